What follows belongs to an exercise in optimizing a design on an open flow for small area and few clock cycles; a production flow would make more cautious choices. At most, simulation tests tie the RTL to the original design; equivalence was not proved. The runs stand in the order in which they began. Some may have run side by side, so a run need not build on the results above it, and the first need not be the original design. Some runs may be left out. An edit can pass the tests and still lose a function that they never use. No functional check of the RTL was part of runs 7, 9 and 11 to 14. Power figures rest on the tool's default switching activity, not on a simulated workload.

**design/flow/config.mk**
```make
export PLATFORM = sky130hd
export DESIGN_NAME = mvuTop
export DESIGN_NICKNAME = mvuTop
export VERILOG_FILES = /design/flow/design.v
export SDC_FILE = /design/flow/constraint.sdc
export NUM_CORES = 4
export LEC_CHECK = 0
export CAP_MARGIN = 20
export CORE_MARGIN = 2
export CORE_UTILIZATION = 40
export SLEW_MARGIN = 20
```
**design/flow/design.v**
```verilog
package mvuPkg;
	localparam int unsigned PE = 2;	 
	localparam int unsigned SIMD = 4;	 
	localparam int unsigned WEIGHT_WIDTH = 4;	 
	localparam int unsigned ACTIVATION_WIDTH = 4;	 
	localparam int unsigned ACCU_WIDTH = 16;	 
	localparam int unsigned PROD_WIDTH = WEIGHT_WIDTH + ACTIVATION_WIDTH;
	localparam int unsigned SUM_WIDTH = PROD_WIDTH + $clog2(SIMD);	 
	localparam int unsigned MAX_FOLD = 8;
	localparam int unsigned FOLD_WIDTH = $clog2(MAX_FOLD);
	localparam int unsigned OUT_WIDTH = 8;
	localparam int unsigned OUT_SHIFT = 2;
	localparam int unsigned OUT_MAX = (1 << OUT_WIDTH) - 1;	 
	localparam int unsigned LANE_WIDTH = (PE > 1) ? $clog2(PE) : 1;
	localparam int unsigned FIFO_DEPTH = 8;
	localparam int unsigned PTR_WIDTH = $clog2(FIFO_DEPTH);
	localparam int unsigned CNT_WIDTH = PTR_WIDTH + 1;	 
	localparam int unsigned HOLD_LEVEL = FIFO_DEPTH - 4;	 
	localparam int unsigned WTILE_WIDTH = PE * SIMD * WEIGHT_WIDTH;
	localparam int unsigned ATILE_WIDTH = SIMD * ACTIVATION_WIDTH;
	localparam int unsigned RES_WIDTH = PE * ACCU_WIDTH;
	typedef enum logic {
		SER_IDLE,	 
		SER_SEND	 
	} serState_t;
endpackage
`timescale 1ns/1ns
import mvuPkg::*;
module weightMem (
	input  logic                            clk,
	input  logic                            wWr,	 
	input  logic [mvuPkg::FOLD_WIDTH-1:0]   wAddr,
	input  logic [mvuPkg::WTILE_WIDTH-1:0]  wData,
	input  logic [mvuPkg::FOLD_WIDTH-1:0]   rdAddr,	 
	output logic [mvuPkg::WTILE_WIDTH-1:0]  rdData
);
	logic [WTILE_WIDTH-1:0] mem [MAX_FOLD];
	always_ff @(posedge clk) begin
		if (wWr) begin
			mem[wAddr] <= wData;
		end
	end
	always_ff @(posedge clk) begin
		rdData <= mem[rdAddr];
	end
endmodule
`timescale 1ns/1ns
import mvuPkg::*;
module mvuSequencer (
	input  logic                            clk,
	input  logic                            rst,
	input  logic                            aStrobe,	 
	input  logic [mvuPkg::ATILE_WIDTH-1:0]  aData,
	input  logic                            aPad,	 
	input  logic [mvuPkg::FOLD_WIDTH-1:0]   foldCount,	 
	output logic [mvuPkg::FOLD_WIDTH-1:0]   rdAddr,
	output logic [mvuPkg::ATILE_WIDTH-1:0]  a,
	output logic                            last,
	output logic                            zero
);
	logic [FOLD_WIDTH-1:0] foldCnt;	 
	logic                  atEnd;
	assign atEnd = (foldCnt == foldCount);
	always_ff @(posedge clk) begin
		if (rst) begin
			foldCnt <= '0;
		end else if (aStrobe) begin
			if (atEnd)
				foldCnt <= '0;	 
			else
				foldCnt <= foldCnt + 1'b1;
		end
	end
	assign rdAddr = foldCnt;
	always_ff @(posedge clk) begin
		if (rst) begin
			last <= 1'b0;
			zero <= 1'b1;	 
		end else begin
			last <= aStrobe && atEnd;
			zero <= !aStrobe || aPad;	 
		end
	end
	always_ff @(posedge clk) begin
		a <= aData;
	end
endmodule
`timescale 1ns/1ns
import mvuPkg::*;
module mvuCore (
	input  logic                            clk,
	input  logic                            rst,
	input  logic                            last,	 
	input  logic                            zero,	 
	input  logic [mvuPkg::WTILE_WIDTH-1:0]  w,	 
	input  logic [mvuPkg::ATILE_WIDTH-1:0]  a,	 
	output logic                            vld,
	output logic [mvuPkg::RES_WIDTH-1:0]    p	 
);
	function automatic logic signed [PROD_WIDTH-1:0] laneProd(
		input logic signed [WEIGHT_WIDTH-1:0] wv,
		input logic [ACTIVATION_WIDTH-1:0]    av
	);
		logic signed [PROD_WIDTH-1:0] wExt;
		logic signed [PROD_WIDTH-1:0] aExt;
		wExt = PROD_WIDTH'(wv);	 
		aExt = $signed(PROD_WIDTH'(av));	 
		laneProd = wExt * aExt;
	endfunction
	logic [1:5] L;	 
	logic [1:3] Z;	 
	logic [WTILE_WIDTH-1:0]         w1;
	logic [ATILE_WIDTH-1:0]         a1;
	logic signed [PROD_WIDTH-1:0]   m2 [PE][SIMD];
	logic signed [SUM_WIDTH-1:0]    sum2 [PE];	 
	logic signed [SUM_WIDTH-1:0]    s3 [PE];
	logic signed [ACCU_WIDTH-1:0]   acc4 [PE];
	logic signed [ACCU_WIDTH-1:0]   res5 [PE];
	always_ff @(posedge clk) begin
		if (rst) begin
			L <= '0;
			Z <= '1;	 
		end else begin
			L <= {last, L[1:4]};
			Z <= {zero, Z[1:2]};
		end
	end
	assign vld = L[5];
	always_ff @(posedge clk) begin
		w1 <= w;
		a1 <= a;
	end
	always_ff @(posedge clk) begin
		for (int pe = 0; pe < PE; pe++) begin
			for (int s = 0; s < SIMD; s++) begin
				m2[pe][s] <= laneProd(w1[(pe*SIMD + s)*WEIGHT_WIDTH +: WEIGHT_WIDTH],
					a1[s*ACTIVATION_WIDTH +: ACTIVATION_WIDTH]);
			end
		end
	end
	always_comb begin
		for (int pe = 0; pe < PE; pe++) begin
			sum2[pe] = '0;
			for (int s = 0; s < SIMD; s++)
				sum2[pe] = sum2[pe] + SUM_WIDTH'(m2[pe][s]);	 
		end
	end
	always_ff @(posedge clk) begin
		for (int pe = 0; pe < PE; pe++)
			s3[pe] <= sum2[pe];
	end
	always_ff @(posedge clk) begin
		if (rst) begin
			for (int pe = 0; pe < PE; pe++)
				acc4[pe] <= '0;
		end else begin
			for (int pe = 0; pe < PE; pe++) begin
				acc4[pe] <= (L[4] ? '0 : acc4[pe])
					+ (Z[3] ? '0 : ACCU_WIDTH'(s3[pe]));	 
			end
		end
	end
	always_ff @(posedge clk) begin
		for (int pe = 0; pe < PE; pe++)
			res5[pe] <= acc4[pe];
	end
	always_comb begin
		for (int pe = 0; pe < PE; pe++)
			p[pe*ACCU_WIDTH +: ACCU_WIDTH] = res5[pe];
	end
endmodule
`timescale 1ns/1ns
import mvuPkg::*;
module resultFifo (
	input  logic                          clk,
	input  logic                          rst,
	input  logic                          push,	 
	input  logic [mvuPkg::RES_WIDTH-1:0]  pushData,
	input  logic                          pop,
	output logic [mvuPkg::RES_WIDTH-1:0]  popData,	 
	output logic                          empty,
	output logic                          hold	 
);
	logic [RES_WIDTH-1:0] mem [FIFO_DEPTH];
	logic [PTR_WIDTH-1:0] wrPtr;
	logic [PTR_WIDTH-1:0] rdPtr;
	logic [CNT_WIDTH-1:0] occ;	 
	logic                 full;
	always_ff @(posedge clk) begin
		if (rst) begin
			wrPtr <= '0;
			rdPtr <= '0;
			occ <= '0;
		end else begin
			if (push)
				wrPtr <= wrPtr + 1'b1;	 
			if (pop)
				rdPtr <= rdPtr + 1'b1;
			case ({push, pop})
				2'b10: occ <= occ + 1'b1;
				2'b01: occ <= occ - 1'b1;
				default: occ <= occ;	 
			endcase
		end
	end
	always_ff @(posedge clk) begin
		if (push)
			mem[wrPtr] <= pushData;
		if (pop)
			popData <= mem[rdPtr];
	end
	assign empty = (occ == '0);
	assign full = (occ == CNT_WIDTH'(FIFO_DEPTH));
	assign hold = (occ >= CNT_WIDTH'(HOLD_LEVEL));	 
endmodule
`timescale 1ns/1ns
import mvuPkg::*;
module requantSerializer (
	input  logic                           clk,
	input  logic                           rst,
	input  logic                           empty,
	input  logic [mvuPkg::RES_WIDTH-1:0]   popData,
	output logic                           pop,
	output logic                           outVld,
	output logic [mvuPkg::OUT_WIDTH-1:0]   outData,
	output logic [mvuPkg::LANE_WIDTH-1:0]  outLane	 
);
	mvuPkg::serState_t       state;
	logic [LANE_WIDTH-1:0]   lane;	 
	logic                    lastLane;
	logic signed [ACCU_WIDTH-1:0] accSel;
	logic signed [ACCU_WIDTH-1:0] shifted;
	logic [OUT_WIDTH-1:0]    quant;
	assign lastLane = (lane == LANE_WIDTH'(PE - 1));
	assign pop = !empty && ((state == SER_IDLE) || lastLane);
	always_comb begin
		accSel = $signed(popData[lane*ACCU_WIDTH +: ACCU_WIDTH]);
		shifted = (accSel < 0) ? '0 : (accSel >>> OUT_SHIFT);
		if (shifted > $signed(ACCU_WIDTH'(OUT_MAX)))
			quant = OUT_WIDTH'(OUT_MAX);
		else
			quant = OUT_WIDTH'(shifted);
	end
	always_ff @(posedge clk) begin
		if (rst) begin
			state <= SER_IDLE;
			lane <= '0;
			outVld <= 1'b0;
		end else begin
			outVld <= (state == SER_SEND);
			case (state)
				SER_IDLE: if (pop) state <= SER_SEND;	 
				SER_SEND: begin
					if (lastLane) begin
						lane <= '0;
						state <= pop ? SER_SEND : SER_IDLE;
					end else begin
						lane <= lane + 1'b1;
					end
				end
				default: state <= SER_IDLE;
			endcase
		end
	end
	always_ff @(posedge clk) begin
		outData <= quant;
		outLane <= lane;
	end
endmodule
`timescale 1ns/1ns
import mvuPkg::*;
module mvuTop (
	input  logic                           clk,
	input  logic                           rst,
	input  logic                           wWr,
	input  logic [mvuPkg::FOLD_WIDTH-1:0]  wAddr,
	input  logic [mvuPkg::WTILE_WIDTH-1:0] wData,
	input  logic [mvuPkg::FOLD_WIDTH-1:0]  foldCount,
	input  logic                           aStrobe,
	input  logic [mvuPkg::ATILE_WIDTH-1:0] aData,
	input  logic                           aPad,
	output logic                           outVld,
	output logic [mvuPkg::OUT_WIDTH-1:0]   outData,
	output logic [mvuPkg::LANE_WIDTH-1:0]  outLane,
	output logic                           hold
);
	logic [FOLD_WIDTH-1:0]  rdAddr;
	logic [WTILE_WIDTH-1:0] rdData;
	logic [ATILE_WIDTH-1:0] a;
	logic                   last;
	logic                   zero;
	logic                   vld;
	logic [RES_WIDTH-1:0]   p;
	logic                   pop;
	logic [RES_WIDTH-1:0]   popData;
	logic                   empty;
	weightMem weightMem_i (
		.clk    (clk),
		.wWr    (wWr),
		.wAddr  (wAddr),
		.wData  (wData),
		.rdAddr (rdAddr),
		.rdData (rdData)
	);
	mvuSequencer mvuSequencer_i (
		.clk       (clk),
		.rst       (rst),
		.aStrobe   (aStrobe),
		.aData     (aData),
		.aPad      (aPad),
		.foldCount (foldCount),
		.rdAddr    (rdAddr),
		.a         (a),
		.last      (last),
		.zero      (zero)
	);
	mvuCore mvuCore_i (
		.clk  (clk),
		.rst  (rst),
		.last (last),
		.zero (zero),
		.w    (rdData),
		.a    (a),
		.vld  (vld),
		.p    (p)
	);
	resultFifo resultFifo_i (
		.clk      (clk),
		.rst      (rst),
		.push     (vld),
		.pushData (p),
		.pop      (pop),
		.popData  (popData),
		.empty    (empty),
		.hold     (hold)
	);
	requantSerializer requantSerializer_i (
		.clk     (clk),
		.rst     (rst),
		.empty   (empty),
		.popData (popData),
		.pop     (pop),
		.outVld  (outVld),
		.outData (outData),
		.outLane (outLane)
	);
endmodule
```
**design/flow/run.sh**
```bash
#!/bin/bash
# synth_recipe.tcl (not shown) runs the flow's synth.tcl, then flattens the netlist and writes it again
# the make line also repeats each setting of config.mk as NAME=value (left out here)
make -C /OpenROAD-flow-scripts/flow DESIGN_CONFIG=/design/flow/config.mk WORK_HOME=/design/flow/orfs CLKGATE_MAP_FILE= SYNTH_SCRIPT=/design/flow/synth_recipe.tcl finish
```
**design/flow/constraint.sdc**
```tcl
create_clock -name core_clock -period 5.0 [get_ports {clk}]
set_input_delay 1.0000 -clock core_clock [delete_from_list [all_inputs] [get_ports {clk}]]
set_output_delay 1.0000 -clock core_clock [all_outputs]
set_load 0.01 [all_outputs]
```
==> run notes, run 1 <==
* Clock Pin Slew Worst Setup and Hold Paths at 0.06 ns
* Root Driver: clkbuf_16
* Post-synthesis xor/xnor area fraction at 0.0203
* Wire length per cell at 18.2 um
* Relative slew slack at 0.368
* Row count at 104
* Num CTS Buffers at 82
* Syn_nets at 2333
* Initial antenna violation count at 0
* Worst r2r src: mvuCore_i.a1[2]
* Critical R2R Capture: mvuCore_i.m2[0][7]
* H-tree levels at 3
* Post-Place Cell Area at 34500 um2
* GRT Overall Usage at 0.148
* Hold depth at 0
* Hold/Removal Path Class: reg2reg
* Largest net degree at the start of global routing at 59
* Setup TNS Final at 0 ns
* Sinks on Clock Net at 783
* Max-cap violations at 0
* Mux contribution to synthesized area at 0.111
* Post-Place Cells at 3131
* Post-synth EDFFs at 508
* Final Critical Period at 3.36 ns
* RD Place Congestion at 0.800
* Simple-gate share of the synthesized area at 0.0592
* Area Growth Syn to Fin at 15.2%
* Distinct cells, synth at 49
* CP most frequent cell: fa_1
* Worst Path Max Fanout at 8
* FF-to-FF setup slack at 1.64 ns
* Post-DP HPWL at 38700 um
* Slew Viols, Final at 0
* Yosys reg bits at 783
* Worst Setup Slack post-DPL at 1.63 ns
* Async SR Flop Fraction at 0
* Die height at 289 um
* CP startpoint: mvuCore_i.a1[2]
* DR iter-0 viols at 804
* Commonest cells after routing, fill and taps aside: edfxtp_1, dfxtp_1, ha_1
* RSZ-0062 raised after global routing: false
* Max Clk Rate at 0.298 GHz
* Ys flop type: edfxtp_1
* Hold Crit Start: weightMem_i.rdData[16]
* Share of layout cells above drive strength 1 at 0.169
* Final Non-Filler Cells at 3286
* Worst skew pair latency at 0.64 ns
* Mapped Cells at 2023
* Required @ worst endpoint at 5.56 ns
* Ys Warns at 10
* Worst VDD drop at 0.294 mV
* Worst Hold Path EP: mvuCore_i.w1[16]
* Drt first pass iters at 5
* Hold WS at 0.321 ns
* Syn avg cell area at 16.0 um2
* CP endpoint kind: flop
* # hold bufs at CTS at 0
* # Post-CTS Setup Buffers at 0
* Most common cell after layout, fill and taps aside: edfxtp_1
* Final Hold Viols at 0
* R2R depth at 10
* Number of nets with antenna violations after routing at 0
* Post-synthesis compound-gate area fraction at 0.0308
* CTS Buffer Depth at 3
* Final Instance Area at 37300 um2
* Worst Skew at 0.0309 ns
* Die width at 289 um
* Crit path launch type: flop
* Slew @ Worst Pin at 0.946 ns
* Period utilization at 0.671
* Tot Pwr at 19.2 mW
* Die ar. at 83300 um2
* Drc violations at 0
* CTS tree: done
* Via count at 16058
* Outcome: finished clean
* Crit path max-delay cell type: fa_1
* CTS resizes at 0
* Routed WL at 59900 um
* Worst Setup Path Type: reg2reg
* First-pass GRT wire length at 95300 um
* Initial Util at 0.403
* Final core utilization at 0.464
* Final setup vio count at 0
* Core footprint at 80400 um2
* Vias in the first global route at 17133
* Crit path largest cell delay at 0.50 ns
* Final setup margin at 1.64 ns
* Post-DR vias/cell at 4.89
* Adder-Cell Fraction of Synth Area at 0.115
* Sequential fraction of the synthesis area at 0.640
* Grt ovf at 0
* Io pins at 70
* Synthesized cell area at 32400 um2
* LEAKAGE at 14.1 nW
* CP Cell Sequence: nand2_1, fa_1, fa_1, inv_1, fa_1, ha_1, fa_1, a21o_1, a21oi_1, xnor2_1
* # nets final at 2465
* Power Density at 515 nW/um2
* Crit path arrival time at 3.92 ns
* # port buffers at 69
* Combinational family with the most area after synthesis: adder cells
-- worst max-delay path, delay by kind of cell (launching register included) --
| family | cells | cell delay [ns] |
|---|---|---|
| fa+ha+maj | 5 | 2.11 |
| flops | 1 | 0.47 |
| compound gates | 2 | 0.35 |
| simple gates | 1 | 0.14 |
| xor+xnor | 1 | 0.14 |
| buf+inv | 1 | 0.05 |
-- logic make-up after synthesis --
logic type / count (synthesis)
compound gates: 155
flops: 783
xor+xnor: 75
mux: 202
simple gates: 360
buf+inv: 197
fa+ha+maj: 251
-- per-layer routing --
metal,GRT usage,up-vias,part of all wire
met4,0.0450,0,0.025
met3,0.0278,90,0.032
met1,0.180,8078,0.43
li1,-,7662,-
met2,0.265,228,0.52
met5,0,-,0
-- state kept, by name, indices dropped and copies added (netlist names), 4 cells and up --
| signal | count |
|---|---|
| mvuCore_i.acc4 | 32 |
| mvuCore_i.a1 | 16 |
| weightMem_i.rdData | 32 |
| mvuCore_i.res5 | 28 |
| requantSerializer_i.outData | 8 |
| resultFifo_i.mem | 224 |
| mvuCore_i.s3 | 20 |
| mvuCore_i.m2 | 64 |
| mvuSequencer_i.a | 16 |
| mvuCore_i.L | 5 |
| mvuCore_i.w1 | 32 |
| resultFifo_i.occ | 4 |
| weightMem_i.mem | 256 |
| resultFifo_i.popData | 28 |
-- how the worst max path moves through the flow --
| stage | to | slack [ns] | cells after the start |
|---|---|---|---|
| 6_report | mvuCore_i.m2[0][7] | 1.64 | 10 |
| 5_1_grt | mvuCore_i.m2[6][7] | 1.43 | 12 |
| 4_1_cts | mvuCore_i.m2[0][7] | 1.61 | 10 |
| 3_5_place_dp | mvuCore_i.m2[0][7] | 1.63 | 10 |
| 3_3_place_gp | mvuCore_i.m2[4][7] | 1.71 | 10 |
| 2_1_floorplan | weightMem_i.mem[0][0] | 1.15 | 2 |
-- report_power, final --
group	leakage [nW]	switching (mW)	internal [mW]	total [mW]
Sequential	6.95	0.476	7.67	8.14
Clock	1.35	2.56	3.57	6.13
Combinational	5.75	2.42	2.52	4.94
-- Yosys cell counts (3+ instances only) --
cell      number  area share
or3_1          5     0.00096
dfxtp_1      275        0.17
nand4_1        3     0.00058
and2_1        65       0.013
o31a_1         3     0.00081
buf_1          9      0.0010
a31oi_1        3     0.00058
nand2b_1      25      0.0048
mux2i_1       11      0.0034
or4_1          3     0.00069
ha_1         174       0.067
mux2_2        70       0.024
xor2_1        12      0.0032
nor2_1        67      0.0078
a21o_1        28      0.0065
buf_2          9      0.0014
a211oi_1      12      0.0028
nor2b_1       96       0.019
nand2_1       59      0.0068
o21ai_0       22      0.0034
a21oi_1       57      0.0088
inv_1        151       0.017
o41ai_1        3     0.00081
mux4_2       120       0.083
o22ai_1        5     0.00096
xnor2_1       63       0.017
nand3_1        8      0.0012
fa_1          77       0.048
o21a_1         5      0.0012
nor4_1         3     0.00058
or2_2          7      0.0014
clkbuf_1      28      0.0032
edfxtp_1     508        0.47
nor3_1        16      0.0025
-- area by class of cell --
class                      count  area [um2]
clock buffer                 103        2220
sequential                   783       20800
tap                         1060        1330
multi-input combinational   1043       11000
clock inverter                51         574
antenna                        1        2.50
fill                        6907       43100
inverter                     151         567
timing repair buffer          94         873
Testbench counts, summed over its fixed seeds: cycles 9,840.
==> run 2, diff against run 1 <==
==> design/flow/design.v (replaced) <==
package mvuPkg;
	localparam int unsigned FOLD_WIDTH = 3;	 
	localparam int unsigned WTILE_WIDTH = 32;	 
	localparam int unsigned ATILE_WIDTH = 16;	 
	localparam int unsigned OUT_WIDTH = 8;
	localparam int unsigned LANE_WIDTH = 1;
	localparam int unsigned ACC_WIDTH = 13;	 
	localparam int unsigned QDEPTH = 3;	 
endpackage
`timescale 1ns/1ns
import mvuPkg::*;
module mvuTop (
	input  logic                           clk,
	input  logic                           rst,
	input  logic                           wWr,
	input  logic [mvuPkg::FOLD_WIDTH-1:0]  wAddr,
	input  logic [mvuPkg::WTILE_WIDTH-1:0] wData,
	input  logic [mvuPkg::FOLD_WIDTH-1:0]  foldCount,
	input  logic                           aStrobe,
	input  logic [mvuPkg::ATILE_WIDTH-1:0] aData,
	input  logic                           aPad,
	output logic                           outVld,
	output logic [mvuPkg::OUT_WIDTH-1:0]   outData,
	output logic [mvuPkg::LANE_WIDTH-1:0]  outLane,
	output logic                           hold
);
	localparam int N = QDEPTH;
	localparam int OW = $clog2(N + 1);
	logic [WTILE_WIDTH-1:0] mem [8];
	always_ff @(posedge clk) begin
		if (wWr)
			mem[wAddr] <= wData;
	end
	logic [FOLD_WIDTH-1:0] foldCnt;
	logic                  atEnd;
	assign atEnd = (foldCnt == foldCount);
	always_ff @(posedge clk) begin
		if (rst)
			foldCnt <= '0;
		else if (aStrobe)
			foldCnt <= atEnd ? '0 : foldCnt + 1'b1;
	end
	logic [WTILE_WIDTH-1:0]       w;
	logic signed [ACC_WIDTH-1:0]  dot [2];
	assign w = mem[foldCnt];
	always_comb begin
		for (int pe = 0; pe < 2; pe++) begin
			dot[pe] = '0;
			for (int s = 0; s < 4; s++)
				dot[pe] = dot[pe] + ACC_WIDTH'($signed(w[(pe*4 + s)*4 +: 4]) * $signed({1'b0, aData[s*4 +: 4]}));
		end
	end
	logic signed [ACC_WIDTH-1:0] acc [2];
	logic                        done;	 
	always_ff @(posedge clk) begin
		if (aStrobe) begin
			for (int pe = 0; pe < 2; pe++)
				acc[pe] <= ((foldCnt == '0) ? '0 : acc[pe]) + (aPad ? '0 : dot[pe]);
		end
	end
	always_ff @(posedge clk) begin
		if (rst)
			done <= 1'b0;
		else
			done <= aStrobe && atEnd;
	end
	function automatic logic [OUT_WIDTH-1:0] requant(input logic signed [ACC_WIDTH-1:0] v);
		if (v[ACC_WIDTH-1])
			requant = '0;
		else if (|v[ACC_WIDTH-2:OUT_WIDTH+2])
			requant = '1;
		else
			requant = v[OUT_WIDTH+1:2];
	endfunction
	logic [OUT_WIDTH-1:0] q [N];
	logic [OW-1:0]        occ;
	logic [OW-1:0]        base;
	logic [OW-1:0]        occNext;
	logic [OW-1:0]        occAfter;
	logic                 lane;
	assign base = occ - OW'(occ != '0);
	assign occNext = base + (done ? OW'(2) : OW'(0));
	assign occAfter = occNext - OW'(occNext != '0);
	always_ff @(posedge clk) begin
		for (int i = 0; i < N; i++) begin
			if (done && OW'(i) == base)
				q[i] <= requant(acc[0]);
			else if (done && OW'(i) == base + 1'b1)
				q[i] <= requant(acc[1]);
			else if (i < N - 1)
				q[i] <= q[i + 1];
		end
	end
	always_ff @(posedge clk) begin
		if (rst) begin
			occ <= '0;
			lane <= 1'b0;
		end else begin
			occ <= occNext;
			if (occ != '0)
				lane <= !lane;
		end
	end
	assign outVld = (occ != '0);
	assign outData = q[0];
	assign outLane = lane;
	assign hold = (32'(occAfter) + 2 > N);
endmodule
==> run notes, run 2 <==
* Outcome: finished with violations
* Layout Check Fails: setup timing
* Vias in the first global route at 12342
* Crit path launch type: flop
* Syn avg cell area at 13.6 um2
* Setup TNS Final at -41.83 ns
* Drc violations at 0
* # port buffers at 69
* Via count at 11593
* Final Non-Filler Cells at 2370
* Synth area leader: edfxtp_1
* Post-synth top cells: edfxtp_1, inv_1, fa_1
* Worst Setup Path Type: reg2reg
* Clock Pin Slew Worst Setup and Hold Paths at 0.06 ns
* Distinct cells, synth at 62
* Max-cap violations at 0
* Slew Viols, Final at 0
* Worst Skew at 0.0141 ns
* Period utilization at 1.45
* RSZ-0062 raised after global routing: true
* Most common cell after layout, fill and taps aside: edfxtp_1
* Grt ovf at 0
* Share of layout cells above drive strength 1 at 0.328
* CP most frequent cell: fa_2
* Final Instance Area at 24600 um2
* Initial antenna violation count at 2
* Initial Util at 0.403
* Max reg flops at 256
* Ys Warns at 4
* Root Driver: clkbuf_16
* Num CTS Buffers at 35
* # nets final at 2023
* Drt first pass iters at 6
* Post-DP HPWL at 30400 um
* Final Hold Viols at 0
* Post-Place Cell Area at 22300 um2
* Post-synth EDFFs at 290
* Mapped Cells at 1409
* Row count at 80
* Relative slew slack at 0.403
* Most common cell in the netlist: edfxtp_1
* CTS tree: done
* Slew @ Worst Pin at 0.894 ns
* Required @ worst endpoint at 5.29 ns
* CP endpoint kind: flop
* Crit path max-delay cell type: fa_1
* Hold/Removal Path Class: reg2reg
* Worst Path Max Fanout at 7
* Hold WS at 0.426 ns
* # hold bufs at CTS at 0
* Routed WL at 42300 um
* Syn_nets at 1707
* Final Critical Period at 7.26 ns
* Io pins at 70
* Ys flop type: edfxtp_1
* Number of nets with antenna violations after routing at 0
* Wire length per cell at 17.8 um
* Core footprint at 47400 um2
* Sequential fraction of the synthesis area at 0.483
* Crit path arrival time at 7.55 ns
* Crit path largest cell delay at 0.59 ns
* Area Growth Syn to Fin at 28.5%
* Largest register by flop count: mem
* Worst path top cell family by delay: adder cells
* Worst skew pair latency at 0.54 ns
* Top post-synthesis cells by area: edfxtp_1, fa_1, ha_1
* Die ar. at 49600 um2
* Buf/Inv on CP at 6
* Biggest regs: mem (256), acc (26), q (24)
* GRT Overall Usage at 0.174
* Synth top area share at 0.455
* Synthesized cell area at 19100 um2
* H-tree levels at 2
* FF-to-FF setup slack at -2.26 ns
* Final setup vio count at 24
* RD Place Congestion at 0.809
* Die width at 223 um
* DR iter-0 viols at 491
* Async SR Flop Fraction at 0
* Commonest cells after routing, fill and taps aside: edfxtp_1, buf_4, inv_1
* Die height at 223 um
* Yosys reg bits at 316
* Max Clk Rate at 0.138 GHz
* Post-DR vias/cell at 4.89
* Final setup margin at -2.26 ns
* Sinks on Clock Net at 316
* Largest net degree at the start of global routing at 33
* CTS Buffer Depth at 3
* First-pass GRT wire length at 67300 um
* Post-Place Cells at 2258
==> run 2: area by class of cell <==
class	count	area (um2)
antenna	3	7.51
tap	615	769
inverter	193	724
sequential	316	9240
fill	4059	22900
clock inverter	14	131
timing repair buffer	317	2880
clock buffer	50	995
multi-input combinational	862	9830
==> run 2: timing repair <==
| item | CTS | global route |
|---|---|---|
| setup endpoints to repair | 24 | 24 |
| resized for setup | 91 | 80 |
| pin swaps | 56 | 64 |
| setup buffers | 29 | 15 |
| cloned | 2 | 1 |
==> run 2: cells by family (layout without fill, tap and decap cells) <==
family,after synthesis,count (layout),share of synthesized area
flops,316,316,0.483
fa+ha+maj,241,241,0.206
compound gates,136,136,0.0453
xor+xnor,47,47,0.0245
mux,106,106,0.103
simple gates,332,332,0.0872
other cells,0,3,0
buf+inv,231,574,0.0513
==> run 2: worst register-to-register path, stage by stage, from the launching register on <==
cell and delay, ns:
dfxtp_4 0.41, buf_6 0.15, buf_16 0.14, mux4_2 0.53, mux2i_2 0.17, buf_4 0.15
nor2b_1 0.06, fa_2 0.57, fa_1 0.45, fa_1 0.59, fa_2 0.47, fa_2 0.57
inv_2 0.04, fa_2 0.51, inv_1 0.06, ha_4 0.27, buf_6 0.10, o21a_1 0.12
nor2_1 0.04, xor2_1 0.15, nor2_1 0.18, ha_4 0.26, o2111ai_4 0.08, nand3_4 0.12
o41ai_4 0.46, o21bai_1 0.13, a21oi_2 0.16, xnor2_1 0.08
==> run 2: through the flow <==
step,setup WS [ns],util
final,-2.26,0.518
after global routing,-2.52,0.518
after CTS,-2.26,0.509
after detailed placement,-2.65,0.470
after global placement,-2.63,0.470
after floorplan,-2.17,-
==> run 2: final timing paths <==
kind                 from          to  depth (start not counted)
setup reg to reg     flop  acc[1][10]                         27
hold / removal    q[1][7]     q[0][7]                          2
hold reg to reg   q[1][7]     q[0][7]                          2
setup / recovery     flop  acc[1][10]                         27
==> run 2: routing by layer <==
layer / wire (um) / vias up / global-route usage
met5: 0 / - / 0
met4: 696 / 0 / 0.0433
met3: 1200 / 38 / 0.0231
met2: 22800 / 143 / 0.326
met1: 17600 / 5847 / 0.209
li1: - / 5565 / -
Testbench counts for the RTL of run 2, summed over its fixed seeds: cycles 9,873.
Power of run 2 is not shown: default switching activity piles up to over one toggle a cycle in this logic, so the estimate is an artifact.
==> run 3, diff against run 2 <==
--- a/design/flow/design.v
+++ b/design/flow/design.v
@@ -7,6 +7,200 @@
 	localparam int unsigned ACC_WIDTH = 13;	 
 	localparam int unsigned QDEPTH = 3;	 
 endpackage
+module dotCS (
+	input  logic [15:0]  w,
+	input  logic [15:0]  a,
+	output logic [9:0]  rowA,
+	output logic [9:0]  rowB
+);
+	logic c66, c68, c70, c72, c74, c76, c78, c80, c82, c84, c86, c88, c90, c92, c94, c96;
+	logic c98, c100, c102, c104, c106, c108, c110, c112, c114, c116, c118, c120, c122, c124, c126, c128;
+	logic c130, c132, c134, c136, c138, c140, c142, c144, c146, c148, c150, c152, c154, c156, c158, c160;
+	logic c162, c164, c166, c168, c170, c172, c174, p1, p2, p3, p4, p5, p6, p7, p8, p9;
+	logic p10, p11, p12, p13, p14, p15, p16, p17, p18, p19, p20, p21, p22, p23, p24, p25;
+	logic p26, p27, p28, p29, p30, p31, p32, p33, p34, p35, p36, p37, p38, p39, p40, p41;
+	logic p42, p43, p44, p45, p46, p47, p48, p49, p50, p51, p52, p53, p54, p55, p56, p57;
+	logic p58, p59, p60, p61, p62, p63, p64, s65, s67, s69, s71, s73, s75, s77, s79, s81;
+	logic s83, s85, s87, s89, s91, s93, s95, s97, s99, s101, s103, s105, s107, s109, s111, s113;
+	logic s115, s117, s119, s121, s123, s125, s127, s129, s131, s133, s135, s137, s139, s141, s143, s145;
+	logic s147, s149, s151, s153, s155, s157, s159, s161, s163, s165, s167, s169, s171, s173;
+	assign p1 = w[0] & a[0];
+	assign p2 = w[4] & a[4];
+	assign p3 = w[8] & a[8];
+	assign p4 = w[12] & a[12];
+	assign p5 = w[0] & a[1];
+	assign p6 = w[1] & a[0];
+	assign p7 = w[4] & a[5];
+	assign p8 = w[5] & a[4];
+	assign p9 = w[8] & a[9];
+	assign p10 = w[9] & a[8];
+	assign p11 = w[12] & a[13];
+	assign p12 = w[13] & a[12];
+	assign p13 = w[0] & a[2];
+	assign p14 = w[1] & a[1];
+	assign p15 = w[2] & a[0];
+	assign p16 = w[4] & a[6];
+	assign p17 = w[5] & a[5];
+	assign p18 = w[6] & a[4];
+	assign p19 = w[8] & a[10];
+	assign p20 = w[9] & a[9];
+	assign p21 = w[10] & a[8];
+	assign p22 = w[12] & a[14];
+	assign p23 = w[13] & a[13];
+	assign p24 = w[14] & a[12];
+	assign p25 = w[0] & a[3];
+	assign p26 = w[1] & a[2];
+	assign p27 = w[2] & a[1];
+	assign p28 = ~(w[3] & a[0]);
+	assign p29 = w[4] & a[7];
+	assign p30 = w[5] & a[6];
+	assign p31 = w[6] & a[5];
+	assign p32 = ~(w[7] & a[4]);
+	assign p33 = w[8] & a[11];
+	assign p34 = w[9] & a[10];
+	assign p35 = w[10] & a[9];
+	assign p36 = ~(w[11] & a[8]);
+	assign p37 = w[12] & a[15];
+	assign p38 = w[13] & a[14];
+	assign p39 = w[14] & a[13];
+	assign p40 = ~(w[15] & a[12]);
+	assign p41 = w[1] & a[3];
+	assign p42 = w[2] & a[2];
+	assign p43 = ~(w[3] & a[1]);
+	assign p44 = w[5] & a[7];
+	assign p45 = w[6] & a[6];
+	assign p46 = ~(w[7] & a[5]);
+	assign p47 = w[9] & a[11];
+	assign p48 = w[10] & a[10];
+	assign p49 = ~(w[11] & a[9]);
+	assign p50 = w[13] & a[15];
+	assign p51 = w[14] & a[14];
+	assign p52 = ~(w[15] & a[13]);
+	assign p53 = w[2] & a[3];
+	assign p54 = ~(w[3] & a[2]);
+	assign p55 = w[6] & a[7];
+	assign p56 = ~(w[7] & a[6]);
+	assign p57 = w[10] & a[11];
+	assign p58 = ~(w[11] & a[10]);
+	assign p59 = w[14] & a[15];
+	assign p60 = ~(w[15] & a[14]);
+	assign p61 = ~(w[3] & a[3]);
+	assign p62 = ~(w[7] & a[7]);
+	assign p63 = ~(w[11] & a[11]);
+	assign p64 = ~(w[15] & a[15]);
+	assign s65 = p25 ^ p26 ^ p27;
+	assign c66 = (p25 & p26) | (p25 & p27) | (p26 & p27);
+	assign s67 = p28 ^ p29;
+	assign c68 = p28 & p29;
+	assign s69 = p41 ^ p42;
+	assign c70 = p41 & p42;
+	assign s71 = p13 ^ p14 ^ p15;
+	assign c72 = (p13 & p14) | (p13 & p15) | (p14 & p15);
+	assign s73 = p16 ^ p17;
+	assign c74 = p16 & p17;
+	assign s75 = s65 ^ s67 ^ p30;
+	assign c76 = (s65 & s67) | (s65 & p30) | (s67 & p30);
+	assign s77 = p31 ^ p32 ^ p33;
+	assign c78 = (p31 & p32) | (p31 & p33) | (p32 & p33);
+	assign s79 = p34 ^ p35 ^ p36;
+	assign c80 = (p34 & p35) | (p34 & p36) | (p35 & p36);
+	assign s81 = c66 ^ c68 ^ s69;
+	assign c82 = (c66 & c68) | (c66 & s69) | (c68 & s69);
+	assign s83 = p43 ^ p44 ^ p45;
+	assign c84 = (p43 & p44) | (p43 & p45) | (p44 & p45);
+	assign s85 = p46 ^ p47 ^ p48;
+	assign c86 = (p46 & p47) | (p46 & p48) | (p47 & p48);
+	assign s87 = p49 ^ p50;
+	assign c88 = p49 & p50;
+	assign s89 = c70 ^ p53 ^ p54;
+	assign c90 = (c70 & p53) | (c70 & p54) | (p53 & p54);
+	assign s91 = p55 ^ p56 ^ p57;
+	assign c92 = (p55 & p56) | (p55 & p57) | (p56 & p57);
+	assign s93 = p5 ^ p6 ^ p7;
+	assign c94 = (p5 & p6) | (p5 & p7) | (p6 & p7);
+	assign s95 = s71 ^ s73 ^ p18;
+	assign c96 = (s71 & s73) | (s71 & p18) | (s73 & p18);
+	assign s97 = p19 ^ p20 ^ p21;
+	assign c98 = (p19 & p20) | (p19 & p21) | (p20 & p21);
+	assign s99 = c72 ^ c74 ^ s75;
+	assign c100 = (c72 & c74) | (c72 & s75) | (c74 & s75);
+	assign s101 = s77 ^ s79 ^ p37;
+	assign c102 = (s77 & s79) | (s77 & p37) | (s79 & p37);
+	assign s103 = p38 ^ p39;
+	assign c104 = p38 & p39;
+	assign s105 = c76 ^ c78 ^ c80;
+	assign c106 = (c76 & c78) | (c76 & c80) | (c78 & c80);
+	assign s107 = s81 ^ s83 ^ s85;
+	assign c108 = (s81 & s83) | (s81 & s85) | (s83 & s85);
+	assign s109 = s87 ^ p51 ^ p52;
+	assign c110 = (s87 & p51) | (s87 & p52) | (p51 & p52);
+	assign s111 = c82 ^ c84 ^ c86;
+	assign c112 = (c82 & c84) | (c82 & c86) | (c84 & c86);
+	assign s113 = c88 ^ s89 ^ s91;
+	assign c114 = (c88 & s89) | (c88 & s91) | (s89 & s91);
+	assign s115 = p58 ^ p59 ^ p60;
+	assign c116 = (p58 & p59) | (p58 & p60) | (p59 & p60);
+	assign s117 = c90 ^ c92 ^ p61;
+	assign c118 = (c90 & c92) | (c90 & p61) | (c92 & p61);
+	assign s119 = p62 ^ p63;
+	assign c120 = p62 & p63;
+	assign s121 = s93 ^ p8 ^ p9;
+	assign c122 = (s93 & p8) | (s93 & p9) | (p8 & p9);
+	assign s123 = c94 ^ s95 ^ s97;
+	assign c124 = (c94 & s95) | (c94 & s97) | (s95 & s97);
+	assign s125 = p22 ^ p23;
+	assign c126 = p22 & p23;
+	assign s127 = c96 ^ c98 ^ s99;
+	assign c128 = (c96 & c98) | (c96 & s99) | (c98 & s99);
+	assign s129 = s101 ^ s103 ^ p40;
+	assign c130 = (s101 & s103) | (s101 & p40) | (s103 & p40);
+	assign s131 = c100 ^ c102 ^ c104;
+	assign c132 = (c100 & c102) | (c100 & c104) | (c102 & c104);
+	assign s133 = s105 ^ s107 ^ s109;
+	assign c134 = (s105 & s107) | (s105 & s109) | (s107 & s109);
+	assign s135 = c106 ^ c108 ^ c110;
+	assign c136 = (c106 & c108) | (c106 & c110) | (c108 & c110);
+	assign s137 = s111 ^ s113 ^ s115;
+	assign c138 = (s111 & s113) | (s111 & s115) | (s113 & s115);
+	assign s139 = c112 ^ c114 ^ c116;
+	assign c140 = (c112 & c114) | (c112 & c116) | (c114 & c116);
+	assign s141 = s117 ^ s119 ^ p64;
+	assign c142 = (s117 & s119) | (s117 & p64) | (s119 & p64);
+	assign s143 = p1 ^ p2;
+	assign c144 = p1 & p2;
+	assign s145 = s121 ^ p10 ^ p11;
+	assign c146 = (s121 & p10) | (s121 & p11) | (p10 & p11);
+	assign s147 = c122 ^ s123 ^ s125;
+	assign c148 = (c122 & s123) | (c122 & s125) | (s123 & s125);
+	assign s149 = c124 ^ c126 ^ s127;
+	assign c150 = (c124 & c126) | (c124 & s127) | (c126 & s127);
+	assign s151 = c128 ^ c130 ^ s131;
+	assign c152 = (c128 & c130) | (c128 & s131) | (c130 & s131);
+	assign s153 = c132 ^ c134 ^ s135;
+	assign c154 = (c132 & c134) | (c132 & s135) | (c134 & s135);
+	assign s155 = c136 ^ c138 ^ s139;
+	assign c156 = (c136 & c138) | (c136 & s139) | (c138 & s139);
+	assign s157 = c140 ^ c142 ^ c118;
+	assign c158 = (c140 & c142) | (c140 & c118) | (c142 & c118);
+	assign s159 = s143 ^ p3;
+	assign c160 = s143 & p3;
+	assign s161 = c144 ^ s145 ^ p12;
+	assign c162 = (c144 & s145) | (c144 & p12) | (s145 & p12);
+	assign s163 = c146 ^ s147 ^ p24;
+	assign c164 = (c146 & s147) | (c146 & p24) | (s147 & p24);
+	assign s165 = c148 ^ s149 ^ s129;
+	assign c166 = (c148 & s149) | (c148 & s129) | (s149 & s129);
+	assign s167 = c150 ^ s151 ^ s133;
+	assign c168 = (c150 & s151) | (c150 & s133) | (s151 & s133);
+	assign s169 = c152 ^ s153 ^ s137;
+	assign c170 = (c152 & s153) | (c152 & s137) | (s153 & s137);
+	assign s171 = c154 ^ s155 ^ s141;
+	assign c172 = (c154 & s155) | (c154 & s141) | (s155 & s141);
+	assign s173 = c156 ^ s157 ^ c120;
+	assign c174 = (c156 & s157) | (c156 & c120) | (s157 & c120);
+	assign rowA = {1'b0, c174, c172, c170, c168, c166, c164, c162, c160, s159};
+	assign rowB = {1'b0, c158, s173, s171, s169, s167, s165, s163, s161, p4};
+endmodule
 `timescale 1ns/1ns
 import mvuPkg::*;
 module mvuTop (
@@ -40,29 +234,49 @@
 		else if (aStrobe)
 			foldCnt <= atEnd ? '0 : foldCnt + 1'b1;
 	end
-	logic [WTILE_WIDTH-1:0]       w;
-	logic signed [ACC_WIDTH-1:0]  dot [2];
+	logic [WTILE_WIDTH-1:0] w;
+	logic [ATILE_WIDTH-1:0] av;
+	logic [9:0]             rowA [2];
+	logic [9:0]             rowB [2];
+	logic [9:0]             csA [2];
+	logic [9:0]             csB [2];
+	logic                   firstA;	 
+	logic                   lastA;	 
 	assign w = mem[foldCnt];
+	assign av = (aStrobe && !aPad) ? aData : '0;
+	for (genvar pe = 0; pe < 2; pe++) begin : g_pe
+		dotCS dotCS_i (
+			.w    (w[pe*16 +: 16]),
+			.a    (av),
+			.rowA (rowA[pe]),
+			.rowB (rowB[pe])
+		);
+	end
+	always_ff @(posedge clk) begin
+		for (int pe = 0; pe < 2; pe++) begin
+			csA[pe] <= rowA[pe];
+			csB[pe] <= rowB[pe];
+		end
+	end
+	always_ff @(posedge clk) begin
+		if (rst) begin
+			firstA <= 1'b0;
+			lastA <= 1'b0;
+		end else begin
+			firstA <= aStrobe && (foldCnt == '0);
+			lastA <= aStrobe && atEnd;
+		end
+	end
+	logic signed [ACC_WIDTH-1:0] acc [2];
+	logic signed [ACC_WIDTH-1:0] accNext [2];
 	always_comb begin
-		for (int pe = 0; pe < 2; pe++) begin
-			dot[pe] = '0;
-			for (int s = 0; s < 4; s++)
-				dot[pe] = dot[pe] + ACC_WIDTH'($signed(w[(pe*4 + s)*4 +: 4]) * $signed({1'b0, aData[s*4 +: 4]}));
-		end
-	end
-	logic signed [ACC_WIDTH-1:0] acc [2];
-	logic                        done;	 
-	always_ff @(posedge clk) begin
-		if (aStrobe) begin
-			for (int pe = 0; pe < 2; pe++)
-				acc[pe] <= ((foldCnt == '0) ? '0 : acc[pe]) + (aPad ? '0 : dot[pe]);
-		end
-	end
-	always_ff @(posedge clk) begin
-		if (rst)
-			done <= 1'b0;
-		else
-			done <= aStrobe && atEnd;
+		for (int pe = 0; pe < 2; pe++)
+			accNext[pe] = (firstA ? '0 : acc[pe]) + ACC_WIDTH'(csA[pe]) + ACC_WIDTH'(csB[pe])
+				- ACC_WIDTH'(480);
+	end
+	always_ff @(posedge clk) begin
+		for (int pe = 0; pe < 2; pe++)
+			acc[pe] <= accNext[pe];
 	end
 	function automatic logic [OUT_WIDTH-1:0] requant(input logic signed [ACC_WIDTH-1:0] v);
 		if (v[ACC_WIDTH-1])
@@ -79,14 +293,14 @@
 	logic [OW-1:0]        occAfter;
 	logic                 lane;
 	assign base = occ - OW'(occ != '0);
-	assign occNext = base + (done ? OW'(2) : OW'(0));
+	assign occNext = base + (lastA ? OW'(2) : OW'(0));
 	assign occAfter = occNext - OW'(occNext != '0);
 	always_ff @(posedge clk) begin
 		for (int i = 0; i < N; i++) begin
-			if (done && OW'(i) == base)
-				q[i] <= requant(acc[0]);
-			else if (done && OW'(i) == base + 1'b1)
-				q[i] <= requant(acc[1]);
+			if (lastA && OW'(i) == base)
+				q[i] <= requant(accNext[0]);
+			else if (lastA && OW'(i) == base + 1'b1)
+				q[i] <= requant(accNext[1]);
 			else if (i < N - 1)
 				q[i] <= q[i + 1];
 		end
==> run notes, run 3 <==
* Outcome: finished clean
* Synth area leader: edfxtp_1
* Period utilization at 0.960
* Commonest cells after routing, fill and taps aside: edfxtp_1, inv_1, fa_1
* Root Driver: clkbuf_16
* Final setup vio count at 0
* Final Non-Filler Cells at 1952
* Share of layout cells above drive strength 1 at 0.175
* RSZ-0062 raised after global routing: false
* Via count at 9815
* Adder-Cell Fraction of Synth Area at 0.174
* GRT Overall Usage at 0.174
* Post-synth EDFFs at 264
* Final setup margin at 0.198 ns
* Max reg flops at 256
* Async SR Flop Fraction at 0
* Synthesized cell area at 17400 um2
* Post-synth top cells: edfxtp_1, inv_1, fa_1
* CTS resizes at 0
* Initial Util at 0.405
* Largest register by flop count: mem
* Top post-synthesis cells by area: edfxtp_1, fa_1, dfxtp_1
* Hold WS at 0.477 ns
* Max Clk Rate at 0.208 GHz
* Final Hold Viols at 0
* GR Util met1 at 0.229
* Post-synthesis xor/xnor area fraction at 0.0115
* Internal at 7.24 mW
* Sinks on Clock Net at 353
* Post-DR vias/cell at 5.03
* Vias in the first global route at 10436
* Final Critical Period at 4.80 ns
* Ys flop type: edfxtp_1
* Number of nets with antenna violations after routing at 0
* Initial antenna violation count at 2
* CTS Buffer Depth at 3
* Die ar. at 45300 um2
* Slew Viols, Final at 0
* Worst VDD drop at 0.377 mV
* Worst Setup Path Type: in2reg
* First-pass GRT wire length at 58700 um
* LEAKAGE at 7.63 nW
* Combinational family with the most area after synthesis: adder cells
* Comb power frac at 0.448
* Crit path arrival time at 5.22 ns
* # hold bufs at CTS at 0
* Syn avg cell area at 14.6 um2
* Post-Place Cells at 1888
* Ys Warns at 13
* DR iter-0 viols at 689
* RD Place Congestion at 0.896
* P_sw at 4.25 mW
* Met2 usage at 0.296
* CP endpoint kind: flop
* Row count at 76
* Required @ worst endpoint at 5.41 ns
* Worst Skew at 0.0201 ns
* Sequential power share at 0.325
* Io pins at 70
* Worst skew pair latency at 0.55 ns
* Max-cap violations at 0
* Sequential fraction of the synthesis area at 0.556
* H-tree levels at 2
* Wire length per cell at 19.4 um
* Hold/Removal Path Class: reg2reg
* Syn_nets at 1431
* Die height at 213 um
* Die width at 213 um
* Largest net degree at the start of global routing at 33
* CTS tree: done
* Clock Pin Slew Worst Setup and Hold Paths at 0.06 ns
* # nets final at 1578
* Grt peak-use layer: met2
* Worst Setup Slack post-DPL at -0.378 ns
* Grt ovf at 0
* Drc violations at 0
* Biggest regs: mem (256), acc (26), q (24)
* Clk pwr share at 0.228
* Mux contribution to synthesized area at 0.106
* Area Growth Syn to Fin at 17.9%
* Crit path launch type: primary input
* Most common cell in the netlist: edfxtp_1
* Worst Path Max Fanout at 24
* # Post-CTS Setup Buffers at 0
* N_diodes at 0
* Routed WL at 37800 um
* Core footprint at 43100 um2
* Post-DP HPWL at 27200 um
* Most common cell after layout, fill and taps aside: edfxtp_1
* Slew @ Worst Pin at 0.941 ns
* Relative slew slack at 0.369
* Post-synthesis compound-gate area fraction at 0.0354
* Distinct cells, synth at 57
* Power Density at 558 nW/um2
* GRT met3 Usage at 0.0319
* Num CTS Buffers at 39
* Tot Pwr at 11.5 mW
* Yosys reg bits at 353
* Mapped Cells at 1197
* Synth top area share at 0.454
* Switching share of power at 0.370
* Drt first pass iters at 5
* # port buffers at 69
* Simple-gate share of the synthesized area at 0.0771
-- run 3: cell count changes after synthesis, sizes merged, moves of 12 or more --
cell / previous run / this run
dfxtp: 26 / 89
ha: 115 / 63
inv: 193 / 148
and2: 43 / 7
edfxtp: 290 / 264
nand3: 4 / 28
nor2b: 53 / 29
a21oi: 39 / 18
nand2: 55 / 38
xnor2: 34 / 19
o21ai: 23 / 9
fa: 124 / 112
-- run 3: layout make-up --
cell class	instances	area [um2]
fillers	3768	22500
flip-flops and latches	353	9720
multi-input cells	661	7110
repair buffers	141	1320
clock buffers	46	1010
well taps	585	732
inverters	148	556
clock inverters	18	136
-- run 3: path summary, 6_finish.rpt --
kind | to | slack [ns] | cells after the start | from
min | q[0][6] | 0.48 | 2 | q[1][6]
max | csB[1][5] | 0.20 | 16 | aStrobe
max reg2reg | csB[1][5] | 0.26 | 14 | flop
min reg2reg | q[0][6] | 0.48 | 2 | q[1][6]
-- run 3: through the flow --
stage / TNS (ns) / utilization / area (um2)
2_1_floorplan: 0 / - / 17500
3_3_place_gp: -4.85 / 0.451 / 19400
4_1_cts: 0 / 0.478 / 20600
5_1_grt: 0 / 0.478 / 20600
6_report: 0 / 0.478 / 20600
3_5_place_dp: -5.63 / 0.451 / 19400
-- run 3: cells by family (layout without fill, tap and decap cells) --
group                    after synthesis  in the layout
AO/OA/AOI/OAI                         85             85
XOR/XNOR                              23             23
adder cells (fa/ha/maj)              175            175
buffers and inverters                183            353
flip-flops                           353            353
multiplexers                         103            103
AND/OR/NAND/NOR                      275            275
-- run 3: critical path, cell delays in order --
cell and delay, ns:
clkdlybuf4s50_1 0.47, nor2b_4 0.18, buf_4 0.23, buf_4 0.27, nand2_1 0.13, nor2b_1 0.14
ha_1 0.14, inv_1 0.06, fa_1 0.52, inv_1 0.05, fa_1 0.53, inv_1 0.05
fa_1 0.41, fa_1 0.52, inv_1 0.05, fa_1 0.44
-- run 3: power by group through the flow --
stage,clock network [mW],logic (mW),registers [mW]
after floorplan,0,3.71,3.76
after global placement,0,5.04,3.79
after detailed placement,0,5.15,3.80
after CTS,2.69,5.19,3.74
after global routing,2.81,5.76,3.77
final,2.61,5.14,3.73
-- run 3: layer usage --
metal  routed length, um  part of all wire  vias up
met2               18800              0.50      266
met4                 722             0.019        4
met5                  31           0.00082        -
met1               16200              0.43     4970
met3                2110             0.056       58
li1                    -                 -     4517
Testbench counts for the RTL of run 3, summed over its fixed seeds: cycles 9,873.
==> run 4, diff against run 3 <==
--- a/design/flow/config.mk
+++ b/design/flow/config.mk
@@ -7,5 +7,6 @@
 export LEC_CHECK = 0
 export CAP_MARGIN = 20
 export CORE_MARGIN = 2
-export CORE_UTILIZATION = 40
+export CORE_UTILIZATION = 70
+export CTS_BUF_LIST = sky130_fd_sc_hd__clkbuf_4
 export SLEW_MARGIN = 20
==> run notes, run 4 <==
* Drt first pass iters at 8
* Syn avg cell area at 14.6 um2
* Worst VDD drop at 0.697 mV
* Root Driver: clkbuf_4
* Worst Path Max Fanout at 12
* Max Clk Rate at 0.211 GHz
* Wire length per cell at 20.8 um
* Core footprint at 24400 um2
* Hold/Removal Path Class: reg2reg
* Final Instance Area at 20200 um2
* Setup TNS Final at 0 ns
* Worst Skew at 0.0522 ns
* P_sw at 4.36 mW
* Die height at 162 um
* Yosys reg bits at 353
* Row count at 57
* GRT Overall Usage at 0.300
* RSZ-0062 raised after global routing: false
* Synthesized cell area at 17400 um2
* Ys flop type: edfxtp_1
* Clock Pin Slew Worst Setup and Hold Paths at 0.07 ns
* Final setup vio count at 0
* Crit path arrival time at 5.34 ns
* Comb power frac at 0.467
* Most common cell in the netlist: edfxtp_1
* Post-synth EDFFs at 264
* Final Hold Viols at 0
* Drc violations at 0
* # Post-CTS Setup Buffers at 0
* CTS Buffer Depth at 3
* Period utilization at 0.947
* RD Place Congestion at 0.969
* Number of nets with antenna violations after routing at 0
* Outcome: finished clean
* CTS resizes at 0
* CP Cell Sequence: buf_4, mux4_2, mux2_2, nor2b_1, ha_1, inv_1, fa_1, inv_1, fa_1, inv_1, fa_1, fa_1, inv_1, fa_1
* Switching share of power at 0.385
* # port buffers at 69
* Synth area leader: edfxtp_1
* Crit path max-delay cell type: fa_1
* Final Critical Period at 4.74 ns
* # nets final at 1624
* Num CTS Buffers at 85
* Initial antenna violation count at 2
* Sequential fraction of the synthesis area at 0.556
* Worst skew pair latency at 0.75 ns
* Ys Warns at 13
* Sequential power share at 0.329
* Max reg flops at 256
* Biggest regs: mem (256), acc (26), q (24)
* Post-Place Cell Area at 19100 um2
* Async SR Flop Fraction at 0
* Die width at 162 um
* Initial Util at 0.715
* Fill cells at 1305
* Post-synth top cells: edfxtp_1, inv_1, fa_1
* Worst Setup Path Type: reg2reg
* Vias in the first global route at 11033
* Max-cap violations at 0
* Internal at 6.95 mW
* Most common cell after layout, fill and taps aside: edfxtp_1
* Post-DR vias/cell at 5.76
* Sinks on Clock Net at 353
* Buf/Inv on CP at 5
* Largest register by flop count: mem
* LEAKAGE at 7.72 nW
* Distinct cells, synth at 57
* Routed WL at 37100 um
* Share of layout cells above drive strength 1 at 0.222
* Post-DP HPWL at 26900 um
* Area Growth Syn to Fin at 15.7%
* Io pins at 70
* DR iter-0 viols at 985
* Required @ worst endpoint at 5.60 ns
* Worst path top cell family by delay: adder cells
* CP endpoint kind: flop
* Power Density at 560 nW/um2
* Commonest cells after routing, fill and taps aside: edfxtp_1, inv_1, clkbuf_4
* Clk pwr share at 0.204
* Via count at 10273
* Largest net degree at the start of global routing at 40
* Relative slew slack at 0.326
* Synth top area share at 0.454
* First-pass GRT wire length at 58000 um
* Die ar. at 26200 um2
* H-tree levels at 3
* Slew Viols, Final at 0
* Slew @ Worst Pin at 1.01 ns
* Top post-synthesis cells by area: edfxtp_1, fa_1, dfxtp_1
* Crit path largest cell delay at 0.54 ns
* CP most frequent cell: fa_1
* # hold bufs at CTS at 0
* Syn_nets at 1431
* Mapped Cells at 1197
* Crit path launch type: flop
* CTS tree: done
* Grt ovf at 0
[run 4: cell families after synthesis]
logic type	after synthesis	synth area share
flops	353	0.556
simple gates	275	0.0771
buf+inv	183	0.0398
fa+ha+maj	175	0.174
mux	103	0.106
compound gates	85	0.0354
xor+xnor	23	0.0115
[run 4: final timing paths]
check                           startpoint        end  slack, ns  cells after the start
worst max-delay path                  flop  csB[1][5]       0.26                     14
worst min-delay path               q[1][2]    q[0][2]       0.46                      2
worst max register to register        flop  csB[1][5]       0.26                     14
worst min register to register     q[1][2]    q[0][2]       0.46                      2
[run 4: final cells by class]
cell class	instances	area, um2	area share
Clock inverter	27	135	0.00669
Tap cell	324	405	0.0201
Multi-Input combinational cell	661	7110	0.352
Timing Repair Buffer	141	1310	0.0651
Antenna cell	2	5.00	0.000248
Inverter	148	556	0.0275
Sequential cell	353	9720	0.481
Clock buffer	127	953	0.0472
[run 4: power groups by stage]
stage                     Sequential (mW)  Combinational (mW)  Clock (mW)
after floorplan                      3.76                3.71           0
after global placement               3.77                5.10           0
after detailed placement             3.79                5.23           0
after CTS                            3.72                5.27        2.36
after global routing                 3.75                5.86        2.51
final                                3.72                5.28        2.31
[run 4: layer usage]
layer,track usage,routed length [um]
met1,0.374,14100
met2,0.514,19100
met3,0.0626,2510
met4,0.130,1280
met5,0,0
[run 4: metrics by stage]
| step | hold slack, ns | util | total power [mW] | cells | setup slack, ns |
|---|---|---|---|---|---|
| 2_1_floorplan | 0.401 | - | 7.47 | 1197 | 0.0297 |
| 3_5_place_dp | 0.459 | 0.783 | 9.02 | 1627 | -0.306 |
| 5_1_grt | 0.501 | 0.828 | 12.1 | 1782 | 0.0635 |
| 4_1_cts | 0.479 | 0.828 | 11.4 | 1781 | 0.229 |
| 3_3_place_gp | 0.454 | 0.782 | 8.87 | 1626 | -0.308 |
| 6_report | 0.458 | 0.828 | 11.3 | 1783 | 0.264 |
[run 4: worst register-to-register path, cell delays in order (launching register included)]
cell and delay [ns]:
dfxtp_4 0.36, buf_4 0.26, mux4_2 0.53, mux2_2 0.35, nor2b_1 0.17, ha_1 0.30, inv_1 0.06, fa_1 0.52
inv_1 0.05, fa_1 0.54, inv_1 0.06, fa_1 0.41, fa_1 0.51, inv_1 0.05, fa_1 0.44
==> run 5, diff against run 4 <==
--- a/design/flow/design.v
+++ b/design/flow/design.v
@@ -225,14 +225,16 @@
 		if (wWr)
 			mem[wAddr] <= wData;
 	end
-	logic [FOLD_WIDTH-1:0] foldCnt;
-	logic                  atEnd;
-	assign atEnd = (foldCnt == foldCount);
+	logic [7:0] pos;
+	logic       atEnd;
+	logic       atStart;
+	assign atEnd = pos[foldCount];
+	assign atStart = pos[0];
 	always_ff @(posedge clk) begin
 		if (rst)
-			foldCnt <= '0;
+			pos <= 8'd1;
 		else if (aStrobe)
-			foldCnt <= atEnd ? '0 : foldCnt + 1'b1;
+			pos <= atEnd ? 8'd1 : {pos[6:0], 1'b0};
 	end
 	logic [WTILE_WIDTH-1:0] w;
 	logic [ATILE_WIDTH-1:0] av;
@@ -242,7 +244,11 @@
 	logic [9:0]             csB [2];
 	logic                   firstA;	 
 	logic                   lastA;	 
-	assign w = mem[foldCnt];
+	always_comb begin
+		w = '0;
+		for (int k = 0; k < 8; k++)
+			w = w | (pos[k] ? mem[k] : '0);
+	end
 	assign av = (aStrobe && !aPad) ? aData : '0;
 	for (genvar pe = 0; pe < 2; pe++) begin : g_pe
 		dotCS dotCS_i (
@@ -263,7 +269,7 @@
 			firstA <= 1'b0;
 			lastA <= 1'b0;
 		end else begin
-			firstA <= aStrobe && (foldCnt == '0);
+			firstA <= aStrobe && atStart;
 			lastA <= aStrobe && atEnd;
 		end
 	end
--- a/design/flow/config.mk
+++ b/design/flow/config.mk
@@ -7,6 +7,5 @@
 export LEC_CHECK = 0
 export CAP_MARGIN = 20
 export CORE_MARGIN = 2
-export CORE_UTILIZATION = 70
-export CTS_BUF_LIST = sky130_fd_sc_hd__clkbuf_4
+export CORE_UTILIZATION = 40
 export SLEW_MARGIN = 20
==> run notes, run 5 <==
* CP most frequent cell: fa_1
* Slew Viols, Final at 0
* DR iter-0 viols at 642
* Worst Path Max Fanout at 16
* Clock Pin Slew Worst Setup and Hold Paths at 0.05 ns
* Area Growth Syn to Fin at 17.0%
* Mapped Cells at 1266
* Sinks on Clock Net at 355
* Final Instance Area at 19800 um2
* Final Critical Period at 4.82 ns
* Crit path max-delay cell type: fa_1
* Number of nets with antenna violations after routing at 0
* Crit path arrival time at 5.22 ns
* # Post-CTS Setup Buffers at 0
* Synth area leader: edfxtp_1
* Slew @ Worst Pin at 0.993 ns
* M1 WL at 17600 um
* Row count at 75
* R2R depth at 12
* Most common cell after layout, fill and taps aside: edfxtp_1
* Post-synth top cells: edfxtp_1, inv_1, a22oi_1
* Biggest regs: mem (256), acc (26), q (24)
* Tot Pwr at 10.7 mW
* RSZ-0062 raised after global routing: false
* Met3 routed WL at 2260 um
* RD Place Congestion at 0.920
* Worst Skew at 0.0231 ns
* # port buffers at 69
* Post-synth EDFFs at 264
* Final setup vio count at 0
* CP endpoint kind: flop
* Largest register by flop count: mem
* Total stage count of the critical path at 15
* FF-to-FF setup slack at 0.32 ns
* Worst path top cell family by delay: adder cells
* Syn_nets at 1498
* Via count at 10429
* Drc violations at 0
* Final Hold Viols at 0
* Ys flop type: edfxtp_1
* Syn avg cell area at 13.4 um2
* CP startpoint: aStrobe
* Post-DR vias/cell at 5.34
* First-pass GRT wire length at 63800 um
* Comb power frac at 0.401
* Worst setup endpoint: csB[0][3]
* GRT Overall Usage at 0.191
* Buf/Inv on CP at 6
* Hold/Removal Path Class: reg2reg
* Period utilization at 0.964
* Initial antenna violation count at 2
* Setup TNS Final at 0 ns
* Worst VDD drop at 0.371 mV
* Worst Setup Path Type: in2reg
* Root Driver: clkbuf_16
* Crit path launch type: primary input
* Max-cap violations at 0
* Num CTS Buffers at 38
* Clk pwr share at 0.253
* Worst skew pair latency at 0.54 ns
* Critical R2R Capture: csB[0][3]
* N_diodes at 0
* Commonest cells after routing, fill and taps aside: edfxtp_1, inv_1, a22oi_1
* Largest net degree at the start of global routing at 33
* Drt first pass iters at 5
* Worst Setup Slack post-DPL at -0.384 ns
* Initial Util at 0.405
* Yosys reg bits at 355
* Share of layout cells above drive strength 1 at 0.102
* # nets final at 1616
* Internal at 6.85 mW
* Io pins at 70
* Die width at 210 um
* Switching share of power at 0.359
* Synthesized cell area at 16900 um2
* LEAKAGE at 7.37 nW
* Met2 WL at 20000 um
* Vias in the first global route at 10932
* CP Cell Sequence: clkdlybuf4s50_1, inv_1, nor2_4, buf_4, buf_4, nand2_1, nor2_1, ha_1, fa_1, inv_1, fa_1, fa_1, inv_1, fa_1, fa_1
* Ys Warns at 13
* Sequential power share at 0.345
* Distinct cells, synth at 54
* Relative slew slack at 0.336
* Core footprint at 41900 um2
* Die ar. at 44000 um2
* Power Density at 539 nW/um2
* Async SR Flop Fraction at 0
* H-tree levels at 2
* Top post-synthesis cells by area: edfxtp_1, fa_1, dfxtp_1
* Max reg flops at 256
* Die height at 210 um
* Outcome: finished clean
* Wire length per cell at 21.1 um
* CTS tree: done
* Most common cell in the netlist: edfxtp_1
* # hold bufs at CTS at 0
* Max Used Layer: met5
* Post-DP HPWL at 28900 um
* CTS Buffer Depth at 3
* Sequential fraction of the synthesis area at 0.576
* Grt ovf at 0
* CTS resizes at 0
* Final setup margin at 0.178 ns
* P_sw at 3.84 mW
* Synth top area share at 0.468
* Worst r2r src: pos[4]
* Post-Place Cell Area at 18600 um2
* Routed WL at 41300 um
* Crit path largest cell delay at 0.56 ns
* Required @ worst endpoint at 5.40 ns
* Max Clk Rate at 0.207 GHz
==> run 5: cell count changes in the layout (fill, tap and decap cells not counted), sizes merged, moves of 15 or more <==
cell,before,now
a22oi,0,128
clkbuf,127,51
mux4,64,2
and3,1,16
mux2i,24,6
and4,0,22
==> run 5: final cells by class <==
class / count / area, um2
Clock inverter: 18 / 165
Multi-Input combinational cell: 718 / 6520
Clock buffer: 51 / 1030
Fill cell: 3709 / 22000
Tap cell: 539 / 674
Inverter: 144 / 541
Timing Repair Buffer: 127 / 1140
Sequential cell: 355 / 9750
==> run 5: logic make-up after synthesis <==
group / count (synthesis) / share of synthesized area
XOR/XNOR: 21 / 0.0109
adder cells (fa/ha/maj): 173 / 0.177
buffers and inverters: 193 / 0.0432
multiplexers: 9 / 0.00687
AND/OR/NAND/NOR: 302 / 0.0915
flip-flops: 355 / 0.576
AO/OA/AOI/OAI: 213 / 0.0945
==> run 5: power by group through the flow <==
stage               clock network (mW)  logic, mW  registers, mW
floorplan                            0       3.21           3.73
global placement                     0       4.22           3.75
detailed placement                   0       4.32           3.76
CTS                               2.76       4.36           3.70
global route                      2.87       4.89           3.72
finish                            2.71       4.29           3.69
==> run 5: how the worst min path moves through the flow <==
stage,startpoint,depth (start not counted),endpoint
2_1_floorplan,q[1][0],2,q[0][0]
6_report,q[1][5],2,q[0][5]
4_1_cts,q[1][5],2,q[0][5]
3_5_place_dp,q[1][5],2,q[0][5]
5_1_grt,q[1][5],2,q[0][5]
3_3_place_gp,q[1][3],2,q[0][3]
==> run 5: metrics by stage <==
| stage | util | cells | hold slack (ns) |
|---|---|---|---|
| after global routing | 0.473 | 1952 | 0.443 |
| after CTS | 0.473 | 1952 | 0.427 |
| final | 0.473 | 1952 | 0.424 |
| after global placement | 0.445 | 1883 | 0.417 |
| after floorplan | - | 1266 | 0.401 |
| after detailed placement | 0.445 | 1883 | 0.413 |
==> run 5: tightest hold or removal path, stage by stage, from the launching register on <==
cell and delay [ns]:
dfxtp_1 0.30, nand2_1 0.04, o21ai_0 0.05
==> run 5: layer usage <==
layer / vias up / track usage
li1: 4785 / -
met2: 276 / 0.324
met5: - / 0
met1: 5274 / 0.246
met3: 90 / 0.0386
met4: 4 / 0.0604
Testbench counts for the RTL of run 5, summed over its fixed seeds: cycles 9,873.
==> run 6, diff against run 5 <==
--- a/design/flow/config.mk
+++ b/design/flow/config.mk
@@ -7,5 +7,8 @@
 export LEC_CHECK = 0
 export CAP_MARGIN = 20
 export CORE_MARGIN = 2
-export CORE_UTILIZATION = 40
+export CORE_UTILIZATION = 70
+export CTS_BUF_LIST = sky130_fd_sc_hd__clkbuf_8
+export CTS_CLUSTER_DIAMETER = 50
+export CTS_CLUSTER_SIZE = 20
 export SLEW_MARGIN = 20
==> run notes, run 6 <==
* Period utilization at 0.942
* Die width at 160 um
* Post-Place Cells at 1650
* Most common cell in the netlist: edfxtp_1
* Sequential fraction of the synthesis area at 0.576
* # port buffers at 69
* Wire length per cell at 22.0 um
* Mapped Cells at 1266
* Switching share of power at 0.384
* Sinks on Clock Net at 355
* Via count at 10519
* Num CTS Buffers at 29
* Setup TNS Final at 0 ns
* Most common cell after layout, fill and taps aside: edfxtp_1
* Required @ worst endpoint at 5.48 ns
* Core footprint at 23600 um2
* Worst Setup Path Type: in2reg
* Crit path arrival time at 5.19 ns
* Max-cap violations at 0
* Internal at 6.02 mW
* Post-DP HPWL at 25700 um
* CTS tree: done
* Yosys reg bits at 355
* CP startpoint: aStrobe
* Area Growth Syn to Fin at 12.3%
* Relative slew slack at 0.382
* N_diodes at 0
* First-pass GRT wire length at 58500 um
* Power Density at 514 nW/um2
* Async SR Flop Fraction at 0
* Biggest regs: mem (256), acc (26), q (24)
* Initial antenna violation count at 0
* Final setup margin at 0.290 ns
* # Post-CTS Setup Buffers at 0
* Comb power frac at 0.447
* Final setup vio count at 0
* Grt ovf at 0
* Drt first pass iters at 6
* Number of nets with antenna violations after routing at 0
* Io pins at 70
* Final Non-Filler Cells at 1701
* P_sw at 3.76 mW
* Hold Crit Start: q[1][2]
* Largest register by flop count: mem
* Routed WL at 37400 um
* CTS Buffer Depth at 3
* Crit path launch type: primary input
* GRT Overall Usage at 0.299
* Worst VDD drop at 0.494 mV
* RSZ-0062 raised after global routing: false
* DR iter-0 viols at 1127
* Syn avg cell area at 13.4 um2
* Top post-synthesis cells by area: edfxtp_1, fa_1, dfxtp_1
* Max reg flops at 256
* Outcome: finished clean
* Die height at 160 um
* FF-to-FF setup slack at 0.36 ns
* Sequential power share at 0.377
* Root Driver: clkbuf_8
* Slew @ Worst Pin at 0.924 ns
* Drc violations at 0
* Commonest cells after routing, fill and taps aside: edfxtp_1, inv_1, a22oi_1
* Synth area leader: edfxtp_1
* Post-DR vias/cell at 6.18
* Clock Pin Slew Worst Setup and Hold Paths at 0.09 ns
* # hold bufs at CTS at 0
* Share of layout cells above drive strength 1 at 0.0919
* Worst skew pair latency at 0.63 ns
* Initial Util at 0.717
* Row count at 56
* Largest net degree at the start of global routing at 36
* Syn_nets at 1498
* CP endpoint kind: flop
* Ys flop type: edfxtp_1
* Post-synth EDFFs at 264
* Worst Path Max Fanout at 25
* Clk pwr share at 0.176
* Hold/Removal Path Class: reg2reg
* Max Clk Rate at 0.212 GHz
* Synth top area share at 0.468
* CTS resizes at 0
* Worst r2r src: pos[2]
* RD Place Congestion at 0.947
* Worst Skew at 0.0543 ns
* Synthesized cell area at 16900 um2
* Final Critical Period at 4.71 ns
* Distinct cells, synth at 54
* LEAKAGE at 7.07 nW
* Worst Setup Slack post-DPL at -0.322 ns
* # nets final at 1596
* Final Hold Viols at 0
* Ys Warns at 13
* Die ar. at 25500 um2
* H-tree levels at 1
* Post-synth top cells: edfxtp_1, inv_1, a22oi_1
* Slew Viols, Final at 0
* Vias in the first global route at 10901
==> run 6: worst max-delay path, cell delays in order <==
cell	delay, ns
clkdlybuf4s50_1	0.47
inv_1	0.08
nor2_4	0.14
buf_4	0.28
nand3_1	0.13
fa_1	0.52
fa_1	0.46
fa_1	0.53
fa_1	0.55
inv_1	0.06
fa_1	0.56
fa_1	0.41
==> run 6: path summary, 6_finish.rpt <==
| kind | depth (start not counted) | endpoint |
|---|---|---|
| max | 12 | csB[1][3] |
| min | 2 | q[0][2] |
| max reg2reg | 11 | csB[1][3] |
| min reg2reg | 2 | q[0][2] |
==> run 6: kinds of logic after synthesis <==
| family | after synthesis | share of synthesized area |
|---|---|---|
| muxes | 9 | 0.00687 |
| xor gates and xnor gates | 21 | 0.0109 |
| buffers and inverters | 193 | 0.0432 |
| DFF | 355 | 0.576 |
| adders and majority gates | 173 | 0.177 |
| and+or+nand+nor | 302 | 0.0915 |
| AOI/OAI and AO/OA | 213 | 0.0945 |
==> run 6: final cells by class <==
class / count / area (um2)
repair buffers: 116 / 1180
inverters: 144 / 541
multi-input cells: 718 / 6520
clock buffers: 29 / 399
flip-flops and latches: 355 / 9750
clock inverters: 20 / 231
fillers: 1378 / 4590
well taps: 319 / 399
==> run 6: per-layer routing <==
| layer | GRT usage | vias to the layer above | wire, um |
|---|---|---|---|
| met5 | 0 | - | 0 |
| met3 | 0.0440 | 93 | 3010 |
| met2 | 0.509 | 493 | 18700 |
| li1 | - | 4744 | - |
| met4 | 0.110 | 0 | 1360 |
| met1 | 0.396 | 5189 | 14300 |
==> run 6: power groups by stage <==
| stage | Combinational, mW | Sequential, mW | Clock, mW |
|---|---|---|---|
| floorplan | 3.21 | 3.73 | 0 |
| global placement | 4.24 | 3.75 | 0 |
| detailed placement | 4.35 | 3.76 | 0 |
| CTS | 4.39 | 3.69 | 1.73 |
| global route | 4.89 | 3.72 | 1.83 |
| finish | 4.37 | 3.69 | 1.72 |
==> run 6: stage by stage <==
stage / hold WS (ns) / area [um2] / power, mW / utilization
after global routing: 0.461 / 19000 / 10.4 / 0.806
final: 0.439 / 19000 / 9.78 / 0.806
after detailed placement: 0.420 / 18300 / 8.11 / 0.777
after CTS: 0.440 / 19000 / 9.81 / 0.804
after global placement: 0.410 / 18300 / 7.99 / 0.776
after floorplan: 0.401 / 17000 / 6.94 / -
==> run 7, diff against run 6 <==
==> design/flow/design.v (replaced) <==
package mvuPkg;
	localparam int unsigned FOLD_WIDTH = 3;	 
	localparam int unsigned WTILE_WIDTH = 32;	 
	localparam int unsigned ATILE_WIDTH = 16;	 
	localparam int unsigned OUT_WIDTH = 8;
	localparam int unsigned LANE_WIDTH = 1;
	localparam int unsigned ACC_WIDTH = 13;	 
	localparam int unsigned QDEPTH = 2;	 
endpackage
module dotAccCS (
	input  logic [15:0]  w,
	input  logic [15:0]  a,
	input  logic [12:0]  inA,
	input  logic [12:0]  inB,
	output logic [12:0]  outA,
	output logic [12:0]  outB
);
	logic c66, c68, c70, c72, c74, c76, c78, c80, c82, c84, c86, c88, c90, c92, c94, c96;
	logic c98, c100, c102, c104, c106, c108, c110, c112, c114, c116, c118, c120, c122, c124, c126, c128;
	logic c130, c132, c134, c136, c138, c140, c142, c144, c146, c148, c150, c152, c154, c156, c158, c160;
	logic c162, c164, c166, c168, c170, c172, c174, c176, c178, c180, c182, c184, c186, c188, c190, c192;
	logic c194, c196, c198, c200, c202, c204, c206, c208, c210, c212, c214, c216, c218, c220, c222, c224;
	logic c226, p1, p2, p3, p4, p5, p6, p7, p8, p9, p10, p11, p12, p13, p14, p15;
	logic p16, p17, p18, p19, p20, p21, p22, p23, p24, p25, p26, p27, p28, p29, p30, p31;
	logic p32, p33, p34, p35, p36, p37, p38, p39, p40, p41, p42, p43, p44, p45, p46, p47;
	logic p48, p49, p50, p51, p52, p53, p54, p55, p56, p57, p58, p59, p60, p61, p62, p63;
	logic p64, s65, s67, s69, s71, s73, s75, s77, s79, s81, s83, s85, s87, s89, s91, s93;
	logic s95, s97, s99, s101, s103, s105, s107, s109, s111, s113, s115, s117, s119, s121, s123, s125;
	logic s127, s129, s131, s133, s135, s137, s139, s141, s143, s145, s147, s149, s151, s153, s155, s157;
	logic s159, s161, s163, s165, s167, s169, s171, s173, s175, s177, s179, s181, s183, s185, s187, s189;
	logic s191, s193, s195, s197, s199, s201, s203, s205, s207, s209, s211, s213, s215, s217, s219, s221;
	logic s223, s225;
	assign p1 = w[0] & a[0];
	assign p2 = w[4] & a[4];
	assign p3 = w[8] & a[8];
	assign p4 = w[12] & a[12];
	assign p5 = w[0] & a[1];
	assign p6 = w[1] & a[0];
	assign p7 = w[4] & a[5];
	assign p8 = w[5] & a[4];
	assign p9 = w[8] & a[9];
	assign p10 = w[9] & a[8];
	assign p11 = w[12] & a[13];
	assign p12 = w[13] & a[12];
	assign p13 = w[0] & a[2];
	assign p14 = w[1] & a[1];
	assign p15 = w[2] & a[0];
	assign p16 = w[4] & a[6];
	assign p17 = w[5] & a[5];
	assign p18 = w[6] & a[4];
	assign p19 = w[8] & a[10];
	assign p20 = w[9] & a[9];
	assign p21 = w[10] & a[8];
	assign p22 = w[12] & a[14];
	assign p23 = w[13] & a[13];
	assign p24 = w[14] & a[12];
	assign p25 = w[0] & a[3];
	assign p26 = w[1] & a[2];
	assign p27 = w[2] & a[1];
	assign p28 = ~(w[3] & a[0]);
	assign p29 = w[4] & a[7];
	assign p30 = w[5] & a[6];
	assign p31 = w[6] & a[5];
	assign p32 = ~(w[7] & a[4]);
	assign p33 = w[8] & a[11];
	assign p34 = w[9] & a[10];
	assign p35 = w[10] & a[9];
	assign p36 = ~(w[11] & a[8]);
	assign p37 = w[12] & a[15];
	assign p38 = w[13] & a[14];
	assign p39 = w[14] & a[13];
	assign p40 = ~(w[15] & a[12]);
	assign p41 = w[1] & a[3];
	assign p42 = w[2] & a[2];
	assign p43 = ~(w[3] & a[1]);
	assign p44 = w[5] & a[7];
	assign p45 = w[6] & a[6];
	assign p46 = ~(w[7] & a[5]);
	assign p47 = w[9] & a[11];
	assign p48 = w[10] & a[10];
	assign p49 = ~(w[11] & a[9]);
	assign p50 = w[13] & a[15];
	assign p51 = w[14] & a[14];
	assign p52 = ~(w[15] & a[13]);
	assign p53 = w[2] & a[3];
	assign p54 = ~(w[3] & a[2]);
	assign p55 = w[6] & a[7];
	assign p56 = ~(w[7] & a[6]);
	assign p57 = w[10] & a[11];
	assign p58 = ~(w[11] & a[10]);
	assign p59 = w[14] & a[15];
	assign p60 = ~(w[15] & a[14]);
	assign p61 = ~(w[3] & a[3]);
	assign p62 = ~(w[7] & a[7]);
	assign p63 = ~(w[11] & a[11]);
	assign p64 = ~(w[15] & a[15]);
	assign s65 = p13 ^ p14;
	assign c66 = p13 & p14;
	assign s67 = p25 ^ p26 ^ p27;
	assign c68 = (p25 & p26) | (p25 & p27) | (p26 & p27);
	assign s69 = p28 ^ p29 ^ p30;
	assign c70 = (p28 & p29) | (p28 & p30) | (p29 & p30);
	assign s71 = p31 ^ p32 ^ p33;
	assign c72 = (p31 & p32) | (p31 & p33) | (p32 & p33);
	assign s73 = p41 ^ p42 ^ p43;
	assign c74 = (p41 & p42) | (p41 & p43) | (p42 & p43);
	assign s75 = p44 ^ p45 ^ p46;
	assign c76 = (p44 & p45) | (p44 & p46) | (p45 & p46);
	assign s77 = p5 ^ p6;
	assign c78 = p5 & p6;
	assign s79 = s65 ^ p15 ^ p16;
	assign c80 = (s65 & p15) | (s65 & p16) | (p15 & p16);
	assign s81 = p17 ^ p18 ^ p19;
	assign c82 = (p17 & p18) | (p17 & p19) | (p18 & p19);
	assign s83 = p20 ^ p21;
	assign c84 = p20 & p21;
	assign s85 = c66 ^ s67 ^ s69;
	assign c86 = (c66 & s67) | (c66 & s69) | (s67 & s69);
	assign s87 = s71 ^ p34 ^ p35;
	assign c88 = (s71 & p34) | (s71 & p35) | (p34 & p35);
	assign s89 = p36 ^ p37 ^ p38;
	assign c90 = (p36 & p37) | (p36 & p38) | (p37 & p38);
	assign s91 = p39 ^ p40;
	assign c92 = p39 & p40;
	assign s93 = c68 ^ c70 ^ c72;
	assign c94 = (c68 & c70) | (c68 & c72) | (c70 & c72);
	assign s95 = s73 ^ s75 ^ p47;
	assign c96 = (s73 & s75) | (s73 & p47) | (s75 & p47);
	assign s97 = p48 ^ p49 ^ p50;
	assign c98 = (p48 & p49) | (p48 & p50) | (p49 & p50);
	assign s99 = p51 ^ p52 ^ inA[4];
	assign c100 = (p51 & p52) | (p51 & inA[4]) | (p52 & inA[4]);
	assign s101 = c74 ^ c76 ^ p53;
	assign c102 = (c74 & c76) | (c74 & p53) | (c76 & p53);
	assign s103 = p54 ^ p55 ^ p56;
	assign c104 = (p54 & p55) | (p54 & p56) | (p55 & p56);
	assign s105 = p57 ^ p58 ^ p59;
	assign c106 = (p57 & p58) | (p57 & p59) | (p58 & p59);
	assign s107 = p60 ^ inA[5] ^ inB[5];
	assign c108 = (p60 & inA[5]) | (p60 & inB[5]) | (inA[5] & inB[5]);
	assign s109 = p61 ^ p62;
	assign c110 = p61 & p62;
	assign s111 = s77 ^ p7 ^ p8;
	assign c112 = (s77 & p7) | (s77 & p8) | (p7 & p8);
	assign s113 = p9 ^ p10;
	assign c114 = p9 & p10;
	assign s115 = c78 ^ s79 ^ s81;
	assign c116 = (c78 & s79) | (c78 & s81) | (s79 & s81);
	assign s117 = s83 ^ p22 ^ p23;
	assign c118 = (s83 & p22) | (s83 & p23) | (p22 & p23);
	assign s119 = p24 ^ inA[2];
	assign c120 = p24 & inA[2];
	assign s121 = c80 ^ c82 ^ c84;
	assign c122 = (c80 & c82) | (c80 & c84) | (c82 & c84);
	assign s123 = s85 ^ s87 ^ s89;
	assign c124 = (s85 & s87) | (s85 & s89) | (s87 & s89);
	assign s125 = s91 ^ inA[3] ^ inB[3];
	assign c126 = (s91 & inA[3]) | (s91 & inB[3]) | (inA[3] & inB[3]);
	assign s127 = c86 ^ c88 ^ c90;
	assign c128 = (c86 & c88) | (c86 & c90) | (c88 & c90);
	assign s129 = c92 ^ s93 ^ s95;
	assign c130 = (c92 & s93) | (c92 & s95) | (s93 & s95);
	assign s131 = s97 ^ s99 ^ inB[4];
	assign c132 = (s97 & s99) | (s97 & inB[4]) | (s99 & inB[4]);
	assign s133 = c94 ^ c96 ^ c98;
	assign c134 = (c94 & c96) | (c94 & c98) | (c96 & c98);
	assign s135 = c100 ^ s101 ^ s103;
	assign c136 = (c100 & s101) | (c100 & s103) | (s101 & s103);
	assign s137 = s105 ^ s107 ^ 1'b1;
	assign c138 = (s105 & s107) | (s105 & 1'b1) | (s107 & 1'b1);
	assign s139 = c102 ^ c104 ^ c106;
	assign c140 = (c102 & c104) | (c102 & c106) | (c104 & c106);
	assign s141 = c108 ^ s109 ^ p63;
	assign c142 = (c108 & s109) | (c108 & p63) | (s109 & p63);
	assign s143 = p64 ^ inA[6] ^ inB[6];
	assign c144 = (p64 & inA[6]) | (p64 & inB[6]) | (inA[6] & inB[6]);
	assign s145 = p1 ^ p2 ^ p3;
	assign c146 = (p1 & p2) | (p1 & p3) | (p2 & p3);
	assign s147 = s111 ^ s113 ^ p11;
	assign c148 = (s111 & s113) | (s111 & p11) | (s113 & p11);
	assign s149 = p12 ^ inA[1];
	assign c150 = p12 & inA[1];
	assign s151 = c112 ^ c114 ^ s115;
	assign c152 = (c112 & c114) | (c112 & s115) | (c114 & s115);
	assign s153 = s117 ^ s119 ^ inB[2];
	assign c154 = (s117 & s119) | (s117 & inB[2]) | (s119 & inB[2]);
	assign s155 = c116 ^ c118 ^ c120;
	assign c156 = (c116 & c118) | (c116 & c120) | (c118 & c120);
	assign s157 = s121 ^ s123 ^ s125;
	assign c158 = (s121 & s123) | (s121 & s125) | (s123 & s125);
	assign s159 = c122 ^ c124 ^ c126;
	assign c160 = (c122 & c124) | (c122 & c126) | (c124 & c126);
	assign s161 = s127 ^ s129 ^ s131;
	assign c162 = (s127 & s129) | (s127 & s131) | (s129 & s131);
	assign s163 = c128 ^ c130 ^ c132;
	assign c164 = (c128 & c130) | (c128 & c132) | (c130 & c132);
	assign s165 = s133 ^ s135 ^ s137;
	assign c166 = (s133 & s135) | (s133 & s137) | (s135 & s137);
	assign s167 = c134 ^ c136 ^ c138;
	assign c168 = (c134 & c136) | (c134 & c138) | (c136 & c138);
	assign s169 = s139 ^ s141 ^ s143;
	assign c170 = (s139 & s141) | (s139 & s143) | (s141 & s143);
	assign s171 = c140 ^ c142 ^ c144;
	assign c172 = (c140 & c142) | (c140 & c144) | (c142 & c144);
	assign s173 = c110 ^ inA[7] ^ inB[7];
	assign c174 = (c110 & inA[7]) | (c110 & inB[7]) | (inA[7] & inB[7]);
	assign s175 = s145 ^ p4;
	assign c176 = s145 & p4;
	assign s177 = c146 ^ s147 ^ s149;
	assign c178 = (c146 & s147) | (c146 & s149) | (s147 & s149);
	assign s179 = c148 ^ c150 ^ s151;
	assign c180 = (c148 & c150) | (c148 & s151) | (c150 & s151);
	assign s181 = c152 ^ c154 ^ s155;
	assign c182 = (c152 & c154) | (c152 & s155) | (c154 & s155);
	assign s183 = c156 ^ c158 ^ s159;
	assign c184 = (c156 & c158) | (c156 & s159) | (c158 & s159);
	assign s185 = c160 ^ c162 ^ s163;
	assign c186 = (c160 & c162) | (c160 & s163) | (c162 & s163);
	assign s187 = c164 ^ c166 ^ s167;
	assign c188 = (c164 & c166) | (c164 & s167) | (c166 & s167);
	assign s189 = c168 ^ c170 ^ s171;
	assign c190 = (c168 & c170) | (c168 & s171) | (c170 & s171);
	assign s191 = c172 ^ c174 ^ inA[8];
	assign c192 = (c172 & c174) | (c172 & inA[8]) | (c174 & inA[8]);
	assign s193 = inA[9] ^ inB[9];
	assign c194 = inA[9] & inB[9];
	assign s195 = inA[10] ^ inB[10];
	assign c196 = inA[10] & inB[10];
	assign s197 = inA[11] ^ inB[11];
	assign c198 = inA[11] & inB[11];
	assign s199 = inA[12] ^ inB[12];
	assign c200 = inA[12] & inB[12];
	assign s201 = s175 ^ inA[0];
	assign c202 = s175 & inA[0];
	assign s203 = c176 ^ s177 ^ inB[1];
	assign c204 = (c176 & s177) | (c176 & inB[1]) | (s177 & inB[1]);
	assign s205 = c178 ^ s179 ^ s153;
	assign c206 = (c178 & s179) | (c178 & s153) | (s179 & s153);
	assign s207 = c180 ^ s181 ^ s157;
	assign c208 = (c180 & s181) | (c180 & s157) | (s181 & s157);
	assign s209 = c182 ^ s183 ^ s161;
	assign c210 = (c182 & s183) | (c182 & s161) | (s183 & s161);
	assign s211 = c184 ^ s185 ^ s165;
	assign c212 = (c184 & s185) | (c184 & s165) | (s185 & s165);
	assign s213 = c186 ^ s187 ^ s169;
	assign c214 = (c186 & s187) | (c186 & s169) | (s187 & s169);
	assign s215 = c188 ^ s189 ^ s173;
	assign c216 = (c188 & s189) | (c188 & s173) | (s189 & s173);
	assign s217 = c190 ^ s191 ^ inB[8];
	assign c218 = (c190 & s191) | (c190 & inB[8]) | (s191 & inB[8]);
	assign s219 = c192 ^ s193 ^ 1'b1;
	assign c220 = (c192 & s193) | (c192 & 1'b1) | (s193 & 1'b1);
	assign s221 = c194 ^ s195 ^ 1'b1;
	assign c222 = (c194 & s195) | (c194 & 1'b1) | (s195 & 1'b1);
	assign s223 = c196 ^ s197 ^ 1'b1;
	assign c224 = (c196 & s197) | (c196 & 1'b1) | (s197 & 1'b1);
	assign s225 = c198 ^ s199 ^ 1'b1;
	assign c226 = (c198 & s199) | (c198 & 1'b1) | (s199 & 1'b1);
	assign outA = {c224, c222, c220, c218, c216, c214, c212, c210, c208, c206, c204, c202, s201};
	assign outB = {s225, s223, s221, s219, s217, s215, s213, s211, s209, s207, s205, s203, inB[0]};
endmodule
`timescale 1ns/1ns
import mvuPkg::*;
module mvuTop (
	input  logic                           clk,
	input  logic                           rst,
	input  logic                           wWr,
	input  logic [mvuPkg::FOLD_WIDTH-1:0]  wAddr,
	input  logic [mvuPkg::WTILE_WIDTH-1:0] wData,
	input  logic [mvuPkg::FOLD_WIDTH-1:0]  foldCount,
	input  logic                           aStrobe,
	input  logic [mvuPkg::ATILE_WIDTH-1:0] aData,
	input  logic                           aPad,
	output logic                           outVld,
	output logic [mvuPkg::OUT_WIDTH-1:0]   outData,
	output logic [mvuPkg::LANE_WIDTH-1:0]  outLane,
	output logic                           hold
);
	localparam int N = QDEPTH;
	localparam int OW = $clog2(N + 1);
	logic [WTILE_WIDTH-1:0] mem [8];
	always_ff @(posedge clk) begin
		if (wWr)
			mem[wAddr] <= wData;
	end
	logic [7:0] pos;
	logic       atEnd;
	logic       atStart;
	assign atEnd = pos[foldCount];
	assign atStart = pos[0];
	always_ff @(posedge clk) begin
		if (rst)
			pos <= 8'd1;
		else if (aStrobe)
			pos <= atEnd ? 8'd1 : {pos[6:0], 1'b0};
	end
	logic [WTILE_WIDTH-1:0]      w;
	logic [ATILE_WIDTH-1:0]      av;
	logic                        first;
	logic [ACC_WIDTH-1:0]        sumA [2];
	logic [ACC_WIDTH-1:0]        sumB [2];
	logic [ACC_WIDTH-1:0]        nextA [2];
	logic [ACC_WIDTH-1:0]        nextB [2];
	logic                        fin;	 
	always_comb begin
		w = '0;
		for (int k = 0; k < 8; k++)
			w = w | (pos[k] ? mem[k] : '0);
	end
	assign av = (aStrobe && !aPad) ? aData : '0;
	assign first = aStrobe && atStart;
	for (genvar pe = 0; pe < 2; pe++) begin : g_pe
		dotAccCS dotAccCS_i (
			.w    (w[pe*16 +: 16]),
			.a    (av),
			.inA  (first ? '0 : sumA[pe]),
			.inB  (first ? '0 : sumB[pe]),
			.outA (nextA[pe]),
			.outB (nextB[pe])
		);
	end
	always_ff @(posedge clk) begin
		for (int pe = 0; pe < 2; pe++) begin
			sumA[pe] <= nextA[pe];
			sumB[pe] <= nextB[pe];
		end
	end
	function automatic logic [OUT_WIDTH-1:0] requant(input logic signed [ACC_WIDTH-1:0] v);
		if (v[ACC_WIDTH-1])
			requant = '0;
		else if (|v[ACC_WIDTH-2:OUT_WIDTH+2])
			requant = '1;
		else
			requant = v[OUT_WIDTH+1:2];
	endfunction
	logic [ACC_WIDTH-1:0] res [2];
	always_comb begin
		for (int pe = 0; pe < 2; pe++)
			res[pe] = sumA[pe] + sumB[pe];
	end
	logic [OUT_WIDTH-1:0] q [N];
	logic [OW-1:0]        occ;
	logic [OW-1:0]        base;
	logic                 push;
	logic                 lane;
	assign base = occ - OW'(occ != '0);
	assign push = fin && (32'(base) + 2 <= N);
	always_ff @(posedge clk) begin
		for (int i = 0; i < N; i++) begin
			if (push && OW'(i) == base)
				q[i] <= requant(res[0]);
			else if (push && OW'(i) == base + 1'b1)
				q[i] <= requant(res[1]);
			else if (i < N - 1)
				q[i] <= q[i + 1];
		end
	end
	always_ff @(posedge clk) begin
		if (rst) begin
			occ <= '0;
			lane <= 1'b0;
			fin <= 1'b0;
		end else begin
			occ <= base + (push ? OW'(2) : OW'(0));
			if (occ != '0)
				lane <= !lane;
			fin <= (fin && !push) || (aStrobe && atEnd);
		end
	end
	assign outVld = (occ != '0);
	assign outData = q[0];
	assign outLane = lane;
	assign hold = fin && !push;
endmodule
==> design/flow/config.mk (replaced) <==
export PLATFORM = sky130hd
export DESIGN_NAME = mvuTop
export DESIGN_NICKNAME = mvuTop
export VERILOG_FILES = /design/flow/design.v
export SDC_FILE = /design/flow/constraint.sdc
export NUM_CORES = 4
export LEC_CHECK = 0
export CAP_MARGIN = 20
export CORE_MARGIN = 2
export CORE_UTILIZATION = 40
export SLEW_MARGIN = 20
==> run notes, run 7 <==
* Num CTS Buffers at 37
* Combinational family with the most area after synthesis: adder cells
* Period utilization at 0.970
* Sinks on Clock Net at 334
* # nets final at 1652
* Routed WL at 41400 um
* First-pass GRT wire length at 64300 um
* Drt first pass iters at 4
* Vias in the first global route at 10854
* Die height at 209 um
* Final Hold Viols at 0
* CTS Buffer Depth at 3
* Biggest regs: mem (256), sumA (26), sumB (24)
* Outcome: finished clean
* GRT Overall Usage at 0.196
* P_sw at 2.94 mW
* Worst skew pair latency at 0.55 ns
* Grt ovf at 0
* Internal at 6.20 mW
* Post-synthesis xor/xnor area fraction at 0.00732
* Die ar. at 43500 um2
* Row count at 74
* RSZ-0062 raised after global routing: false
* Syn avg cell area at 13.1 um2
* Wire length per cell at 21.0 um
* Adder-Cell Fraction of Synth Area at 0.191
* Crit path arrival time at 5.26 ns
* Hold depth at 1
* Max-cap violations at 0
* Synth top area share at 0.474
* Worst Setup Path Type: in2reg
* Initial antenna violation count at 3
* DR iter-0 viols at 775
* Async SR Flop Fraction at 0
* Post-synth EDFFs at 264
* # port buffers at 69
* Post-DR vias/cell at 5.26
* Power Density at 460 nW/um2
* Post-DP HPWL at 29800 um
* Ys Warns at 11
* Worst VDD drop at 0.266 mV
* Io pins at 70
* Largest register by flop count: mem
* Register area at 9330 um2
* Distinct cells, synth at 51
* Clk pwr share at 0.299
* Sequential fraction of the synthesis area at 0.557
* Final setup vio count at 0
* LEAKAGE at 7.66 nW
* Most common cell in the netlist: edfxtp_1
* Number of nets with antenna violations after routing at 0
* Via count at 10383
* Sequential power share at 0.383
* Clock Pin Slew Worst Setup and Hold Paths at 0.06 ns
* Ys flop type: edfxtp_1
* Synth area leader: edfxtp_1
* R2R depth at 13
* Comb power frac at 0.318
* Area Growth Syn to Fin at 18.7%
* Hold/Removal Path Class: reg2reg
* Drc violations at 0
* Worst Setup Slack post-DPL at -0.450 ns
* Largest net degree at the start of global routing at 33
* Setup TNS Final at 0 ns
* CP endpoint kind: flop
* Post-synth top cells: edfxtp_1, inv_1, a22oi_1
* Final setup margin at 0.151 ns
* Max reg flops at 256
* # hold bufs at CTS at 0
* Mapped Cells at 1279
* Commonest cells after routing, fill and taps aside: edfxtp_1, inv_1, a22oi_1
* Slew @ Worst Pin at 1.05 ns
* Slew Viols, Final at 0
* RD Place Congestion at 0.883
* Simple-gate share of the synthesized area at 0.0950
* Tot Pwr at 9.14 mW
* Initial Util at 0.407
* Die width at 209 um
* Share of layout cells above drive strength 1 at 0.108
* Root Driver: clkbuf_16
* Core footprint at 41100 um2
* Mux contribution to synthesized area at 0.00867
* Post-synthesis compound-gate area fraction at 0.0924
* Relative slew slack at 0.299
* Required @ worst endpoint at 5.41 ns
* Syn_nets at 1518
* Multi-input gate area at 6670 um2
* Fill cells at 3674
* CTS tree: done
* Crit path launch type: primary input
* Switching share of power at 0.321
* Worst Skew at 0.0274 ns
* Yosys reg bits at 334
* Final Critical Period at 4.85 ns
* Top post-synthesis cells by area: edfxtp_1, fa_1, dfxtp_1
* H-tree levels at 2
* Most common cell after layout, fill and taps aside: edfxtp_1
* Worst Path Max Fanout at 12
* Max Clk Rate at 0.206 GHz
* Final core utilization at 0.483
* Synthesized cell area at 16700 um2
==> run 7: critical path, cell delays in order <==
cell and delay, ns:
clkdlybuf4s50_1 0.47, inv_1 0.07, nor2_4 0.20, buf_4 0.16
buf_4 0.16, nand3_1 0.11, fa_1 0.52, inv_1 0.05
fa_1 0.54, inv_1 0.05, fa_1 0.38, fa_1 0.50
fa_1 0.54, inv_1 0.05, fa_1 0.44
==> run 7: area by class of cell <==
cell class | count | share of cell area
flip-flops and latches | 334 | 0.470
multi-input cells | 729 | 0.336
repair buffers | 145 | 0.0679
clock buffers | 47 | 0.0495
well taps | 532 | 0.0335
inverters | 166 | 0.0314
clock inverters | 19 | 0.0123
diodes | 1 | 0.000126
==> run 7: timing repair <==
action	in CTS	in global routing
gates resized for setup	0	3
setup buffers	0	4
setup endpoints to repair	0	4
==> run 7: layer usage <==
metal | wire length [um] | vias to the layer above | part of all wire | global-route usage
met5 | 0 | - | 0 | 0
met4 | 1010 | 0 | 0.024 | 0.0559
met3 | 2410 | 57 | 0.058 | 0.0335
met2 | 20200 | 265 | 0.49 | 0.331
li1 | - | 4824 | - | -
met1 | 17800 | 5237 | 0.43 | 0.261
==> run 7: worst paths after layout <==
check	from	to	slack [ns]
worst max-delay path	aStrobe	sumB[1][4]	0.15
worst min-delay path	occ[0]	occ[0]	0.44
worst min register to register	occ[0]	occ[0]	0.44
worst max register to register	pos[0]	sumB[1][4]	0.19
==> run 7: kinds of logic after synthesis <==
group / after synthesis
xor+xnor: 14
buf+inv: 216
compound gates: 212
fa+ha+maj: 180
mux: 12
flops: 334
simple gates: 311
==> run 7: per-stage QoR <==
step                      cells  hold slack, ns  area, um2
after global routing       1972           0.470      19900
final                      1973           0.444      19900
after CTS                  1968           0.447      19800
after detailed placement   1902           0.438      18600
after global placement     1902           0.424      18600
after floorplan            1279           0.409      16800
==> run 7: power groups by stage <==
stage	clock, mW	sequential [mW]	combinational [mW]
2_1_floorplan	0	3.52	2.15
3_3_place_gp	0	3.54	2.82
3_5_place_dp	0	3.56	2.91
4_1_cts	2.79	3.50	2.94
5_1_grt	2.89	3.53	3.39
6_report	2.74	3.50	2.91
==> run 8, diff against run 7 <==
==> design/flow/design.v: back to that of run 5 <==
==> design/flow/flow/run.sh (new file) <==
#!/bin/bash
# Standard layout with two changes: the port buffers are plain buffers, and
# after synthesis the full adders' polarities are rebalanced to drop
# inverters (fapol.py; a full adder with all pins complemented is the same
# function, so the netlist's behaviour and registers are unchanged).
set -euo pipefail
export BUFFER_PORTS_ARGS="-buffer_cell sky130_fd_sc_hd__buf_1"
RES=$PWD/orfs/results/sky130hd/mvuTop/base
bash standard.sh $RES/1_2_yosys.v > standard_synth.log 2>&1
cp $RES/1_2_yosys.v $RES/1_2_yosys.std.v
python3 flow/fapol.py $RES/1_2_yosys.std.v $RES/1_2_yosys.v > fapol.log 2>&1
bash standard.sh > standard.log 2>&1
==> design/flow/flow/fapol.py (new file) <==
#!/usr/bin/env python3
"""Rebalance inverters around full adders in a flat gate netlist.

A full adder is self-dual: FA(~a, ~b, ~c) = (~sum, ~cout). Each sky130 fa
cell may therefore be 'flipped' (inputs and outputs complemented) without
changing the function of the netlist. This script picks flips that lower
the number of inverters, removes the old inverters that fed or were fed by
full adders, and inserts one inverter per signal whose complement is still
needed.  usage: fapol.py in.v out.v
"""
import re, sys, collections, random

src = open(sys.argv[1]).read()
INV = 'sky130_fd_sc_hd__inv_1'
FA = re.compile(r'sky130_fd_sc_hd__fa_\d+$')
OUTPINS = {'X', 'Y', 'Q', 'Q_N', 'SUM', 'COUT', 'HI', 'LO'}

cell_re = re.compile(r'^(\s*)(sky130_fd_sc_hd__\w+)\s+(\S+)\s*\((.*?)\);\n', re.S | re.M)
pin_re = re.compile(r'\.(\w+)\(\s*((?:\\\S+\s)|[^)]*?)\s*\)')

cells = []
for m in cell_re.finditer(src):
    pins = [(p, n.strip()) for p, n in pin_re.findall(m.group(4))]
    cells.append(dict(typ=m.group(2), name=m.group(3), pins=pins, span=m.span()))

hdr = src[:src.index('\n', src.index('module '))]
portnames = set()
for m in re.finditer(r'^\s*(input|output|inout)\s+(?:wire\s+)?(?:\[[^\]]*\]\s*)?(\S+);', src, re.M):
    portnames.add(m.group(2))
def isport(net):
    base = net.split('[')[0].strip()
    return base in portnames or base.lstrip('\\') in portnames

driver = {}
for i, c in enumerate(cells):
    for p, n in c['pins']:
        if p in OUTPINS:
            driver[n] = (i, p)

# Removable inverters: inv_1 whose output is not a port
inv_of = {}  # output net -> input net
removable = set()
for i, c in enumerate(cells):
    if c['typ'] == INV:
        d = dict(c['pins'])
        if not isport(d['Y']):
            removable.add(i)
            inv_of[d['Y']] = d['A']

def root(net):
    """signal at the end of a chain of removable inverters, and parity"""
    par = 0
    while net in inv_of:
        net = inv_of[net]
        par ^= 1
    return net, par

fas = [i for i, c in enumerate(cells) if FA.match(c['typ'])]
fa_idx = {i: k for k, i in enumerate(fas)}
# Consumers: (cell, pin, signal, needed parity)
cons = collections.defaultdict(list)
for i, c in enumerate(cells):
    if i in removable:
        continue
    for p, n in c['pins']:
        if p in OUTPINS or n == '' or n.startswith("1'"):
            continue
        s, par = root(n)
        cons[s].append((i, p, par))
# Inverters removed entirely must not drive ports; a removable inverter whose
# output has no consumers at all just vanishes.

flip = [0] * len(fas)
def signal_pol(s):
    d = driver.get(s)
    if d and d[0] in fa_idx:
        return flip[fa_idx[d[0]]]
    return 0
def need(i, par):
    return par ^ (flip[fa_idx[i]] if i in fa_idx else 0)
def cost_signal(s):
    q = signal_pol(s)
    return int(any(need(i, par) != q for i, p, par in cons[s]))
# signals touched by each FA
touch = collections.defaultdict(set)
for s, lst in cons.items():
    for i, p, par in lst:
        if i in fa_idx:
            touch[fa_idx[i]].add(s)
for k, i in enumerate(fas):
    for p, n in cells[i]['pins']:
        if p in ('SUM', 'COUT') and n in cons:
            touch[k].add(n)
total = sum(cost_signal(s) for s in cons)
start = total
improved = True
rounds = 0
while improved and rounds < 100:
    improved = False
    rounds += 1
    for k in range(len(fas)):
        before = sum(cost_signal(s) for s in touch[k])
        flip[k] ^= 1
        after = sum(cost_signal(s) for s in touch[k])
        if after < before:
            total += after - before
            improved = True
        else:
            flip[k] ^= 1
print(f'fapol: {len(fas)} full adders, {sum(flip)} flipped, inverters {start} -> {total}', file=sys.stderr)

# Rewrite
newnet = {}
newcells = []
cnt = [0]
def comp_net(s):
    if s not in newnet:
        cnt[0] += 1
        nn = f'_fapol_n{cnt[0]}_'
        newnet[s] = nn
        newcells.append(f'  {INV} _fapol_i{cnt[0]}_ (\n    .A({s}),\n    .Y({nn})\n  );\n')
    return newnet[s]
pinmap = {}  # (cell, pin) -> new net
for s, lst in cons.items():
    q = signal_pol(s)
    for i, p, par in lst:
        pinmap[(i, p)] = s if need(i, par) == q else comp_net(s + ' ' if s.startswith('\\') and not s.endswith(' ') else s)
out = []
pos = 0
for i, c in enumerate(cells):
    a, b = c['span']
    out.append(src[pos:a])
    pos = b
    if i in removable:
        continue
    body = []
    for p, n in c['pins']:
        nn = pinmap.get((i, p), n)
        if nn.startswith('\\') and not nn.endswith(' '):
            nn = nn + ' '
        body.append(f'    .{p}({nn})')
    out.append(f'  {c["typ"]} {c["name"]} (\n' + ',\n'.join(body) + '\n  );\n')
rest = src[pos:]
k = rest.index('endmodule')
out.append(rest[:k] + ''.join(newcells) + rest[k:])
res = ''.join(out)
# declare new wires after the header
decl = ''.join(f'  wire {n};\n' for n in newnet.values())
j = res.index(';', res.index('module ')) + 1
res = res[:j] + '\n' + decl + res[j:]
open(sys.argv[2], 'w').write(res)
==> design/flow/standard.sh (new file) <==
#!/bin/bash
# synth_recipe.tcl (not shown) runs the flow's synth.tcl, then flattens the netlist and writes it again
# the make line also repeats each setting of config.mk as NAME=value (left out here)
make -C /OpenROAD-flow-scripts/flow DESIGN_CONFIG=/design/flow/config.mk WORK_HOME=/design/flow/orfs CLKGATE_MAP_FILE= SYNTH_SCRIPT=/design/flow/synth_recipe.tcl "${@:-finish}"
--- a/design/flow/config.mk
+++ b/design/flow/config.mk
@@ -7,5 +7,8 @@
 export LEC_CHECK = 0
 export CAP_MARGIN = 20
 export CORE_MARGIN = 2
-export CORE_UTILIZATION = 40
+export CORE_UTILIZATION = 70
+export CTS_BUF_LIST = sky130_fd_sc_hd__clkbuf_8
+export CTS_CLUSTER_DIAMETER = 50
+export CTS_CLUSTER_SIZE = 20
 export SLEW_MARGIN = 20
removed: design/flow/run.sh
==> run notes, run 8 <==
* Worst VDD drop at 0.563 mV
* Die width at 158 um
* Share of layout cells above drive strength 1 at 0.0897
* RD Place Congestion at 0.966
* Slew @ Worst Pin at 0.822 ns
* Multi-input gate area at 6520 um2
* Clk pwr share at 0.175
* Internal at 5.97 mW
* H-tree levels at 1
* Hold/Removal Path Class: reg2reg
* FF-to-FF setup slack at 0.38 ns
* Max Clk Rate at 0.216 GHz
* Drc violations at 0
* Vias in the first global route at 10380
* Die height at 158 um
* Commonest cells after routing, fill and taps aside: edfxtp_1, a22oi_1, fa_1
* Most common cell after layout, fill and taps aside: edfxtp_1
* RSZ-0062 raised after global routing: false
* Largest register by flop count: mem
* CTS Buffer Depth at 3
* Worst Path Max Fanout at 7
* LEAKAGE at 6.70 nW
* Routed WL at 37400 um
* GRT Overall Usage at 0.310
* N_diodes at 0
* Period utilization at 0.924
* CP endpoint kind: flop
* Max-cap violations at 0
* Ys Warns at 13
* Crit path launch type: flop
* Row count at 56
* Core footprint at 23400 um2
* Final Hold Viols at 0
* Final setup vio count at 0
* Sinks on Clock Net at 355
* Largest net degree at the start of global routing at 39
* DR iter-0 viols at 992
* # nets final at 1513
* Grt ovf at 0
* Required @ worst endpoint at 5.47 ns
* Worst Setup Path Type: reg2reg
* Max reg flops at 256
* Post-DP HPWL at 26200 um
* Die ar. at 25100 um2
* Biggest regs: mem (256), acc (26), q (24)
* Drt first pass iters at 6
* Power Density at 530 nW/um2
* Fill cells at 1413
* Number of nets with antenna violations after routing at 0
* Initial Util at 0.712
* Initial antenna violation count at 0
* Worst skew pair latency at 0.64 ns
* First-pass GRT wire length at 57200 um
* Clock Pin Slew Worst Setup and Hold Paths at 0.09 ns
* Synthesized cell area at 16700 um2
* Switching share of power at 0.383
* Io pins at 70
* Relative slew slack at 0.451
* Mapped Cells at 1194
* # port buffers at 69
* Via count at 10154
* Worst Skew at 0.0571 ns
* Num CTS Buffers at 29
* Root Driver: clkbuf_8
* Final Critical Period at 4.62 ns
* Sequential power share at 0.382
* Crit path arrival time at 5.10 ns
* Slew Viols, Final at 0
* Register area at 9750 um2
* P_sw at 3.70 mW
* Area Growth Syn to Fin at 9.38%
* # Post-CTS Setup Buffers at 0
* Hold WS at 0.436 ns
* Post-DR vias/cell at 6.26
* CTS resizes at 0
* Wire length per cell at 23.0 um
* Tot Pwr at 9.66 mW
* Syn avg cell area at 14.0 um2
* Comb power frac at 0.443
* CTS tree: done
* # hold bufs at CTS at 0
* Syn_nets at 1426
* Outcome: finished clean
==> run 8: path summary, 6_finish.rpt <==
kind / startpoint / endpoint / depth (start not counted)
max: pos[1] / csB[1][3] / 11
min reg2reg: q[1][4] / q[0][4] / 2
max reg2reg: pos[1] / csB[1][3] / 11
min: q[1][4] / q[0][4] / 2
==> run 8: per-layer routing <==
| layer | wire length [um] | track usage | vias up | part of all wire |
|---|---|---|---|---|
| met5 | 46 | 0.0145 | - | 0.0012 |
| met4 | 1370 | 0.106 | 2 | 0.037 |
| met3 | 2850 | 0.0591 | 84 | 0.076 |
| met2 | 18400 | 0.528 | 417 | 0.49 |
| met1 | 14700 | 0.405 | 5076 | 0.39 |
| li1 | - | - | 4575 | - |
==> run 8: power by group through the flow <==
stage / Combinational [mW] / Sequential, mW / Clock [mW]
finish: 4.28 / 3.69 / 1.69
floorplan: 3.19 / 3.73 / 0
CTS: 4.29 / 3.70 / 1.71
global placement: 4.11 / 3.75 / 0
detailed placement: 4.25 / 3.76 / 0
global route: 4.83 / 3.73 / 1.82
==> run 8: layout make-up <==
type / instances / area share
Multi-Input combinational cell: 718 / 0.358
Clock buffer: 30 / 0.0226
Timing Repair Buffer: 105 / 0.0363
Sequential cell: 355 / 0.535
Clock inverter: 24 / 0.0120
Tap cell: 319 / 0.0219
Inverter: 72 / 0.0148
==> run 8: critical path, stage by stage, from the launching register on <==
cell	delay, ns
dfxtp_1	0.66
buf_4	0.25
a22oi_1	0.09
nand4_1	0.22
nand2_1	0.13
fa_1	0.57
fa_1	0.48
fa_1	0.56
inv_1	0.05
fa_1	0.50
fa_1	0.58
fa_1	0.41
==> run 8: per-stage QoR <==
step | instance area, um2 | util | setup TNS (ns) | setup slack (ns) | cells
2_1_floorplan | 16700 | - | 0 | 0.0294 | 1194
3_3_place_gp | 17600 | 0.751 | 0 | 0.0732 | 1568
3_5_place_dp | 17600 | 0.751 | -0.0331 | -0.0331 | 1568
4_1_cts | 18200 | 0.778 | 0 | 0.416 | 1622
5_1_grt | 18200 | 0.779 | 0 | 0.235 | 1623
6_report | 18200 | 0.779 | 0 | 0.378 | 1623
Testbench counts for the RTL of run 8, summed over its fixed seeds: cycles 9,873.
==> run 9, diff against run 8 <==
--- a/design/flow/design.v
+++ b/design/flow/design.v
@@ -5,7 +5,7 @@
 	localparam int unsigned OUT_WIDTH = 8;
 	localparam int unsigned LANE_WIDTH = 1;
 	localparam int unsigned ACC_WIDTH = 13;	 
-	localparam int unsigned QDEPTH = 3;	 
+	localparam int unsigned QDEPTH = 2;	 
 endpackage
 module dotCS (
 	input  logic [15:0]  w,
@@ -292,21 +292,26 @@
 		else
 			requant = v[OUT_WIDTH+1:2];
 	endfunction
+	logic fin;
 	logic [OUT_WIDTH-1:0] q [N];
 	logic [OW-1:0]        occ;
 	logic [OW-1:0]        base;
-	logic [OW-1:0]        occNext;
-	logic [OW-1:0]        occAfter;
+	logic                 push;
 	logic                 lane;
+	logic                 finNext;
+	logic [OW-1:0]        occNext;
+	logic [OW-1:0]        baseNext;
 	assign base = occ - OW'(occ != '0);
-	assign occNext = base + (lastA ? OW'(2) : OW'(0));
-	assign occAfter = occNext - OW'(occNext != '0);
+	assign push = fin && (32'(base) + 2 <= N);
+	assign finNext = (fin && !push) || lastA;
+	assign occNext = base + (push ? OW'(2) : OW'(0));
+	assign baseNext = occNext - OW'(occNext != '0);
 	always_ff @(posedge clk) begin
 		for (int i = 0; i < N; i++) begin
-			if (lastA && OW'(i) == base)
-				q[i] <= requant(accNext[0]);
-			else if (lastA && OW'(i) == base + 1'b1)
-				q[i] <= requant(accNext[1]);
+			if (push && OW'(i) == base)
+				q[i] <= requant(acc[0]);
+			else if (push && OW'(i) == base + 1'b1)
+				q[i] <= requant(acc[1]);
 			else if (i < N - 1)
 				q[i] <= q[i + 1];
 		end
@@ -315,14 +320,16 @@
 		if (rst) begin
 			occ <= '0;
 			lane <= 1'b0;
+			fin <= 1'b0;
 		end else begin
 			occ <= occNext;
 			if (occ != '0)
 				lane <= !lane;
+			fin <= finNext;
 		end
 	end
 	assign outVld = (occ != '0);
 	assign outData = q[0];
 	assign outLane = lane;
-	assign hold = (32'(occAfter) + 2 > N);
+	assign hold = finNext && !(32'(baseNext) + 2 <= N);
 endmodule
==> run notes, run 9 <==
* Die width at 156 um
* Worst Setup Path Type: reg2reg
* Worst Path Max Fanout at 35
* CTS resizes at 0
* Post-DP HPWL at 23800 um
* Max Used Layer: met5
* Drc violations at 0
* Hold/Removal Path Class: reg2reg
* Initial Util at 0.712
* Die height at 156 um
* DR iter-0 viols at 1030
* RSZ-0062 raised after global routing: false
* Sinks on Clock Net at 348
* H-tree levels at 1
* Comb power frac at 0.352
* Post-DR vias/cell at 6.36
* Relative slew slack at 0.461
* CTS tree: done
* Crit path launch type: flop
* Met2 WL at 17700 um
* Multi-input gate area at 6130 um2
* Register area at 9610 um2
* Worst Setup Slack post-DPL at 0.0271 ns
* Clock Pin Slew Worst Setup and Hold Paths at 0.09 ns
* Initial antenna violation count at 2
* Slew @ Worst Pin at 0.806 ns
* Worst skew pair latency at 0.63 ns
* Die ar. at 24200 um2
* # hold bufs at CTS at 0
* Row count at 55
* Fill cells at 1321
* Sequential power share at 0.433
* Clk pwr share at 0.214
* Synthesized cell area at 16100 um2
* Share of layout cells above drive strength 1 at 0.0856
* Largest register by flop count: mem
* Max reg flops at 256
* P_sw at 2.79 mW
* Ys Warns at 13
* Setup TNS Final at 0 ns
* CTS Buffer Depth at 3
* RD Place Congestion at 0.978
* Number of nets with antenna violations after routing at 0
* Vias in the first global route at 10054
* GRT Overall Usage at 0.305
* Period utilization at 0.894
* Worst VDD drop at 0.348 mV
* First-pass GRT wire length at 55300 um
* Syn_nets at 1368
* CP endpoint kind: flop
* Slew Viols, Final at 0
* Final Hold Viols at 0
* Largest net degree at the start of global routing at 37
* Grt ovf at 0
* M1 WL at 13500 um
* Via count at 9697
* # Post-CTS Setup Buffers at 0
* # nets final at 1450
* Crit path arrival time at 4.95 ns
* Routed WL at 35500 um
* Required @ worst endpoint at 5.48 ns
* Max Clk Rate at 0.224 GHz
* Wire length per cell at 23.3 um
* Final setup vio count at 0
* Root Driver: clkbuf_8
* Power Density at 472 nW/um2
* Met3 routed WL at 3120 um
* Mapped Cells at 1137
* # port buffers at 69
* Max-cap violations at 0
* Worst Skew at 0.0414 ns
* Commonest cells after routing, fill and taps aside: edfxtp_1, a22oi_1, fa_1
* Biggest regs: mem (256), acc (26)
* Syn avg cell area at 14.2 um2
* Area Growth Syn to Fin at 9.35%
* Core footprint at 22600 um2
* Outcome: finished clean
* Final Critical Period at 4.47 ns
* Num CTS Buffers at 30
* Io pins at 70
* Drt first pass iters at 5
* Internal at 5.53 mW
* Switching share of power at 0.335
* LEAKAGE at 6.40 nW
* Final setup margin at 0.531 ns
* Most common cell after layout, fill and taps aside: edfxtp_1
run 9: final timing paths:
path | depth (start not counted) | end | slack [ns] | from
setup / recovery | 11 | csB[0][3] | 0.53 | pos[2]
hold / removal | 2 | q[0][3] | 0.45 | q[1][3]
setup reg to reg | 11 | csB[0][3] | 0.53 | pos[2]
hold reg to reg | 2 | q[0][3] | 0.45 | q[1][3]
run 9: per-stage QoR:
| stage | cell area (um2) | utilization | hold WS [ns] | total power [mW] | std cells |
|---|---|---|---|---|---|
| after detailed placement | 16900 | 0.747 | 0.447 | 6.57 | 1471 |
| after global placement | 16900 | 0.747 | 0.434 | 6.48 | 1471 |
| after CTS | 17600 | 0.777 | 0.459 | 8.34 | 1522 |
| after floorplan | 16100 | - | 0.418 | 5.89 | 1137 |
| after global routing | 17600 | 0.778 | 0.462 | 8.91 | 1524 |
| final | 17600 | 0.778 | 0.451 | 8.31 | 1524 |
run 9: critical path, stage by stage (launching register included):
cell,delay [ns]
dfxtp_1,0.34
buf_12,0.17
a22oi_1,0.22
nand4_1,0.32
nand3_1,0.23
fa_1,0.44
fa_1,0.49
fa_1,0.54
inv_1,0.05
fa_1,0.51
fa_1,0.57
fa_1,0.42
run 9: area by class of cell:
class,count,share of cell area
sequential,348,0.545
multi-input combinational,677,0.348
timing repair buffer,99,0.0339
clock buffer,30,0.0234
tap,285,0.0202
clock inverter,21,0.0153
inverter,63,0.0134
antenna,1,0.000142
run 9: metal layers:
metal / track usage / up-vias
met2: 0.520 / 495
met4: 0.0970 / 2
met5: 0 / -
met1: 0.410 / 4796
met3: 0.0472 / 80
li1: - / 4324
run 9: power by group through the flow:
stage                     registers [mW]  logic (mW)  clock network, mW
after floorplan                     3.62        2.27                  0
after global routing                3.64        3.37               1.91
after detailed placement            3.67        2.90                  0
final                               3.60        2.93               1.78
after global placement              3.66        2.81                  0
after CTS                           3.61        2.94               1.80
==> run 10, diff against run 9 <==
--- a/design/flow/design.v
+++ b/design/flow/design.v
@@ -5,7 +5,6 @@
 	localparam int unsigned OUT_WIDTH = 8;
 	localparam int unsigned LANE_WIDTH = 1;
 	localparam int unsigned ACC_WIDTH = 13;	 
-	localparam int unsigned QDEPTH = 2;	 
 endpackage
 module dotCS (
 	input  logic [15:0]  w,
@@ -218,8 +217,6 @@
 	output logic [mvuPkg::LANE_WIDTH-1:0]  outLane,
 	output logic                           hold
 );
-	localparam int N = QDEPTH;
-	localparam int OW = $clog2(N + 1);
 	logic [WTILE_WIDTH-1:0] mem [8];
 	always_ff @(posedge clk) begin
 		if (wWr)
@@ -293,43 +290,32 @@
 			requant = v[OUT_WIDTH+1:2];
 	endfunction
 	logic fin;
-	logic [OUT_WIDTH-1:0] q [N];
-	logic [OW-1:0]        occ;
-	logic [OW-1:0]        base;
+	logic [OUT_WIDTH-1:0] q0;
+	logic [OUT_WIDTH-1:0] q1;
+	logic [1:0]           occ;
+	logic [1:0]           base;
 	logic                 push;
-	logic                 lane;
 	logic                 finNext;
-	logic [OW-1:0]        occNext;
-	logic [OW-1:0]        baseNext;
-	assign base = occ - OW'(occ != '0);
-	assign push = fin && (32'(base) + 2 <= N);
+	logic [1:0]           occNext;
+	assign base = occ - 2'(occ != '0);
+	assign push = fin && (base == '0);
 	assign finNext = (fin && !push) || lastA;
-	assign occNext = base + (push ? OW'(2) : OW'(0));
-	assign baseNext = occNext - OW'(occNext != '0);
+	assign occNext = push ? 2'd2 : base;
 	always_ff @(posedge clk) begin
-		for (int i = 0; i < N; i++) begin
-			if (push && OW'(i) == base)
-				q[i] <= requant(acc[0]);
-			else if (push && OW'(i) == base + 1'b1)
-				q[i] <= requant(acc[1]);
-			else if (i < N - 1)
-				q[i] <= q[i + 1];
-		end
+		q0 <= push ? requant(acc[0]) : q1;
+		q1 <= requant(acc[1]);
 	end
 	always_ff @(posedge clk) begin
 		if (rst) begin
 			occ <= '0;
-			lane <= 1'b0;
 			fin <= 1'b0;
 		end else begin
 			occ <= occNext;
-			if (occ != '0)
-				lane <= !lane;
 			fin <= finNext;
 		end
 	end
 	assign outVld = (occ != '0);
-	assign outData = q[0];
-	assign outLane = lane;
-	assign hold = finNext && !(32'(baseNext) + 2 <= N);
+	assign outData = q0;
+	assign outLane = (occ == 2'd1);
+	assign hold = finNext && (occNext == 2'd2);
 endmodule
==> run notes, run 10 <==
* Synthesized cell area at 16000 um2
* Post-Place Cell Area at 16800 um2
* Switching share of power at 0.336
* Share of layout cells above drive strength 1 at 0.0743
* Grt ovf at 0
* Io pins at 70
* Clock Pin Slew Worst Setup and Hold Paths at 0.11 ns
* Clk pwr share at 0.188
* Syn_nets at 1368
* Worst Hold Path EP: q0[3]
* Worst Setup Slack post-DPL at 0.0719 ns
* Syn avg cell area at 14.1 um2
* P_sw at 2.74 mW
* # port buffers at 69
* Ys Warns at 11
* Worst skew pair latency at 0.62 ns
* Drt first pass iters at 6
* CP endpoint kind: flop
* Fill cells at 1369
* Die width at 155 um
* Vias in the first global route at 9706
* Root Driver: clkbuf_8
* Routed WL at 34900 um
* GRT Overall Usage at 0.297
* Initial antenna violation count at 2
* RD Place Congestion at 0.985
* Hold/Removal Path Class: reg2reg
* Biggest regs: mem (256), acc (26)
* Worst r2r src: pos[1]
* Comb power frac at 0.362
* Sequential power share at 0.450
* First-pass GRT wire length at 53400 um
* Relative slew slack at 0.416
* Max-cap violations at 0
* Largest register by flop count: mem
* Post-DR vias/cell at 6.32
* Outcome: finished clean
* Slew Viols, Final at 0
* DR iter-0 viols at 1140
* Hold depth at 2
* Met3 routed WL at 3400 um
* RSZ-0062 raised after global routing: false
* Final setup margin at 0.305 ns
* Required @ worst endpoint at 5.45 ns
* Setup TNS Final at 0 ns
* FF-to-FF setup slack at 0.31 ns
* Final core utilization at 0.772
* Worst Path Max Fanout at 11
* Wire length per cell at 22.9 um
* Commonest cells after routing, fill and taps aside: edfxtp_1, a22oi_1, fa_1
* H-tree levels at 1
* Crit path arrival time at 5.15 ns
* Die ar. at 24100 um2
* Worst Setup Path Type: reg2reg
* Max Used Layer: met4
* Most common cell after layout, fill and taps aside: edfxtp_1
* Drc violations at 0
* Area Growth Syn to Fin at 8.56%
* Core footprint at 22600 um2
* CTS tree: done
* Crit path launch type: flop
* Final Non-Filler Cells at 1525
* Largest net degree at the start of global routing at 37
* CTS resizes at 0
* Met2 WL at 17100 um
* Internal at 5.41 mW
* Worst Skew at 0.0541 ns
* Initial Util at 0.711
* Post-Place Cells at 1472
* Tot Pwr at 8.15 mW
* Crit path max-delay cell type: dfxtp_1
* Final Instance Area at 17400 um2
* Period utilization at 0.939
* Max Clk Rate at 0.213 GHz
* Via count at 9640
* Hold Crit Start: q1[3]
* # nets final at 1449
* Power Density at 468 nW/um2
* Number of nets with antenna violations after routing at 0
* Mapped Cells at 1137
* Row count at 55
* LEAKAGE at 6.40 nW
* Num CTS Buffers at 28
* R2R depth at 12
* Critical R2R Capture: csB[1][3]
* # Post-CTS Setup Buffers at 0
* CP most frequent cell: fa_1
* Slew @ Worst Pin at 0.874 ns
* M1 WL at 13400 um
* Sinks on Clock Net at 347
* # hold bufs at CTS at 0
* Post-DP HPWL at 23800 um
* Final Hold Viols at 0
* Crit path largest cell delay at 0.76 ns
* CP Cell Sequence: buf_4, a22oi_1, nand4_1, nand3_1, ha_1, inv_1, fa_1, fa_1, inv_1, fa_1, fa_1, fa_1
* Max reg flops at 256
* Final setup vio count at 0
* Die height at 155 um
* Worst VDD drop at 0.372 mV
* CTS Buffer Depth at 3
* Hold WS at 0.459 ns
* Final Critical Period at 4.69 ns
==> run 10: worst max-delay path by stage <==
stage,start,endpoint
after floorplan,aStrobe,csB[0][3]
after global placement,aStrobe,csB[0][3]
after detailed placement,aStrobe,csB[0][3]
after CTS,pos[1],csB[1][3]
after global routing,pos[1],csB[0][3]
final,pos[1],csB[1][3]
==> run 10: area by class of cell <==
class	instances	area [um2]	area share
Sequential cell	347	9510	0.546
Clock inverter	22	168	0.00963
Clock buffer	29	399	0.0229
Antenna cell	1	2.50	0.000144
Timing Repair Buffer	99	584	0.0336
Multi-Input combinational cell	676	6150	0.353
Inverter	66	248	0.0142
Tap cell	285	357	0.0205
==> run 10: metal layers <==
layer  track usage  vias up
met5             0        -
met4        0.0869        0
met3        0.0568       61
met2         0.495      491
met1         0.408     4785
li1              -     4303
==> run 10: power by group through the flow <==
stage / Clock [mW] / Sequential [mW] / Combinational [mW]
final: 1.53 / 3.66 / 2.95
after global routing: 1.67 / 3.70 / 3.37
after CTS: 1.56 / 3.67 / 2.97
after detailed placement: 0 / 3.73 / 2.94
after global placement: 0 / 3.72 / 2.84
after floorplan: 0 / 3.68 / 2.29
==> run 10: critical path, delay by kind of cell, from the launching register on <==
family                     cells  cell delay (ns)
and+or+nand+nor                2             0.43
DFF                            1             0.76
adders and majority gates      6             2.81
AOI/OAI and AO/OA              1             0.10
buffers and inverters          3             0.41
Testbench counts for the RTL of run 10, summed over its fixed seeds: cycles 9,881.
==> run 11, diff against run 10 <==
--- a/design/flow/design.v
+++ b/design/flow/design.v
@@ -272,10 +272,24 @@
 	end
 	logic signed [ACC_WIDTH-1:0] acc [2];
 	logic signed [ACC_WIDTH-1:0] accNext [2];
+	logic [ACC_WIDTH-1:0] accIn [2];
+	logic [ACC_WIDTH-1:0] x [2];
+	logic [ACC_WIDTH-1:0] y [2];
+	localparam logic [ACC_WIDTH-1:0] BIAS = ACC_WIDTH'(-480);
 	always_comb begin
-		for (int pe = 0; pe < 2; pe++)
-			accNext[pe] = (firstA ? '0 : acc[pe]) + ACC_WIDTH'(csA[pe]) + ACC_WIDTH'(csB[pe])
-				- ACC_WIDTH'(480);
+		for (int pe = 0; pe < 2; pe++) begin
+			accIn[pe] = firstA ? '0 : acc[pe];
+			for (int k = 0; k < ACC_WIDTH; k++) begin
+				if (k < 10) begin
+					x[pe][k] = accIn[pe][k] ^ csA[pe][k] ^ csB[pe][k];
+					y[pe][k] = (accIn[pe][k] & csA[pe][k]) | (accIn[pe][k] & csB[pe][k]) | (csA[pe][k] & csB[pe][k]);
+				end else begin
+					x[pe][k] = accIn[pe][k];
+					y[pe][k] = 1'b0;
+				end
+			end
+			accNext[pe] = x[pe] + {y[pe][ACC_WIDTH-2:0], 1'b0} + BIAS;
+		end
 	end
 	always_ff @(posedge clk) begin
 		for (int pe = 0; pe < 2; pe++)
==> design/flow/config.mk (replaced) <==
export PLATFORM = sky130hd
export DESIGN_NAME = mvuTop
export DESIGN_NICKNAME = mvuTop
export VERILOG_FILES = /design/flow/design.v
export SDC_FILE = /design/flow/constraint.sdc
export NUM_CORES = 4
export LEC_CHECK = 0
export CAP_MARGIN = 0
export CORE_MARGIN = 2
export CORE_UTILIZATION = 70
export CTS_BUF_LIST = sky130_fd_sc_hd__clkbuf_8
export CTS_CLUSTER_DIAMETER = 50
export CTS_CLUSTER_SIZE = 20
export SLEW_MARGIN = 0
==> run notes, run 11 <==
* Outcome: finished clean
* CP Cell Sequence: a22oi_1, nand4_1, nand2_1, fa_1, fa_1, fa_1, inv_1, fa_1, fa_1, fa_1
* Final setup vio count at 0
* Drt first pass iters at 5
* Worst Skew at 0.0335 ns
* Final Critical Period at 4.71 ns
* Required @ worst endpoint at 5.50 ns
* Core footprint at 22500 um2
* Slew Viols, Final at 0
* Crit path arrival time at 5.21 ns
* Crit path max-delay cell type: dfxtp_1
* # port buffers at 69
* # hold bufs at CTS at 0
* Final setup margin at 0.286 ns
* Setup TNS Final at 0 ns
* Largest net degree at the start of global routing at 36
* Grt ovf at 0
* Max Used Layer: met4
* CTS Buffer Depth at 3
* Post-DP HPWL at 23900 um
* Worst Setup Slack post-DPL at 0.0273 ns
* Post-DR vias/cell at 6.33
* Slew @ Worst Pin at 1.16 ns
* Final Hold Viols at 0
* CTS tree: done
* Number of nets with antenna violations after routing at 0
* CP most frequent cell: fa_1
* LEAKAGE at 6.28 nW
* Vias in the first global route at 9716
* Drc violations at 0
* Die width at 155 um
* Num CTS Buffers at 28
* RSZ-0062 raised after global routing: false
* Commonest cells after routing, fill and taps aside: edfxtp_1, a22oi_1, fa_1
* Routed WL at 35200 um
* CP endpoint kind: flop
* Share of layout cells above drive strength 1 at 0.0774
* Clock Pin Slew Worst Setup and Hold Paths at 0.09 ns
* Initial Util at 0.711
* Area Growth Syn to Fin at 8.98%
* # nets final at 1449
* M1 WL at 13700 um
* Synthesized cell area at 16000 um2
* Die height at 155 um
* Max reg flops at 256
* H-tree levels at 1
* Via count at 9670
* Max Clk Rate at 0.212 GHz
* Largest register by flop count: mem
* Worst Setup Path Type: reg2reg
* Biggest regs: mem (256), acc (26)
* DR iter-0 viols at 897
* Worst VDD drop at 0.364 mV
* Root Driver: clkbuf_8
* Syn avg cell area at 14.1 um2
* Crit path largest cell delay at 0.87 ns
* CTS resizes at 0
* Max-cap violations at 0
* Period utilization at 0.943
* RD Place Congestion at 0.928
* Met2 WL at 17200 um
* Hold/Removal Path Class: reg2reg
* Met3 routed WL at 3040 um
* GRT Overall Usage at 0.302
* Relative slew slack at 0.223
* Sinks on Clock Net at 347
* # Post-CTS Setup Buffers at 0
* Power Density at 477 nW/um2
* Syn_nets at 1363
* Crit path launch type: flop
* Most common cell after layout, fill and taps aside: edfxtp_1
* Ys Warns at 17
* First-pass GRT wire length at 54000 um
* Wire length per cell at 23.1 um
* Row count at 55
* Initial antenna violation count at 2
* Worst Path Max Fanout at 14
* Worst skew pair latency at 0.63 ns
* Io pins at 70
* Die ar. at 24100 um2
* Mapped Cells at 1136
-- run 11: worst max-delay path, delay by kind of cell, from the launching register on --
family	cells	cell delay (ns)
fa+ha+maj	6	3.04
flops	1	0.87
simple gates	2	0.41
buf+inv	1	0.06
compound gates	1	0.22
-- run 11: per-stage QoR --
stage | cell area (um2) | hold slack (ns) | util | std cells | total power, mW
floorplan | 16000 | 0.401 | - | 1136 | 6.01
global placement | 16800 | 0.419 | 0.747 | 1477 | 6.63
detailed placement | 16800 | 0.427 | 0.747 | 1477 | 6.74
CTS | 17400 | 0.445 | 0.774 | 1525 | 8.35
global route | 17400 | 0.462 | 0.774 | 1526 | 8.88
finish | 17400 | 0.437 | 0.774 | 1527 | 8.31
-- run 11: metal layers --
metal | global-route usage | vias up
li1 | - | 4314
met1 | 0.404 | 4828
met2 | 0.499 | 449
met3 | 0.0635 | 79
met4 | 0.111 | 0
met5 | 0 | -
-- run 11: final timing paths --
| kind | startpoint | slack (ns) | depth (start not counted) | end |
|---|---|---|---|---|
| worst max-delay path | pos[1] | 0.29 | 10 | csB[0][3] |
| worst min-delay path | q1[6] | 0.44 | 2 | q0[6] |
| worst max register to register | pos[1] | 0.29 | 10 | csB[0][3] |
| worst min register to register | q1[6] | 0.44 | 2 | q0[6] |
-- run 11: final cells by class --
class	instances	area (um2)
diodes	2	5.00
clock buffers	28	385
clock inverters	20	218
fillers	1360	5080
inverters	67	251
multi-input cells	675	6100
flip-flops and latches	347	9510
well taps	285	357
repair buffers	103	602
-- run 11: report_power, final --
group / switching (mW) / total (mW) / internal [mW]
logic: 1.70 / 3.03 / 1.33
registers: 0.177 / 3.67 / 3.49
clock network: 0.982 / 1.61 / 0.633
==> run 12, diff against run 11 <==
--- a/design/flow/config.mk
+++ b/design/flow/config.mk
@@ -11,4 +11,6 @@
 export CTS_BUF_LIST = sky130_fd_sc_hd__clkbuf_8
 export CTS_CLUSTER_DIAMETER = 50
 export CTS_CLUSTER_SIZE = 20
+export GPL_ROUTABILITY_DRIVEN = 0
+export GPL_TIMING_DRIVEN = 0
 export SLEW_MARGIN = 0
==> run notes, run 12 <==
* Outcome: finished clean
* Worst Path Max Fanout at 10
* Wire length per cell at 23.7 um
* Synthesized cell area at 16000 um2
* DR iter-0 viols at 1095
* # hold bufs at CTS at 0
* GRT Overall Usage at 0.320
* RSZ-0062 raised after global routing: false
* Io pins at 70
* Final setup margin at 0.138 ns
* Initial antenna violation count at 0
* First-pass GRT wire length at 56300 um
* Worst setup endpoint: csB[1][3]
* Core footprint at 22500 um2
* Critical R2R Capture: csB[1][3]
* Crit path arrival time at 5.35 ns
* Die width at 155 um
* Post-DP HPWL at 26200 um
* Drt first pass iters at 5
* Largest register by flop count: mem
* Via count at 9732
* Worst r2r src: pos[0]
* Largest net degree at the start of global routing at 26
* Initial Util at 0.711
* Clock Pin Slew Worst Setup and Hold Paths at 0.11 ns
* Mapped Cells at 1136
* N_diodes at 0
* Drc violations at 0
* Syn_nets at 1363
* Worst Setup Path Type: reg2reg
* Vias in the first global route at 10232
* LEAKAGE at 6.39 nW
* Worst Setup Slack post-DPL at -0.628 ns
* Root Driver: clkbuf_8
* Number of nets with antenna violations after routing at 0
* Period utilization at 0.972
* Biggest regs: mem (256), acc (26)
* Post-Place Cell Area at 16900 um2
* Final Hold Viols at 0
* Slew Viols, Final at 0
* Share of layout cells above drive strength 1 at 0.0885
* Sinks on Clock Net at 347
* Num CTS Buffers at 28
* Relative slew slack at 0.511
* Max-cap violations at 0
* # nets final at 1473
* Final core utilization at 0.780
* Required @ worst endpoint at 5.48 ns
* Die ar. at 24100 um2
* Ys Warns at 17
* Die height at 155 um
* CTS tree: done
* Routed WL at 36800 um
* # port buffers at 69
* Final Non-Filler Cells at 1551
* Hold WS at 0.450 ns
* Worst Skew at 0.0751 ns
* Power Density at 482 nW/um2
* Worst skew pair latency at 0.65 ns
* Crit path launch type: flop
* Grt ovf at 0
* CP endpoint kind: flop
* Post-Place Cells at 1502
* Final Instance Area at 17600 um2
* H-tree levels at 1
* Area Growth Syn to Fin at 9.80%
* Commonest cells after routing, fill and taps aside: edfxtp_1, a22oi_1, fa_1
* Most common cell after layout, fill and taps aside: edfxtp_1
* Final Critical Period at 4.86 ns
* Worst VDD drop at 0.353 mV
* Syn avg cell area at 14.1 um2
* R2R depth at 12
* CP startpoint: pos[0]
* Final setup vio count at 0
* Max reg flops at 256
* Hold/Removal Path Class: reg2reg
* CTS Buffer Depth at 3
* Post-DR vias/cell at 6.27
* FF-to-FF setup slack at 0.14 ns
* Row count at 55
* Fill cells at 1385
* Slew @ Worst Pin at 0.729 ns
* Max Clk Rate at 0.206 GHz
==> run 12: worst max-delay path: stages (launching register included) <==
cell and delay (ns):
dfxtp_1 0.31, buf_2 0.19, clkbuf_2 0.31, a22oi_1 0.25
nand4_1 0.36, nand3_1 0.23, fa_1 0.45, fa_1 0.49
fa_1 0.55, inv_1 0.06, fa_1 0.50, fa_1 0.58
fa_1 0.41
==> run 12: power by group <==
group,switching [mW],internal (mW),total [mW]
Sequential,0.142,3.49,3.63
Clock,0.993,0.752,1.75
Combinational,1.75,1.34,3.08
==> run 12: repair_timing <==
item,4_1_cts,5_1_grt
pin swaps,0,0
setup buffers,0,0
endpoints found under the setup margin,5,10
resized for setup,7,37
==> run 12: how the worst min path moves through the flow <==
stage / start / end / slack, ns / cells past startpoint
floorplan: q1[0] / q0[0] / 0.40 / 2
global placement: q1[0] / q0[0] / 0.43 / 2
detailed placement: q1[1] / q0[1] / 0.44 / 2
CTS: acc[1][8] / q1[6] / 0.46 / 2
global route: q1[1] / q0[1] / 0.49 / 2
finish: acc[1][8] / q1[6] / 0.45 / 2
==> run 12: metrics by stage <==
step                      setup TNS, ns  power, mW
after global routing                  0       9.08
final                                 0       8.46
after CTS                             0       8.50
after global placement           -65.90       6.63
after detailed placement          -6.83       6.75
after floorplan                       0       6.01
==> run 12: cell type report <==
class | count | area, um2 | area share
plain buffers | 46 | 225 | 0.0128
repair buffers | 81 | 455 | 0.0259
inverters | 67 | 251 | 0.0143
well taps | 285 | 357 | 0.0203
multi-input cells | 675 | 6090 | 0.347
clock buffers | 29 | 399 | 0.0227
clock inverters | 21 | 270 | 0.0154
flip-flops and latches | 347 | 9510 | 0.542
==> run 12: layer usage <==
metal	track usage	vias to the layer above	share of wire
met1	0.401	4811	0.37
met3	0.0710	93	0.093
li1	-	4357	-
met5	0	-	0
met2	0.553	471	0.50
met4	0.116	0	0.041
==> run 13, diff against run 12 <==
==> design/flow/config.mk (replaced) <==
export PLATFORM = sky130hd
export DESIGN_NAME = mvuTop
export DESIGN_NICKNAME = mvuTop
export VERILOG_FILES = /design/flow/design.v
export SDC_FILE = /design/flow/constraint.sdc
export NUM_CORES = 4
export LEC_CHECK = 0
export CAP_MARGIN = 20
export CORE_MARGIN = 2
export CORE_UTILIZATION = 70
export CTS_BUF_LIST = sky130_fd_sc_hd__clkbuf_16
export CTS_CLUSTER_DIAMETER = 60
export CTS_CLUSTER_SIZE = 30
export SLEW_MARGIN = 20
==> run notes, run 13 <==
* Setup TNS Final at 0 ns
* Syn avg cell area at 14.1 um2
* First-pass GRT wire length at 54800 um
* Number of nets with antenna violations after routing at 0
* # nets final at 1446
* Hold depth at 2
* Synthesized cell area at 16000 um2
* Core footprint at 22500 um2
* Max reg flops at 256
* Row count at 55
* GRT Overall Usage at 0.305
* Crit path arrival time at 5.11 ns
* Outcome: finished clean
* Worst r2r src: pos[1]
* Largest net degree at the start of global routing at 36
* Die ar. at 24100 um2
* Max-cap violations at 0
* Hold Crit Start: q1[6]
* Critical R2R Capture: csB[1][3]
* Most common cell after layout, fill and taps aside: edfxtp_1
* CP most frequent cell: fa_1
* Worst Setup Path Type: reg2reg
* Io pins at 70
* Initial antenna violation count at 1
* CTS tree: done
* Tot Pwr at 8.59 mW
* # port buffers at 69
* Commonest cells after routing, fill and taps aside: edfxtp_1, a22oi_1, fa_1
* Post-DR vias/cell at 6.38
* CP endpoint kind: flop
* Max Clk Rate at 0.213 GHz
* Period utilization at 0.940
* Mapped Cells at 1136
* Root Driver: clkbuf_16
* FF-to-FF setup slack at 0.30 ns
* Die height at 155 um
* Worst Hold Path EP: q0[6]
* Drc violations at 0
* Slew @ Worst Pin at 0.966 ns
* Relative slew slack at 0.355
* Final Hold Viols at 0
* # Post-CTS Setup Buffers at 0
* Worst skew pair latency at 0.54 ns
* RD Place Congestion at 0.928
* Initial Util at 0.711
* Worst Path Max Fanout at 14
* Post-DP HPWL at 24100 um
* Ys Warns at 17
* Clock Pin Slew Worst Setup and Hold Paths at 0.09 ns
* Final setup vio count at 0
* Slew Viols, Final at 0
* RSZ-0062 raised after global routing: false
* LEAKAGE at 6.38 nW
* # hold bufs at CTS at 0
* Hold WS at 0.445 ns
* CP Cell Sequence: a22oi_1, nand4_1, nand3_1, fa_1, fa_1, fa_1, inv_1, fa_1, fa_1, fa_1
* Biggest regs: mem (256), acc (26)
* Share of layout cells above drive strength 1 at 0.0722
* Worst VDD drop at 0.384 mV
* CTS Buffer Depth at 3
* Worst Skew at 0.0219 ns
* H-tree levels at 1
* Num CTS Buffers at 21
* Drt first pass iters at 5
* Hold/Removal Path Class: reg2reg
* Syn_nets at 1363
* Buf/Inv on CP at 1
* Via count at 9685
* Required @ worst endpoint at 5.41 ns
* Die width at 155 um
* Final Critical Period at 4.70 ns
* Crit path launch type: flop
* Worst path top cell family by delay: adder cells
* Routed WL at 35500 um
* Grt ovf at 0
* Vias in the first global route at 9965
* Area Growth Syn to Fin at 10.4%
* Crit path largest cell delay at 0.84 ns
* DR iter-0 viols at 903
* Largest register by flop count: mem
* Crit path max-delay cell type: dfxtp_1
* R2R depth at 10
* CTS resizes at 0
* Power Density at 487 nW/um2
* Sinks on Clock Net at 347
* Wire length per cell at 23.4 um
==> run 13: worst max-delay path by stage <==
stage	cells after the start	end	startpoint	slack (ns)
after detailed placement	13	csB[1][3]	aStrobe	0.005
after global placement	11	csB[1][3]	aStrobe	0.04
after floorplan	12	csB[0][3]	aStrobe	0.04
after CTS	12	csB[0][3]	pos[1]	0.31
final	10	csB[1][3]	pos[1]	0.30
after global routing	12	csB[0][3]	pos[1]	0.14
==> run 13: final cells by class <==
type,count,area (um2)
well taps,285,357
flip-flops and latches,347,9510
clock inverters,15,229
repair buffers,107,681
diodes,1,2.50
inverters,67,251
fillers,1355,4850
multi-input cells,675,6100
clock buffers,21,526
==> run 13: stage by stage <==
stage	worst slack, ns	cells	util	area [um2]
CTS	0.313	1514	0.782	17600
global route	0.143	1517	0.784	17600
detailed placement	0.00468	1478	0.749	16800
finish	0.298	1518	0.784	17700
global placement	0.0392	1477	0.747	16800
floorplan	0.0366	1136	-	16000
==> run 13: where the power goes <==
| group | switching, mW | internal [mW] | leakage (nW) | total (mW) |
|---|---|---|---|---|
| Sequential | 0.175 | 3.49 | 3.08 | 3.67 |
| Clock | 1.05 | 0.863 | 0.362 | 1.91 |
| Combinational | 1.68 | 1.33 | 2.94 | 3.01 |
| Total | 2.91 | 5.69 | 6.38 | 8.59 |
==> run 13: layer usage <==
layer	wire, um	vias to the layer above	GRT usage
li1	-	4303	-
met1	13400	4798	0.406
met2	17500	494	0.519
met3	3380	90	0.0529
met4	1140	0	0.102
met5	0	-	0
==> run 13: worst register-to-register path, stage by stage (launching register included) <==
cell and delay (ns):
dfxtp_1 0.84, a22oi_1 0.25, nand4_1 0.26, nand3_1 0.14, fa_1 0.56, fa_1 0.45, fa_1 0.55, inv_1 0.06
fa_1 0.50, fa_1 0.57, fa_1 0.41
==> run 14, diff against run 13 <==
==> design/flow/config.mk (replaced) <==
export PLATFORM = sky130hd
export DESIGN_NAME = mvuTop
export DESIGN_NICKNAME = mvuTop
export VERILOG_FILES = /design/flow/design.v
export SDC_FILE = /design/flow/constraint.sdc
export NUM_CORES = 4
export LEC_CHECK = 0
export CAP_MARGIN = 20
export CORE_MARGIN = 2
export CORE_UTILIZATION = 88
export CTS_BUF_LIST = sky130_fd_sc_hd__clkbuf_8
export CTS_CLUSTER_DIAMETER = 50
export CTS_CLUSTER_SIZE = 20
export SLEW_MARGIN = 20
==> run notes, run 14 <==
* Outcome: aborted with a tool error
* Failing step: global routing (5_1_grt)
* First Error: [ERROR GRT-0232] Routing congestion too high. Check the congestion heatmap in the GUI.
* # hold bufs at CTS at 0
* GRT Overall Usage at 0.704
* Die height at 139 um
* Io pins at 70
* Largest net degree at the start of global routing at 36
* Post-DP HPWL at 29100 um
* CTS Buffer Depth at 3
* # port buffers at 69
* Row count at 49
* CTS resizes at 0
* Syn_nets at 1363
* RD Place Congestion at 1.07
* Syn avg cell area at 14.1 um2
* Initial Util at 0.893
* Mapped Cells at 1136
* H-tree levels at 1
* Grt ovf at 10
* # Post-CTS Setup Buffers at 0
* Root Driver: clkbuf_8
* Num CTS Buffers at 26
* Ys Warns at 17
* Die width at 139 um
* Synthesized cell area at 16000 um2
* Worst Setup Slack post-DPL at -0.0849 ns
[run 14: worst max-delay path by stage]
stage             from        end  slack [ns]  depth (start not counted)
2_1_floorplan  aStrobe  csB[0][3]        0.04                         12
3_3_place_gp   aStrobe  csB[0][3]        0.11                         11
3_5_place_dp   aStrobe  csB[1][4]       -0.08                         12
4_1_cts         pos[7]  csB[0][3]        0.02                         10
[run 14: layer usage]
| metal | overflow | global-route usage |
|---|---|---|
| met5 | 0 | 0.206 |
| met2 | 3 | 0.885 |
| met4 | 7 | 0.653 |
| met1 | 0 | 0.728 |
| met3 | 0 | 0.533 |
[run 14: stage by stage]
stage / cells / hold slack [ns] / setup TNS [ns] / cell area, um2
floorplan: 1136 / 0.401 / 0 / 16000
global placement: 1414 / 0.407 / 0 / 16700
detailed placement: 1417 / 0.423 / -0.259 / 16700
CTS: 1460 / 0.473 / 0 / 17300
==> run 15, diff against run 14 <==
--- a/design/flow/design.v
+++ b/design/flow/design.v
@@ -15,14 +15,14 @@
 	logic c66, c68, c70, c72, c74, c76, c78, c80, c82, c84, c86, c88, c90, c92, c94, c96;
 	logic c98, c100, c102, c104, c106, c108, c110, c112, c114, c116, c118, c120, c122, c124, c126, c128;
 	logic c130, c132, c134, c136, c138, c140, c142, c144, c146, c148, c150, c152, c154, c156, c158, c160;
-	logic c162, c164, c166, c168, c170, c172, c174, p1, p2, p3, p4, p5, p6, p7, p8, p9;
-	logic p10, p11, p12, p13, p14, p15, p16, p17, p18, p19, p20, p21, p22, p23, p24, p25;
-	logic p26, p27, p28, p29, p30, p31, p32, p33, p34, p35, p36, p37, p38, p39, p40, p41;
-	logic p42, p43, p44, p45, p46, p47, p48, p49, p50, p51, p52, p53, p54, p55, p56, p57;
-	logic p58, p59, p60, p61, p62, p63, p64, s65, s67, s69, s71, s73, s75, s77, s79, s81;
-	logic s83, s85, s87, s89, s91, s93, s95, s97, s99, s101, s103, s105, s107, s109, s111, s113;
-	logic s115, s117, s119, s121, s123, s125, s127, s129, s131, s133, s135, s137, s139, s141, s143, s145;
-	logic s147, s149, s151, s153, s155, s157, s159, s161, s163, s165, s167, s169, s171, s173;
+	logic c162, c164, c166, c168, c170, c172, c174, c176, p1, p2, p3, p4, p5, p6, p7, p8;
+	logic p9, p10, p11, p12, p13, p14, p15, p16, p17, p18, p19, p20, p21, p22, p23, p24;
+	logic p25, p26, p27, p28, p29, p30, p31, p32, p33, p34, p35, p36, p37, p38, p39, p40;
+	logic p41, p42, p43, p44, p45, p46, p47, p48, p49, p50, p51, p52, p53, p54, p55, p56;
+	logic p57, p58, p59, p60, p61, p62, p63, p64, s65, s67, s69, s71, s73, s75, s77, s79;
+	logic s81, s83, s85, s87, s89, s91, s93, s95, s97, s99, s101, s103, s105, s107, s109, s111;
+	logic s113, s115, s117, s119, s121, s123, s125, s127, s129, s131, s133, s135, s137, s139, s141, s143;
+	logic s145, s147, s149, s151, s153, s155, s157, s159, s161, s163, s165, s167, s169, s171, s173, s175;
 	assign p1 = w[0] & a[0];
 	assign p2 = w[4] & a[4];
 	assign p3 = w[8] & a[8];
@@ -115,90 +115,92 @@
 	assign c90 = (c70 & p53) | (c70 & p54) | (p53 & p54);
 	assign s91 = p55 ^ p56 ^ p57;
 	assign c92 = (p55 & p56) | (p55 & p57) | (p56 & p57);
-	assign s93 = p5 ^ p6 ^ p7;
-	assign c94 = (p5 & p6) | (p5 & p7) | (p6 & p7);
-	assign s95 = s71 ^ s73 ^ p18;
-	assign c96 = (s71 & s73) | (s71 & p18) | (s73 & p18);
-	assign s97 = p19 ^ p20 ^ p21;
-	assign c98 = (p19 & p20) | (p19 & p21) | (p20 & p21);
-	assign s99 = c72 ^ c74 ^ s75;
-	assign c100 = (c72 & c74) | (c72 & s75) | (c74 & s75);
-	assign s101 = s77 ^ s79 ^ p37;
-	assign c102 = (s77 & s79) | (s77 & p37) | (s79 & p37);
-	assign s103 = p38 ^ p39;
-	assign c104 = p38 & p39;
-	assign s105 = c76 ^ c78 ^ c80;
-	assign c106 = (c76 & c78) | (c76 & c80) | (c78 & c80);
-	assign s107 = s81 ^ s83 ^ s85;
-	assign c108 = (s81 & s83) | (s81 & s85) | (s83 & s85);
-	assign s109 = s87 ^ p51 ^ p52;
-	assign c110 = (s87 & p51) | (s87 & p52) | (p51 & p52);
-	assign s111 = c82 ^ c84 ^ c86;
-	assign c112 = (c82 & c84) | (c82 & c86) | (c84 & c86);
-	assign s113 = c88 ^ s89 ^ s91;
-	assign c114 = (c88 & s89) | (c88 & s91) | (s89 & s91);
-	assign s115 = p58 ^ p59 ^ p60;
-	assign c116 = (p58 & p59) | (p58 & p60) | (p59 & p60);
-	assign s117 = c90 ^ c92 ^ p61;
-	assign c118 = (c90 & c92) | (c90 & p61) | (c92 & p61);
-	assign s119 = p62 ^ p63;
-	assign c120 = p62 & p63;
-	assign s121 = s93 ^ p8 ^ p9;
-	assign c122 = (s93 & p8) | (s93 & p9) | (p8 & p9);
-	assign s123 = c94 ^ s95 ^ s97;
-	assign c124 = (c94 & s95) | (c94 & s97) | (s95 & s97);
-	assign s125 = p22 ^ p23;
-	assign c126 = p22 & p23;
-	assign s127 = c96 ^ c98 ^ s99;
-	assign c128 = (c96 & c98) | (c96 & s99) | (c98 & s99);
-	assign s129 = s101 ^ s103 ^ p40;
-	assign c130 = (s101 & s103) | (s101 & p40) | (s103 & p40);
-	assign s131 = c100 ^ c102 ^ c104;
-	assign c132 = (c100 & c102) | (c100 & c104) | (c102 & c104);
-	assign s133 = s105 ^ s107 ^ s109;
-	assign c134 = (s105 & s107) | (s105 & s109) | (s107 & s109);
-	assign s135 = c106 ^ c108 ^ c110;
-	assign c136 = (c106 & c108) | (c106 & c110) | (c108 & c110);
-	assign s137 = s111 ^ s113 ^ s115;
-	assign c138 = (s111 & s113) | (s111 & s115) | (s113 & s115);
-	assign s139 = c112 ^ c114 ^ c116;
-	assign c140 = (c112 & c114) | (c112 & c116) | (c114 & c116);
-	assign s141 = s117 ^ s119 ^ p64;
-	assign c142 = (s117 & s119) | (s117 & p64) | (s119 & p64);
-	assign s143 = p1 ^ p2;
-	assign c144 = p1 & p2;
-	assign s145 = s121 ^ p10 ^ p11;
-	assign c146 = (s121 & p10) | (s121 & p11) | (p10 & p11);
-	assign s147 = c122 ^ s123 ^ s125;
-	assign c148 = (c122 & s123) | (c122 & s125) | (s123 & s125);
-	assign s149 = c124 ^ c126 ^ s127;
-	assign c150 = (c124 & c126) | (c124 & s127) | (c126 & s127);
-	assign s151 = c128 ^ c130 ^ s131;
-	assign c152 = (c128 & c130) | (c128 & s131) | (c130 & s131);
-	assign s153 = c132 ^ c134 ^ s135;
-	assign c154 = (c132 & c134) | (c132 & s135) | (c134 & s135);
-	assign s155 = c136 ^ c138 ^ s139;
-	assign c156 = (c136 & c138) | (c136 & s139) | (c138 & s139);
-	assign s157 = c140 ^ c142 ^ c118;
-	assign c158 = (c140 & c142) | (c140 & c118) | (c142 & c118);
-	assign s159 = s143 ^ p3;
-	assign c160 = s143 & p3;
-	assign s161 = c144 ^ s145 ^ p12;
-	assign c162 = (c144 & s145) | (c144 & p12) | (s145 & p12);
-	assign s163 = c146 ^ s147 ^ p24;
-	assign c164 = (c146 & s147) | (c146 & p24) | (s147 & p24);
-	assign s165 = c148 ^ s149 ^ s129;
-	assign c166 = (c148 & s149) | (c148 & s129) | (s149 & s129);
-	assign s167 = c150 ^ s151 ^ s133;
-	assign c168 = (c150 & s151) | (c150 & s133) | (s151 & s133);
-	assign s169 = c152 ^ s153 ^ s137;
-	assign c170 = (c152 & s153) | (c152 & s137) | (s153 & s137);
-	assign s171 = c154 ^ s155 ^ s141;
-	assign c172 = (c154 & s155) | (c154 & s141) | (s155 & s141);
-	assign s173 = c156 ^ s157 ^ c120;
-	assign c174 = (c156 & s157) | (c156 & c120) | (s157 & c120);
-	assign rowA = {1'b0, c174, c172, c170, c168, c166, c164, c162, c160, s159};
-	assign rowB = {1'b0, c158, s173, s171, s169, s167, s165, s163, s161, p4};
+	assign s93 = p58 ^ p59;
+	assign c94 = p58 & p59;
+	assign s95 = p5 ^ p6 ^ p7;
+	assign c96 = (p5 & p6) | (p5 & p7) | (p6 & p7);
+	assign s97 = s71 ^ s73 ^ p18;
+	assign c98 = (s71 & s73) | (s71 & p18) | (s73 & p18);
+	assign s99 = p19 ^ p20 ^ p21;
+	assign c100 = (p19 & p20) | (p19 & p21) | (p20 & p21);
+	assign s101 = c72 ^ c74 ^ s75;
+	assign c102 = (c72 & c74) | (c72 & s75) | (c74 & s75);
+	assign s103 = s77 ^ s79 ^ p37;
+	assign c104 = (s77 & s79) | (s77 & p37) | (s79 & p37);
+	assign s105 = p38 ^ p39;
+	assign c106 = p38 & p39;
+	assign s107 = c76 ^ c78 ^ c80;
+	assign c108 = (c76 & c78) | (c76 & c80) | (c78 & c80);
+	assign s109 = s81 ^ s83 ^ s85;
+	assign c110 = (s81 & s83) | (s81 & s85) | (s83 & s85);
+	assign s111 = s87 ^ p51 ^ p52;
+	assign c112 = (s87 & p51) | (s87 & p52) | (p51 & p52);
+	assign s113 = c82 ^ c84 ^ c86;
+	assign c114 = (c82 & c84) | (c82 & c86) | (c84 & c86);
+	assign s115 = c88 ^ s89 ^ s91;
+	assign c116 = (c88 & s89) | (c88 & s91) | (s89 & s91);
+	assign s117 = s93 ^ p60 ^ 1'b1;
+	assign c118 = (s93 & p60) | (s93 & 1'b1) | (p60 & 1'b1);
+	assign s119 = c90 ^ c92 ^ c94;
+	assign c120 = (c90 & c92) | (c90 & c94) | (c92 & c94);
+	assign s121 = p61 ^ p62 ^ p63;
+	assign c122 = (p61 & p62) | (p61 & p63) | (p62 & p63);
+	assign s123 = s95 ^ p8 ^ p9;
+	assign c124 = (s95 & p8) | (s95 & p9) | (p8 & p9);
+	assign s125 = c96 ^ s97 ^ s99;
+	assign c126 = (c96 & s97) | (c96 & s99) | (s97 & s99);
+	assign s127 = p22 ^ p23;
+	assign c128 = p22 & p23;
+	assign s129 = c98 ^ c100 ^ s101;
+	assign c130 = (c98 & c100) | (c98 & s101) | (c100 & s101);
+	assign s131 = s103 ^ s105 ^ p40;
+	assign c132 = (s103 & s105) | (s103 & p40) | (s105 & p40);
+	assign s133 = c102 ^ c104 ^ c106;
+	assign c134 = (c102 & c104) | (c102 & c106) | (c104 & c106);
+	assign s135 = s107 ^ s109 ^ s111;
+	assign c136 = (s107 & s109) | (s107 & s111) | (s109 & s111);
+	assign s137 = c108 ^ c110 ^ c112;
+	assign c138 = (c108 & c110) | (c108 & c112) | (c110 & c112);
+	assign s139 = s113 ^ s115 ^ s117;
+	assign c140 = (s113 & s115) | (s113 & s117) | (s115 & s117);
+	assign s141 = c114 ^ c116 ^ c118;
+	assign c142 = (c114 & c116) | (c114 & c118) | (c116 & c118);
+	assign s143 = s119 ^ s121 ^ p64;
+	assign c144 = (s119 & s121) | (s119 & p64) | (s121 & p64);
+	assign s145 = p1 ^ p2;
+	assign c146 = p1 & p2;
+	assign s147 = s123 ^ p10 ^ p11;
+	assign c148 = (s123 & p10) | (s123 & p11) | (p10 & p11);
+	assign s149 = c124 ^ s125 ^ s127;
+	assign c150 = (c124 & s125) | (c124 & s127) | (s125 & s127);
+	assign s151 = c126 ^ c128 ^ s129;
+	assign c152 = (c126 & c128) | (c126 & s129) | (c128 & s129);
+	assign s153 = c130 ^ c132 ^ s133;
+	assign c154 = (c130 & c132) | (c130 & s133) | (c132 & s133);
+	assign s155 = c134 ^ c136 ^ s137;
+	assign c156 = (c134 & c136) | (c134 & s137) | (c136 & s137);
+	assign s157 = c138 ^ c140 ^ s141;
+	assign c158 = (c138 & c140) | (c138 & s141) | (c140 & s141);
+	assign s159 = c142 ^ c144 ^ c120;
+	assign c160 = (c142 & c144) | (c142 & c120) | (c144 & c120);
+	assign s161 = s145 ^ p3;
+	assign c162 = s145 & p3;
+	assign s163 = c146 ^ s147 ^ p12;
+	assign c164 = (c146 & s147) | (c146 & p12) | (s147 & p12);
+	assign s165 = c148 ^ s149 ^ p24;
+	assign c166 = (c148 & s149) | (c148 & p24) | (s149 & p24);
+	assign s167 = c150 ^ s151 ^ s131;
+	assign c168 = (c150 & s151) | (c150 & s131) | (s151 & s131);
+	assign s169 = c152 ^ s153 ^ s135;
+	assign c170 = (c152 & s153) | (c152 & s135) | (s153 & s135);
+	assign s171 = c154 ^ s155 ^ s139;
+	assign c172 = (c154 & s155) | (c154 & s139) | (s155 & s139);
+	assign s173 = c156 ^ s157 ^ s143;
+	assign c174 = (c156 & s157) | (c156 & s143) | (s157 & s143);
+	assign s175 = c158 ^ s159 ^ c122;
+	assign c176 = (c158 & s159) | (c158 & c122) | (s159 & c122);
+	assign rowA = {1'b0, c176, c174, c172, c170, c168, c166, c164, c162, s161};
+	assign rowB = {1'b0, c160, s175, s173, s171, s169, s167, s165, s163, p4};
 endmodule
 `timescale 1ns/1ns
 import mvuPkg::*;
@@ -275,20 +277,24 @@
 	logic [ACC_WIDTH-1:0] accIn [2];
 	logic [ACC_WIDTH-1:0] x [2];
 	logic [ACC_WIDTH-1:0] y [2];
-	localparam logic [ACC_WIDTH-1:0] BIAS = ACC_WIDTH'(-480);
+	logic [ACC_WIDTH-1:0] cy [2];
 	always_comb begin
 		for (int pe = 0; pe < 2; pe++) begin
 			accIn[pe] = firstA ? '0 : acc[pe];
+			y[pe][0] = 1'b0;
+			for (int k = 0; k < 9; k++) begin
+				x[pe][k] = accIn[pe][k] ^ csA[pe][k] ^ csB[pe][k];
+				y[pe][k + 1] = (accIn[pe][k] & csA[pe][k]) | (accIn[pe][k] & csB[pe][k])
+					| (csA[pe][k] & csB[pe][k]);
+			end
+			x[pe][ACC_WIDTH-1:9] = accIn[pe][ACC_WIDTH-1:9] - 1'b1;
+			y[pe][ACC_WIDTH-1:10] = '0;
+			cy[pe][0] = 1'b0;
 			for (int k = 0; k < ACC_WIDTH; k++) begin
-				if (k < 10) begin
-					x[pe][k] = accIn[pe][k] ^ csA[pe][k] ^ csB[pe][k];
-					y[pe][k] = (accIn[pe][k] & csA[pe][k]) | (accIn[pe][k] & csB[pe][k]) | (csA[pe][k] & csB[pe][k]);
-				end else begin
-					x[pe][k] = accIn[pe][k];
-					y[pe][k] = 1'b0;
-				end
+				accNext[pe][k] = x[pe][k] ^ y[pe][k] ^ cy[pe][k];
+				if (k < ACC_WIDTH - 1)
+					cy[pe][k + 1] = (x[pe][k] & y[pe][k]) | (x[pe][k] & cy[pe][k]) | (y[pe][k] & cy[pe][k]);
 			end
-			accNext[pe] = x[pe] + {y[pe][ACC_WIDTH-2:0], 1'b0} + BIAS;
 		end
 	end
 	always_ff @(posedge clk) begin
--- a/design/flow/config.mk
+++ b/design/flow/config.mk
@@ -7,7 +7,7 @@
 export LEC_CHECK = 0
 export CAP_MARGIN = 20
 export CORE_MARGIN = 2
-export CORE_UTILIZATION = 88
+export CORE_UTILIZATION = 70
 export CTS_BUF_LIST = sky130_fd_sc_hd__clkbuf_8
 export CTS_CLUSTER_DIAMETER = 50
 export CTS_CLUSTER_SIZE = 20
==> run notes, run 15 <==
* Outcome: finished clean
* Drc violations at 0
* Worst Skew at 0.0220 ns
* # port buffers at 69
* Sinks on Clock Net at 347
* Initial Util at 0.708
* Critical R2R Capture: acc[0][12]
* Max Clk Rate at 0.207 GHz
* Post-DP HPWL at 22500 um
* Largest register by flop count: mem
* Hold Crit Start: occ[0]
* Ys Warns at 19
* Max reg flops at 256
* # Post-CTS Setup Buffers at 0
* Final Hold Viols at 0
* Vias in the first global route at 9243
* Most common cell after layout, fill and taps aside: edfxtp_1
* Post-DR vias/cell at 6.17
* Area Growth Syn to Fin at 9.41%
* Drt first pass iters at 6
* Die height at 152 um
* Worst r2r src: firstA
* Die ar. at 23100 um2
* CTS Buffer Depth at 3
* Core footprint at 21600 um2
* LEAKAGE at 5.98 nW
* Commonest cells after routing, fill and taps aside: edfxtp_1, a22oi_1, fa_1
* Worst Hold Path EP: occ[0]
* Biggest regs: mem (256), acc (26)
* Num CTS Buffers at 28
* Initial antenna violation count at 1
* Final core utilization at 0.774
* Largest net degree at the start of global routing at 33
* Worst Setup Slack post-DPL at -0.0290 ns
* # hold bufs at CTS at 0
* N_diodes at 0
* Period utilization at 0.968
* Root Driver: clkbuf_8
* Routed WL at 32800 um
* Worst Path Max Fanout at 7
* Hold depth at 1
* Max-cap violations at 0
* R2R depth at 14
* Post-Place Cells at 1352
* GRT Overall Usage at 0.295
* CTS tree: done
* Synthesized cell area at 15300 um2
* DR iter-0 viols at 818
* Post-Place Cell Area at 16100 um2
* Syn_nets at 1227
* Slew Viols, Final at 0
* Row count at 54
* Wire length per cell at 23.4 um
* Worst Setup Path Type: reg2reg
* Final Non-Filler Cells at 1404
* Via count at 8669
* Final setup margin at 0.158 ns
* Worst skew pair latency at 0.59 ns
* Worst VDD drop at 0.325 mV
* Syn avg cell area at 15.1 um2
* Die width at 152 um
* Hold/Removal Path Class: reg2reg
* Grt ovf at 0
* First-pass GRT wire length at 51200 um
* Slew @ Worst Pin at 0.952 ns
* Required @ worst endpoint at 5.47 ns
* Crit path arrival time at 5.31 ns
* FF-to-FF setup slack at 0.16 ns
* Power Density at 407 nW/um2
* Clock Pin Slew Worst Setup and Hold Paths at 0.10 ns
* # nets final at 1315
* Number of nets with antenna violations after routing at 0
* RSZ-0062 raised after global routing: false
* Share of layout cells above drive strength 1 at 0.0979
* Io pins at 70
* Mapped Cells at 1014
* Relative slew slack at 0.364
* Fill cells at 1295
* Crit path launch type: flop
* CP endpoint kind: flop
* Final Critical Period at 4.84 ns
* H-tree levels at 1
* RD Place Congestion at 0.862
* Hold WS at 0.473 ns
* Final setup vio count at 0
* Final Instance Area at 16700 um2
## run 15: report_power, final
group	internal [mW]	switching, mW	total, mW	leakage [nW]
logic	0.670	0.833	1.50	2.57
clock network	0.660	0.991	1.65	0.325
registers	3.47	0.187	3.66	3.09
## run 15: layer usage
layer	vias up	global-route usage	share of wire
li1	3852	-	-
met1	4361	0.385	0.39
met2	385	0.496	0.50
met3	69	0.0647	0.085
met4	2	0.109	0.034
met5	-	0	0.00037
## run 15: cell type report
type	instances	area, um2	share of cell area
inverters	42	158	0.00942
clock inverters	23	226	0.0135
multi-input cells	578	5500	0.329
flip-flops and latches	347	9510	0.568
well taps	280	350	0.0209
repair buffers	105	592	0.0354
clock buffers	29	399	0.0238
## run 15: how the worst max path moves through the flow
stage / start / end / cells after the start
3_3_place_gp: firstA / acc[0][12] / 14
5_1_grt: firstA / acc[1][12] / 14
6_report: firstA / acc[0][12] / 14
2_1_floorplan: firstA / acc[1][12] / 15
3_5_place_dp: firstA / acc[0][12] / 14
4_1_cts: firstA / acc[0][12] / 14
## run 15: worst max-delay path: stages (launching register included)
cell,delay [ns]
dfxtp_4,0.40
nor2b_2,0.13
fa_1,0.43
ha_1,0.22
fa_1,0.43
fa_1,0.38
fa_1,0.39
fa_2,0.35
fa_1,0.39
fa_1,0.39
fa_2,0.35
fa_1,0.37
ha_1,0.20
ha_1,0.19
xnor2_1,0.12
## run 15: through the flow
stage          setup TNS [ns]  power (mW)
2_1_floorplan               0        4.74
3_3_place_gp                0        5.13
3_5_place_dp          -0.0456        5.25
4_1_cts                     0        6.86
5_1_grt                     0        7.26
6_report                    0        6.82
## run 15: what timing repair did
action	in CTS	in global routing
pin swaps	0	0
resized for setup	1	7
setup endpoints to repair	3	4
Testbench counts for the RTL of run 15, summed over its fixed seeds: cycles 9,881.
==> run 16, diff against run 15 <==
--- a/design/flow/config.mk
+++ b/design/flow/config.mk
@@ -8,7 +8,7 @@
 export CAP_MARGIN = 20
 export CORE_MARGIN = 2
 export CORE_UTILIZATION = 70
-export CTS_BUF_LIST = sky130_fd_sc_hd__clkbuf_8
-export CTS_CLUSTER_DIAMETER = 50
-export CTS_CLUSTER_SIZE = 20
+export CTS_BUF_LIST = sky130_fd_sc_hd__clkbuf_4
+export CTS_CLUSTER_DIAMETER = 30
+export CTS_CLUSTER_SIZE = 10
 export SLEW_MARGIN = 20
==> run notes, run 16 <==
* Syn_nets at 1227
* Post-DR vias/cell at 6.17
* Area Growth Syn to Fin at 11.2%
* Met2 usage at 0.497
* Power Density at 429 nW/um2
* Max Clk Rate at 0.207 GHz
* Hold/Removal Path Class: reg2reg
* # nets final at 1342
* CTS Buffer Depth at 3
* Final Instance Area at 17000 um2
* Final Hold Viols at 0
* Worst Path Max Fanout at 7
* Final setup margin at 0.160 ns
* Most common cell after layout, fill and taps aside: edfxtp_1
* Period utilization at 0.968
* Worst Setup Path Type: reg2reg
* Worst skew pair latency at 0.73 ns
* Io pins at 70
* Register area at 9510 um2
* Worst r2r src: firstA
* Drt first pass iters at 6
* Worst VDD drop at 0.323 mV
* RSZ-0062 raised after global routing: false
* First-pass GRT wire length at 51900 um
* Grt peak-use layer: met2
* Outcome: finished clean
* Post-DP HPWL at 22500 um
* Biggest regs: mem (256), acc (26)
* Multi-input gate area at 5500 um2
* Synthesized cell area at 15300 um2
* Required @ worst endpoint at 5.59 ns
* Routed WL at 33400 um
* Wire length per cell at 23.0 um
* H-tree levels at 2
* Core footprint at 21600 um2
* Die height at 152 um
* Post-Place Cells at 1352
* Grt ovf at 0
* GR Util met1 at 0.388
* Final Critical Period at 4.84 ns
* Num CTS Buffers at 55
* Max-cap violations at 0
* Relative slew slack at 0.353
* Mapped Cells at 1014
* Hold Crit Start: q1[0]
* LEAKAGE at 6.14 nW
* # port buffers at 69
* Number of nets with antenna violations after routing at 0
* Die width at 152 um
* Initial Util at 0.708
* Final Non-Filler Cells at 1451
* Post-Place Cell Area at 16100 um2
* Largest net degree at the start of global routing at 33
* CP startpoint: firstA
* Vias in the first global route at 9597
* RD Place Congestion at 0.862
* Largest register by flop count: mem
* CTS tree: done
* Row count at 54
* Root Driver: clkbuf_4
* Fill cells at 1292
* CP endpoint kind: flop
* Worst Skew at 0.0418 ns
* Commonest cells after routing, fill and taps aside: edfxtp_1, a22oi_1, fa_1
* Ys Warns at 19
* Die ar. at 23100 um2
* Worst Setup Slack post-DPL at -0.0290 ns
* Setup TNS Final at 0 ns
* Share of layout cells above drive strength 1 at 0.129
* Slew Viols, Final at 0
* GRT Overall Usage at 0.301
* Crit path launch type: flop
* Tot Pwr at 7.30 mW
* Drc violations at 0
* Clock Pin Slew Worst Setup and Hold Paths at 0.08 ns
* Crit path arrival time at 5.43 ns
* GRT met3 Usage at 0.0702
* Via count at 8949
* Slew @ Worst Pin at 0.969 ns
* Final setup vio count at 0
* Sinks on Clock Net at 347
* Syn avg cell area at 15.1 um2
* Initial antenna violation count at 2
* Max reg flops at 256
* DR iter-0 viols at 798
==> run 16: area by class of cell <==
class                      count  share of cell area
inverter                      42             0.00927
antenna                        2            0.000294
sequential                   347               0.559
clock buffer                  65              0.0287
timing repair buffer         105              0.0348
clock inverter                32              0.0237
tap                          280              0.0206
multi-input combinational    578               0.323
==> run 16: critical path, stage by stage, from the launching register on <==
cell and delay (ns):
dfxtp_4 0.39, nor2b_2 0.13, fa_1 0.43, ha_1 0.22, fa_1 0.43, fa_1 0.38, fa_1 0.39, fa_2 0.35
fa_1 0.39, fa_1 0.39, fa_2 0.35, fa_1 0.36, ha_1 0.20, ha_1 0.19, xnor2_1 0.12
==> run 16: report_power, final <==
group / internal [mW] / leakage [nW] / switching [mW] / total, mW
clock: 1.11 / 0.481 / 1.02 / 2.13
sequential: 3.48 / 3.09 / 0.185 / 3.66
combinational: 0.669 / 2.57 / 0.836 / 1.50
total: 5.26 / 6.14 / 2.04 / 7.30
==> run 16: timing repair <==
action,CTS,global route
endpoints found under the setup margin,3,4
setup buffers,0,0
gates resized for setup,1,7
hold buffers,0,0
==> run 16: path summary, 6_finish.rpt <==
check	endpoint	slack [ns]	cells after the start
max	acc[0][12]	0.16	14
min	q0[0]	0.47	2
max reg2reg	acc[0][12]	0.16	14
min reg2reg	q0[0]	0.47	2
==> run 16: metal layers <==
metal | routed length [um] | vias to the layer above
li1 | - | 3943
met1 | 12500 | 4476
met2 | 16500 | 430
met3 | 3070 | 98
met4 | 1300 | 2
met5 | 12 | -
==> run 16: per-stage QoR <==
| step | hold WS [ns] | util |
|---|---|---|
| floorplan | 0.401 | - |
| global placement | 0.446 | 0.744 |
| detailed placement | 0.460 | 0.744 |
| CTS | 0.463 | 0.786 |
| global route | 0.493 | 0.787 |
| finish | 0.466 | 0.787 |
==> run 17, diff against run 16 <==
--- a/design/flow/config.mk
+++ b/design/flow/config.mk
@@ -8,7 +8,7 @@
 export CAP_MARGIN = 20
 export CORE_MARGIN = 2
 export CORE_UTILIZATION = 70
-export CTS_BUF_LIST = sky130_fd_sc_hd__clkbuf_4
-export CTS_CLUSTER_DIAMETER = 30
-export CTS_CLUSTER_SIZE = 10
+export CTS_BUF_LIST = sky130_fd_sc_hd__clkbuf_8
+export CTS_CLUSTER_DIAMETER = 40
+export CTS_CLUSTER_SIZE = 22
 export SLEW_MARGIN = 20
==> run notes, run 17 <==
* Hold/Removal Path Class: reg2reg
* Core footprint at 21600 um2
* Final setup vio count at 0
* Vias in the first global route at 9367
* Ys Warns at 19
* # hold bufs at CTS at 0
* DR iter-0 viols at 902
* Slew @ Worst Pin at 0.972 ns
* Period utilization at 0.967
* Sinks on Clock Net at 347
* GR Util met1 at 0.387
* Max-cap violations at 0
* Grt ovf at 0
* Max reg flops at 256
* GRT met3 Usage at 0.0622
* Grt peak-use layer: met2
* Syn avg cell area at 15.1 um2
* Slew Viols, Final at 0
* LEAKAGE at 6.07 nW
* Die height at 152 um
* Io pins at 70
* Area Growth Syn to Fin at 10.4%
* Relative slew slack at 0.351
* Met2 usage at 0.498
* GRT Overall Usage at 0.298
* RSZ-0062 raised after global routing: false
* Final Instance Area at 16900 um2
* Mapped Cells at 1014
* Syn_nets at 1227
* Register area at 9510 um2
* Final core utilization at 0.781
* Share of layout cells above drive strength 1 at 0.105
* Setup TNS Final at 0 ns
* # Post-CTS Setup Buffers at 0
* CTS Buffer Depth at 3
* Die width at 152 um
* Max Clk Rate at 0.207 GHz
* Crit path arrival time at 5.28 ns
* Largest net degree at the start of global routing at 33
* Initial Util at 0.708
* Final Critical Period at 4.84 ns
* # nets final at 1325
* Row count at 54
* Largest register by flop count: mem
* Fill cells at 1297
* Most common cell after layout, fill and taps aside: edfxtp_1
* # port buffers at 69
* Commonest cells after routing, fill and taps aside: edfxtp_1, a22oi_1, fa_1
* H-tree levels at 2
* Die ar. at 23100 um2
* Post-Place Cell Area at 16100 um2
* Worst skew pair latency at 0.57 ns
* Crit path launch type: flop
* CP endpoint kind: flop
* Multi-input gate area at 5510 um2
* Post-DP HPWL at 22500 um
* Post-DR vias/cell at 6.16
* Power Density at 418 nW/um2
* Drc violations at 0
* Outcome: finished clean
* Required @ worst endpoint at 5.44 ns
* Final Hold Viols at 0
* Wire length per cell at 23.2 um
* Initial antenna violation count at 1
* Synthesized cell area at 15300 um2
* Worst Skew at 0.0229 ns
* Root Driver: clkbuf_8
* Clock Pin Slew Worst Setup and Hold Paths at 0.07 ns
* Biggest regs: mem (256), acc (26)
* Worst Setup Path Type: reg2reg
* RD Place Congestion at 0.862
* First-pass GRT wire length at 51400 um
* Worst Path Max Fanout at 7
* CTS tree: done
* Worst VDD drop at 0.307 mV
* Via count at 8740
* Number of nets with antenna violations after routing at 0
* N_diodes at 0
* Num CTS Buffers at 38
* Drt first pass iters at 5
* Routed WL at 33000 um
-- run 17: what timing repair did --
| item | in CTS | in global routing |
|---|---|---|
| resized for setup | 1 | 8 |
| setup endpoints to repair | 3 | 4 |
| pin swaps | 0 | 0 |
-- run 17: per-layer routing --
metal / wire (um) / share of wire / vias up
li1: - / - / 3883
met1: 12600 / 0.38 / 4379
met2: 16200 / 0.49 / 379
met3: 2730 / 0.083 / 97
met4: 1340 / 0.041 / 2
met5: 12 / 0.00036 / -
-- run 17: final timing paths --
kind / start / endpoint / slack [ns] / cells past startpoint
setup / recovery: firstA / acc[0][12] / 0.16 / 14
hold / removal: q1[2] / q0[2] / 0.47 / 2
setup reg to reg: firstA / acc[0][12] / 0.16 / 14
hold reg to reg: q1[2] / q0[2] / 0.47 / 2
-- run 17: stage by stage --
stage | hold WS, ns | worst slack, ns | cells | power [mW]
floorplan | 0.401 | 0.0334 | 1014 | 4.74
global placement | 0.446 | 0.0306 | 1352 | 5.13
detailed placement | 0.460 | -0.0290 | 1352 | 5.25
CTS | 0.474 | 0.0388 | 1418 | 7.11
global route | 0.493 | 0.0236 | 1418 | 7.50
finish | 0.466 | 0.163 | 1418 | 7.06
-- run 17: power by group --
part / internal, mW / switching, mW
combinational: 0.678 / 0.839
sequential: 3.48 / 0.186
clock: 0.881 / 1.00
-- run 17: layout make-up --
class | instances | area share
inverter | 42 | 0.00933
sequential | 347 | 0.563
clock buffer | 40 | 0.0326
clock inverter | 26 | 0.0133
multi-input combinational | 578 | 0.326
timing repair buffer | 105 | 0.0350
tap | 280 | 0.0207
-- run 17: worst max-delay path: stages, from the launching register on --
cell and delay [ns]:
dfxtp_4 0.39, nor2b_2 0.13, fa_1 0.43, ha_1 0.22
fa_1 0.43, fa_1 0.38, fa_1 0.39, fa_2 0.35
fa_1 0.39, fa_1 0.39, fa_2 0.35, fa_1 0.37
ha_1 0.20, ha_1 0.19, xnor2_1 0.12
==> run 18, diff against run 17 <==
==> design/flow/flow/run.sh (replaced) <==
#!/bin/bash
# Standard layout with three changes: the port buffers are plain buffers,
# and after synthesis two netlist rewrites that keep every register and the
# function: the full adders' polarities are rebalanced to drop inverters
# (fapol.py: a full adder with all pins complemented is the same function),
# and the 8-input weight-select AND-OR trees are repacked into fewer cells
# (muxpack.py).
set -euo pipefail
export BUFFER_PORTS_ARGS="-buffer_cell sky130_fd_sc_hd__buf_1"
RES=$PWD/orfs/results/sky130hd/mvuTop/base
bash standard.sh $RES/1_2_yosys.v > standard_synth.log 2>&1
cp $RES/1_2_yosys.v $RES/1_2_yosys.std.v
python3 flow/fapol.py $RES/1_2_yosys.std.v $RES/1_2_yosys.pol.v > fapol.log 2>&1
python3 flow/muxpack.py $RES/1_2_yosys.pol.v $RES/1_2_yosys.v > muxpack.log 2>&1
bash standard.sh > standard.log 2>&1
==> design/flow/flow/muxpack.py (new file) <==
#!/usr/bin/env python3
"""Repack 8-input AND-OR select trees in a flat gate netlist.

Synthesis builds each weight-select bit as four a22oi cells (two AND pairs
each) combined by an and4 or nand4. The same function fits in two a222oi
and one a22oi (three, three and two pairs) combined by an and3 or nand3,
which is smaller. Only groups whose four a22oi outputs feed nothing but
the group's and4/nand4 cells are repacked.  usage: muxpack.py in.v out.v
"""
import re, sys, collections

src = open(sys.argv[1]).read()
cell_re = re.compile(r'^(\s*)(sky130_fd_sc_hd__\w+)\s+(\S+)\s*\((.*?)\);\n', re.S | re.M)
pin_re = re.compile(r'\.(\w+)\(\s*((?:\\\S+\s)|[^)]*?)\s*\)')
OUTPINS = {'X', 'Y', 'Q', 'Q_N', 'SUM', 'COUT'}
cells = []
for m in cell_re.finditer(src):
    pins = [(p, n.strip()) for p, n in pin_re.findall(m.group(4))]
    cells.append(dict(typ=m.group(2), name=m.group(3), pins=pins, span=m.span()))
byname = {c['name']: i for i, c in enumerate(cells)}
driver = {}
loads = collections.defaultdict(list)
for i, c in enumerate(cells):
    for p, n in c['pins']:
        if p in OUTPINS:
            driver[n] = i
        else:
            loads[n].append(i)
def base(t):
    return re.sub(r'^sky130_fd_sc_hd__', '', t)

groups = {}  # frozenset of a22oi cells -> list of combining cells
for i, c in enumerate(cells):
    if base(c['typ']) not in ('and4_1', 'nand4_1'):
        continue
    ins = [n for p, n in c['pins'] if p in ('A', 'B', 'C', 'D')]
    drv = [driver.get(n) for n in ins]
    if any(d is None or base(cells[d]['typ']) != 'a22oi_1' for d in drv) or len(set(drv)) != 4:
        continue
    groups.setdefault(frozenset(drv), []).append(i)
remove = set()
replace = {}  # cell index -> replacement text
added = []
k = 0
for g, comb in groups.items():
    # every a22oi output must feed only this group's combining cells
    ok = all(set(loads[dict(cells[a]['pins'])['Y']]) <= set(comb) for a in g)
    if not ok:
        continue
    pairs = []
    for a in sorted(g):
        d = dict(cells[a]['pins'])
        pairs += [(d['A1'], d['A2']), (d['B1'], d['B2'])]
    k += 1
    z = [f'_mp{k}_z{j}_' for j in range(3)]
    def esc(n):
        return n + ' ' if n.startswith('\\') and not n.endswith(' ') else n
    t = ''
    t += f'  sky130_fd_sc_hd__a222oi_1 _mp{k}_a_ (\n    .A1({esc(pairs[0][0])}),\n    .A2({esc(pairs[0][1])}),\n    .B1({esc(pairs[1][0])}),\n    .B2({esc(pairs[1][1])}),\n    .C1({esc(pairs[2][0])}),\n    .C2({esc(pairs[2][1])}),\n    .Y({z[0]})\n  );\n'
    t += f'  sky130_fd_sc_hd__a222oi_1 _mp{k}_b_ (\n    .A1({esc(pairs[3][0])}),\n    .A2({esc(pairs[3][1])}),\n    .B1({esc(pairs[4][0])}),\n    .B2({esc(pairs[4][1])}),\n    .C1({esc(pairs[5][0])}),\n    .C2({esc(pairs[5][1])}),\n    .Y({z[1]})\n  );\n'
    t += f'  sky130_fd_sc_hd__a22oi_1 _mp{k}_c_ (\n    .A1({esc(pairs[6][0])}),\n    .A2({esc(pairs[6][1])}),\n    .B1({esc(pairs[7][0])}),\n    .B2({esc(pairs[7][1])}),\n    .Y({z[2]})\n  );\n'
    for ci in comb:
        c = cells[ci]
        out = esc(dict(c['pins'])['X' if base(c['typ']) == 'and4_1' else 'Y'])
        if base(c['typ']) == 'and4_1':
            t += f'  sky130_fd_sc_hd__and3_1 {c["name"]} (\n    .A({z[0]}),\n    .B({z[1]}),\n    .C({z[2]}),\n    .X({out})\n  );\n'
        else:
            t += f'  sky130_fd_sc_hd__nand3_1 {c["name"]} (\n    .A({z[0]}),\n    .B({z[1]}),\n    .C({z[2]}),\n    .Y({out})\n  );\n'
        remove.add(ci)
    remove |= set(g)
    added.append((z, t))
out = []
pos = 0
for i, c in enumerate(cells):
    a, b = c['span']
    out.append(src[pos:a])
    pos = b
    if i in remove:
        continue
    out.append(src[a:b])
rest = src[pos:]
j = rest.index('endmodule')
out.append(rest[:j] + ''.join(t for z, t in added) + rest[j:])
res = ''.join(out)
decl = ''.join(f'  wire {w};\n' for z, t in added for w in z)
j = res.index(';', res.index('module ')) + 1
res = res[:j] + '\n' + decl + res[j:]
open(sys.argv[2], 'w').write(res)
print(f'muxpack: {k} groups repacked', file=sys.stderr)
--- a/design/flow/config.mk
+++ b/design/flow/config.mk
@@ -9,6 +9,6 @@
 export CORE_MARGIN = 2
 export CORE_UTILIZATION = 70
 export CTS_BUF_LIST = sky130_fd_sc_hd__clkbuf_8
-export CTS_CLUSTER_DIAMETER = 40
-export CTS_CLUSTER_SIZE = 22
+export CTS_CLUSTER_DIAMETER = 50
+export CTS_CLUSTER_SIZE = 20
 export SLEW_MARGIN = 20
==> run notes, run 18 <==
* Period utilization at 0.979
* Hold WS at 0.477 ns
* Relative slew slack at 0.507
* CTS Buffer Depth at 3
* Worst path top cell family by delay: adder cells
* Crit path launch type: flop
* CP Cell Sequence: nor2b_2, fa_1, ha_1, fa_1, fa_1, fa_2, fa_2, fa_1, fa_1, fa_1, fa_2, ha_1, ha_1, xnor2_1
* Die ar. at 22800 um2
* Routed WL at 34600 um
* Mapped Cells at 982
* Largest register by flop count: mem
* First-pass GRT wire length at 52200 um
* H-tree levels at 1
* Row count at 53
* Worst skew pair latency at 0.64 ns
* Synthesized cell area at 15100 um2
* Most common cell after layout, fill and taps aside: edfxtp_1
* Io pins at 70
* Drc violations at 0
* Drt first pass iters at 9
* Post-Place Cell Area at 16000 um2
* GRT Overall Usage at 0.316
* Final core utilization at 0.791
* # nets final at 1292
* Max-cap violations at 0
* Worst Path Max Fanout at 1
* Number of nets with antenna violations after routing at 0
* RSZ-0062 raised after global routing: false
* Max Clk Rate at 0.204 GHz
* Commonest cells after routing, fill and taps aside: edfxtp_1, fa_1, nor2_1
* Syn avg cell area at 15.4 um2
* Worst VDD drop at 0.368 mV
* Sinks on Clock Net at 347
* Vias in the first global route at 9275
* M1 WL at 12500 um
* Ys Warns at 19
* Post-DP HPWL at 24000 um
* Slew @ Worst Pin at 0.738 ns
* Crit path max-delay cell type: fa_1
* # port buffers at 69
* Num CTS Buffers at 28
* Hold/Removal Path Class: reg2reg
* Crit path arrival time at 5.38 ns
* Required @ worst endpoint at 5.49 ns
* Max reg flops at 256
* Root Driver: clkbuf_8
* Worst Setup Path Type: reg2reg
* Clock Pin Slew Worst Setup and Hold Paths at 0.09 ns
* Syn_nets at 1195
* Post-Place Cells at 1324
* Outcome: finished clean
* Slew Viols, Final at 0
* Power Density at 420 nW/um2
* # hold bufs at CTS at 0
* Initial antenna violation count at 0
* Die height at 151 um
* Final setup vio count at 0
* CP endpoint kind: flop
* Met3 routed WL at 3620 um
* Post-DR vias/cell at 6.47
* Grt ovf at 0
* Met2 WL at 17600 um
* Biggest regs: mem (256), acc (26)
* CTS tree: done
* Crit path largest cell delay at 0.49 ns
* Setup TNS Final at 0 ns
* N_diodes at 0
* LEAKAGE at 6.10 nW
* Wire length per cell at 25.2 um
* Via count at 8890
* RD Place Congestion at 0.921
* Buf/Inv on CP at 0
* DR iter-0 viols at 1224
* CP most frequent cell: fa_1
* Final Non-Filler Cells at 1374
* Die width at 151 um
* Initial Util at 0.716
* Max Used Layer: met4
* Final Critical Period at 4.90 ns
* Final Hold Viols at 0
* Share of layout cells above drive strength 1 at 0.107
* Worst Skew at 0.0547 ns
* Area Growth Syn to Fin at 10.4%
* Core footprint at 21200 um2
* Largest net degree at the start of global routing at 33
* Final Instance Area at 16700 um2
run 18: per-layer routing:
metal,vias up,global-route usage
li1,3796,-
met4,0,0.0963
met1,4472,0.416
met5,-,0
met2,543,0.548
met3,79,0.0557
run 18: stage by stage:
stage | setup WS, ns | power, mW
final | 0.104 | 7.02
after global routing | 0.00922 | 7.41
after CTS | 0.0318 | 7.05
after detailed placement | -0.0919 | 5.26
after global placement | 0.0645 | 5.11
after floorplan | 0.0334 | 4.74
run 18: power by group:
part	switching (mW)	total (mW)	internal, mW
logic	0.847	1.53	0.683
clock network	0.969	1.81	0.845
registers	0.202	3.68	3.48
run 18: layout make-up:
type                    count  area [um2]
clock buffers              29         399
clock inverters            21         297
fillers                  1182        4420
inverters                  42         158
multi-input cells         546        5350
flip-flops and latches    347        9510
well taps                 275         344
repair buffers            114         672
run 18: worst paths after layout:
path	start	endpoint	slack (ns)	depth (start not counted)
worst min register to register	occ[0]	occ[0]	0.48	1
worst max register to register	acc[1][1]	acc[1][12]	0.10	14
worst max-delay path	acc[1][1]	acc[1][12]	0.10	14
worst min-delay path	occ[0]	occ[0]	0.48	1
run 18: repair_timing:
item	CTS	global route
resized for setup	4	4
endpoints found under the setup margin	2	4
setup buffers	0	0
==> run 19, diff against run 18 <==
==> design/flow/flow/run.sh (replaced) <==
#!/bin/bash
# Standard layout with two changes: the port buffers are plain buffers, and
# after synthesis the full adders' polarities are rebalanced to drop
# inverters (fapol.py; a full adder with all pins complemented is the same
# function, so the netlist's behaviour and registers are unchanged).
set -euo pipefail
export BUFFER_PORTS_ARGS="-buffer_cell sky130_fd_sc_hd__buf_1"
RES=$PWD/orfs/results/sky130hd/mvuTop/base
bash standard.sh $RES/1_2_yosys.v > standard_synth.log 2>&1
cp $RES/1_2_yosys.v $RES/1_2_yosys.std.v
python3 flow/fapol.py $RES/1_2_yosys.std.v $RES/1_2_yosys.v > fapol.log 2>&1
bash standard.sh > standard.log 2>&1
--- a/design/flow/config.mk
+++ b/design/flow/config.mk
@@ -7,7 +7,7 @@
 export LEC_CHECK = 0
 export CAP_MARGIN = 20
 export CORE_MARGIN = 2
-export CORE_UTILIZATION = 70
+export CORE_UTILIZATION = 62
 export CTS_BUF_LIST = sky130_fd_sc_hd__clkbuf_8
 export CTS_CLUSTER_DIAMETER = 50
 export CTS_CLUSTER_SIZE = 20
removed: design/flow/flow/muxpack.py
==> run notes, run 19 <==
* Worst VDD drop at 0.344 mV
* Multi-input gate area at 5500 um2
* Sequential power share at 0.540
* P_sw at 2.00 mW
* Final Critical Period at 4.88 ns
* Slew @ Worst Pin at 1.03 ns
* Hold/Removal Path Class: reg2reg
* Number of nets with antenna violations after routing at 0
* GRT Overall Usage at 0.275
* Hold Crit Start: q1[7]
* Required @ worst endpoint at 5.50 ns
* # nets final at 1312
* Internal at 4.76 mW
* Power Density at 404 nW/um2
* Worst Hold Path EP: q0[7]
* Final setup vio count at 0
* Routed WL at 34200 um
* Syn_nets at 1227
* Post-Place Cell Area at 16100 um2
* Relative slew slack at 0.314
* Post-DR vias/cell at 6.01
* Comb power frac at 0.219
* Clk pwr share at 0.241
* Via count at 8680
* Core footprint at 24200 um2
* Root Driver: clkbuf_8
* Worst r2r src: firstA
* Register area at 9510 um2
* Worst Skew at 0.0475 ns
* CP Cell Sequence: nor2b_2, fa_1, ha_1, fa_2, fa_2, fa_1, fa_1, fa_1, fa_1, fa_1, fa_1, ha_1, ha_1, xnor2_1
* Slew Viols, Final at 0
* FF-to-FF setup slack at 0.12 ns
* N_diodes at 0
* Outcome: finished clean
* Max Clk Rate at 0.205 GHz
* Worst skew pair latency at 0.65 ns
* Crit path largest cell delay at 0.45 ns
* Io pins at 70
* Fill cells at 1736
* CTS Buffer Depth at 3
* Die ar. at 26000 um2
* Sinks on Clock Net at 347
* Max-cap violations at 0
* Tot Pwr at 6.76 mW
* # Post-CTS Setup Buffers at 0
* Biggest regs: mem (256), acc (26)
* Area Growth Syn to Fin at 9.34%
* Worst Setup Path Type: reg2reg
* Critical R2R Capture: acc[0][12]
* Final Hold Viols at 0
* Switching share of power at 0.296
* Period utilization at 0.976
* Clock Pin Slew Worst Setup and Hold Paths at 0.09 ns
* Crit path launch type: flop
* Grt ovf at 0
* Initial Util at 0.631
* Crit path max-delay cell type: fa_1
* Syn avg cell area at 15.1 um2
* Commonest cells after routing, fill and taps aside: edfxtp_1, a22oi_1, fa_1
* Largest net degree at the start of global routing at 36
* Post-DP HPWL at 22900 um
* Worst Path Max Fanout at 7
* CP endpoint kind: flop
* DR iter-0 viols at 770
* # port buffers at 69
* Synthesized cell area at 15300 um2
* Num CTS Buffers at 28
* Die height at 161 um
* Most common cell after layout, fill and taps aside: edfxtp_1
* Drt first pass iters at 6
* Wire length per cell at 23.7 um
* Share of layout cells above drive strength 1 at 0.0938
* Hold depth at 2
* Initial antenna violation count at 0
* Crit path arrival time at 5.38 ns
* Largest register by flop count: mem
* R2R depth at 14
* RD Place Congestion at 0.882
* Vias in the first global route at 9045
* Final Instance Area at 16700 um2
* Die width at 161 um
* First-pass GRT wire length at 52700 um
* CP most frequent cell: fa_1
* Ys Warns at 19
* H-tree levels at 1
* CTS tree: done
* LEAKAGE at 5.92 nW
* Mapped Cells at 1014
* Drc violations at 0
* Row count at 57
* Max reg flops at 256
-- run 19: cell types whose count changed in the layout (fill, tap and decap cells not counted), moves of 3 or more --
cell,before,now
a22oi_1,32,128
a222oi_1,64,0
and3_1,23,0
and4_1,0,23
nand3_1,22,11
nand4_1,0,11
buf_4,39,29
bufinv_16,5,1
clkinvlp_4,1,5
clkinv_1,0,3
-- run 19: per-layer routing --
metal	GRT usage	up-vias	wire length, um
met3	0.0480	57	2350
li1	-	3846	-
met2	0.459	313	16900
met4	0.0771	0	989
met1	0.380	4464	13900
met5	0	-	0
-- run 19: through the flow --
| stage | TNS [ns] | utilization | hold slack, ns | cells | worst slack, ns |
|---|---|---|---|---|---|
| 3_5_place_dp | -0.190 | 0.665 | 0.416 | 1393 | -0.0939 |
| 5_1_grt | -0.0287 | 0.690 | 0.496 | 1444 | -0.0287 |
| 4_1_cts | 0 | 0.689 | 0.440 | 1444 | 0.0234 |
| 3_3_place_gp | 0 | 0.665 | 0.408 | 1393 | 0.00522 |
| 2_1_floorplan | 0 | - | 0.401 | 1014 | 0.0334 |
| 6_report | 0 | 0.690 | 0.435 | 1444 | 0.122 |
-- run 19: what timing repair did --
action / 4_1_cts / 5_1_grt
hold buffers: 0 / 0
gates resized for setup: 2 / 6
pin swaps: 0 / 1
setup endpoints to repair: 4 / 4
cloned: 0 / 0
-- run 19: cell type report --
class                   instances  share of cell area
flip-flops and latches        347               0.569
clock buffers                  28              0.0230
well taps                     324              0.0242
inverters                      42             0.00942
repair buffers                102              0.0333
multi-input cells             578               0.329
clock inverters                23              0.0126
-- run 19: worst max path at each step --
stage,end,start,depth (start not counted)
floorplan,acc[1][12],firstA,15
global placement,acc[0][12],firstA,14
detailed placement,acc[0][12],firstA,14
CTS,acc[0][12],firstA,14
global route,acc[0][12],firstA,14
finish,acc[0][12],firstA,14
-- run 19: worst max-delay path, delay by kind of cell, from the launching register on --
family / cells / cell delay [ns]
AND/OR/NAND/NOR: 1 / 0.12
XOR/XNOR: 1 / 0.12
adder cells (fa/ha/maj): 12 / 4.13
flip-flops: 1 / 0.39
-- run 19: power groups by stage --
stage / sequential (mW) / clock [mW] / combinational [mW]
after floorplan: 3.66 / 0 / 1.08
after global placement: 3.71 / 0 / 1.46
after detailed placement: 3.72 / 0 / 1.51
after CTS: 3.65 / 1.66 / 1.51
after global routing: 3.69 / 1.76 / 1.77
final: 3.65 / 1.63 / 1.48
==> run 20, diff against run 19 <==
--- a/design/flow/config.mk
+++ b/design/flow/config.mk
@@ -8,7 +8,7 @@
 export CAP_MARGIN = 20
 export CORE_MARGIN = 2
 export CORE_UTILIZATION = 62
-export CTS_BUF_LIST = sky130_fd_sc_hd__clkbuf_8
+export CTS_BUF_LIST = sky130_fd_sc_hd__clkbuf_4 sky130_fd_sc_hd__clkbuf_8
 export CTS_CLUSTER_DIAMETER = 50
 export CTS_CLUSTER_SIZE = 20
 export SLEW_MARGIN = 20
==> run notes, run 20 <==
* Area Growth Syn to Fin at 9.36%
* Setup TNS Final at 0 ns
* Slew @ Worst Pin at 1.03 ns
* Core footprint at 24200 um2
* Root Driver: clkbuf_8
* Initial antenna violation count at 0
* Hold WS at 0.435 ns
* Synthesized cell area at 15300 um2
* Io pins at 70
* Most common cell after layout, fill and taps aside: edfxtp_1
* CP most frequent cell: fa_1
* Slew Viols, Final at 0
* Row count at 57
* # Post-CTS Setup Buffers at 0
* H-tree levels at 1
* RD Place Congestion at 0.882
* Max Clk Rate at 0.205 GHz
* Mapped Cells at 1014
* Crit path max-delay cell type: fa_1
* Post-DP HPWL at 22900 um
* GRT Overall Usage at 0.275
* DR iter-0 viols at 765
* First-pass GRT wire length at 52700 um
* Grt ovf at 0
* Crit path arrival time at 5.38 ns
* CTS tree: done
* Register area at 9510 um2
* Drc violations at 0
* LEAKAGE at 5.92 nW
* Initial Util at 0.631
* Fill cells at 1734
* Final setup vio count at 0
* Wire length per cell at 23.6 um
* Share of layout cells above drive strength 1 at 0.0946
* Die ar. at 26000 um2
* Post-DR vias/cell at 6.01
* N_diodes at 0
* Period utilization at 0.976
* Die height at 161 um
* FF-to-FF setup slack at 0.12 ns
* Via count at 8672
* Post-Place Cell Area at 16100 um2
* Biggest regs: mem (256), acc (26)
* Number of nets with antenna violations after routing at 0
* Ys Warns at 19
* Vias in the first global route at 9045
* Final Hold Viols at 0
* Syn avg cell area at 15.1 um2
* Largest register by flop count: mem
* # nets final at 1312
* Max reg flops at 256
* Required @ worst endpoint at 5.50 ns
* Max-cap violations at 0
* Worst skew pair latency at 0.64 ns
* Largest net degree at the start of global routing at 36
* Tot Pwr at 6.76 mW
* Drt first pass iters at 5
* Relative slew slack at 0.313
* CP Cell Sequence: nor2b_2, fa_1, ha_1, fa_2, fa_2, fa_1, fa_1, fa_1, fa_1, fa_1, fa_1, ha_1, ha_1, xnor2_1
* Final Critical Period at 4.88 ns
* Worst Setup Slack post-DPL at -0.0939 ns
* Power Density at 404 nW/um2
* Worst Skew at 0.0453 ns
* Clock Pin Slew Worst Setup and Hold Paths at 0.09 ns
* Routed WL at 34100 um
* Die width at 161 um
* Worst VDD drop at 0.344 mV
* Hold/Removal Path Class: reg2reg
* Multi-input gate area at 5500 um2
* Num CTS Buffers at 28
* CP endpoint kind: flop
* Worst Setup Path Type: reg2reg
* # port buffers at 69
* Commonest cells after routing, fill and taps aside: edfxtp_1, a22oi_1, fa_1
* Sinks on Clock Net at 347
* CTS Buffer Depth at 3
* Final Instance Area at 16700 um2
* Crit path launch type: flop
* Syn_nets at 1227
* Outcome: finished clean
* Crit path largest cell delay at 0.45 ns
* Worst Path Max Fanout at 7
* Final setup margin at 0.122 ns
[run 20: worst max-delay path, delay by kind of cell (launching register included)]
family / cells / cell delay (ns)
xor gates and xnor gates: 1 / 0.12
DFF: 1 / 0.39
adders and majority gates: 12 / 4.13
and+or+nand+nor: 1 / 0.12
[run 20: path summary, 6_finish.rpt]
kind | from | to | depth (start not counted)
min | q1[7] | q0[7] | 2
max | firstA | acc[0][12] | 14
min reg2reg | q1[7] | q0[7] | 2
max reg2reg | firstA | acc[0][12] | 14
[run 20: what timing repair did]
action                     CTS  global route
gates resized for setup      2             6
setup endpoints to repair    4             4
hold endpoints to repair     0             0
hold buffers                 0             0
pin swaps                    0             1
[run 20: per-stage QoR]
stage	instances	utilization
after floorplan	1014	-
after global placement	1393	0.665
after detailed placement	1393	0.665
after CTS	1444	0.689
after global routing	1444	0.690
final	1444	0.690
[run 20: layout make-up]
class,count,area share
clock buffers,29,0.0235
clock inverters,22,0.0124
inverters,42,0.00942
multi-input cells,578,0.329
flip-flops and latches,347,0.568
well taps,324,0.0242
repair buffers,102,0.0333
[run 20: power breakdown]
| group | leakage (nW) | internal [mW] | switching [mW] |
|---|---|---|---|
| sequential | 3.09 | 3.47 | 0.176 |
| clock | 0.292 | 0.639 | 0.997 |
| combinational | 2.54 | 0.651 | 0.826 |
[run 20: per-layer routing]
metal	global-route usage	wire, um	up-vias
li1	-	-	3845
met1	0.380	14000	4456
met2	0.459	16900	314
met3	0.0480	2240	57
met4	0.0771	989	0
met5	0	0	-
==> run 21, diff against run 20 <==
--- a/design/flow/design.v
+++ b/design/flow/design.v
@@ -15,14 +15,14 @@
 	logic c66, c68, c70, c72, c74, c76, c78, c80, c82, c84, c86, c88, c90, c92, c94, c96;
 	logic c98, c100, c102, c104, c106, c108, c110, c112, c114, c116, c118, c120, c122, c124, c126, c128;
 	logic c130, c132, c134, c136, c138, c140, c142, c144, c146, c148, c150, c152, c154, c156, c158, c160;
-	logic c162, c164, c166, c168, c170, c172, c174, c176, p1, p2, p3, p4, p5, p6, p7, p8;
-	logic p9, p10, p11, p12, p13, p14, p15, p16, p17, p18, p19, p20, p21, p22, p23, p24;
-	logic p25, p26, p27, p28, p29, p30, p31, p32, p33, p34, p35, p36, p37, p38, p39, p40;
-	logic p41, p42, p43, p44, p45, p46, p47, p48, p49, p50, p51, p52, p53, p54, p55, p56;
-	logic p57, p58, p59, p60, p61, p62, p63, p64, s65, s67, s69, s71, s73, s75, s77, s79;
-	logic s81, s83, s85, s87, s89, s91, s93, s95, s97, s99, s101, s103, s105, s107, s109, s111;
-	logic s113, s115, s117, s119, s121, s123, s125, s127, s129, s131, s133, s135, s137, s139, s141, s143;
-	logic s145, s147, s149, s151, s153, s155, s157, s159, s161, s163, s165, s167, s169, s171, s173, s175;
+	logic c162, c164, c166, p1, p2, p3, p4, p5, p6, p7, p8, p9, p10, p11, p12, p13;
+	logic p14, p15, p16, p17, p18, p19, p20, p21, p22, p23, p24, p25, p26, p27, p28, p29;
+	logic p30, p31, p32, p33, p34, p35, p36, p37, p38, p39, p40, p41, p42, p43, p44, p45;
+	logic p46, p47, p48, p49, p50, p51, p52, p53, p54, p55, p56, p57, p58, p59, p60, p61;
+	logic p62, p63, p64, s65, s67, s69, s71, s73, s75, s77, s79, s81, s83, s85, s87, s89;
+	logic s91, s93, s95, s97, s99, s101, s103, s105, s107, s109, s111, s113, s115, s117, s119, s121;
+	logic s123, s125, s127, s129, s131, s133, s135, s137, s139, s141, s143, s145, s147, s149, s151, s153;
+	logic s155, s157, s159, s161, s163, s165;
 	assign p1 = w[0] & a[0];
 	assign p2 = w[4] & a[4];
 	assign p3 = w[8] & a[8];
@@ -89,118 +89,108 @@
 	assign p64 = ~(w[15] & a[15]);
 	assign s65 = p25 ^ p26 ^ p27;
 	assign c66 = (p25 & p26) | (p25 & p27) | (p26 & p27);
-	assign s67 = p28 ^ p29;
-	assign c68 = p28 & p29;
-	assign s69 = p41 ^ p42;
-	assign c70 = p41 & p42;
+	assign s67 = p28 ^ p29 ^ p30;
+	assign c68 = (p28 & p29) | (p28 & p30) | (p29 & p30);
+	assign s69 = p41 ^ p42 ^ p43;
+	assign c70 = (p41 & p42) | (p41 & p43) | (p42 & p43);
 	assign s71 = p13 ^ p14 ^ p15;
 	assign c72 = (p13 & p14) | (p13 & p15) | (p14 & p15);
-	assign s73 = p16 ^ p17;
-	assign c74 = p16 & p17;
-	assign s75 = s65 ^ s67 ^ p30;
-	assign c76 = (s65 & s67) | (s65 & p30) | (s67 & p30);
-	assign s77 = p31 ^ p32 ^ p33;
-	assign c78 = (p31 & p32) | (p31 & p33) | (p32 & p33);
-	assign s79 = p34 ^ p35 ^ p36;
-	assign c80 = (p34 & p35) | (p34 & p36) | (p35 & p36);
+	assign s73 = p16 ^ p17 ^ p18;
+	assign c74 = (p16 & p17) | (p16 & p18) | (p17 & p18);
+	assign s75 = s65 ^ s67 ^ p31;
+	assign c76 = (s65 & s67) | (s65 & p31) | (s67 & p31);
+	assign s77 = p32 ^ p33 ^ p34;
+	assign c78 = (p32 & p33) | (p32 & p34) | (p33 & p34);
+	assign s79 = p35 ^ p36 ^ p37;
+	assign c80 = (p35 & p36) | (p35 & p37) | (p36 & p37);
 	assign s81 = c66 ^ c68 ^ s69;
 	assign c82 = (c66 & c68) | (c66 & s69) | (c68 & s69);
-	assign s83 = p43 ^ p44 ^ p45;
-	assign c84 = (p43 & p44) | (p43 & p45) | (p44 & p45);
-	assign s85 = p46 ^ p47 ^ p48;
-	assign c86 = (p46 & p47) | (p46 & p48) | (p47 & p48);
-	assign s87 = p49 ^ p50;
-	assign c88 = p49 & p50;
-	assign s89 = c70 ^ p53 ^ p54;
-	assign c90 = (c70 & p53) | (c70 & p54) | (p53 & p54);
-	assign s91 = p55 ^ p56 ^ p57;
-	assign c92 = (p55 & p56) | (p55 & p57) | (p56 & p57);
-	assign s93 = p58 ^ p59;
-	assign c94 = p58 & p59;
-	assign s95 = p5 ^ p6 ^ p7;
-	assign c96 = (p5 & p6) | (p5 & p7) | (p6 & p7);
-	assign s97 = s71 ^ s73 ^ p18;
-	assign c98 = (s71 & s73) | (s71 & p18) | (s73 & p18);
-	assign s99 = p19 ^ p20 ^ p21;
-	assign c100 = (p19 & p20) | (p19 & p21) | (p20 & p21);
-	assign s101 = c72 ^ c74 ^ s75;
-	assign c102 = (c72 & c74) | (c72 & s75) | (c74 & s75);
-	assign s103 = s77 ^ s79 ^ p37;
-	assign c104 = (s77 & s79) | (s77 & p37) | (s79 & p37);
-	assign s105 = p38 ^ p39;
-	assign c106 = p38 & p39;
-	assign s107 = c76 ^ c78 ^ c80;
-	assign c108 = (c76 & c78) | (c76 & c80) | (c78 & c80);
-	assign s109 = s81 ^ s83 ^ s85;
-	assign c110 = (s81 & s83) | (s81 & s85) | (s83 & s85);
-	assign s111 = s87 ^ p51 ^ p52;
-	assign c112 = (s87 & p51) | (s87 & p52) | (p51 & p52);
-	assign s113 = c82 ^ c84 ^ c86;
-	assign c114 = (c82 & c84) | (c82 & c86) | (c84 & c86);
-	assign s115 = c88 ^ s89 ^ s91;
-	assign c116 = (c88 & s89) | (c88 & s91) | (s89 & s91);
-	assign s117 = s93 ^ p60 ^ 1'b1;
-	assign c118 = (s93 & p60) | (s93 & 1'b1) | (p60 & 1'b1);
-	assign s119 = c90 ^ c92 ^ c94;
-	assign c120 = (c90 & c92) | (c90 & c94) | (c92 & c94);
-	assign s121 = p61 ^ p62 ^ p63;
-	assign c122 = (p61 & p62) | (p61 & p63) | (p62 & p63);
-	assign s123 = s95 ^ p8 ^ p9;
-	assign c124 = (s95 & p8) | (s95 & p9) | (p8 & p9);
-	assign s125 = c96 ^ s97 ^ s99;
-	assign c126 = (c96 & s97) | (c96 & s99) | (s97 & s99);
-	assign s127 = p22 ^ p23;
-	assign c128 = p22 & p23;
-	assign s129 = c98 ^ c100 ^ s101;
-	assign c130 = (c98 & c100) | (c98 & s101) | (c100 & s101);
-	assign s131 = s103 ^ s105 ^ p40;
-	assign c132 = (s103 & s105) | (s103 & p40) | (s105 & p40);
-	assign s133 = c102 ^ c104 ^ c106;
-	assign c134 = (c102 & c104) | (c102 & c106) | (c104 & c106);
-	assign s135 = s107 ^ s109 ^ s111;
-	assign c136 = (s107 & s109) | (s107 & s111) | (s109 & s111);
-	assign s137 = c108 ^ c110 ^ c112;
-	assign c138 = (c108 & c110) | (c108 & c112) | (c110 & c112);
-	assign s139 = s113 ^ s115 ^ s117;
-	assign c140 = (s113 & s115) | (s113 & s117) | (s115 & s117);
-	assign s141 = c114 ^ c116 ^ c118;
-	assign c142 = (c114 & c116) | (c114 & c118) | (c116 & c118);
-	assign s143 = s119 ^ s121 ^ p64;
-	assign c144 = (s119 & s121) | (s119 & p64) | (s121 & p64);
-	assign s145 = p1 ^ p2;
-	assign c146 = p1 & p2;
-	assign s147 = s123 ^ p10 ^ p11;
-	assign c148 = (s123 & p10) | (s123 & p11) | (p10 & p11);
-	assign s149 = c124 ^ s125 ^ s127;
-	assign c150 = (c124 & s125) | (c124 & s127) | (s125 & s127);
-	assign s151 = c126 ^ c128 ^ s129;
-	assign c152 = (c126 & c128) | (c126 & s129) | (c128 & s129);
-	assign s153 = c130 ^ c132 ^ s133;
-	assign c154 = (c130 & c132) | (c130 & s133) | (c132 & s133);
-	assign s155 = c134 ^ c136 ^ s137;
-	assign c156 = (c134 & c136) | (c134 & s137) | (c136 & s137);
-	assign s157 = c138 ^ c140 ^ s141;
-	assign c158 = (c138 & c140) | (c138 & s141) | (c140 & s141);
-	assign s159 = c142 ^ c144 ^ c120;
-	assign c160 = (c142 & c144) | (c142 & c120) | (c144 & c120);
-	assign s161 = s145 ^ p3;
-	assign c162 = s145 & p3;
-	assign s163 = c146 ^ s147 ^ p12;
-	assign c164 = (c146 & s147) | (c146 & p12) | (s147 & p12);
-	assign s165 = c148 ^ s149 ^ p24;
-	assign c166 = (c148 & s149) | (c148 & p24) | (s149 & p24);
-	assign s167 = c150 ^ s151 ^ s131;
-	assign c168 = (c150 & s151) | (c150 & s131) | (s151 & s131);
-	assign s169 = c152 ^ s153 ^ s135;
-	assign c170 = (c152 & s153) | (c152 & s135) | (s153 & s135);
-	assign s171 = c154 ^ s155 ^ s139;
-	assign c172 = (c154 & s155) | (c154 & s139) | (s155 & s139);
-	assign s173 = c156 ^ s157 ^ s143;
-	assign c174 = (c156 & s157) | (c156 & s143) | (s157 & s143);
-	assign s175 = c158 ^ s159 ^ c122;
-	assign c176 = (c158 & s159) | (c158 & c122) | (s159 & c122);
-	assign rowA = {1'b0, c176, c174, c172, c170, c168, c166, c164, c162, s161};
-	assign rowB = {1'b0, c160, s175, s173, s171, s169, s167, s165, s163, p4};
+	assign s83 = p44 ^ p45 ^ p46;
+	assign c84 = (p44 & p45) | (p44 & p46) | (p45 & p46);
+	assign s85 = p47 ^ p48 ^ p49;
+	assign c86 = (p47 & p48) | (p47 & p49) | (p48 & p49);
+	assign s87 = c70 ^ p53 ^ p54;
+	assign c88 = (c70 & p53) | (c70 & p54) | (p53 & p54);
+	assign s89 = p55 ^ p56 ^ p57;
+	assign c90 = (p55 & p56) | (p55 & p57) | (p56 & p57);
+	assign s91 = p5 ^ p6 ^ p7;
+	assign c92 = (p5 & p6) | (p5 & p7) | (p6 & p7);
+	assign s93 = s71 ^ s73 ^ p19;
+	assign c94 = (s71 & s73) | (s71 & p19) | (s73 & p19);
+	assign s95 = p20 ^ p21 ^ p22;
+	assign c96 = (p20 & p21) | (p20 & p22) | (p21 & p22);
+	assign s97 = c72 ^ c74 ^ s75;
+	assign c98 = (c72 & c74) | (c72 & s75) | (c74 & s75);
+	assign s99 = s77 ^ s79 ^ p38;
+	assign c100 = (s77 & s79) | (s77 & p38) | (s79 & p38);
+	assign s101 = c76 ^ c78 ^ c80;
+	assign c102 = (c76 & c78) | (c76 & c80) | (c78 & c80);
+	assign s103 = s81 ^ s83 ^ s85;
+	assign c104 = (s81 & s83) | (s81 & s85) | (s83 & s85);
+	assign s105 = p50 ^ p51 ^ p52;
+	assign c106 = (p50 & p51) | (p50 & p52) | (p51 & p52);
+	assign s107 = c82 ^ c84 ^ c86;
+	assign c108 = (c82 & c84) | (c82 & c86) | (c84 & c86);
+	assign s109 = s87 ^ s89 ^ p58;
+	assign c110 = (s87 & s89) | (s87 & p58) | (s89 & p58);
+	assign s111 = p59 ^ p60 ^ 1'b1;
+	assign c112 = (p59 & p60) | (p59 & 1'b1) | (p60 & 1'b1);
+	assign s113 = c88 ^ c90 ^ p61;
+	assign c114 = (c88 & c90) | (c88 & p61) | (c90 & p61);
+	assign s115 = p62 ^ p63 ^ p64;
+	assign c116 = (p62 & p63) | (p62 & p64) | (p63 & p64);
+	assign s117 = s91 ^ p8 ^ p9;
+	assign c118 = (s91 & p8) | (s91 & p9) | (p8 & p9);
+	assign s119 = c92 ^ s93 ^ s95;
+	assign c120 = (c92 & s93) | (c92 & s95) | (s93 & s95);
+	assign s121 = c94 ^ c96 ^ s97;
+	assign c122 = (c94 & c96) | (c94 & s97) | (c96 & s97);
+	assign s123 = s99 ^ p39 ^ p40;
+	assign c124 = (s99 & p39) | (s99 & p40) | (p39 & p40);
+	assign s125 = c98 ^ c100 ^ s101;
+	assign c126 = (c98 & c100) | (c98 & s101) | (c100 & s101);
+	assign s127 = s103 ^ s105;
+	assign c128 = s103 & s105;
+	assign s129 = c102 ^ c104 ^ c106;
+	assign c130 = (c102 & c104) | (c102 & c106) | (c104 & c106);
+	assign s131 = s107 ^ s109 ^ s111;
+	assign c132 = (s107 & s109) | (s107 & s111) | (s109 & s111);
+	assign s133 = c108 ^ c110 ^ c112;
+	assign c134 = (c108 & c110) | (c108 & c112) | (c110 & c112);
+	assign s135 = s113 ^ s115;
+	assign c136 = s113 & s115;
+	assign s137 = p1 ^ p2 ^ p3;
+	assign c138 = (p1 & p2) | (p1 & p3) | (p2 & p3);
+	assign s139 = s117 ^ p10 ^ p11;
+	assign c140 = (s117 & p10) | (s117 & p11) | (p10 & p11);
+	assign s141 = c118 ^ s119 ^ p23;
+	assign c142 = (c118 & s119) | (c118 & p23) | (s119 & p23);
+	assign s143 = c120 ^ s121 ^ s123;
+	assign c144 = (c120 & s121) | (c120 & s123) | (s121 & s123);
+	assign s145 = c122 ^ c124 ^ s125;
+	assign c146 = (c122 & c124) | (c122 & s125) | (c124 & s125);
+	assign s147 = c126 ^ c128 ^ s129;
+	assign c148 = (c126 & c128) | (c126 & s129) | (c128 & s129);
+	assign s149 = c130 ^ c132 ^ s133;
+	assign c150 = (c130 & c132) | (c130 & s133) | (c132 & s133);
+	assign s151 = c134 ^ c136 ^ c114;
+	assign c152 = (c134 & c136) | (c134 & c114) | (c136 & c114);
+	assign s153 = c138 ^ s139 ^ p12;
+	assign c154 = (c138 & s139) | (c138 & p12) | (s139 & p12);
+	assign s155 = c140 ^ s141 ^ p24;
+	assign c156 = (c140 & s141) | (c140 & p24) | (s141 & p24);
+	assign s157 = c142 ^ s143;
+	assign c158 = c142 & s143;
+	assign s159 = c144 ^ s145 ^ s127;
+	assign c160 = (c144 & s145) | (c144 & s127) | (s145 & s127);
+	assign s161 = c146 ^ s147 ^ s131;
+	assign c162 = (c146 & s147) | (c146 & s131) | (s147 & s131);
+	assign s163 = c148 ^ s149 ^ s135;
+	assign c164 = (c148 & s149) | (c148 & s135) | (s149 & s135);
+	assign s165 = c150 ^ s151 ^ c116;
+	assign c166 = (c150 & s151) | (c150 & c116) | (s151 & c116);
+	assign rowA = {1'b0, c166, c164, c162, c160, c158, c156, c154, s153, s137};
+	assign rowB = {1'b0, c152, s165, s163, s161, s159, s157, s155, 1'b0, p4};
 endmodule
 `timescale 1ns/1ns
 import mvuPkg::*;
--- a/design/flow/config.mk
+++ b/design/flow/config.mk
@@ -8,7 +8,7 @@
 export CAP_MARGIN = 20
 export CORE_MARGIN = 2
 export CORE_UTILIZATION = 62
-export CTS_BUF_LIST = sky130_fd_sc_hd__clkbuf_4 sky130_fd_sc_hd__clkbuf_8
+export CTS_BUF_LIST = sky130_fd_sc_hd__clkbuf_8
 export CTS_CLUSTER_DIAMETER = 50
 export CTS_CLUSTER_SIZE = 20
 export SLEW_MARGIN = 20
==> run notes, run 21 <==
* Outcome: finished clean
* DR iter-0 viols at 775
* First-pass GRT wire length at 53800 um
* Worst VDD drop at 0.293 mV
* Num CTS Buffers at 29
* Vias in the first global route at 8985
* Crit path arrival time at 5.30 ns
* CP startpoint: firstA
* Area Growth Syn to Fin at 9.16%
* # nets final at 1319
* Wire length per cell at 23.9 um
* Root Driver: clkbuf_8
* FF-to-FF setup slack at 0.18 ns
* Syn_nets at 1233
* Hold WS at 0.439 ns
* Io pins at 70
* Initial Util at 0.632
* Syn avg cell area at 15.0 um2
* CP endpoint kind: flop
* Largest register by flop count: mem
* Worst Path Max Fanout at 8
* Final Hold Viols at 0
* Mapped Cells at 1030
* Ys Warns at 19
* Row count at 57
* Routed WL at 34900 um
* Drt first pass iters at 5
* Slew Viols, Final at 0
* CTS tree: done
* Core footprint at 24400 um2
* # port buffers at 69
* Post-DP HPWL at 23900 um
* Die ar. at 26100 um2
* Worst Setup Path Type: reg2reg
* CP most frequent cell: fa_1
* Worst path top cell family by delay: adder cells
* Grt ovf at 0
* Internal at 4.83 mW
* Worst Setup Slack post-DPL at -0.0137 ns
* Slew @ Worst Pin at 1.12 ns
* Worst skew pair latency at 0.63 ns
* RD Place Congestion at 0.949
* Final Non-Filler Cells at 1462
* P_sw at 2.03 mW
* Post-DR vias/cell at 6.07
* Crit path launch type: flop
* Biggest regs: mem (256), acc (26), csA (18)
* Critical R2R Capture: acc[0][12]
* Comb power frac at 0.220
* Share of layout cells above drive strength 1 at 0.0958
* N_diodes at 0
* Commonest cells after routing, fill and taps aside: edfxtp_1, a22oi_1, fa_1
* R2R depth at 14
* Tot Pwr at 6.86 mW
* Fill cells at 1750
* H-tree levels at 1
* Max-cap violations at 0
* RSZ-0062 raised after global routing: false
* Clock Pin Slew Worst Setup and Hold Paths at 0.10 ns
* # hold bufs at CTS at 0
* Period utilization at 0.963
* Multi-input gate area at 5470 um2
* Most common cell after layout, fill and taps aside: edfxtp_1
* Via count at 8875
* Hold/Removal Path Class: reg2reg
* Final setup vio count at 0
* Max reg flops at 256
* Total stage count of the critical path at 14
* Worst Skew at 0.0457 ns
* Initial antenna violation count at 1
* Drc violations at 0
* Worst r2r src: firstA
* Synthesized cell area at 15400 um2
* Post-Place Cells at 1409
* Final Critical Period at 4.82 ns
* CTS Buffer Depth at 3
* Clk pwr share at 0.250
* Final setup margin at 0.184 ns
* Die height at 162 um
* Crit path largest cell delay at 0.43 ns
* Die width at 162 um
* Max Clk Rate at 0.208 GHz
* Buf/Inv on CP at 0
* Largest net degree at the start of global routing at 36
* Power Density at 408 nW/um2
* Required @ worst endpoint at 5.49 ns
* LEAKAGE at 5.97 nW
* CP Cell Sequence: nor2b_1, fa_1, ha_1, fa_2, fa_1, fa_1, fa_1, fa_1, fa_1, fa_1, fa_1, ha_1, ha_1, xnor2_1
* GRT Overall Usage at 0.278
* Relative slew slack at 0.248
* Crit path max-delay cell type: fa_1
* Number of nets with antenna violations after routing at 0
* Switching share of power at 0.296
* Register area at 9470 um2
* Sinks on Clock Net at 345
* Worst setup endpoint: acc[0][12]
* Sequential power share at 0.530
## run 21: power groups by stage
stage	logic (mW)	clock network (mW)	registers, mW
finish	1.51	1.71	3.63
global route	1.78	1.84	3.67
CTS	1.54	1.74	3.63
detailed placement	1.54	0	3.70
global placement	1.45	0	3.69
floorplan	1.11	0	3.65
## run 21: area by class of cell
cell class | instances | area share
sequential | 345 | 0.563
inverter | 56 | 0.0125
clock inverter | 24 | 0.0147
timing repair buffer | 103 | 0.0365
tap | 324 | 0.0241
clock buffer | 29 | 0.0237
multi-input combinational | 581 | 0.325
## run 21: timing repair
action | CTS | global route
setup buffers | 0 | 0
endpoints found under the setup margin | 3 | 4
pin swaps | 0 | 1
gates resized for setup | 1 | 3
gates cloned | 0 | 0
## run 21: worst register-to-register path: stages, from the launching register on
cell	delay, ns
dfxtp_4	0.40
nor2b_1	0.08
fa_1	0.43
ha_1	0.21
fa_2	0.34
fa_1	0.40
fa_1	0.40
fa_1	0.39
fa_1	0.39
fa_1	0.39
fa_1	0.40
fa_1	0.38
ha_1	0.19
ha_1	0.18
xnor2_1	0.12
## run 21: worst min path at each step
| stage | startpoint | endpoint | cells after the start |
|---|---|---|---|
| 3_3_place_gp | q1[6] | q0[6] | 2 |
| 6_report | q1[4] | q0[4] | 2 |
| 2_1_floorplan | q1[0] | q0[0] | 2 |
| 3_5_place_dp | q1[2] | q0[2] | 2 |
| 5_1_grt | q1[0] | q0[0] | 2 |
| 4_1_cts | q1[4] | q0[4] | 2 |
## run 21: per-layer routing
metal	track usage	up-vias	wire length (um)	part of all wire
met5	0	-	0	0
met4	0.0648	0	905	0.026
met3	0.0472	64	2630	0.075
met2	0.450	352	16700	0.48
met1	0.405	4537	14700	0.42
li1	-	3922	-	-
## run 21: through the flow
stage | instance area, um2 | utilization | setup TNS [ns]
6_report | 16800 | 0.690 | 0
5_1_grt | 16800 | 0.690 | 0
4_1_cts | 16800 | 0.689 | 0
3_5_place_dp | 16200 | 0.663 | -0.0259
3_3_place_gp | 16200 | 0.663 | 0
2_1_floorplan | 15400 | - | 0
Testbench counts for the RTL of run 21, summed over its fixed seeds: cycles 9,881.
==> run 22, diff against run 21 <==
==> design/flow/design.v: back to that of run 15 <==
==> design/flow/flow/run.sh (replaced) <==
#!/bin/bash
# Standard layout with three changes: the port buffers are plain buffers,
# and after the standard synthesis two netlist rewrites that keep every
# register (same instances, names and cells) and the function:
#  - fapol.py rebalances the full adders' polarities to drop inverters
#    (a full adder with all pins complemented is the same function);
#  - the combinational gates other than the full and half adders are
#    remapped by ABC with an area-recovery script (area.abc).
set -euo pipefail
export BUFFER_PORTS_ARGS="-buffer_cell sky130_fd_sc_hd__buf_1"
RES=$PWD/orfs/results/sky130hd/mvuTop/base
LIB=$FLOW_HOME/platforms/sky130hd/lib/sky130_fd_sc_hd__tt_025C_1v80.lib
bash standard.sh $RES/1_2_yosys.v > standard_synth.log 2>&1
cp $RES/1_2_yosys.v $RES/1_2_yosys.std.v
python3 flow/fapol.py $RES/1_2_yosys.std.v $RES/1_2_yosys.pol.v > fapol.log 2>&1
DU=""
for c in $(sed -n '/^export DONT_USE_CELLS/,/^#/p' $FLOW_HOME/platforms/sky130hd/config.mk | tr ' \\' '\n\n' | grep sky130); do
	DU="$DU -dont_use $c"
done
cat > resyn.ys <<EOS
read_liberty -ignore_miss_func $LIB
read_verilog $RES/1_2_yosys.pol.v
hierarchy -top mvuTop
setattr -mod -set keep_hierarchy 1 sky130_fd_sc_hd__fa_1 sky130_fd_sc_hd__ha_1 sky130_fd_sc_hd__edfxtp_1 sky130_fd_sc_hd__dfxtp_1
flatten
opt_clean
abc -liberty $LIB $DU -script $PWD/flow/area.abc -D 5000
splitnets
opt_clean -purge
hilomap -singleton -hicell sky130_fd_sc_hd__conb_1 HI -locell sky130_fd_sc_hd__conb_1 LO
insbuf -buf sky130_fd_sc_hd__buf_4 A X
delete sky130_fd_sc_hd__fa_1 sky130_fd_sc_hd__ha_1 sky130_fd_sc_hd__edfxtp_1 sky130_fd_sc_hd__dfxtp_1
read_liberty -lib $LIB
hierarchy -top mvuTop
stat -liberty $LIB
check -assert
write_verilog -noattr -nohex -nodec -selected $RES/1_2_yosys.v
EOS
yosys -s resyn.ys > resyn.log 2>&1
bash standard.sh > standard.log 2>&1
==> design/flow/flow/area.abc (new file) <==
&get -n
&st
&dch
&nf -R 1000
&put
==> run notes, run 22 <==
* Outcome: finished clean
* Final setup vio count at 0
* Sequential power share at 0.530
* Worst Setup Path Type: reg2reg
* Final Critical Period at 4.83 ns
* Most common cell after layout, fill and taps aside: edfxtp_1
* P_sw at 1.97 mW
* Slew Viols, Final at 0
* Io pins at 70
* Clk pwr share at 0.250
* Worst VDD drop at 0.316 mV
* Area Growth Syn to Fin at 12.2%
* Commonest cells after routing, fill and taps aside: edfxtp_1, fa_1, nor2_1
* Max-cap violations at 0
* Root Driver: clkbuf_8
* Final Instance Area at 16700 um2
* Post-Place Cell Area at 16000 um2
* Relative slew slack at 0.503
* Worst Hold Path EP: fin
* Largest net degree at the start of global routing at 36
* Largest register by flop count: mem
* Routed WL at 32800 um
* Syn avg cell area at 15.9 um2
* Post-DP HPWL at 22500 um
* Buf/Inv on CP at 1
* Switching share of power at 0.289
* RD Place Congestion at 0.944
* Vias in the first global route at 9076
* Required @ worst endpoint at 5.49 ns
* Met2 usage at 0.451
* Die ar. at 25300 um2
* Max reg flops at 256
* CP endpoint kind: flop
* Worst skew pair latency at 0.64 ns
* Worst path top cell family by delay: adder cells
* # Post-CTS Setup Buffers at 0
* Crit path arrival time at 5.32 ns
* Wire length per cell at 23.0 um
* Grt peak-use layer: met2
* Drc violations at 0
* LEAKAGE at 5.94 nW
* Hold Crit Start: lastA
* Die height at 159 um
* GRT met3 Usage at 0.0438
* Ys Warns at 19
* Worst r2r src: firstA
* Crit path launch type: flop
* Internal at 4.86 mW
* Syn_nets at 1154
* Hold depth at 2
* Max Clk Rate at 0.207 GHz
* Initial antenna violation count at 2
* R2R depth at 14
* Initial Util at 0.634
* Num CTS Buffers at 30
* Worst Setup Slack post-DPL at 0.0477 ns
* Period utilization at 0.966
* H-tree levels at 1
* Via count at 8557
* GRT Overall Usage at 0.268
* DR iter-0 viols at 943
* First-pass GRT wire length at 51400 um
* Clock Pin Slew Worst Setup and Hold Paths at 0.08 ns
* Number of nets with antenna violations after routing at 0
* Biggest regs: mem (256), acc (26)
* Critical R2R Capture: acc[1][12]
* CP Cell Sequence: buf_6, nor2b_2, fa_1, fa_2, fa_1, fa_1, fa_1, fa_1, fa_1, fa_1, fa_1, ha_1, ha_1, xnor2_1
* FF-to-FF setup slack at 0.17 ns
* CP most frequent cell: fa_1
* # port buffers at 69
* Die width at 159 um
* # nets final at 1297
* Worst Skew at 0.0543 ns
* Power Density at 408 nW/um2
* Worst Path Max Fanout at 11
* Core footprint at 23500 um2
* Comb power frac at 0.220
* Final Hold Viols at 0
* Crit path max-delay cell type: fa_1
* Hold/Removal Path Class: reg2reg
* Post-DR vias/cell at 5.99
* Grt ovf at 0
* Crit path largest cell delay at 0.51 ns
* Synthesized cell area at 14900 um2
* Setup TNS Final at 0 ns
* Sinks on Clock Net at 347
* Share of layout cells above drive strength 1 at 0.101
* # hold bufs at CTS at 0
* CTS Buffer Depth at 3
* Mapped Cells at 941
* Slew @ Worst Pin at 0.744 ns
* Fill cells at 1628
* Final setup margin at 0.168 ns
* GR Util met1 at 0.371
* Drt first pass iters at 7
* CTS tree: done
* Row count at 56
## run 22: worst max path at each step
stage / startpoint / end / depth (start not counted)
after floorplan: aStrobe / csB[1][3] / 9
after global placement: firstA / acc[1][12] / 14
after detailed placement: firstA / acc[0][12] / 14
after CTS: firstA / acc[0][12] / 14
after global routing: firstA / acc[1][12] / 14
final: firstA / acc[1][12] / 14
## run 22: repair_timing
| action | 4_1_cts | 5_1_grt |
|---|---|---|
| gates resized for setup | 0 | 10 |
| hold endpoints to repair | 0 | 0 |
| setup endpoints to repair | 0 | 4 |
## run 22: layout make-up
| class | instances | area [um2] | share of cell area |
|---|---|---|---|
| clock buffers | 33 | 454 | 0.0271 |
| multi-input cells | 562 | 5370 | 0.321 |
| well taps | 319 | 399 | 0.0239 |
| diodes | 1 | 2.50 | 0.000150 |
| repair buffers | 111 | 653 | 0.0390 |
| inverters | 32 | 120 | 0.00718 |
| clock inverters | 23 | 220 | 0.0132 |
| flip-flops and latches | 347 | 9510 | 0.569 |
## run 22: worst min-delay path, cell delays in order (launching register included)
cell and delay, ns:
dfxtp_1 0.31, a21oi_1 0.04, nor2_1 0.07
## run 22: power groups by stage
stage | clock network, mW | registers (mW) | logic [mW]
finish | 1.71 | 3.62 | 1.50
global route | 1.84 | 3.66 | 1.80
CTS | 1.74 | 3.62 | 1.52
detailed placement | 0 | 3.69 | 1.52
global placement | 0 | 3.68 | 1.45
floorplan | 0 | 3.68 | 1.05
## run 22: metrics by stage
step,utilization,power (mW),cells,hold slack [ns]
finish,0.711,6.83,1428,0.457
detailed placement,0.681,5.21,1371,0.445
floorplan,-,4.72,941,0.401
global route,0.711,7.29,1427,0.482
global placement,0.681,5.13,1371,0.440
CTS,0.709,6.89,1427,0.459
## run 22: per-layer routing
metal | share of wire | wire (um)
met1 | 0.41 | 13300
met2 | 0.49 | 16000
met3 | 0.078 | 2550
met4 | 0.028 | 925
met5 | 0.00034 | 11
Testbench counts for the RTL of run 22, summed over its fixed seeds: cycles 9,881.
==> run 23, diff against run 22 <==
==> design/flow/design.v: back to that of run 21 <==
==> run notes, run 23 <==
* Final setup vio count at 0
* CP startpoint: pos[0]
* Slew @ Worst Pin at 0.850 ns
* LEAKAGE at 5.80 nW
* Worst Setup Path Type: reg2reg
* N_diodes at 0
* Wire length per cell at 23.0 um
* Core footprint at 23500 um2
* Biggest regs: mem (256), acc (26), csA (18)
* Crit path max-delay cell type: dfxtp_1
* Initial antenna violation count at 0
* Area Growth Syn to Fin at 12.5%
* Drc violations at 0
* Via count at 8562
* Routed WL at 33300 um
* # nets final at 1311
* RSZ-0062 raised after global routing: false
* H-tree levels at 1
* Drt first pass iters at 8
* Grt ovf at 0
* Largest net degree at the start of global routing at 33
* Grt peak-use layer: met2
* Period utilization at 0.958
* Max Clk Rate at 0.209 GHz
* CP most frequent cell: fa_1
* Power Density at 406 nW/um2
* Clock Pin Slew Worst Setup and Hold Paths at 0.09 ns
* Ys Warns at 19
* Syn_nets at 1150
* GRT met3 Usage at 0.0517
* Synthesized cell area at 14800 um2
* RD Place Congestion at 0.918
* Met2 usage at 0.445
* CTS Buffer Depth at 3
* Worst skew pair latency at 0.62 ns
* Outcome: finished clean
* Share of layout cells above drive strength 1 at 0.116
* Final Critical Period at 4.79 ns
* Io pins at 70
* Commonest cells after routing, fill and taps aside: edfxtp_1, fa_1, nor2_1
* GR Util met1 at 0.383
* Post-DP HPWL at 23600 um
* Die width at 159 um
* Relative slew slack at 0.432
* CP Cell Sequence: a222oi_1, and3_1, or2_1, fa_1, clkinv_1, fa_1, fa_1, fa_1, fa_1, fa_1
* Hold/Removal Path Class: reg2reg
* Mapped Cells at 947
* Die ar. at 25200 um2
* Max reg flops at 256
* Largest register by flop count: mem
* Hold Crit Start: q1[6]
* Worst Path Max Fanout at 11
* Number of nets with antenna violations after routing at 0
* DR iter-0 viols at 988
* Row count at 56
* Root Driver: clkbuf_8
* # port buffers at 69
* Final Hold Viols at 0
* Tot Pwr at 6.79 mW
* Required @ worst endpoint at 5.45 ns
* Sinks on Clock Net at 345
* CP endpoint kind: flop
* Post-DR vias/cell at 5.90
* Max-cap violations at 0
* First-pass GRT wire length at 52300 um
* Die height at 159 um
* CTS tree: done
* Worst Skew at 0.0541 ns
* Crit path arrival time at 5.25 ns
* Crit path launch type: flop
* Syn avg cell area at 15.7 um2
* Hold WS at 0.436 ns
* Worst VDD drop at 0.370 mV
* GRT Overall Usage at 0.276
* Most common cell after layout, fill and taps aside: edfxtp_1
* Initial Util at 0.633
* Worst r2r src: pos[0]
* Vias in the first global route at 9144
* Crit path largest cell delay at 0.85 ns
* Slew Viols, Final at 0
* Num CTS Buffers at 29
==> run 23: changes by cell type in the layout (fill, tap and decap cells not counted), moves of 3 or more <==
cell,change
clkinv_1,+12
clkinvlp_4,-3
buf_12,-4
nor2_1,-15
buf_4,+24
and3_1,-4
or2_0,+5
ha_1,-10
nand3_1,+10
clkinv_2,+3
nor2b_2,-3
nand2_1,+3
nor2b_1,+3
==> run 23: cell type report <==
| cell class | instances | area [um2] |
|---|---|---|
| timing repair buffer | 130 | 742 |
| clock inverter | 23 | 198 |
| fill | 1617 | 6770 |
| sequential | 345 | 9470 |
| inverter | 44 | 165 |
| tap | 319 | 399 |
| clock buffer | 31 | 427 |
| multi-input combinational | 558 | 5300 |
==> run 23: metal layers <==
metal  vias to the layer above  share of wire
met5                         -              0
met3                        73          0.080
li1                       3853              -
met4                         0          0.035
met2                       369           0.47
met1                      4267           0.41
==> run 23: worst paths after layout <==
check | to | slack (ns) | cells past startpoint
hold / removal | q0[6] | 0.44 | 2
setup reg to reg | csB[0][4] | 0.21 | 10
hold reg to reg | q0[6] | 0.44 | 2
setup / recovery | csB[0][4] | 0.21 | 10
==> run 23: per-stage QoR <==
stage | worst slack (ns) | cell area (um2) | cells | TNS (ns) | utilization
floorplan | -0.0279 | 14900 | 947 | -0.0279 | -
global placement | 0.0513 | 16100 | 1396 | 0 | 0.684
detailed placement | -0.0188 | 16100 | 1396 | -0.0188 | 0.684
CTS | 0.0210 | 16700 | 1450 | 0 | 0.711
global route | 0.00151 | 16700 | 1450 | 0 | 0.712
finish | 0.208 | 16700 | 1450 | 0 | 0.712
==> run 23: critical path: cells and delay by family, from the launching register on <==
| kind | cells | cell delay [ns] |
|---|---|---|
| adders and majority gates | 6 | 2.89 |
| DFF | 1 | 0.85 |
| and+or+nand+nor | 2 | 0.59 |
| AOI/OAI and AO/OA | 1 | 0.23 |
| buffers and inverters | 1 | 0.10 |
==> run 23: power by group <==
group,switching [mW],leakage (nW),internal (mW)
combinational,0.851,2.40,0.698
clock,0.992,0.330,0.635
sequential,0.153,3.07,3.46
total,2.00,5.80,4.79
==> run 23: repair_timing <==
action                     CTS  global route
setup endpoints to repair    0             4
resized for setup            0             5
setup buffers                0             0
hold buffers                 0             0
Testbench counts for the RTL of run 23, summed over its fixed seeds: cycles 9,881.
==> run 24, diff against run 23 <==
--- a/design/flow/config.mk
+++ b/design/flow/config.mk
@@ -9,6 +9,6 @@
 export CORE_MARGIN = 2
 export CORE_UTILIZATION = 62
 export CTS_BUF_LIST = sky130_fd_sc_hd__clkbuf_8
-export CTS_CLUSTER_DIAMETER = 50
-export CTS_CLUSTER_SIZE = 20
+export CTS_CLUSTER_DIAMETER = 45
+export CTS_CLUSTER_SIZE = 18
 export SLEW_MARGIN = 20
==> run notes, run 24 <==
* Worst skew pair latency at 0.56 ns
* # nets final at 1318
* RD Place Congestion at 0.918
* Syn_nets at 1150
* Fill cells at 1588
* Syn avg cell area at 15.7 um2
* Relative slew slack at 0.423
* Outcome: finished clean
* Slew @ Worst Pin at 0.864 ns
* Final Hold Viols at 0
* Max-cap violations at 0
* H-tree levels at 2
* Row count at 56
* # Post-CTS Setup Buffers at 0
* Initial Util at 0.633
* Worst Setup Path Type: reg2reg
* CP endpoint kind: flop
* Io pins at 70
* Slew Viols, Final at 0
* Hold/Removal Path Class: reg2reg
* Num CTS Buffers at 36
* Crit path launch type: flop
* Period utilization at 0.959
* Final setup vio count at 0
* Routed WL at 33400 um
* Max reg flops at 256
* Mapped Cells at 947
* DR iter-0 viols at 962
* Worst VDD drop at 0.270 mV
* Sinks on Clock Net at 345
* GRT Overall Usage at 0.278
* Ys Warns at 19
* Post-DP HPWL at 23600 um
* Post-DR vias/cell at 5.88
* Synthesized cell area at 14800 um2
* Via count at 8595
* Final Critical Period at 4.80 ns
* CTS tree: done
* Largest register by flop count: mem
* Biggest regs: mem (256), acc (26), csA (18)
* Share of layout cells above drive strength 1 at 0.123
* Core footprint at 23500 um2
* Clock Pin Slew Worst Setup and Hold Paths at 0.08 ns
* Wire length per cell at 22.9 um
* Number of nets with antenna violations after routing at 0
* Max Clk Rate at 0.208 GHz
* Die ar. at 25200 um2
* RSZ-0062 raised after global routing: false
* N_diodes at 0
* Drt first pass iters at 6
* Final Non-Filler Cells at 1462
* Most common cell after layout, fill and taps aside: edfxtp_1
* Area Growth Syn to Fin at 13.9%
* Post-Place Cells at 1396
* Required @ worst endpoint at 5.42 ns
* Die width at 159 um
* First-pass GRT wire length at 52400 um
* Worst Skew at 0.0284 ns
* Power Density at 423 nW/um2
* # port buffers at 69
* Worst Path Max Fanout at 11
* Vias in the first global route at 9226
* Commonest cells after routing, fill and taps aside: edfxtp_1, fa_1, nor2_1
* Die height at 159 um
* Grt ovf at 0
* Drc violations at 0
* Initial antenna violation count at 0
* Crit path arrival time at 5.22 ns
* LEAKAGE at 5.90 nW
* Final core utilization at 0.720
* Largest net degree at the start of global routing at 33
* Root Driver: clkbuf_8
* CTS Buffer Depth at 3
run 24: critical path, stage by stage, from the launching register on:
cell	delay, ns
dfxtp_1	0.85
a222oi_1	0.23
and3_1	0.30
or2_1	0.28
fa_1	0.56
clkinv_1	0.10
fa_1	0.39
fa_1	0.48
fa_1	0.56
fa_1	0.43
fa_1	0.48
run 24: worst paths after layout:
path	startpoint	to	slack, ns	cells after the start
setup reg to reg	pos[0]	csB[0][4]	0.20	10
setup / recovery	pos[0]	csB[0][4]	0.20	10
hold reg to reg	q1[5]	q0[5]	0.43	2
hold / removal	q1[5]	q0[5]	0.43	2
run 24: routing by layer:
metal  global-route usage  share of wire  vias to the layer above
met5                    0              0                        -
met4                0.107          0.033                        0
met3               0.0564          0.080                       64
met2                0.446           0.48                      355
met1                0.382           0.41                     4308
li1                     -              -                     3868
run 24: layout make-up:
| type | instances | area, um2 | area share |
|---|---|---|---|
| repair buffers | 130 | 742 | 0.0439 |
| inverters | 44 | 165 | 0.00977 |
| multi-input cells | 558 | 5300 | 0.313 |
| clock inverters | 28 | 305 | 0.0181 |
| flip-flops and latches | 345 | 9470 | 0.560 |
| well taps | 319 | 399 | 0.0236 |
| clock buffers | 38 | 523 | 0.0309 |
run 24: per-stage QoR:
stage / hold WS [ns] / setup slack, ns / cell area [um2] / total power, mW / TNS, ns
after global routing: 0.477 / 0.0143 / 16900 / 7.65 / 0
after CTS: 0.437 / 0.0211 / 16900 / 7.22 / 0
after detailed placement: 0.411 / -0.0188 / 16100 / 5.24 / -0.0188
final: 0.431 / 0.203 / 16900 / 7.16 / 0
after floorplan: 0.401 / -0.0279 / 14900 / 4.72 / -0.0279
after global placement: 0.413 / 0.0513 / 16100 / 5.14 / 0
run 24: where the power goes:
group	switching, mW	leakage (nW)	internal [mW]
Sequential	0.153	3.07	3.46
Combinational	0.853	2.40	0.699
Clock	1.03	0.421	0.968
run 24: repair_timing:
item                                    CTS  global route
hold endpoints to repair                  0             0
endpoints found under the setup margin    0             5
gates resized for setup                   0             6
hold buffers                              0             0
==> run 25, diff against run 24 <==
--- a/design/flow/config.mk
+++ b/design/flow/config.mk
@@ -7,8 +7,8 @@
 export LEC_CHECK = 0
 export CAP_MARGIN = 20
 export CORE_MARGIN = 2
-export CORE_UTILIZATION = 62
+export CORE_UTILIZATION = 58
 export CTS_BUF_LIST = sky130_fd_sc_hd__clkbuf_8
-export CTS_CLUSTER_DIAMETER = 45
-export CTS_CLUSTER_SIZE = 18
+export CTS_CLUSTER_DIAMETER = 50
+export CTS_CLUSTER_SIZE = 20
 export SLEW_MARGIN = 20
==> run notes, run 25 <==
* Outcome: finished clean
* Grt ovf at 0
* Crit path max-delay cell type: dfxtp_1
* Met2 WL at 16400 um
* Syn avg cell area at 15.7 um2
* Drc violations at 0
* Worst Setup Path Type: reg2reg
* CP endpoint kind: flop
* Initial antenna violation count at 0
* # port buffers at 69
* Synthesized cell area at 14800 um2
* Slew @ Worst Pin at 0.785 ns
* Relative slew slack at 0.475
* RD Place Congestion at 0.917
* Die height at 164 um
* Crit path largest cell delay at 0.71 ns
* Final Non-Filler Cells at 1463
* Row count at 58
* Ys Warns at 19
* RSZ-0062 raised after global routing: false
* H-tree levels at 1
* Final Hold Viols at 0
* CTS Buffer Depth at 3
* Biggest regs: mem (256), acc (26), csA (18)
* CP Cell Sequence: buf_4, a22o_1, a221oi_1, nand3_1, nand3_1, fa_1, clkinv_1, fa_1, fa_1, fa_1, fa_1, fa_1
* Max-cap violations at 0
* N_diodes at 0
* Worst Setup Slack post-DPL at 0.0590 ns
* Final setup margin at 0.194 ns
* Post-DP HPWL at 23900 um
* Root Driver: clkbuf_8
* Hold/Removal Path Class: reg2reg
* Max Used Layer: met4
* Max reg flops at 256
* Largest net degree at the start of global routing at 33
* Post-Place Cells at 1406
* Number of nets with antenna violations after routing at 0
* Power Density at 415 nW/um2
* Buf/Inv on CP at 2
* Period utilization at 0.961
* Initial Util at 0.590
* Die width at 164 um
* Io pins at 70
* Slew Viols, Final at 0
* # hold bufs at CTS at 0
* CTS tree: done
* Crit path launch type: flop
* Final setup vio count at 0
* Hold Crit Start: q1[5]
* LEAKAGE at 5.84 nW
* Core footprint at 25200 um2
* Commonest cells after routing, fill and taps aside: edfxtp_1, fa_1, nor2_1
* Final Critical Period at 4.81 ns
* Wire length per cell at 23.1 um
* Vias in the first global route at 8869
* Worst Path Max Fanout at 13
* Crit path arrival time at 5.28 ns
* Register area at 9470 um2
* Largest register by flop count: mem
* Die ar. at 26900 um2
* Fill cells at 1832
* Num CTS Buffers at 30
* DR iter-0 viols at 942
* Routed WL at 33800 um
* Worst skew pair latency at 0.63 ns
* Area Growth Syn to Fin at 13.1%
* Worst path top cell family by delay: adder cells
* Post-DR vias/cell at 5.84
* Mapped Cells at 947
* M1 WL at 14200 um
* Met3 routed WL at 2330 um
* Via count at 8548
* Worst Skew at 0.0356 ns
* GRT Overall Usage at 0.264
* CP most frequent cell: fa_1
* Required @ worst endpoint at 5.48 ns
* Clock Pin Slew Worst Setup and Hold Paths at 0.10 ns
* Syn_nets at 1150
* Setup TNS Final at 0 ns
* Multi-input gate area at 5290 um2
* CP startpoint: pos[1]
* First-pass GRT wire length at 51900 um
* Most common cell after layout, fill and taps aside: edfxtp_1
* Worst VDD drop at 0.295 mV
* Sinks on Clock Net at 345
* Tot Pwr at 6.97 mW
* Share of layout cells above drive strength 1 at 0.117
* Max Clk Rate at 0.208 GHz
* Drt first pass iters at 6
* Worst r2r src: pos[1]
* # nets final at 1312
run 25: repair_timing:
action / 4_1_cts / 5_1_grt
endpoints found under the setup margin: 0 / 4
setup buffers: 0 / 1
gates resized for setup: 0 / 3
run 25: power by group:
part           switching (mW)  internal, mW  leakage, nW
clock network            1.04         0.803        0.371
logic                   0.842         0.686         2.40
registers               0.148          3.46         3.07
run 25: area by class of cell:
cell class,instances,share of cell area
Clock inverter,25,0.0174
Sequential cell,345,0.564
Clock buffer,31,0.0254
Inverter,44,0.00984
Timing Repair Buffer,130,0.0434
Tap cell,330,0.0246
Multi-Input combinational cell,558,0.315
run 25: per-stage QoR:
stage / util / hold WS, ns / area [um2]
after CTS: 0.666 / 0.443 / 16800
after global placement: 0.638 / 0.415 / 16100
after floorplan: - / 0.401 / 14900
after global routing: 0.667 / 0.468 / 16800
final: 0.667 / 0.439 / 16800
after detailed placement: 0.638 / 0.418 / 16100
run 25: worst min-delay path, cell delays in order, from the launching register on:
cell and delay (ns):
dfxtp_1 0.32, nand2_1 0.04, o21ai_0 0.05
run 25: final timing paths:
kind | endpoint | slack, ns | cells past startpoint
setup / recovery | csB[0][4] | 0.19 | 12
hold / removal | q0[5] | 0.44 | 2
hold reg to reg | q0[5] | 0.44 | 2
setup reg to reg | csB[0][4] | 0.19 | 12
run 25: routing by layer:
layer / track usage / vias up
met5: 0 / -
met2: 0.436 / 299
li1: - / 3852
met4: 0.0710 / 0
met1: 0.368 / 4341
met3: 0.0480 / 56
==> run 26, diff against run 25 <==
--- a/design/flow/config.mk
+++ b/design/flow/config.mk
@@ -7,8 +7,8 @@
 export LEC_CHECK = 0
 export CAP_MARGIN = 20
 export CORE_MARGIN = 2
-export CORE_UTILIZATION = 58
-export CTS_BUF_LIST = sky130_fd_sc_hd__clkbuf_8
+export CORE_UTILIZATION = 62
+export CTS_BUF_LIST = sky130_fd_sc_hd__clkbuf_8 sky130_fd_sc_hd__clkbuf_16
 export CTS_CLUSTER_DIAMETER = 50
 export CTS_CLUSTER_SIZE = 20
 export SLEW_MARGIN = 20
==> run notes, run 26 <==
* # nets final at 1311
* Most common cell after layout, fill and taps aside: edfxtp_1
* CTS resizes at 0
* Routed WL at 33500 um
* Commonest cells after routing, fill and taps aside: edfxtp_1, fa_1, nor2_1
* Drc violations at 0
* Via count at 8718
* Final Instance Area at 17000 um2
* Clk pwr share at 0.300
* Area Growth Syn to Fin at 14.7%
* Slew @ Worst Pin at 0.859 ns
* Syn_nets at 1150
* Hold Crit Start: q1[5]
* R2R depth at 14
* First-pass GRT wire length at 52900 um
* Final setup vio count at 0
* Slew Viols, Final at 0
* Die ar. at 25200 um2
* Vias in the first global route at 9137
* Largest net degree at the start of global routing at 33
* Internal at 5.30 mW
* Relative slew slack at 0.426
* Grt ovf at 0
* Synthesized cell area at 14800 um2
* Worst Hold Path EP: q0[5]
* Max-cap violations at 0
* Switching share of power at 0.282
* CTS Buffer Depth at 3
* CTS tree: done
* Drt first pass iters at 6
* RSZ-0062 raised after global routing: false
* Root Driver: clkbuf_16
* RD Place Congestion at 0.918
* # Post-CTS Setup Buffers at 0
* N_diodes at 0
* Outcome: finished clean
* Crit path arrival time at 5.24 ns
* Worst VDD drop at 0.387 mV
* Row count at 56
* Share of layout cells above drive strength 1 at 0.117
* Fill cells at 1577
* Io pins at 70
* DR iter-0 viols at 946
* Initial antenna violation count at 0
* Worst skew pair latency at 0.57 ns
* Sequential power share at 0.490
* Hold/Removal Path Class: reg2reg
* Post-DP HPWL at 23600 um
* P_sw at 2.08 mW
* Initial Util at 0.633
* Die width at 159 um
* Ys Warns at 19
* Worst r2r src: firstA
* Max reg flops at 256
* Comb power frac at 0.210
* Number of nets with antenna violations after routing at 0
* Syn avg cell area at 15.7 um2
* Max Clk Rate at 0.208 GHz
* Largest register by flop count: mem
* LEAKAGE at 5.96 nW
* Sinks on Clock Net at 345
* Core footprint at 23500 um2
* # hold bufs at CTS at 0
* GRT Overall Usage at 0.278
* Power Density at 433 nW/um2
* Crit path launch type: flop
* Worst Path Max Fanout at 8
* Critical R2R Capture: acc[1][12]
* Final Hold Viols at 0
* H-tree levels at 1
* Mapped Cells at 947
* Die height at 159 um
* Worst Skew at 0.0276 ns
* Clock Pin Slew Worst Setup and Hold Paths at 0.07 ns
* Post-DR vias/cell at 6.01
* Period utilization at 0.960
* CP endpoint kind: flop
* Biggest regs: mem (256), acc (26), csA (18)
* Required @ worst endpoint at 5.44 ns
* Hold depth at 2
* Post-Place Cell Area at 16100 um2
* # port buffers at 69
* Hold WS at 0.426 ns
* Num CTS Buffers at 29
* Worst Setup Path Type: reg2reg
* Final Critical Period at 4.80 ns
* Wire length per cell at 23.1 um
* FF-to-FF setup slack at 0.20 ns
## run 26: worst max-delay path: stages (launching register included)
cell and delay (ns):
dfxtp_4 0.40, nor2b_1 0.08, fa_1 0.42, ha_1 0.21, fa_1 0.39, fa_1 0.40, fa_1 0.39, fa_1 0.39
fa_1 0.40, fa_2 0.36, fa_2 0.36, fa_1 0.39, ha_1 0.19, ha_1 0.19, xnor2_1 0.12
## run 26: final cells by class
class,instances,area (um2),share of cell area
clock buffers,31,753,0.0442
clock inverters,23,199,0.0117
multi-input cells,558,5300,0.311
flip-flops and latches,345,9470,0.556
repair buffers,130,742,0.0436
well taps,319,399,0.0234
inverters,44,165,0.00970
## run 26: how the worst max path moves through the flow
stage                     startpoint    endpoint  slack (ns)  cells after the start
after floorplan              aStrobe   csB[1][4]       -0.03                     10
after global placement       aStrobe   csB[0][5]        0.05                     12
after detailed placement     aStrobe   csB[0][5]       -0.02                     12
after CTS                     firstA  acc[0][12]       0.006                     14
after global routing          firstA  acc[0][12]        0.01                     14
final                         firstA  acc[1][12]        0.20                     14
## run 26: power by group through the flow
stage	logic (mW)	clock network, mW	registers, mW
after floorplan	1.07	0	3.66
after global placement	1.47	0	3.67
after detailed placement	1.57	0	3.68
after CTS	1.57	2.24	3.62
after global routing	1.86	2.35	3.65
final	1.55	2.21	3.61
## run 26: routing by layer
layer | wire [um] | vias to the layer above | track usage | share of wire
li1 | - | 3863 | - | -
met1 | 13800 | 4387 | 0.397 | 0.41
met2 | 16200 | 397 | 0.458 | 0.48
met3 | 2520 | 71 | 0.0358 | 0.075
met4 | 951 | 0 | 0.0796 | 0.028
met5 | 0 | - | 0 | 0
## run 26: metrics by stage
stage | cells | setup TNS [ns] | power, mW | util | setup slack (ns)
detailed placement | 1396 | -0.0188 | 5.24 | 0.684 | -0.0188
global placement | 1396 | 0 | 5.14 | 0.684 | 0.0513
finish | 1450 | 0 | 7.37 | 0.726 | 0.198
floorplan | 947 | -0.0279 | 4.72 | - | -0.0279
global route | 1450 | 0 | 7.87 | 0.726 | 0.0125
CTS | 1450 | 0 | 7.42 | 0.725 | 0.00601
==> run 27, diff against run 26 <==
--- a/design/flow/config.mk
+++ b/design/flow/config.mk
@@ -7,8 +7,8 @@
 export LEC_CHECK = 0
 export CAP_MARGIN = 20
 export CORE_MARGIN = 2
-export CORE_UTILIZATION = 62
-export CTS_BUF_LIST = sky130_fd_sc_hd__clkbuf_8 sky130_fd_sc_hd__clkbuf_16
+export CORE_UTILIZATION = 66
+export CTS_BUF_LIST = sky130_fd_sc_hd__clkbuf_8
 export CTS_CLUSTER_DIAMETER = 50
 export CTS_CLUSTER_SIZE = 20
 export SLEW_MARGIN = 20
==> run notes, run 27 <==
* Period utilization at 0.962
* Share of layout cells above drive strength 1 at 0.101
* Post-Place Cell Area at 16000 um2
* Final setup margin at 0.188 ns
* Worst Path Max Fanout at 8
* Largest net degree at the start of global routing at 33
* Die ar. at 23700 um2
* Post-DR vias/cell at 6.15
* Slew @ Worst Pin at 0.782 ns
* Post-Place Cells at 1346
* # nets final at 1298
* Initial Util at 0.676
* Final Non-Filler Cells at 1395
* RSZ-0062 raised after global routing: false
* Vias in the first global route at 9041
* CP startpoint: firstA
* Syn avg cell area at 15.7 um2
* Post-DP HPWL at 22500 um
* Via count at 8583
* Area Growth Syn to Fin at 11.7%
* Required @ worst endpoint at 5.49 ns
* Power Density at 409 nW/um2
* Largest register by flop count: mem
* DR iter-0 viols at 1100
* Worst r2r src: firstA
* Worst Skew at 0.0218 ns
* Crit path arrival time at 5.30 ns
* Setup TNS Final at 0 ns
* Mapped Cells at 947
* Final Critical Period at 4.81 ns
* Routed WL at 32400 um
* Max-cap violations at 0
* Relative slew slack at 0.478
* Crit path launch type: flop
* Worst Setup Slack post-DPL at 0.139 ns
* Worst VDD drop at 0.347 mV
* Sinks on Clock Net at 345
* First-pass GRT wire length at 50700 um
* GRT Overall Usage at 0.285
* FF-to-FF setup slack at 0.19 ns
* Hold Crit Start: q1[1]
* Number of nets with antenna violations after routing at 0
* Ys Warns at 19
* Num CTS Buffers at 27
* Slew Viols, Final at 0
* CTS tree: done
* Syn_nets at 1150
* Initial antenna violation count at 1
* Wire length per cell at 23.2 um
* Register area at 9470 um2
* Final Hold Viols at 0
* Worst skew pair latency at 0.60 ns
* Commonest cells after routing, fill and taps aside: edfxtp_1, fa_1, nor2_1
* Row count at 54
* # port buffers at 69
* Hold/Removal Path Class: reg2reg
* Multi-input gate area at 5290 um2
* RD Place Congestion at 0.929
* Hold WS at 0.441 ns
* Most common cell after layout, fill and taps aside: edfxtp_1
* Tot Pwr at 6.79 mW
* Fill cells at 1341
* Synthesized cell area at 14800 um2
* Worst Setup Path Type: reg2reg
* Final core utilization at 0.755
* Die width at 154 um
* Io pins at 70
* H-tree levels at 1
* CTS Buffer Depth at 3
* Max Clk Rate at 0.208 GHz
* Max reg flops at 256
* Die height at 154 um
* LEAKAGE at 5.75 nW
* Clock Pin Slew Worst Setup and Hold Paths at 0.11 ns
* Drt first pass iters at 6
* Outcome: finished clean
* Final Instance Area at 16600 um2
* Biggest regs: mem (256), acc (26), csA (18)
* Root Driver: clkbuf_8
* Final setup vio count at 0
* Drc violations at 0
* Grt ovf at 0
* CP endpoint kind: flop
* Core footprint at 22000 um2
run 27: cell types whose count changed in the layout (fill, tap and decap cells not counted), moves of 2 or more:
| cell | delta |
|---|---|
| fa_1 | +3 |
| buf_12 | +2 |
| bufinv_16 | +2 |
| clkbuf_16 | -29 |
| fa_2 | -3 |
| clkbuf_8 | +26 |
| clkinv_4 | -4 |
| clkinv_2 | -2 |
| inv_8 | -2 |
| buf_4 | -13 |
run 27: repair_timing:
action / 4_1_cts / 5_1_grt
hold buffers: 0 / 0
gates resized for setup: 0 / 2
setup endpoints to repair: 0 / 3
setup buffers: 0 / 0
run 27: cell type report:
| cell class | instances | area share |
|---|---|---|
| flip-flops and latches | 345 | 0.571 |
| clock buffers | 28 | 0.0232 |
| clock inverters | 20 | 0.0141 |
| diodes | 1 | 0.000151 |
| multi-input cells | 558 | 0.319 |
| well taps | 280 | 0.0211 |
| inverters | 44 | 0.00996 |
| repair buffers | 119 | 0.0413 |
run 27: layer usage:
layer  up-vias  track usage  share of wire
li1       3830            -              -
met5         -            0              0
met3        58       0.0431          0.088
met2       422        0.486           0.49
met4         0       0.0734          0.024
met1      4273        0.395           0.40
run 27: path summary, 6_finish.rpt:
kind	endpoint	cells past startpoint
worst max-delay path	acc[0][12]	14
worst min-delay path	q0[1]	2
worst max register to register	acc[0][12]	14
worst min register to register	q0[1]	2
run 27: critical path: stages (launching register included):
cell and delay, ns:
dfxtp_4 0.40, nor2b_1 0.07, fa_1 0.43, ha_1 0.21
fa_1 0.39, fa_1 0.39, fa_1 0.38, fa_1 0.39
fa_1 0.40, fa_1 0.39, fa_1 0.40, fa_1 0.38
ha_1 0.19, ha_1 0.19, xnor2_1 0.12
run 27: power by group:
| part | total, mW | internal, mW | switching (mW) | leakage, nW |
|---|---|---|---|---|
| Sequential | 3.61 | 3.46 | 0.150 | 3.07 |
| Combinational | 1.53 | 0.683 | 0.846 | 2.37 |
| Clock | 1.65 | 0.683 | 0.971 | 0.318 |

==> re-timing with driven ports <==
Ports are ideal in the flow. The routed layouts listed here were re-timed in OpenROAD.
Step 1 (the two cells are an assumption about what drives the block):
set clk [get_ports {clk}]
set_driving_cell -lib_cell sky130_fd_sc_hd__clkbuf_16 $clk
set_driving_cell -lib_cell sky130_fd_sc_hd__buf_2 [delete_from_list [all_inputs] $clk]
Step 2 times the ports against the registers' clock, not the clock port: input delays grow and output delays shrink by t, the midpoint of the rising clock arrivals with the driver on.
Three values: ideal, step 1, step 2; two values: the first two.
run	t (ns)	setup slack, ns	slew at the worst register clock pin (ns)	cell pins on the clock port's net
run 1	0.695	1.643 / 1.643 / 1.643	0.06 / 0.06	1
run 2	0.587	-2.256 / -2.256 / -2.606	0.06 / 0.06	1
run 3	0.589	0.198 / 0.224 / -0.365	0.06 / 0.06	1
run 4	0.768	0.264 / 0.264 / -0.313	0.08 / 0.08	1
run 5	0.581	0.178 / 0.139 / -0.442	0.06 / 0.06	1
run 6	0.650	0.290 / 0.309 / -0.341	0.11 / 0.11	1
run 7	0.591	0.151 / 0.171 / -0.420	0.07 / 0.07	1
run 8	0.655	0.378 / 0.378 / -0.064	0.12 / 0.12	1
run 9	0.650	0.531 / 0.531 / 0.008	0.11 / 0.11	1
run 10	0.637	0.305 / 0.305 / 0.016	0.11 / 0.11	1
run 11	0.665	0.286 / 0.286 / -0.040	0.11 / 0.11	1
run 12	0.655	0.138 / 0.138 / -0.445	0.11 / 0.11	1
run 13	0.577	0.298 / 0.298 / -0.010	0.10 / 0.10	1
run 15	0.624	0.158 / 0.158 / 0.115	0.11 / 0.11	1
run 16	0.754	0.160 / 0.160 / 0.112	0.11 / 0.11	1
run 17	0.603	0.163 / 0.163 / 0.113	0.09 / 0.09	1
run 18	0.657	0.104 / 0.104 / -0.072	0.11 / 0.11	1
run 19	0.664	0.122 / 0.122 / 0.111	0.12 / 0.12	1
run 20	0.662	0.122 / 0.122 / 0.114	0.11 / 0.11	1
run 21	0.651	0.184 / 0.184 / 0.057	0.12 / 0.12	1
run 22	0.658	0.168 / 0.168 / 0.087	0.12 / 0.12	1
run 23	0.640	0.208 / 0.208 / -0.012	0.12 / 0.12	1
run 24	0.595	0.203 / 0.203 / -0.011	0.09 / 0.09	1
run 25	0.653	0.194 / 0.194 / 0.078	0.11 / 0.11	1
run 26	0.603	0.198 / 0.198 / -0.015	0.08 / 0.08	1
run 27	0.624	0.188 / 0.188 / 0.125	0.12 / 0.12	1
With both steps, setup timing fails in 13 of these runs, where it was met with ideal ports. The setup slack of run 6, which loses most, moves by +0.019 ns with the drivers and by -0.631 ns with both steps.
